Background: an optimization exercise with open tools, aiming at small area. Do not read the settings as production practice.
RTL that was checked went through simulation tests only; none was proved equivalent to the original.
Runs are listed by start time; runs that overlapped did not see each other's results, and the first one shown may already differ from the original design.
Not every run is shown, and edits may drop behaviour that the tests do not exercise.
Only the layout flow was run in runs 1 to 6, 9 to 11, 15, 17 and 21; the RTL was not checked for function there.
No activity file was given, so power comes from the tool's default toggle rates.

## design/flow/run.sh

```bash
#!/bin/bash
# synth_recipe.tcl (not shown) runs the flow's synth.tcl, then flattens the netlist and writes it again
# the make line also repeats each setting of config.mk as NAME=value (left out here)
make -C /OpenROAD-flow-scripts/flow DESIGN_CONFIG=/design/flow/config.mk WORK_HOME=/design/flow/orfs CLKGATE_MAP_FILE= SYNTH_SCRIPT=/design/flow/synth_recipe.tcl finish
```

## design/flow/config.mk

```make
export PLATFORM = sky130hd
export DESIGN_NAME = alu_system
export DESIGN_NICKNAME = alu_system
export VERILOG_FILES = /design/flow/design.v
export SDC_FILE = /design/flow/constraint.sdc
export NUM_CORES = 4
export LEC_CHECK = 0
export CAP_MARGIN = 20
export CORE_MARGIN = 2
export CORE_UTILIZATION = 40
export SLEW_MARGIN = 20
```

## design/flow/constraint.sdc

```tcl
create_clock -name core_clock -period 10.0 [get_ports {clk}]
set_input_delay 2.0000 -clock core_clock [delete_from_list [all_inputs] [get_ports {clk}]]
set_output_delay 2.0000 -clock core_clock [all_outputs]
set_load 0.01 [all_outputs]
```

## design/flow/design.v

```verilog
`default_nettype none
package alu_system_pkg;
    localparam int DATA_W    = 8;
    localparam int IR_W      = 16;
    localparam int MEM_DEPTH = 256;
    localparam int MAX_REGS  = 4;    
    typedef logic [DATA_W-1:0] data_t;
    typedef logic [IR_W-1:0]   ir_t;
    typedef enum logic [1:0] {
        FUN_DEC   = 2'd0,
        FUN_INC   = 2'd1,
        FUN_LOAD  = 2'd2,
        FUN_CLEAR = 2'd3
    } reg_fun_e;
    typedef enum logic [3:0] {
        OP_PASS_A = 4'd0,
        OP_PASS_B = 4'd1,
        OP_NOT_A  = 4'd2,
        OP_NOT_B  = 4'd3,
        OP_ADD    = 4'd4,
        OP_ADC    = 4'd5,    
        OP_SUB    = 4'd6,
        OP_AND    = 4'd7,
        OP_OR     = 4'd8,
        OP_XOR    = 4'd9,
        OP_LSL    = 4'd10,
        OP_LSR    = 4'd11,
        OP_ASL    = 4'd12,
        OP_ASR    = 4'd13,
        OP_ROL    = 4'd14,   
        OP_ROR    = 4'd15
    } alu_op_e;
    typedef struct packed {
        logic z;
        logic n;
        logic c;
        logic o;
    } flags_t;
    typedef struct packed {
        reg_fun_e            fun;
        logic [MAX_REGS-1:0] load_n;     
        logic [1:0]          sel_a;
        logic [1:0]          sel_b;
    } bank_ctrl_t;
    typedef struct packed {
        bank_ctrl_t rf;
        bank_ctrl_t arf;
        logic [1:0] mux_a_sel;
        logic [1:0] mux_b_sel;
        logic       mux_c_sel;
        alu_op_e    alu_op;
        logic       flag_we;
        reg_fun_e   ir_fun;
        logic       ir_low;
        logic       ir_en;
        logic       mem_wr;
        logic       mem_cs_n;
    } ctrl_t;
endpackage
`default_nettype wire
`default_nettype none
module reg_bank #(
    parameter int NUM_REGS = 4
) (
    input  wire                       clk,
    input  wire                       reset,
    input  alu_system_pkg::bank_ctrl_t i_ctrl,
    input  alu_system_pkg::data_t      i_data,
    output alu_system_pkg::data_t      o_a,
    output alu_system_pkg::data_t      o_b
);
    localparam int unsigned FOLD = alu_system_pkg::MAX_REGS - NUM_REGS;
    alu_system_pkg::data_t regs [0:NUM_REGS-1];
    function automatic logic [1:0] fold_sel(input logic [1:0] sel);
        fold_sel = (32'(sel) < FOLD) ? 2'd0 : 2'(32'(sel) - FOLD);
    endfunction
    always_ff @(posedge clk or posedge reset)
    begin
        if (reset)
        begin
            for (int i = 0; i < NUM_REGS; i++)
            begin
                regs[i] <= '0;
            end
        end
        else
        begin
            for (int i = 0; i < NUM_REGS; i++)
            begin
                if (!i_ctrl.load_n[i])
                begin
                    case (i_ctrl.fun)
                        alu_system_pkg::FUN_DEC:   regs[i] <= regs[i] - 8'd1;    
                        alu_system_pkg::FUN_INC:   regs[i] <= regs[i] + 8'd1;
                        alu_system_pkg::FUN_LOAD:  regs[i] <= i_data;
                        alu_system_pkg::FUN_CLEAR: regs[i] <= '0;
                        default:   regs[i] <= regs[i];
                    endcase
                end
            end
        end
    end
    assign o_a = regs[fold_sel(i_ctrl.sel_a)];
    assign o_b = regs[fold_sel(i_ctrl.sel_b)];
endmodule
`default_nettype wire
`default_nettype none
module instr_reg (
    input  wire                     clk,
    input  wire                     reset,
    input  wire                     i_en,
    input  alu_system_pkg::reg_fun_e i_fun,
    input  wire                     i_low,
    input  alu_system_pkg::data_t    i_data,
    output alu_system_pkg::ir_t      o_ir
);
    alu_system_pkg::ir_t ir_q;
    always_ff @(posedge clk or posedge reset)
    begin
        if (reset)
        begin
            ir_q <= '0;
        end
        else if (i_en)
        begin
            case (i_fun)
                alu_system_pkg::FUN_DEC:   ir_q <= ir_q - 16'd1;
                alu_system_pkg::FUN_INC:   ir_q <= ir_q + 16'd1;
                alu_system_pkg::FUN_LOAD:
                begin
                    if (i_low)
                        ir_q[alu_system_pkg::DATA_W-1:0] <= i_data;     
                    else
                        ir_q[alu_system_pkg::IR_W-1:alu_system_pkg::DATA_W] <= i_data;
                end
                alu_system_pkg::FUN_CLEAR: ir_q <= '0;
                default:   ir_q <= ir_q;
            endcase
        end
    end
    assign o_ir = ir_q;
endmodule
`default_nettype wire
`default_nettype none
module bus_mux (
    input  wire [1:0]            i_mux_a_sel,
    input  wire [1:0]            i_mux_b_sel,
    input  wire                  i_mux_c_sel,
    input  alu_system_pkg::data_t i_alu,
    input  alu_system_pkg::data_t i_arf_c,
    input  alu_system_pkg::data_t i_rf_a,
    input  alu_system_pkg::data_t i_mem,
    input  alu_system_pkg::ir_t   i_ir,
    output alu_system_pkg::data_t o_rf_data,
    output alu_system_pkg::data_t o_arf_data,
    output alu_system_pkg::data_t o_alu_a
);
    alu_system_pkg::data_t ir_low;
    assign ir_low = i_ir[alu_system_pkg::DATA_W-1:0];
    always_comb
    begin
        case (i_mux_a_sel)
            2'd0:    o_rf_data = i_alu;
            2'd1:    o_rf_data = i_arf_c;
            2'd2:    o_rf_data = i_mem;
            default: o_rf_data = ir_low;
        endcase
        case (i_mux_b_sel)
            2'd0,
            2'd1:    o_arf_data = i_alu;
            2'd2:    o_arf_data = i_mem;
            default: o_arf_data = ir_low;
        endcase
        o_alu_a = i_mux_c_sel ? i_rf_a : i_arf_c;    
    end
endmodule
`default_nettype wire
`default_nettype none
module alu_unit (
    input  wire                     clk,
    input  wire                     reset,
    input  alu_system_pkg::alu_op_e  i_op,
    input  wire                     i_flag_we,
    input  alu_system_pkg::data_t    i_a,
    input  alu_system_pkg::data_t    i_b,
    output alu_system_pkg::data_t    o_result,
    output alu_system_pkg::flags_t   o_flags
);
    localparam int MSB = alu_system_pkg::DATA_W - 1;
    alu_system_pkg::flags_t        flags_q;
    alu_system_pkg::flags_t        flags_nxt;
    alu_system_pkg::data_t         result;
    alu_system_pkg::data_t         b_op;
    logic          cin;
    logic [alu_system_pkg::DATA_W:0] sum;
    always_comb
    begin
        b_op = (i_op == alu_system_pkg::OP_SUB) ? ~i_b : i_b;
        cin  = (i_op == alu_system_pkg::OP_SUB) | ((i_op == alu_system_pkg::OP_ADC) & flags_q.c);
        sum  = {1'b0, i_a} + {1'b0, b_op} + {{alu_system_pkg::DATA_W{1'b0}}, cin};
    end
    always_comb
    begin
        flags_nxt = flags_q;     
        case (i_op)
            alu_system_pkg::OP_PASS_A: result = i_a;
            alu_system_pkg::OP_PASS_B: result = i_b;
            alu_system_pkg::OP_NOT_A:  result = ~i_a;
            alu_system_pkg::OP_NOT_B:  result = ~i_b;
            alu_system_pkg::OP_ADD,
            alu_system_pkg::OP_ADC:
            begin
                result      = sum[MSB:0];
                flags_nxt.c = sum[alu_system_pkg::DATA_W];
                flags_nxt.o = (i_a[MSB] == i_b[MSB]) && (result[MSB] != i_a[MSB]);
            end
            alu_system_pkg::OP_SUB:
            begin
                result      = sum[MSB:0];
                flags_nxt.c = sum[alu_system_pkg::DATA_W];
                flags_nxt.o = (i_a[MSB] != i_b[MSB]) && (result[MSB] != i_a[MSB]);
            end
            alu_system_pkg::OP_AND:    result = i_a & i_b;
            alu_system_pkg::OP_OR:     result = i_a | i_b;
            alu_system_pkg::OP_XOR:    result = i_a ^ i_b;
            alu_system_pkg::OP_LSL:
            begin
                result      = {i_a[MSB-1:0], 1'b0};
                flags_nxt.c = i_a[MSB];
            end
            alu_system_pkg::OP_LSR:
            begin
                result      = {1'b0, i_a[MSB:1]};
                flags_nxt.c = i_a[0];
            end
            alu_system_pkg::OP_ASL:
            begin
                result      = {i_a[MSB-1:0], 1'b0};
                flags_nxt.c = i_a[MSB];
                flags_nxt.o = i_a[MSB] ^ i_a[MSB-1];    
            end
            alu_system_pkg::OP_ASR:
            begin
                result      = {i_a[MSB], i_a[MSB:1]};
                flags_nxt.c = i_a[0];
            end
            alu_system_pkg::OP_ROL:
            begin
                result      = {i_a[MSB-1:0], flags_q.c};
                flags_nxt.c = i_a[MSB];
            end
            default:     
            begin
                result      = {flags_q.c, i_a[MSB:1]};
                flags_nxt.c = i_a[0];
            end
        endcase
        flags_nxt.z = (result == '0);
        flags_nxt.n = result[MSB];
    end
    always_ff @(posedge clk or posedge reset)
    begin
        if (reset)
            flags_q <= '0;
        else if (i_flag_we)
            flags_q <= flags_nxt;
    end
    assign o_result = result;
    assign o_flags  = flags_q;
endmodule
`default_nettype wire
`default_nettype none
module data_memory (
    input  wire                  clk,
    input  alu_system_pkg::data_t i_addr,
    input  alu_system_pkg::data_t i_wdata,
    input  wire                  i_wr,
    input  wire                  i_cs_n,
    output alu_system_pkg::data_t o_rdata
);
    alu_system_pkg::data_t mem [0:alu_system_pkg::MEM_DEPTH-1];
    always_ff @(posedge clk)
    begin
        if (!i_cs_n && i_wr)
            mem[i_addr] <= i_wdata;
    end
    assign o_rdata = (!i_cs_n && !i_wr) ? mem[i_addr] : '0;
endmodule
`default_nettype wire
`default_nettype none
module alu_system (
    input  wire         clk,
    input  wire         reset,
    input  wire  [35:0] i_ctrl,
    output logic [7:0]  o_alu_out,
    output logic [3:0]  o_flags,
    output logic [7:0]  o_address,
    output logic [7:0]  o_mem_data,
    output logic [15:0] o_ir
);
    alu_system_pkg::ctrl_t ctrl;
    assign ctrl = alu_system_pkg::ctrl_t'(i_ctrl);
    alu_system_pkg::data_t rf_data;
    alu_system_pkg::data_t arf_data;
    alu_system_pkg::data_t rf_a;
    alu_system_pkg::data_t rf_b;
    alu_system_pkg::data_t arf_c;
    alu_system_pkg::data_t alu_a;
    reg_bank #(.NUM_REGS(4)) rf0 (
        .clk(clk), .reset(reset), .i_ctrl(ctrl.rf), .i_data(rf_data),
        .o_a(rf_a), .o_b(rf_b)
    );
    reg_bank #(.NUM_REGS(3)) arf0 (
        .clk(clk), .reset(reset), .i_ctrl(ctrl.arf), .i_data(arf_data),
        .o_a(arf_c), .o_b(o_address)
    );
    instr_reg ir0 (
        .clk(clk), .reset(reset), .i_en(ctrl.ir_en), .i_fun(ctrl.ir_fun),
        .i_low(ctrl.ir_low), .i_data(o_mem_data), .o_ir(o_ir)
    );
    bus_mux mux0 (
        .i_mux_a_sel(ctrl.mux_a_sel), .i_mux_b_sel(ctrl.mux_b_sel),
        .i_mux_c_sel(ctrl.mux_c_sel), .i_alu(o_alu_out), .i_arf_c(arf_c),
        .i_rf_a(rf_a), .i_mem(o_mem_data), .i_ir(o_ir),
        .o_rf_data(rf_data), .o_arf_data(arf_data), .o_alu_a(alu_a)
    );
    alu_unit alu0 (
        .clk(clk), .reset(reset), .i_op(ctrl.alu_op), .i_flag_we(ctrl.flag_we),
        .i_a(alu_a), .i_b(rf_b), .o_result(o_alu_out), .o_flags(o_flags)
    );
    data_memory mem0 (
        .clk(clk), .i_addr(o_address), .i_wdata(o_alu_out), .i_wr(ctrl.mem_wr),
        .i_cs_n(ctrl.mem_cs_n), .o_rdata(o_mem_data)
    );
endmodule
`default_nettype wire
```

==> results of run 1 <==
state kept, by name, summed over array words and instances, names as in the netlist:
register      cells
mem0.mem       2048
rf0.regs         32
arf0.regs        24
ir0.ir_q         16
alu0.flags_q      4
layer usage:
metal	vias up	global-route usage [%]	routed length (µm)
li1	20986	-	-
met1	26948	33.98	109600
met2	2879	35.51	120200
met3	490	5.612	29090
met4	6	8.226	10390
met5	-	0	46
kinds of logic after synthesis:
logic type,Yosys count
flip-flops,2124
buffers and inverters,391
adder cells (fa/ha/maj),76
XOR/XNOR,67
AO/OA/AOI/OAI,774
multiplexers,564
AND/OR/NAND/NOR,1116
power breakdown:
part | internal (µW) | leakage [µW] | switching (µW) | total [µW]
clock | 4230 | 0.00322 | 3480 | 7700
sequential | 10800 | 0.0195 | 160 | 11000
combinational | 1860 | 0.00939 | 4180 | 6040
total | 16900 | 0.0321 | 7810 | 24700
Yosys cell counts (all sizes together) (21+ instances only):
cell type	n
a211oi	21
o21ai	133
a31oi	48
a21oi	160
clkbuf	131
o22ai	23
mux4	429
nand3	114
a21o	27
nand4	39
nor2	382
o22a	41
and2	33
inv	79
dfrtp	76
nand2	414
mux2i	118
nor4	27
a221oi	43
buf	172
edfxtp	2048
a22oi	75
nor3	45
o211ai	23
xnor2	61
ha	67
how the worst min path moves through the flow:
stage | start | endpoint | slack [ps] | cells past startpoint
2_1_floorplan | rf0.regs[2][4]$_DFFE_PP0N_ | rf0.regs[2][4]$_DFFE_PP0N_ | 510 | 1
3_3_place_gp | alu0.flags_q[2]$_DFFE_PP0P_ | alu0.flags_q[2]$_DFFE_PP0P_ | 490 | 1
3_5_place_dp | alu0.flags_q[2]$_DFFE_PP0P_ | alu0.flags_q[2]$_DFFE_PP0P_ | 500 | 1
4_1_cts | alu0.flags_q[2]$_DFFE_PP0P_ | alu0.flags_q[2]$_DFFE_PP0P_ | 510 | 1
5_1_grt | alu0.flags_q[2]$_DFFE_PP0P_ | alu0.flags_q[2]$_DFFE_PP0P_ | 550 | 1
6_report | alu0.flags_q[2]$_DFFE_PP0P_ | alu0.flags_q[2]$_DFFE_PP0P_ | 510 | 1
area by class of cell:
| cell class | instances | area [µm²] | area share (%) |
|---|---|---|---|
| multi-input combinational | 2597 | 23050 | 23.05 |
| timing repair buffer | 321 | 2979 | 2.978 |
| clock inverter | 129 | 1167 | 1.167 |
| clock buffer | 263 | 5463 | 5.461 |
| inverter | 84 | 361.6 | 0.3615 |
| antenna | 4 | 10.01 | 0.01001 |
| tap | 2871 | 3592 | 3.591 |
| sequential | 2124 | 63400 | 63.38 |
worst max-delay path, delay by kind of cell:
kind            cells  cell delay (ps)
buf+inv             5             2210
compound gates      4             1630
mux                 2              800
simple gates        1              730
metrics by stage:
stage | hold WS (ps) | TNS, ps | instance area (µm²)
6_report | 514.5 | 0 | 100000
5_1_grt | 548.0 | 0 | 100000
4_1_cts | 513.0 | 0 | 99970
3_5_place_dp | 498.5 | 0 | 93340
3_3_place_gp | 490.4 | 0 | 93290
2_1_floorplan | 510.1 | -426270 | 88410
==> metrics.log, run 1 <==
INFO  metric worst_clock_skew = 72.88 ps
INFO  metric achievable-frequency = 104.0 MHz
INFO  metric drive_above_1_share = 18.56%
INFO  metric synth_comb_area_leader = multiplexers
INFO  metric critPathMaxFanout = 71
INFO  metric worstSkewPairLatency = 880 ps
INFO  metric synth_fa_ha_area_share = 1.153%
INFO  metric cts.htree.levels = 4
INFO  metric number_of_enable_flip_flop_cells_after_synthesis = 2048
INFO  metric synth_xor_xnor_area_share = 0.6643%
INFO  metric totalWireLength = 269400 µm
INFO  metric yosys_register_bits = 2124
INFO  metric fp-row-count = 172
INFO  metric synth_compound_gate_area_share = 6.073%
INFO  metric delay_of_the_slowest_critical_path_stage = 760 ps
INFO  metric post_synth_main_area_contributors = edfxtp_1, mux4_2, dfrtp_1
INFO  metric routed_via_count = 51309
INFO  metric ctsRootBufferMaster = clkbuf_16
INFO  metric worstSetupEndpoint = o_mem_data[6]
INFO  metric worst_setup_path_end_kind = primary output
INFO  metric number_of_global_route_vias_before_repair = 49299
INFO  metric number_of_detailed_route_iterations_in_the_first_pass = 6
INFO  metric criticalPathCategory = in2out
INFO  metric initial_antenna_violation_count = 11
INFO  metric die_x = 474.0 µm
INFO  metric synth_top_cell_area_share = 69.62%
INFO  metric cts_buffers = 209
INFO  metric initial_core_util = 40.24%
INFO  metric ys_seq_area_share = 71.77%
INFO  metric post_synth_inst_count = 5112
INFO  metric postSynth.asyncResetShare = 3.578%
INFO  metric final_common_cell = edfxtp_1
INFO  metric die-area = 224600 µm²
INFO  metric ir_worst_vdd = 201.5 µV
INFO  metric grt_first_pass_wirelength = 378800 µm
INFO  metric setup_viol = 0
INFO  metric fin_ws = 387.2 ps
INFO  metric crit-reg2reg-launch = arf0.regs[2][0]$_DFFE_PP0N_
INFO  metric post_cts_sizing_count = 0
INFO  metric cp_data_arrival_time = 7610 ps
INFO  metric clock-sinks = 2124
INFO  metric finalNetCount = 5451
INFO  metric global_route.overflow_total = 0
INFO  metric postCtsHoldBufs = 0
INFO  metric vias_per_cell = 6.113
INFO  metric total_power = 24700 µW
INFO  metric cell_count_after_placement = 7995
INFO  metric setup_repair_after_global_routing_missed_its_margin = false
INFO  metric crit_top_cell = clkdlybuf4s50_1
INFO  metric syn_area = 88340 µm²
INFO  metric timing_hold_violations_final = 0
INFO  metric areaGrowthSynthToFinish = 13.23%
INFO  metric cts-root-to-sink-buffers = 3
INFO  metric cp_data_required_time = 8000 ps
INFO  metric fin_cells = 8393
INFO  metric worstSetupStartpoint = i_ctrl[16]
INFO  metric synth-simple-area-share = 5.473%
INFO  metric outcome = no timing/DRC/antenna violations
INFO  metric dp_hpwl = 172400 µm
INFO  metric routabilityCongestion = 0.9075
INFO  metric pwr_density_cell = 247.0 nW/µm²
INFO  metric port-buffer-count = 80
INFO  metric max_slew_margin = 19.77%
INFO  metric floorplan.die.height = 474.0 µm
INFO  metric static-leakage-power = 0.03207 µW
INFO  metric routedWlPerCell = 32.09 µm
INFO  metric critical_path_s_slowest_cell = clkdlybuf4s50_1
INFO  metric crit-reg2reg-capture = rf0.regs[0][6]$_DFFE_PP0N_
INFO  metric core = 219500 µm²
INFO  metric post_cts.repair.setup_buffers = 0
INFO  metric tritoncts = built
INFO  metric ioPinCount = 82
INFO  metric grt_usage = 23.72%
INFO  metric worst_setup_path_start_kind = primary input
INFO  metric drc_errors = 0
INFO  metric fraction_of_synthesized_area_in_multiplexers = 12.52%
INFO  metric reg2regPathDepth = 18
INFO  metric worst_slew_pin_slew = 1197 ps
INFO  metric drv_slew = 0
INFO  metric cap_viol_max_count = 0
INFO  metric netlist-cell-type-count = 90
INFO  metric synthFlopType = edfxtp_1
INFO  metric cts.reportedPaths.clkPinSlew = 60 ps
INFO  metric layout.cells.most_common_list = edfxtp_1, mux4_2, nand2_1
INFO  metric largest_net_degree_at_the_start_of_global_routing = 193
INFO  metric critical_path.cell_chain = clkdlybuf4s50_1, mux2_4, o21ai_4, clkinv_16, buf_12, mux4_2, a22oi_1, o211ai_1, o2111ai_1, or4_1, inv_1, clkdlybuf4s50_1
INFO  metric dpl_worst_slack = 560.9 ps
INFO  metric library_cell_occupying_the_most_area_in_the_post_synthesis_netlist = edfxtp_1
INFO  metric final_util = 45.57%
INFO  metric yosysWarningCount = 8
INFO  metric min_path_type = reg2reg
INFO  metric timing.final.crit_share = 96.13%
INFO  metric avgSynthCellArea = 17.28 µm²
INFO  metric filler_cell_count = 18752
INFO  metric rrSetupSlack = 3920 ps
INFO  metric drt_first_iter_violations = 7518
INFO  metric post-route-min-period = 9613 ps
INFO  metric final_antenna_net_count = 0
==> run 2: changes to the inputs <==
--- a/design/flow/design.v
+++ b/design/flow/design.v
@@ -278,13 +278,49 @@
     input  wire                  i_cs_n,
     output alu_system_pkg::data_t o_rdata
 );
-    alu_system_pkg::data_t mem [0:alu_system_pkg::MEM_DEPTH-1];
+    localparam int DEPTH = alu_system_pkg::MEM_DEPTH;
+    logic [15:0] hi;
+    logic [15:0] lo;
+    logic [DEPTH-1:0] sel_n;     
+    logic [DEPTH-1:0] wen;       
+    alu_system_pkg::data_t col;  
+    alu_system_pkg::data_t mem [0:DEPTH-1];
+    alu_system_pkg::data_t rd;
+    logic ph;                    
+    always_comb
+    begin
+        for (int i = 0; i < 16; i++)
+        begin
+            hi[i] = (i_addr[7:4] == 4'(i)) & !i_cs_n;
+            lo[i] = (i_addr[3:0] == 4'(i));
+        end
+        for (int r = 0; r < DEPTH; r++)
+        begin
+            sel_n[r] = !(hi[r / 16] & lo[r % 16]);
+            wen[r]   = !sel_n[r] & i_wr;
+        end
+        col = i_wr ? (i_wdata ^ {8{ph}}) : '1;
+    end
     always_ff @(posedge clk)
     begin
-        if (!i_cs_n && i_wr)
-            mem[i_addr] <= i_wdata;
+        ph <= !ph;
+    end
+    always_ff @(posedge clk)
+    begin
+        for (int r = 0; r < DEPTH; r++)
+        begin
+            mem[r] <= ~((mem[r] | {8{wen[r]}}) & (col | {8{sel_n[r]}}));
+        end
+    end
+    always_comb
+    begin
+        rd = '1;
+        for (int r = 0; r < DEPTH; r++)
+        begin
+            rd = rd & (mem[r] | {8{sel_n[r]}});
+        end
     end
-    assign o_rdata = (!i_cs_n && !i_wr) ? mem[i_addr] : '0;
+    assign o_rdata = (!i_cs_n && !i_wr) ? (rd ^ {8{ph}}) : '0;
 endmodule
 `default_nettype wire
 `default_nettype none
==> metrics.log, run 2 <==
INFO  metric total_power = 27940 µW
INFO  metric areaGrowthSynthToFinish = 20.57%
INFO  metric crit_top_cell = buf_4
INFO  metric wl_met1 = 212600 µm
INFO  metric post_cts.repair.setup_buffers = 0
INFO  metric routed_via_count = 91142
INFO  metric worstSkewPairLatency = 940 ps
INFO  metric dpl_worst_slack = -100.6 ps
INFO  metric finalNetCount = 9637
INFO  metric fin_ws = -136.1 ps
INFO  metric p_sw = 10310 µW
INFO  metric filler_cell_count = 19722
INFO  metric initial_core_util = 40.20%
INFO  metric max_flop_register = mem0.mem
INFO  metric synth_top_cell_area_share = 48.74%
INFO  metric final_antenna_net_count = 0
INFO  metric grt_first_pass_wirelength = 744400 µm
INFO  metric achievable-frequency = 98.66 MHz
INFO  metric yosys_register_bits = 2125
INFO  metric delay_of_the_slowest_critical_path_stage = 630 ps
INFO  metric number_of_global_route_vias_before_repair = 81141
INFO  metric avgSynthCellArea = 9.018 µm²
INFO  metric worst_setup_path_end_kind = primary output
INFO  metric worst_clock_skew = 76.31 ps
INFO  metric global_route.overflow_total = 0
INFO  metric number_of_flip_flops_in_the_largest_register = 2048
INFO  metric post_synth_inst_count = 9333
INFO  metric netlist-cell-type-count = 90
INFO  metric final_common_cell = o22ai_1
INFO  metric tritoncts = built
INFO  metric post-route-min-period = 10140 ps
INFO  metric ir_worst_vdd = 213.5 µV
INFO  metric number_of_detailed_route_iterations_in_the_first_pass = 8
INFO  metric yosys.cell_count.top_type = o22ai_1
INFO  metric timing.final.crit_share = 101.4%
INFO  metric drt_first_iter_violations = 15537
INFO  metric final_util = 48.47%
INFO  metric cap_viol_max_count = 0
INFO  metric setup_viol = 6
INFO  metric routedWlPerCell = 45.26 µm
INFO  metric wl_met2 = 220800 µm
INFO  metric critical_path.cell_chain = clkdlybuf4s50_1, buf_4, mux2i_1, a21o_4, clkinv_2, buf_4, nor4_2, buf_12, buf_12, nand2_1, o22ai_1, buf_4, a211o_1, nor4_1, buf_4, nand4_1, buf_4, and4b_1, buf_4, mux2i_1, buf_4, clkdlybuf4s50_1
INFO  metric floorplan.die.height = 462.7 µm
INFO  metric pwr_density_cell = 275.3 nW/µm²
INFO  metric yosysWarningCount = 9
INFO  metric core = 209400 µm²
INFO  metric criticalPathCategory = in2out
INFO  metric outcome = finished with violations
INFO  metric grt_usage = 50.81%
INFO  metric timing_hold_violations_final = 0
INFO  metric totalWireLength = 568900 µm
INFO  metric power.share.switching = 36.90%
INFO  metric die_x = 462.7 µm
INFO  metric postSynth.asyncResetShare = 3.576%
INFO  metric port-buffer-count = 80
INFO  metric initial_antenna_violation_count = 111
INFO  metric worst_slew_pin_slew = 1469 ps
INFO  metric failed_layout_checks = negative setup slack
INFO  metric metal3_wl = 80230 µm
INFO  metric cts-root-to-sink-buffers = 3
INFO  metric routabilityCongestion = 1.135
INFO  metric worst_setup_path_start_kind = primary input
INFO  metric syn_area = 84170 µm²
INFO  metric cell_internal_pwr = 17630 µW
INFO  metric post_synth_main_area_contributors = dfxtp_1, o22ai_1, nand2_1
INFO  metric vias_per_cell = 7.251
INFO  metric drc_errors = 0
INFO  metric synth_common_cells = o22ai_1, dfxtp_1, nand2_1
INFO  metric reg.largest.list = mem0.mem (2048), rf0.regs (32), arf0.regs (24)
INFO  metric cts_buffers = 225
INFO  metric ys_seq_area_share = 51.00%
INFO  metric postCtsHoldBufs = 0
INFO  metric ctsRootBufferMaster = clkbuf_16
INFO  metric cts.htree.levels = 4
INFO  metric cts.reportedPaths.clkPinSlew = 60 ps
INFO  metric share_comb_of_total_power = 27.5%
INFO  metric number_of_enable_flip_flop_cells_after_synthesis = 0
INFO  metric cp_data_arrival_time = 8140 ps
INFO  metric critical_path_s_slowest_cell = nor4_2
INFO  metric routed.top_layer = met5
INFO  metric critPathMaxFanout = 23
INFO  metric static-leakage-power = 0.03898 µW
INFO  metric clock-sinks = 2125
INFO  metric max_slew_margin = 2.077%
INFO  metric synthFlopType = dfxtp_1
INFO  metric cp_data_required_time = 8000 ps
INFO  metric library_cell_occupying_the_most_area_in_the_post_synthesis_netlist = dfxtp_1
INFO  metric drv_slew = 0
INFO  metric die-area = 214100 µm²
INFO  metric dp_hpwl = 419000 µm
INFO  metric fp-row-count = 168
INFO  metric clock_power_share = 32.7%
INFO  metric pwr-share-seq = 39.8%
INFO  metric drive_above_1_share = 14.92%
INFO  metric largest_net_degree_at_the_start_of_global_routing = 141
INFO  metric layout.cells.most_common_list = o22ai_1, dfxtp_1, nand2_1
INFO  metric min_path_type = reg2reg
INFO  metric ioPinCount = 82
==> run 2: kinds of logic after synthesis <==
| family | share of synthesized area [%] |
|---|---|
| AO/OA/AOI/OAI | 25.43 |
| flip-flops | 51.00 |
| buffers and inverters | 5.444 |
| AND/OR/NAND/NOR | 13.72 |
| adder cells (fa/ha/maj) | 1.210 |
| multiplexers | 2.404 |
| XOR/XNOR | 0.8013 |
==> run 2: worst paths after layout <==
path | from | to | slack, ps | cells past startpoint
setup / recovery | i_ctrl[16] | o_mem_data[0] | -140 | 22
hold / removal | mem0.mem[27][6]$_DFF_P_ | mem0.mem[27][6]$_DFF_P_ | 430 | 1
setup reg to reg | arf0.regs[2][0]$_DFFE_PP0N_ | mem0.mem[202][6]$_DFF_P_ | 3630 | 19
hold reg to reg | mem0.mem[27][6]$_DFF_P_ | mem0.mem[27][6]$_DFF_P_ | 430 | 1
max in group asynchronous | reset | alu0.flags_q[3]$_DFFE_PP0P_ | 7780 | 3
min in group asynchronous | reset | arf0.regs[1][6]$_DFFE_PP0N_ | 1660 | 3
==> run 2: area by class of cell <==
type	count	area (µm²)	share of cell area, %
Tap cell	2805	3510	3.458
Antenna cell	55	137.6	0.1356
Inverter	76	302.8	0.2984
Clock buffer	320	6520	6.425
Timing Repair Buffer	1007	9513	9.374
Multi-Input combinational cell	6088	37140	36.60
Clock inverter	93	1431	1.411
Sequential cell	2125	42920	42.30
==> run 2: power by group through the flow <==
stage	clock (µW)	combinational (µW)	sequential, µW
2_1_floorplan	0	3440	10800
6_report	9130	7680	11100
5_1_grt	9440	7660	11200
4_1_cts	9080	7240	11000
3_3_place_gp	0	7130	11200
3_5_place_dp	0	7220	11200
==> run 2: routing by layer <==
metal  vias to the layer above  GRT usage (%)
li1                      36054              -
met1                     45417          63.27
met2                      7736          68.73
met4                        42          39.36
met3                      1893          21.19
met5                         -              0
==> run 2: repair_timing <==
action / 4_1_cts / 5_1_grt
pin swaps: 0 / 0
resized for setup: 2 / 5
setup endpoints to repair: 2 / 5
==> run 2: critical path, delay by kind of cell <==
kind                   cells  cell delay, ps
buffers and inverters     12            3490
AND/OR/NAND/NOR            5            1460
AO/OA/AOI/OAI              3             650
multiplexers               2             420
==> run 2: stage by stage <==
step / hold WS (ps) / instances / instance area (µm²) / setup TNS [ps]
global route: 440.9 / 12518 / 101400 / -4.178
global placement: 414.6 / 12100 / 93290 / -126.7
floorplan: 404.7 / 9333 / 84170 / 0
CTS: 428.4 / 12513 / 101300 / 0
detailed placement: 420.4 / 12100 / 93330 / -175.2
finish: 429.3 / 12569 / 101500 / -532.0
==> run 3: changes to the inputs <==
--- a/design/flow/design.v
+++ b/design/flow/design.v
@@ -270,23 +270,29 @@
 endmodule
 `default_nettype wire
 `default_nettype none
-module data_memory (
-    input  wire                  clk,
+module mem_row (
+    input  wire                   clk,
+    input  wire                   i_sel_n,
+    input  wire                   i_wen,
+    input  alu_system_pkg::data_t i_col,
+    output alu_system_pkg::data_t o_q
+);
+    alu_system_pkg::data_t q;
+    always_ff @(posedge clk)
+    begin
+        q <= ~((q | {8{i_wen}}) & (i_col | {8{i_sel_n}}));
+    end
+    assign o_q = q;
+endmodule
+module mem_dec (
     input  alu_system_pkg::data_t i_addr,
-    input  alu_system_pkg::data_t i_wdata,
-    input  wire                  i_wr,
-    input  wire                  i_cs_n,
-    output alu_system_pkg::data_t o_rdata
+    input  wire                   i_wr,
+    input  wire                   i_cs_n,
+    output logic [255:0]          o_sel_n,
+    output logic [255:0]          o_wen
 );
-    localparam int DEPTH = alu_system_pkg::MEM_DEPTH;
     logic [15:0] hi;
     logic [15:0] lo;
-    logic [DEPTH-1:0] sel_n;     
-    logic [DEPTH-1:0] wen;       
-    alu_system_pkg::data_t col;  
-    alu_system_pkg::data_t mem [0:DEPTH-1];
-    alu_system_pkg::data_t rd;
-    logic ph;                    
     always_comb
     begin
         for (int i = 0; i < 16; i++)
@@ -294,32 +300,56 @@
             hi[i] = (i_addr[7:4] == 4'(i)) & !i_cs_n;
             lo[i] = (i_addr[3:0] == 4'(i));
         end
-        for (int r = 0; r < DEPTH; r++)
+        for (int r = 0; r < 256; r++)
         begin
-            sel_n[r] = !(hi[r / 16] & lo[r % 16]);
-            wen[r]   = !sel_n[r] & i_wr;
+            o_sel_n[r] = !(hi[r / 16] & lo[r % 16]);
+            o_wen[r]   = hi[r / 16] & lo[r % 16] & i_wr;
         end
-        col = i_wr ? (i_wdata ^ {8{ph}}) : '1;
     end
-    always_ff @(posedge clk)
-    begin
-        ph <= !ph;
-    end
-    always_ff @(posedge clk)
+endmodule
+module mem_read (
+    input  wire [255:0]           i_sel_n,
+    input  wire [2047:0]          i_q,
+    output alu_system_pkg::data_t o_rd
+);
+    always_comb
     begin
-        for (int r = 0; r < DEPTH; r++)
+        o_rd = '1;
+        for (int r = 0; r < 256; r++)
         begin
-            mem[r] <= ~((mem[r] | {8{wen[r]}}) & (col | {8{sel_n[r]}}));
+            o_rd = o_rd & (i_q[r*8 +: 8] | {8{i_sel_n[r]}});
         end
     end
-    always_comb
+endmodule
+module data_memory (
+    input  wire                  clk,
+    input  alu_system_pkg::data_t i_addr,
+    input  alu_system_pkg::data_t i_wdata,
+    input  wire                  i_wr,
+    input  wire                  i_cs_n,
+    output alu_system_pkg::data_t o_rdata
+);
+    logic [255:0]          sel_n;
+    logic [255:0]          wen;
+    logic [2047:0]         q;
+    alu_system_pkg::data_t col;      
+    alu_system_pkg::data_t rd;
+    logic                  ph;       
+    always_ff @(posedge clk)
     begin
-        rd = '1;
-        for (int r = 0; r < DEPTH; r++)
-        begin
-            rd = rd & (mem[r] | {8{sel_n[r]}});
-        end
+        ph <= !ph;
+    end
+    assign col = i_wr ? (i_wdata ^ {8{ph}}) : '1;
+    mem_dec dec0 (
+        .i_addr(i_addr), .i_wr(i_wr), .i_cs_n(i_cs_n), .o_sel_n(sel_n), .o_wen(wen)
+    );
+    for (genvar r = 0; r < 256; r++)
+    begin : g_row
+        mem_row row (
+            .clk(clk), .i_sel_n(sel_n[r]), .i_wen(wen[r]), .i_col(col), .o_q(q[r*8 +: 8])
+        );
     end
+    mem_read rd0 (.i_sel_n(sel_n), .i_q(q), .o_rd(rd));
     assign o_rdata = (!i_cs_n && !i_wr) ? (rd ^ {8{ph}}) : '0;
 endmodule
 `default_nettype wire
==> design/flow/flow/run.sh (new file) <==
#!/bin/bash
# Standard ORFS layout, except that after the standard synthesis every
# combinational cell is set to its smallest drive strength; the flow's own
# repair steps then size up only what timing needs.
set -euo pipefail
W=$(pwd)
R=$W/orfs/results/$FLOW_PLATFORM/alu_system/base
LIB=$FLOW_HOME/platforms/$FLOW_PLATFORM/lib/sky130_fd_sc_hd__tt_025C_1v80.lib
bash standard.sh synth > $W/flow_synth.log 2>&1
cp $R/1_2_yosys.v $W/1_2_yosys_orig.v
python3 $W/flow/downsize.py $LIB $R/1_2_yosys.v > $W/flow_downsize.log 2>&1
rm -f $R/1_synth.odb
bash standard.sh "BUFFER_PORTS_ARGS=-buffer_cell sky130_fd_sc_hd__buf_2" RECOVER_POWER=100 finish > $W/flow_finish.log 2>&1
==> design/flow/flow/downsize.py (new file) <==
# Rewrites a Yosys netlist so that every combinational cell uses the smallest-area
# variant of its function (same cell family, different drive strength).
# Registers keep their cell types. Usage: downsize.py LIB NETLIST
import re, sys
lib = open(sys.argv[1]).read()
area = {m.group(1): float(m.group(2)) for m in
        re.finditer(r'cell\s*\(\s*"?(sky130_fd_sc_hd__\w+)"?\s*\)\s*\{.*?area\s*:\s*([\d.]+)', lib, re.S)}
skip = re.compile(r'sky130_fd_sc_hd__(s?e?df|dl|sdl|clk|tap|fill|decap|conb|lpflow|probe|fa_|ha_|maj)')
fam = {}
for c in area:
    m = re.match(r'(sky130_fd_sc_hd__\w+?)_(\d+)$', c)
    if m and not skip.match(c):
        fam.setdefault(m.group(1), []).append(c)
best = {}
for f, cells in fam.items():
    b = min(cells, key=lambda c: (area[c], int(c.rsplit('_', 1)[1])))
    for c in cells:
        if c != b and area[c] > area[b]:
            best[c] = b
text = open(sys.argv[2]).read()
n = [0]
def sub(m):
    c = m.group(1)
    if c in best:
        n[0] += 1
        return best[c] + m.group(2)
    return m.group(0)
text = re.sub(r'\b(sky130_fd_sc_hd__\w+)(\s+[\\\w])', sub, text)
open(sys.argv[2], 'w').write(text)
print("downsized", n[0], "cells")
==> design/flow/standard.sh (new file) <==
#!/bin/bash
# synth_recipe.tcl (not shown) runs the flow's synth.tcl, then flattens the netlist and writes it again
# the make line also repeats each setting of config.mk as NAME=value (left out here)
make -C /OpenROAD-flow-scripts/flow DESIGN_CONFIG=/design/flow/config.mk WORK_HOME=/design/flow/orfs CLKGATE_MAP_FILE= SYNTH_SCRIPT=/design/flow/synth_recipe.tcl "${@:-finish}"
--- a/design/flow/config.mk
+++ b/design/flow/config.mk
@@ -8,4 +8,8 @@
 export CAP_MARGIN = 20
 export CORE_MARGIN = 2
 export CORE_UTILIZATION = 40
+export CTS_BUF_LIST = sky130_fd_sc_hd__clkbuf_8
+export CTS_CLUSTER_SIZE = 30
 export SLEW_MARGIN = 20
+export SYNTH_HIERARCHICAL = 1
+export SYNTH_MINIMUM_KEEP_SIZE = 0
removed: design/flow/run.sh
==> metrics.log, run 3 <==
INFO  metric outcome = finished with violations
INFO  metric failed_layout_checks = max-capacitance violations, max-slew violations
INFO  metric post_cts.repair.setup_buffers = 0
INFO  metric postCtsHoldBufs = 0
INFO  metric timing.critical_path.depth = 15
INFO  metric ioPinCount = 82
INFO  metric largest_net_degree_at_the_start_of_global_routing = 145
INFO  metric achievable-frequency = 104.0 MHz
INFO  metric tritoncts = built
INFO  metric dp_hpwl = 161800 µm
INFO  metric drv_slew = 1298
INFO  metric worst_hold_path.num_cells = 1
INFO  metric critical_path_s_slowest_cell = nor4_1
INFO  metric cap_viol_max_count = 16
INFO  metric final_antenna_net_count = 0
INFO  metric timing.final.crit_share = 96.19%
INFO  metric grt_first_pass_wirelength = 408500 µm
INFO  metric reg.largest.list = mem0.g_row.row.q (2048), rf0.regs (32), arf0.regs (24)
INFO  metric timing_hold_violations_final = 0
INFO  metric worstSkewPairLatency = 1080 ps
INFO  metric finalNetCount = 8335
INFO  metric cts.htree.levels = 5
INFO  metric drc_errors = 0
INFO  metric worst_slew_pin_slew = 4150 ps
INFO  metric totalWireLength = 269900 µm
INFO  metric cp_data_required_time = 8000 ps
INFO  metric post_cts_sizing_count = 0
INFO  metric die_x = 448.6 µm
INFO  metric layout.cells.most_common_list = o22ai_1, dfxtp_1, nor2_1
INFO  metric crit-reg2reg-capture = mem0.g_row[9].row.q[1]$_DFF_P_
INFO  metric cts_buffers = 365
INFO  metric reg2regPathDepth = 12
INFO  metric drive_above_1_share = 13.98%
INFO  metric number_of_detailed_route_iterations_in_the_first_pass = 8
INFO  metric rrSetupSlack = 2690 ps
INFO  metric final_util = 45.96%
INFO  metric global_route.overflow_total = 0
INFO  metric top_family_by_delay_on_critical_path = simple AND/OR/NAND/NOR gates
INFO  metric fp-row-count = 163
INFO  metric die-area = 201300 µm²
INFO  metric yosysWarningCount = 17
INFO  metric cts-root-to-sink-buffers = 4
INFO  metric setup_total_negative_slack = 0 ps
INFO  metric worst_setup_path_end_kind = primary output
INFO  metric grt_usage = 25.57%
INFO  metric ir_worst_vdd = 188.7 µV
INFO  metric drt_first_iter_violations = 7099
INFO  metric max_slew_margin = -176.6%
INFO  metric ctsRootBufferMaster = clkbuf_8
INFO  metric cp_data_arrival_time = 7620 ps
INFO  metric area_post_placement = 83210 µm²
INFO  metric setup_viol = 0
INFO  metric min_path_type = reg2reg
INFO  metric port-buffer-count = 80
INFO  metric routed_via_count = 71554
INFO  metric number_of_flip_flops_in_the_largest_register = 2048
INFO  metric vias_per_cell = 6.436
INFO  metric pwr_density_cell = 283.0 nW/µm²
INFO  metric routabilityCongestion = 0.9142
INFO  metric setup_repair_after_global_routing_missed_its_margin = false
INFO  metric worst_hold_slack = 440.1 ps
INFO  metric delay_of_the_slowest_critical_path_stage = 1190 ps
INFO  metric criticalPathCategory = in2out
INFO  metric avgSynthCellArea = 9.397 µm²
INFO  metric initial_antenna_violation_count = 4
INFO  metric cts.reportedPaths.clkPinSlew = 60 ps
INFO  metric syn_area = 79070 µm²
INFO  metric final_common_cell = o22ai_1
INFO  metric critical_path.cell_chain = buf_2, nor2_1, a21oi_1, clkbuf_1, nor2b_4, clkbuf_1, nand3_1, o22ai_1, nor2_1, nand4_1, nor4_1, and4_1, xnor2_1, nor2_1, clkbuf_1
INFO  metric crit-reg2reg-launch = rf0.regs[3][0]$_DFFE_PP0N_
INFO  metric worst_setup_path_start_kind = primary input
INFO  metric worstSetupEndpoint = o_mem_data[7]
INFO  metric initial_core_util = 40.18%
INFO  metric post-route-min-period = 9619 ps
INFO  metric design_area = 90450 µm²
INFO  metric worstSetupStartpoint = i_ctrl[17]
INFO  metric areaGrowthSynthToFinish = 14.39%
INFO  metric max_flop_register = mem0.g_row.row.q
INFO  metric static-leakage-power = 0.03397 µW
INFO  metric post_synth_inst_count = 8415
INFO  metric floorplan.die.height = 448.6 µm
INFO  metric number_of_global_route_vias_before_repair = 66814
INFO  metric filler_cell_count = 18505
INFO  metric critical_path.n_buffers_inverters = 4
INFO  metric critPathMaxFanout = 16
INFO  metric routedWlPerCell = 24.27 µm
INFO  metric clock-sinks = 2125
INFO  metric worst_clock_skew = 86.05 ps
INFO  metric core = 196800 µm²
## run 3: cell types whose count changed in the layout (fill, tap and decap cells not counted), moves of 90 or more
cell	previous run	this run
clkbuf_16	227	0
o21ai_0	205	72
buf_4	786	333
nor2_1	242	596
and3_1	275	4
a21oi_1	186	96
nand2_1	1147	95
clkbuf_8	50	459
inv_1	59	160
nand4_1	244	143
buf_12	139	21
o22ai_1	2403	3083
nor4_2	25	166
## run 3: report_power, final
group,internal [µW],total [µW],switching (µW)
registers,10400,11400,1080
clock network,4310,7840,3530
logic,2170,6320,4150
## run 3: stage by stage
step	std cells	power, µW	setup WS [ps]
final	11117	25600	381.0
after global routing	11117	26620	384.0
after CTS	11111	25540	848.7
after detailed placement	10487	17760	834.6
after global placement	10479	17430	901.4
after floorplan	8415	15080	232.6
## run 3: worst min path at each step
stage                                     startpoint  slack [ps]                               end
floorplan           mem0.g_row[100].row.q[6]$_DFF_P_         420  mem0.g_row[100].row.q[6]$_DFF_P_
global placement     mem0.g_row[28].row.q[2]$_DFF_P_         430   mem0.g_row[28].row.q[2]$_DFF_P_
detailed placement  mem0.g_row[108].row.q[2]$_DFF_P_         440  mem0.g_row[108].row.q[2]$_DFF_P_
CTS                 mem0.g_row[104].row.q[0]$_DFF_P_         440  mem0.g_row[104].row.q[0]$_DFF_P_
global route         mem0.g_row[43].row.q[7]$_DFF_P_         450   mem0.g_row[43].row.q[7]$_DFF_P_
finish              mem0.g_row[215].row.q[7]$_DFF_P_         440  mem0.g_row[215].row.q[7]$_DFF_P_
## run 3: layer usage
layer | part of all wire (%) | wire (µm) | global-route usage (%) | up-vias
met5 | 0 | 0 | 0 | -
met4 | 3.6 | 9730 | 10.38 | 0
met3 | 8.6 | 23320 | 5.143 | 615
met2 | 44 | 119500 | 38.67 | 3301
met1 | 43 | 117300 | 35.56 | 34953
li1 | - | - | - | 32685
## run 3: cell type report
class | instances | area (µm²) | share of cell area (%)
flip-flops and latches | 2125 | 42920 | 47.45
well taps | 2640 | 3303 | 3.652
diodes | 2 | 5.005 | 0.005533
repair buffers | 476 | 3503 | 3.873
clock inverters | 165 | 915.9 | 1.013
clock buffers | 459 | 6317 | 6.984
multi-input cells | 5199 | 33290 | 36.81
inverters | 51 | 191.4 | 0.2116
## run 3: worst reg2reg max path, cell delays in order (launching register included)
cell and delay [ps]:
dfrtp_1 450, mux4_2 530, mux2_2 350, fa_1 470, fa_1 460, mux2_1 310, a21oi_1 150, nor2_1 60
or3_1 520, xnor2_1 190, nand2_1 2360, clkbuf_2 1040, o22ai_1 220
==> run 4: changes to the inputs <==
--- a/design/flow/config.mk
+++ b/design/flow/config.mk
@@ -8,8 +8,8 @@
 export CAP_MARGIN = 20
 export CORE_MARGIN = 2
 export CORE_UTILIZATION = 40
-export CTS_BUF_LIST = sky130_fd_sc_hd__clkbuf_8
-export CTS_CLUSTER_SIZE = 30
+export CTS_BUF_LIST = sky130_fd_sc_hd__clkbuf_4
+export CTS_CLUSTER_SIZE = 16
 export SLEW_MARGIN = 20
 export SYNTH_HIERARCHICAL = 1
 export SYNTH_MINIMUM_KEEP_SIZE = 0
==> metrics.log, run 4 <==
INFO  metric initial_core_util = 40.18%
INFO  metric reg2regPathDepth = 12
INFO  metric timing.final.crit_share = 96.17%
INFO  metric pwr_density_cell = 279.9 nW/µm²
INFO  metric syn_area = 79070 µm²
INFO  metric critical_path.n_buffers_inverters = 4
INFO  metric worst_slew_pin_slew = 4114 ps
INFO  metric totalWireLength = 272100 µm
INFO  metric routedWlPerCell = 23.82 µm
INFO  metric vias_per_cell = 6.378
INFO  metric finalNetCount = 8543
INFO  metric worst_setup_path_start_kind = primary input
INFO  metric number_of_global_route_vias_before_repair = 68994
INFO  metric drive_above_1_share = 17.48%
INFO  metric largest_net_degree_at_the_start_of_global_routing = 145
INFO  metric worstSkewPairLatency = 1390 ps
INFO  metric avgSynthCellArea = 9.397 µm²
INFO  metric areaGrowthSynthToFinish = 13.68%
INFO  metric setup_viol = 0
INFO  metric layout.cells.most_common_list = o22ai_1, dfxtp_1, clkbuf_4
INFO  metric criticalPathCategory = in2out
INFO  metric worstHoldEndpoint = mem0.g_row[191].row.q[1]$_DFF_P_
INFO  metric routabilityCongestion = 0.9142
INFO  metric critical_path.cell_chain = buf_2, nor2_1, a21oi_1, clkbuf_1, nor2b_4, clkbuf_1, nand3_1, o22ai_1, nor2_1, nand4_1, nor4_1, and4_1, xnor2_1, nor2_1, clkbuf_1
INFO  metric crit-reg2reg-capture = mem0.g_row[127].row.q[2]$_DFF_P_
INFO  metric core = 196800 µm²
INFO  metric post_cts_sizing_count = 0
INFO  metric max_slew_margin = -174.3%
INFO  metric routed_via_count = 72866
INFO  metric delay_of_the_slowest_critical_path_stage = 1080 ps
INFO  metric fp-row-count = 163
INFO  metric final_common_cell = o22ai_1
INFO  metric number_of_detailed_route_iterations_in_the_first_pass = 6
INFO  metric drc_errors = 0
INFO  metric floorplan.die.height = 448.6 µm
INFO  metric filler_cell_count = 18797
INFO  metric die-area = 201300 µm²
INFO  metric drt_first_iter_violations = 7568
INFO  metric post_cts.repair.setup_buffers = 0
INFO  metric final_util = 45.67%
INFO  metric drv_slew = 1736
INFO  metric achievable-frequency = 104.0 MHz
INFO  metric initial_antenna_violation_count = 10
INFO  metric dp_hpwl = 161800 µm
INFO  metric critPathMaxFanout = 16
INFO  metric crit-reg2reg-launch = rf0.regs[3][0]$_DFFE_PP0N_
INFO  metric setup_total_negative_slack = 0 ps
INFO  metric cp_data_arrival_time = 7620 ps
INFO  metric worst_clock_skew = 103.9 ps
INFO  metric min_path_type = reg2reg
INFO  metric timing_hold_violations_final = 0
INFO  metric cts.htree.levels = 6
INFO  metric post-route-min-period = 9617 ps
INFO  metric worst_hold_path.num_cells = 1
INFO  metric failed_layout_checks = max-capacitance violations, max-slew violations
INFO  metric top_family_by_delay_on_critical_path = simple AND/OR/NAND/NOR gates
INFO  metric port-buffer-count = 80
INFO  metric cts.reportedPaths.clkPinSlew = 50 ps
INFO  metric number_of_flip_flops_in_the_largest_register = 2048
INFO  metric reg.largest.list = mem0.g_row.row.q (2048), rf0.regs (32), arf0.regs (24)
INFO  metric cts-root-to-sink-buffers = 4
INFO  metric outcome = finished with violations
INFO  metric grt_first_pass_wirelength = 413200 µm
INFO  metric tritoncts = built
INFO  metric ioPinCount = 82
INFO  metric cts_buffers = 573
INFO  metric cap_viol_max_count = 22
INFO  metric cp_data_required_time = 8000 ps
INFO  metric setup_repair_after_global_routing_missed_its_margin = false
INFO  metric total_power = 25160 µW
INFO  metric critical_path_s_slowest_cell = nor4_1
INFO  metric rrSetupSlack = 2350 ps
INFO  metric die_x = 448.6 µm
INFO  metric final_antenna_net_count = 0
INFO  metric yosysWarningCount = 17
INFO  metric hold_path_startpoint = mem0.g_row[191].row.q[1]$_DFF_P_
INFO  metric static-leakage-power = 0.03388 µW
INFO  metric ctsRootBufferMaster = clkbuf_4
INFO  metric ir_worst_vdd = 143.7 µV
INFO  metric clock-sinks = 2125
INFO  metric max_flop_register = mem0.g_row.row.q
INFO  metric post_synth_inst_count = 8415
INFO  metric grt_usage = 25.85%
INFO  metric global_route.overflow_total = 0
INFO  metric postCtsHoldBufs = 0
INFO  metric worst_setup_path_end_kind = primary output
## run 4: worst max path at each step
| stage | end | slack (ps) | cells past startpoint | start |
|---|---|---|---|---|
| floorplan | mem0.g_row[0].row.q[6]$_DFF_P_ | 230 | 13 | i_ctrl[28] |
| global route | mem0.g_row[25].row.q[6]$_DFF_P_ | 350 | 16 | i_ctrl[8] |
| finish | o_mem_data[0] | 380 | 15 | i_ctrl[17] |
| global placement | o_mem_data[0] | 900 | 14 | i_ctrl[17] |
| CTS | o_mem_data[0] | 840 | 15 | i_ctrl[17] |
| detailed placement | o_mem_data[0] | 830 | 15 | i_ctrl[17] |
## run 4: worst register-to-register path: stages, from the launching register on
cell      delay [ps]
dfrtp_1          460
mux4_2           530
mux2_2           350
fa_1             470
fa_1             440
xnor2_1          160
o221ai_1         120
nor3_1           280
inv_1            250
xnor2_1          180
nand2_1         1750
buf_2           1960
o22ai_1          440
## run 4: where the power goes
part / internal (µW) / total, µW / leakage (µW) / switching (µW)
logic: 2150 / 6290 / 0.0102 / 4140
clock network: 3890 / 7430 / 0.00409 / 3530
registers: 10400 / 11400 / 0.0196 / 1080
## run 4: per-stage QoR
stage / setup slack [ps] / std cells / area (µm²) / hold slack [ps]
floorplan: 232.6 / 8415 / 79070 / 422.5
global placement: 901.4 / 10479 / 82370 / 429.5
detailed placement: 834.6 / 10487 / 83210 / 437.4
CTS: 839.0 / 11411 / 89940 / 445.1
global route: 351.2 / 11418 / 89870 / 452.7
finish: 382.8 / 11424 / 89890 / 439.6
## run 4: routing by layer
metal	GRT usage (%)	vias to the layer above	wire, µm
met1	35.11	35433	116200
met3	5.885	631	24850
met5	0	-	27
li1	-	33340	-
met4	11.48	4	10110
met2	39.13	3458	120900
## run 4: cell type report
cell class                      count  area [µm²]  share of cell area, %
Sequential cell                  2125       42920                  47.75
Multi-Input combinational cell   5199       33290                  37.04
Clock buffer                      829        6223                  6.923
Timing Repair Buffer              476        3425                  3.810
Tap cell                         2640        3303                  3.675
Clock inverter                     95       511.7                 0.5693
Inverter                           51       191.4                 0.2130
Antenna cell                        9       22.52                0.02505
==> run 5: changes to the inputs <==
--- a/design/flow/flow/run.sh
+++ b/design/flow/flow/run.sh
@@ -10,4 +10,4 @@
 cp $R/1_2_yosys.v $W/1_2_yosys_orig.v
 python3 $W/flow/downsize.py $LIB $R/1_2_yosys.v > $W/flow_downsize.log 2>&1
 rm -f $R/1_synth.odb
-bash standard.sh "BUFFER_PORTS_ARGS=-buffer_cell sky130_fd_sc_hd__buf_2" RECOVER_POWER=100 finish > $W/flow_finish.log 2>&1
+bash standard.sh "BUFFER_PORTS_ARGS=-buffer_cell sky130_fd_sc_hd__buf_2" finish > $W/flow_finish.log 2>&1
--- a/design/flow/config.mk
+++ b/design/flow/config.mk
@@ -8,8 +8,7 @@
 export CAP_MARGIN = 20
 export CORE_MARGIN = 2
 export CORE_UTILIZATION = 40
-export CTS_BUF_LIST = sky130_fd_sc_hd__clkbuf_4
-export CTS_CLUSTER_SIZE = 16
+export CTS_BUF_LIST = sky130_fd_sc_hd__clkbuf_8
 export SLEW_MARGIN = 20
 export SYNTH_HIERARCHICAL = 1
 export SYNTH_MINIMUM_KEEP_SIZE = 0
==> metrics.log, run 5 <==
INFO  metric timing_hold_violations_final = 0
INFO  metric achievable-frequency = 106.7 MHz
INFO  metric reg.largest.list = mem0.g_row.row.q (2048), rf0.regs (32), arf0.regs (24)
INFO  metric worst_setup_path_start_kind = primary input
INFO  metric totalWireLength = 269500 µm
INFO  metric initial_antenna_violation_count = 4
INFO  metric min_path_type = reg2reg
INFO  metric critical_path.cell_chain = buf_2, nor2_1, a21oi_4, buf_4, nor4_2, buf_4, nand3_1, o22ai_1, nor2_1, nand4_1, nor4_1, and4_1, xnor2_1, nor2_1, buf_2
INFO  metric routabilityCongestion = 0.9142
INFO  metric cts.htree.levels = 5
INFO  metric worst_hold_slack = 440.6 ps
INFO  metric cp_data_required_time = 8000 ps
INFO  metric ioPinCount = 82
INFO  metric cell_internal_pwr = 16890 µW
INFO  metric crit-reg2reg-launch = arf0.regs[2][3]$_DFFE_PP0N_
INFO  metric design_area = 90750 µm²
INFO  metric setup_repair_after_global_routing_missed_its_margin = false
INFO  metric hold_path_startpoint = mem0.g_row[104].row.q[3]$_DFF_P_
INFO  metric post-route-min-period = 9372 ps
INFO  metric share_comb_of_total_power = 24.9%
INFO  metric reg2regPathDepth = 18
INFO  metric area_post_placement = 83210 µm²
INFO  metric cts-root-to-sink-buffers = 4
INFO  metric max_flop_register = mem0.g_row.row.q
INFO  metric port-buffer-count = 80
INFO  metric crit-reg2reg-capture = rf0.regs[1][7]$_DFFE_PP0N_
INFO  metric global_route.overflow_total = 0
INFO  metric critPathMaxFanout = 16
INFO  metric cp_data_arrival_time = 7370 ps
INFO  metric layout.cells.most_common_list = o22ai_1, dfxtp_1, nor2_1
INFO  metric cts_buffers = 365
INFO  metric number_of_global_route_vias_before_repair = 66814
INFO  metric floorplan.die.height = 448.6 µm
INFO  metric dp_hpwl = 161800 µm
INFO  metric largest_net_degree_at_the_start_of_global_routing = 145
INFO  metric routedWlPerCell = 24.24 µm
INFO  metric worst_setup_path_end_kind = primary output
INFO  metric drt_first_iter_violations = 7376
INFO  metric cts.reportedPaths.clkPinSlew = 50 ps
INFO  metric pwr_density_cell = 282.6 nW/µm²
INFO  metric grt_first_pass_wirelength = 408500 µm
INFO  metric routed_via_count = 71388
INFO  metric grt_usage = 25.57%
INFO  metric final_util = 46.11%
INFO  metric clock-sinks = 2125
INFO  metric ctsRootBufferMaster = clkbuf_8
INFO  metric avgSynthCellArea = 9.397 µm²
INFO  metric post_synth_inst_count = 8415
INFO  metric drc_errors = 0
INFO  metric dpl_worst_slack = 834.6 ps
INFO  metric delay_of_the_slowest_critical_path_stage = 1020 ps
INFO  metric final_antenna_net_count = 0
INFO  metric die-area = 201300 µm²
INFO  metric criticalPathCategory = in2out
INFO  metric crit_top_cell = nor2_1
INFO  metric final_common_cell = o22ai_1
INFO  metric worst_hold_path.num_cells = 1
INFO  metric cap_viol_max_count = 0
INFO  metric drive_above_1_share = 14.76%
INFO  metric drv_slew = 0
INFO  metric outcome = no timing/DRC/antenna violations
INFO  metric tritoncts = built
INFO  metric worstSkewPairLatency = 1050 ps
INFO  metric number_of_flip_flops_in_the_largest_register = 2048
INFO  metric power.share.switching = 34.14%
INFO  metric worst_clock_skew = 82.92 ps
INFO  metric vias_per_cell = 6.420
INFO  metric post_cts_sizing_count = 0
INFO  metric critical_path.n_buffers_inverters = 4
INFO  metric syn_area = 79070 µm²
INFO  metric yosysWarningCount = 17
INFO  metric setup_total_negative_slack = 0 ps
INFO  metric critical_path_s_slowest_cell = nor4_1
INFO  metric areaGrowthSynthToFinish = 14.77%
INFO  metric post_cts.repair.setup_buffers = 0
INFO  metric ir_worst_vdd = 170.9 µV
INFO  metric worstHoldEndpoint = mem0.g_row[104].row.q[3]$_DFF_P_
INFO  metric top_family_by_delay_on_critical_path = simple AND/OR/NAND/NOR gates
INFO  metric worst_slew_pin_slew = 1220 ps
INFO  metric setup_viol = 0
INFO  metric p_sw = 8757 µW
INFO  metric clock_power_share = 30.5%
INFO  metric finalNetCount = 8335
INFO  metric rrSetupSlack = 3600 ps
INFO  metric fp-row-count = 163
INFO  metric max_slew_margin = 18.68%
INFO  metric static-leakage-power = 0.03425 µW
INFO  metric fin_ws = 628.1 ps
INFO  metric pwr-share-seq = 44.6%
INFO  metric core = 196800 µm²
INFO  metric initial_core_util = 40.18%
INFO  metric number_of_detailed_route_iterations_in_the_first_pass = 6
INFO  metric postCtsHoldBufs = 0
INFO  metric die_x = 448.6 µm
INFO  metric timing.final.crit_share = 93.72%
[run 5: changes by cell type in the layout (fill, tap and decap cells not counted), moves of 7 or more]
cell	before	now
clkbuf_1	60	0
inv_2	17	0
clkbuf_2	11	0
clkinvlp_4	2	9
buf_2	51	87
clkbuf_8	0	459
buf_12	16	29
clkinv_1	63	2
clkinv_2	9	36
buf_4	333	357
clkbuf_4	831	0
inv_1	49	160
[run 5: layout make-up]
| class | count | area [µm²] |
|---|---|---|
| fill | 18443 | 106100 |
| sequential | 2125 | 42920 |
| multi-input combinational | 5199 | 33340 |
| clock buffer | 459 | 6317 |
| timing repair buffer | 476 | 3750 |
| tap | 2640 | 3303 |
| clock inverter | 165 | 915.9 |
| inverter | 51 | 191.4 |
| antenna | 4 | 10.01 |
[run 5: worst max-delay path by stage]
stage,startpoint,end,slack (ps),cells past startpoint
floorplan,i_ctrl[28],mem0.g_row[0].row.q[6]$_DFF_P_,230,13
global placement,i_ctrl[17],o_mem_data[0],900,14
detailed placement,i_ctrl[17],o_mem_data[0],830,15
CTS,i_ctrl[17],o_mem_data[0],850,15
global route,i_ctrl[17],o_mem_data[0],750,14
finish,i_ctrl[17],o_mem_data[0],630,15
[run 5: metrics by stage]
stage               instances  total power (µW)
global route            11117             26680
floorplan                8415             15080
CTS                     11111             25540
detailed placement      10487             17760
global placement        10479             17430
finish                  11119             25650
[run 5: metal layers]
layer	global-route usage, %	share of wire [%]	wire length, µm	up-vias
li1	-	-	-	32651
met1	35.56	43	116500	34652
met2	38.67	44	118900	3450
met3	5.143	8.9	23960	635
met4	10.38	3.8	10210	0
met5	0	0	0	-
[run 5: power groups by stage]
stage / logic, µW / clock network (µW) / registers (µW)
floorplan: 3750 / 0 / 11300
global placement: 5950 / 0 / 11500
detailed placement: 6190 / 0 / 11600
CTS: 6200 / 7940 / 11400
global route: 6690 / 8360 / 11600
finish: 6380 / 7830 / 11400
==> run 6: changes to the inputs <==
--- a/design/flow/config.mk
+++ b/design/flow/config.mk
@@ -8,7 +8,7 @@
 export CAP_MARGIN = 20
 export CORE_MARGIN = 2
 export CORE_UTILIZATION = 40
-export CTS_BUF_LIST = sky130_fd_sc_hd__clkbuf_8
+export CTS_BUF_LIST = sky130_fd_sc_hd__clkbuf_4
 export SLEW_MARGIN = 20
 export SYNTH_HIERARCHICAL = 1
 export SYNTH_MINIMUM_KEEP_SIZE = 0
==> metrics.log, run 6 <==
INFO  metric outcome = no timing/DRC/antenna violations
INFO  metric post_cts_sizing_count = 0
INFO  metric final_common_cell = o22ai_1
INFO  metric setup_repair_after_global_routing_missed_its_margin = false
INFO  metric cts.reportedPaths.clkPinSlew = 50 ps
INFO  metric number_of_flip_flops_in_the_largest_register = 2048
INFO  metric crit-reg2reg-launch = arf0.regs[2][3]$_DFFE_PP0N_
INFO  metric core = 196800 µm²
INFO  metric worst_setup_path_end_kind = primary output
INFO  metric totalWireLength = 272200 µm
INFO  metric setup_viol = 0
INFO  metric post-route-min-period = 9459 ps
INFO  metric cts-root-to-sink-buffers = 4
INFO  metric clock-sinks = 2125
INFO  metric reg.largest.list = mem0.g_row.row.q (2048), rf0.regs (32), arf0.regs (24)
INFO  metric clock_power_share = 29.4%
INFO  metric worstSkewPairLatency = 1390 ps
INFO  metric initial_antenna_violation_count = 10
INFO  metric number_of_global_route_vias_before_repair = 68994
INFO  metric cap_viol_max_count = 0
INFO  metric drc_errors = 0
INFO  metric pwr_density_cell = 279.6 nW/µm²
INFO  metric hold_path_startpoint = mem0.g_row[191].row.q[1]$_DFF_P_
INFO  metric setup_total_negative_slack = 0 ps
INFO  metric timing_hold_violations_final = 0
INFO  metric p_sw = 8770 µW
INFO  metric initial_core_util = 40.18%
INFO  metric syn_area = 79070 µm²
INFO  metric share_comb_of_total_power = 25.3%
INFO  metric worst_slew_pin_slew = 1235 ps
INFO  metric dp_hpwl = 161800 µm
INFO  metric ctsRootBufferMaster = clkbuf_4
INFO  metric grt_first_pass_wirelength = 413200 µm
INFO  metric die_x = 448.6 µm
INFO  metric area.sequential = 42920 µm²
INFO  metric timing.final.crit_share = 94.59%
INFO  metric cp_data_arrival_time = 7460 ps
INFO  metric criticalPathCategory = in2out
INFO  metric fp-row-count = 163
INFO  metric crit-reg2reg-capture = arf0.regs[1][0]$_DFFE_PP0N_
INFO  metric post_synth_inst_count = 8415
INFO  metric postCtsHoldBufs = 0
INFO  metric routabilityCongestion = 0.9142
INFO  metric cts.htree.levels = 6
INFO  metric post_cts.repair.setup_buffers = 0
INFO  metric largest_net_degree_at_the_start_of_global_routing = 145
INFO  metric pwr-share-seq = 45.3%
INFO  metric fin_ws = 541.1 ps
INFO  metric min_path_type = reg2reg
INFO  metric final_antenna_net_count = 0
INFO  metric avgSynthCellArea = 9.397 µm²
INFO  metric ioPinCount = 82
INFO  metric layout.cells.most_common_list = o22ai_1, dfxtp_1, clkbuf_4
INFO  metric power.share.switching = 34.75%
INFO  metric multi_input_comb_area = 33340 µm²
INFO  metric floorplan.die.height = 448.6 µm
INFO  metric worst_clock_skew = 104.4 ps
INFO  metric cell_internal_pwr = 16470 µW
INFO  metric drv_slew = 0
INFO  metric die-area = 201300 µm²
INFO  metric critPathMaxFanout = 16
INFO  metric routed_via_count = 72785
INFO  metric drive_above_1_share = 18.25%
INFO  metric dpl_worst_slack = 834.6 ps
INFO  metric cp_data_required_time = 8000 ps
INFO  metric rrSetupSlack = 3580 ps
INFO  metric yosysWarningCount = 17
INFO  metric routedWlPerCell = 23.83 µm
INFO  metric cts_buffers = 573
INFO  metric filler_cell_count = 18729
INFO  metric max_flop_register = mem0.g_row.row.q
INFO  metric drt_first_iter_violations = 7385
INFO  metric achievable-frequency = 105.7 MHz
INFO  metric worst_setup_path_start_kind = primary input
INFO  metric reg2regPathDepth = 18
INFO  metric design_area = 90260 µm²
INFO  metric finalNetCount = 8543
INFO  metric worst_hold_path.num_cells = 1
INFO  metric grt_usage = 25.85%
INFO  metric port-buffer-count = 80
INFO  metric tritoncts = built
INFO  metric global_route.overflow_total = 0
INFO  metric area_post_placement = 83210 µm²
INFO  metric worstSetupStartpoint = i_ctrl[17]
INFO  metric vias_per_cell = 6.373
INFO  metric areaGrowthSynthToFinish = 14.15%
INFO  metric number_of_detailed_route_iterations_in_the_first_pass = 6
INFO  metric max_slew_margin = 17.68%
INFO  metric static-leakage-power = 0.03419 µW
INFO  metric worstHoldEndpoint = mem0.g_row[191].row.q[1]$_DFF_P_
INFO  metric ir_worst_vdd = 149.9 µV
run 6: how the worst max path moves through the flow:
stage                                                 to  cells after the start
after floorplan           mem0.g_row[0].row.q[6]$_DFF_P_                     13
after global placement                     o_mem_data[0]                     14
after detailed placement                   o_mem_data[0]                     15
after CTS                                  o_mem_data[0]                     15
after global routing                       o_mem_data[0]                     15
final                                      o_mem_data[0]                     15
run 6: metrics by stage:
| stage | power, µW | instances | hold WS (ps) | util [%] |
|---|---|---|---|---|
| 6_report | 25240 | 11421 | 439.6 | 45.86 |
| 3_5_place_dp | 17760 | 10487 | 437.4 | 42.28 |
| 3_3_place_gp | 17430 | 10479 | 429.5 | 41.85 |
| 4_1_cts | 25170 | 11411 | 445.1 | 45.70 |
| 2_1_floorplan | 15080 | 8415 | 422.5 | - |
| 5_1_grt | 26390 | 11419 | 452.7 | 45.86 |
run 6: cell type report:
class,instances,share of cell area (%)
tap,2640,3.660
antenna,6,0.01664
inverter,51,0.2121
multi-input combinational,5199,36.94
clock buffer,829,6.895
sequential,2125,47.55
timing repair buffer,476,4.155
clock inverter,95,0.5670
run 6: power groups by stage:
| stage | combinational, µW | clock (µW) | sequential [µW] |
|---|---|---|---|
| 2_1_floorplan | 3750 | 0 | 11300 |
| 3_3_place_gp | 5950 | 0 | 11500 |
| 3_5_place_dp | 6190 | 0 | 11600 |
| 4_1_cts | 6200 | 7580 | 11400 |
| 5_1_grt | 6690 | 8060 | 11600 |
| 6_report | 6380 | 7420 | 11400 |
run 6: critical path, stage by stage:
cell,delay (ps)
buf_2,350
nor2_1,150
a21oi_4,530
buf_4,310
nor4_2,70
buf_4,280
nand3_1,480
o22ai_1,180
nor2_1,220
nand4_1,330
nor4_1,1090
and4_1,540
xnor2_1,120
nor2_1,500
buf_2,250
run 6: per-layer routing:
layer  wire length (µm)  GRT usage, %
met1             117200         35.11
met2             120500         39.13
met3              24090         5.885
met4              10340         11.48
met5                 27             0
==> run 7: changes to the inputs <==
--- a/design/flow/design.v
+++ b/design/flow/design.v
@@ -71,9 +71,31 @@
 );
     localparam int unsigned FOLD = alu_system_pkg::MAX_REGS - NUM_REGS;
     alu_system_pkg::data_t regs [0:NUM_REGS-1];
+    alu_system_pkg::data_t nxt  [0:NUM_REGS-1];
     function automatic logic [1:0] fold_sel(input logic [1:0] sel);
         fold_sel = (32'(sel) < FOLD) ? 2'd0 : 2'(32'(sel) - FOLD);
     endfunction
+    alu_system_pkg::data_t ld_data;
+    logic                  is_dec;
+    assign ld_data = i_ctrl.fun[0] ? '0 : i_data;
+    assign is_dec  = !i_ctrl.fun[0];
+    always_comb
+    begin
+        for (int i = 0; i < NUM_REGS; i++)
+        begin
+            logic                  en;
+            logic                  step;
+            alu_system_pkg::data_t flip;
+            en   = !i_ctrl.load_n[i];
+            step = en & !i_ctrl.fun[1];
+            for (int b = 0; b < alu_system_pkg::DATA_W; b++)
+            begin
+                flip[b] = step;
+                step    = step & (regs[i][b] ^ is_dec);
+            end
+            nxt[i] = (en & i_ctrl.fun[1]) ? ld_data : (regs[i] ^ flip);
+        end
+    end
     always_ff @(posedge clk or posedge reset)
     begin
         if (reset)
@@ -87,16 +109,7 @@
         begin
             for (int i = 0; i < NUM_REGS; i++)
             begin
-                if (!i_ctrl.load_n[i])
-                begin
-                    case (i_ctrl.fun)
-                        alu_system_pkg::FUN_DEC:   regs[i] <= regs[i] - 8'd1;    
-                        alu_system_pkg::FUN_INC:   regs[i] <= regs[i] + 8'd1;
-                        alu_system_pkg::FUN_LOAD:  regs[i] <= i_data;
-                        alu_system_pkg::FUN_CLEAR: regs[i] <= '0;
-                        default:   regs[i] <= regs[i];
-                    endcase
-                end
+                regs[i] <= nxt[i];
             end
         end
     end
@@ -115,28 +128,32 @@
     output alu_system_pkg::ir_t      o_ir
 );
     alu_system_pkg::ir_t ir_q;
+    alu_system_pkg::ir_t ir_nxt;
+    alu_system_pkg::ir_t flip;
+    alu_system_pkg::ir_t ld_val;
+    logic                step;
+    logic                is_dec;
+    logic                do_ld;
+    always_comb
+    begin
+        is_dec = !i_fun[0];
+        step   = i_en & !i_fun[1];
+        for (int b = 0; b < alu_system_pkg::IR_W; b++)
+        begin
+            flip[b] = step;
+            step    = step & (ir_q[b] ^ is_dec);
+        end
+        ld_val = i_fun[0] ? '0 :
+                 (i_low ? {ir_q[15:8], i_data} : {i_data, ir_q[7:0]});
+        do_ld  = i_en & i_fun[1];
+        ir_nxt = do_ld ? ld_val : (ir_q ^ flip);
+    end
     always_ff @(posedge clk or posedge reset)
     begin
         if (reset)
-        begin
             ir_q <= '0;
-        end
-        else if (i_en)
-        begin
-            case (i_fun)
-                alu_system_pkg::FUN_DEC:   ir_q <= ir_q - 16'd1;
-                alu_system_pkg::FUN_INC:   ir_q <= ir_q + 16'd1;
-                alu_system_pkg::FUN_LOAD:
-                begin
-                    if (i_low)
-                        ir_q[alu_system_pkg::DATA_W-1:0] <= i_data;     
-                    else
-                        ir_q[alu_system_pkg::IR_W-1:alu_system_pkg::DATA_W] <= i_data;
-                end
-                alu_system_pkg::FUN_CLEAR: ir_q <= '0;
-                default:   ir_q <= ir_q;
-            endcase
-        end
+        else
+            ir_q <= ir_nxt;
     end
     assign o_ir = ir_q;
 endmodule
--- a/design/flow/flow/run.sh
+++ b/design/flow/flow/run.sh
@@ -10,4 +10,4 @@
 cp $R/1_2_yosys.v $W/1_2_yosys_orig.v
 python3 $W/flow/downsize.py $LIB $R/1_2_yosys.v > $W/flow_downsize.log 2>&1
 rm -f $R/1_synth.odb
-bash standard.sh "BUFFER_PORTS_ARGS=-buffer_cell sky130_fd_sc_hd__buf_2" finish > $W/flow_finish.log 2>&1
+bash standard.sh REMOVE_ABC_BUFFERS=1 "BUFFER_PORTS_ARGS=-buffer_cell sky130_fd_sc_hd__buf_2" finish > $W/flow_finish.log 2>&1
--- a/design/flow/config.mk
+++ b/design/flow/config.mk
@@ -7,8 +7,12 @@
 export LEC_CHECK = 0
 export CAP_MARGIN = 20
 export CORE_MARGIN = 2
-export CORE_UTILIZATION = 40
-export CTS_BUF_LIST = sky130_fd_sc_hd__clkbuf_4
+export CORE_UTILIZATION = 60
+export CTS_BUF_LIST = sky130_fd_sc_hd__clkbuf_16
+export CTS_CLUSTER_DIAMETER = 100
+export CTS_CLUSTER_SIZE = 28
+export GPL_TIMING_DRIVEN = 0
+export SETUP_SLACK_MARGIN = 0.1
 export SLEW_MARGIN = 20
 export SYNTH_HIERARCHICAL = 1
 export SYNTH_MINIMUM_KEEP_SIZE = 0
==> metrics.log, run 7 <==
INFO  metric p_sw = 6463 µW
INFO  metric top_family_by_delay_on_critical_path = simple AND/OR/NAND/NOR gates
INFO  metric reg.largest.list = mem0.g_row.row.q (2048), rf0.regs (32), arf0.regs (24)
INFO  metric global_route.overflow_total = 0
INFO  metric areaGrowthSynthToFinish = 7.469%
INFO  metric achievable-frequency = 101.0 MHz
INFO  metric number_of_detailed_route_iterations_in_the_first_pass = 8
INFO  metric cts-root-to-sink-buffers = 3
INFO  metric setup_viol = 0
INFO  metric critical_path.n_buffers_inverters = 7
INFO  metric area_post_placement = 81590 µm²
INFO  metric layout.cells.most_common_list = o22ai_1, dfxtp_1, nor2_1
INFO  metric critical_path.cell_chain = buf_2, nor2_1, a21oi_1, nor3b_2, buf_6, buf_6, buf_6, buf_4, buf_4, nand3_1, o22ai_1, nor2_1, nand4_1, nor4_2, and4_1, xnor2_1, nor2_1, buf_2
INFO  metric initial_core_util = 60.46%
INFO  metric grt_first_pass_wirelength = 382200 µm
INFO  metric pwr-share-seq = 54.0%
INFO  metric worst_clock_skew = 45.39 ps
INFO  metric dp_hpwl = 165600 µm
INFO  metric final_util = 64.97%
INFO  metric port-buffer-count = 80
INFO  metric totalWireLength = 252700 µm
INFO  metric setup_repair_after_global_routing_missed_its_margin = false
INFO  metric die_x = 365.2 µm
INFO  metric rrSetupSlack = 3160 ps
INFO  metric cap_viol_max_count = 0
INFO  metric timing.final.crit_share = 99.03%
INFO  metric clock_power_share = 21.9%
INFO  metric fp-row-count = 132
INFO  metric largest_net_degree_at_the_start_of_global_routing = 57
INFO  metric drt_first_iter_violations = 8102
INFO  metric routabilityCongestion = 0.8814
INFO  metric cell_internal_pwr = 13230 µW
INFO  metric vias_per_cell = 7.334
INFO  metric cp_data_arrival_time = 7900 ps
INFO  metric number_of_global_route_vias_before_repair = 62109
INFO  metric static-leakage-power = 0.03030 µW
INFO  metric final_antenna_net_count = 0
INFO  metric worst_slew_pin_slew = 1203 ps
INFO  metric ctsRootBufferMaster = clkbuf_16
INFO  metric cp_data_required_time = 8000 ps
INFO  metric delay_of_the_slowest_critical_path_stage = 880 ps
INFO  metric tritoncts = built
INFO  metric ioPinCount = 82
INFO  metric grt_usage = 36.59%
INFO  metric post_cts.repair.setup_buffers = 0
INFO  metric share_comb_of_total_power = 24.2%
INFO  metric min_path_type = reg2reg
INFO  metric drc_errors = 0
INFO  metric initial_antenna_violation_count = 8
INFO  metric die-area = 133400 µm²
INFO  metric final_common_cell = o22ai_1
INFO  metric drv_slew = 0
INFO  metric timing_hold_violations_final = 0
INFO  metric setup_total_negative_slack = 0 ps
INFO  metric yosysWarningCount = 19
INFO  metric clock-sinks = 2125
INFO  metric design_area = 84130 µm²
INFO  metric critical_path_s_slowest_cell = nor4_2
INFO  metric number_of_flip_flops_in_the_largest_register = 2048
INFO  metric post-route-min-period = 9903 ps
INFO  metric outcome = no timing/DRC/antenna violations
INFO  metric ir_worst_vdd = 184.0 µV
INFO  metric max_flop_register = mem0.g_row.row.q
INFO  metric postCtsHoldBufs = 0
INFO  metric cell_count_after_placement = 9254
INFO  metric max_slew_margin = 19.05%
INFO  metric worst_setup_path_end_kind = primary output
INFO  metric cts_buffers = 87
INFO  metric routedWlPerCell = 27.01 µm
INFO  metric worst_hold_slack = 447.6 ps
INFO  metric finalNetCount = 7664
INFO  metric cts.reportedPaths.clkPinSlew = 100 ps
INFO  metric avgSynthCellArea = 9.403 µm²
INFO  metric syn_area = 78280 µm²
INFO  metric pwr_density_cell = 234.1 nW/µm²
INFO  metric criticalPathCategory = in2out
INFO  metric power.share.switching = 32.82%
INFO  metric floorplan.die.height = 365.2 µm
INFO  metric worstSkewPairLatency = 750 ps
INFO  metric fin_cells = 9357
INFO  metric post_synth_inst_count = 8325
INFO  metric critPathMaxFanout = 16
INFO  metric drive_above_1_share = 9.456%
INFO  metric core = 129500 µm²
INFO  metric worst_setup_path_start_kind = primary input
INFO  metric routed_via_count = 68621
INFO  metric cts.htree.levels = 3
run 7: final timing paths:
| path | from | endpoint | cells past startpoint |
|---|---|---|---|
| worst min-delay path | mem0.g_row[231].row.q[0]$_DFF_P_ | mem0.g_row[231].row.q[0]$_DFF_P_ | 1 |
| min in group asynchronous | reset | alu0.flags_q[2]$_DFFE_PP0P_ | 2 |
| worst min register to register | mem0.g_row[231].row.q[0]$_DFF_P_ | mem0.g_row[231].row.q[0]$_DFF_P_ | 1 |
| max in group asynchronous | reset | arf0.regs[2][5]$_DFF_PP0_ | 2 |
| worst max-delay path | i_ctrl[17] | o_mem_data[3] | 18 |
| worst max register to register | arf0.regs[1][7]$_DFF_PP0_ | rf0.regs[1][3]$_DFF_PP0_ | 20 |
run 7: layer usage:
layer  vias up  track usage, %  part of all wire, %
li1      31095               -                    -
met1     33615           52.21                   42
met2      3357           55.92                   45
met3       544           6.152                  9.3
met4        10           13.18                  3.8
met5         -               0                0.025
run 7: worst reg2reg max path, cell delays in order, from the launching register on:
cell,delay (ps)
dfrtp_1,430
mux2i_1,90
a21oi_1,630
nor3b_2,240
buf_6,220
buf_6,150
buf_6,150
buf_4,200
buf_4,210
nand3_1,450
o22ai_1,190
nor2_1,270
nand4_1,320
nor4_2,880
and4_1,450
xnor2_1,100
nor2_1,720
mux4_2,380
nor2b_1,420
nor2_1,110
a21oi_1,140
run 7: cell type report:
cell class                      instances  area [µm²]
Antenna cell                            1       2.502
Timing Repair Buffer                  249        3318
Clock inverter                         11       111.4
Tap cell                             1742        2180
Fill cell                           10624       45360
Clock buffer                           91        2277
Sequential cell                      2125       42920
Multi-Input combinational cell       5103       33190
Inverter                               35       131.4
run 7: per-stage QoR:
step / total power (µW) / setup WS [ps]
6_report: 19690 / 97.05
5_1_grt: 20350 / 143.4
4_1_cts: 19550 / 176.1
3_5_place_dp: 15400 / 172.8
3_3_place_gp: 14640 / -12050
2_1_floorplan: 13050 / -403.1
run 7: power by group through the flow:
stage	Clock [µW]	Sequential, µW	Combinational [µW]
after CTS	4330	10600	4620
final	4300	10600	4760
after detailed placement	0	10800	4620
after global placement	0	10800	3880
after global routing	4630	10800	4940
after floorplan	0	10600	2430
run 7: repair_timing:
item / CTS / global route
resized for setup: 0 / 1
endpoints found under the setup margin: 0 / 1
endpoints found under the hold margin: 0 / 0
==> run 8: changes to the inputs <==
--- a/design/flow/config.mk
+++ b/design/flow/config.mk
@@ -7,7 +7,7 @@
 export LEC_CHECK = 0
 export CAP_MARGIN = 20
 export CORE_MARGIN = 2
-export CORE_UTILIZATION = 60
+export CORE_UTILIZATION = 70
 export CTS_BUF_LIST = sky130_fd_sc_hd__clkbuf_16
 export CTS_CLUSTER_DIAMETER = 100
 export CTS_CLUSTER_SIZE = 28
==> metrics.log, run 8 <==
INFO  metric fin_ws = 167.5 ps
INFO  metric drive_above_1_share = 9.373%
INFO  metric reg2regPathDepth = 20
INFO  metric dp_hpwl = 162700 µm
INFO  metric tritoncts = built
INFO  metric drt_first_iter_violations = 9236
INFO  metric power.share.switching = 32.80%
INFO  metric grt_usage = 41.35%
INFO  metric dpl_worst_slack = 391.8 ps
INFO  metric worst_clock_skew = 41.43 ps
INFO  metric number_of_flip_flops_in_the_largest_register = 2048
INFO  metric cp_data_required_time = 8000 ps
INFO  metric worstSkewPairLatency = 730 ps
INFO  metric largest_net_degree_at_the_start_of_global_routing = 59
INFO  metric ioPinCount = 82
INFO  metric pwr_density_cell = 234.3 nW/µm²
INFO  metric static-leakage-power = 0.03019 µW
INFO  metric syn_area = 78280 µm²
INFO  metric hold_path_startpoint = mem0.g_row[185].row.q[4]$_DFF_P_
INFO  metric global_route.overflow_total = 0
INFO  metric cp_data_arrival_time = 7830 ps
INFO  metric avgSynthCellArea = 9.403 µm²
INFO  metric cts-root-to-sink-buffers = 3
INFO  metric final_util = 75.39%
INFO  metric initial_antenna_violation_count = 8
INFO  metric pwr-share-seq = 54.4%
INFO  metric worst_setup_path_start_kind = primary input
INFO  metric floorplan.die.height = 338.4 µm
INFO  metric filler_cell_count = 7934
INFO  metric reg.largest.list = mem0.g_row.row.q (2048), rf0.regs (32), arf0.regs (24)
INFO  metric fp-row-count = 122
INFO  metric post_cts_sizing_count = 0
INFO  metric die_x = 338.4 µm
INFO  metric total_power = 19570 µW
INFO  metric setup_viol = 0
INFO  metric worst_slew_pin_slew = 1279 ps
INFO  metric ir_worst_vdd = 184.5 µV
INFO  metric drv_slew = 0
INFO  metric finalNetCount = 7658
INFO  metric drc_errors = 0
INFO  metric design_area = 83550 µm²
INFO  metric crit-reg2reg-capture = rf0.regs[1][6]$_DFF_PP0_
INFO  metric criticalPathCategory = in2out
INFO  metric die-area = 114500 µm²
INFO  metric clock_power_share = 21.5%
INFO  metric clock-sinks = 2125
INFO  metric worst_hold_path.num_cells = 1
INFO  metric final_antenna_net_count = 0
INFO  metric totalWireLength = 247700 µm
INFO  metric final_common_cell = o22ai_1
INFO  metric layout.cells.most_common_list = o22ai_1, dfxtp_1, nor2_1
INFO  metric yosysWarningCount = 19
INFO  metric core = 110800 µm²
INFO  metric routedWlPerCell = 27.23 µm
INFO  metric vias_per_cell = 7.678
INFO  metric outcome = no timing/DRC/antenna violations
INFO  metric rrSetupSlack = 3250 ps
INFO  metric timing.final.crit_share = 98.33%
INFO  metric cts.htree.levels = 3
INFO  metric postCtsHoldBufs = 0
INFO  metric critPathMaxFanout = 16
INFO  metric ctsRootBufferMaster = clkbuf_16
INFO  metric grt_first_pass_wirelength = 378800 µm
INFO  metric areaGrowthSynthToFinish = 6.735%
INFO  metric max_slew_margin = 13.95%
INFO  metric number_of_detailed_route_iterations_in_the_first_pass = 10
INFO  metric area_post_placement = 81040 µm²
INFO  metric post_synth_inst_count = 8325
INFO  metric timing_hold_violations_final = 0
INFO  metric setup_repair_after_global_routing_missed_its_margin = false
INFO  metric worst_setup_path_end_kind = primary output
INFO  metric port-buffer-count = 80
INFO  metric achievable-frequency = 101.7 MHz
INFO  metric number_of_global_route_vias_before_repair = 63501
INFO  metric worst_hold_slack = 447.6 ps
INFO  metric crit-reg2reg-launch = arf0.regs[2][6]$_DFF_PP0_
INFO  metric post-route-min-period = 9833 ps
INFO  metric max_flop_register = mem0.g_row.row.q
INFO  metric cell_internal_pwr = 13150 µW
INFO  metric min_path_type = reg2reg
INFO  metric worstHoldEndpoint = mem0.g_row[185].row.q[4]$_DFF_P_
INFO  metric cts.reportedPaths.clkPinSlew = 100 ps
INFO  metric cap_viol_max_count = 0
INFO  metric share_comb_of_total_power = 24.1%
INFO  metric post_cts.repair.setup_buffers = 0
INFO  metric routed_via_count = 69851
INFO  metric cts_buffers = 86
INFO  metric initial_core_util = 70.64%
INFO  metric routabilityCongestion = 0.9126
INFO  metric p_sw = 6420 µW
## run 8: cell type report
| class | instances | area [µm²] | share of cell area, % |
|---|---|---|---|
| clock buffers | 89 | 2227 | 2.666 |
| well taps | 1488 | 1862 | 2.228 |
| multi-input cells | 5103 | 33200 | 39.74 |
| repair buffers | 244 | 3107 | 3.718 |
| flip-flops and latches | 2125 | 42920 | 51.37 |
| diodes | 2 | 5.005 | 0.005990 |
| inverters | 35 | 131.4 | 0.1572 |
| clock inverters | 11 | 96.34 | 0.1153 |
## run 8: routing by layer
layer  wire length [µm]  part of all wire, %  track usage [%]
met1              98210                   40            57.21
met2             108700                   44            62.01
met3              26790                   11            8.255
met4              13990                  5.6            20.49
met5                 37                0.015                0
## run 8: how the worst max path moves through the flow
stage | startpoint | to | slack [ps] | cells after the start
after CTS | i_ctrl[17] | o_mem_data[7] | 360 | 15
after floorplan | i_ctrl[16] | o_mem_data[0] | -400 | 11
final | i_ctrl[17] | o_mem_data[6] | 170 | 18
after global routing | i_ctrl[17] | o_mem_data[5] | 140 | 17
after global placement | i_ctrl[16] | o_mem_data[6] | -11510 | 13
after detailed placement | i_ctrl[17] | o_mem_data[7] | 390 | 15
## run 8: through the flow
| step | setup TNS (ps) | std cells |
|---|---|---|
| 2_1_floorplan | -3079 | 7263 |
| 3_3_place_gp | - | 8831 |
| 3_5_place_dp | 0 | 8993 |
| 4_1_cts | 0 | 9093 |
| 5_1_grt | 0 | 9096 |
| 6_report | 0 | 9097 |
## run 8: power by group through the flow
stage	logic (µW)	registers, µW	clock network (µW)
final	4710	10600	4220
after CTS	4510	10600	4210
after floorplan	2430	10600	0
after detailed placement	4500	10800	0
after global placement	3790	10800	0
after global routing	4840	10800	4510
## run 8: critical path, cell delays in order
cell and delay, ps:
buf_2 370, nor2_1 90, a21oi_1 720, nor3_2 50, buf_4 230, buf_6 170, buf_6 150, buf_4 190
buf_4 200, nand3_1 470, o22ai_1 240, nor2_1 240, nand4_1 350, nor4_2 980, and4_1 420, xnor2_1 90
nor2_1 580, buf_2 250
==> run 9: changes to the inputs <==
--- a/design/flow/design.v
+++ b/design/flow/design.v
@@ -67,7 +67,8 @@
     input  alu_system_pkg::bank_ctrl_t i_ctrl,
     input  alu_system_pkg::data_t      i_data,
     output alu_system_pkg::data_t      o_a,
-    output alu_system_pkg::data_t      o_b
+    output alu_system_pkg::data_t      o_b,
+    output logic [8*NUM_REGS-1:0]      o_regs
 );
     localparam int unsigned FOLD = alu_system_pkg::MAX_REGS - NUM_REGS;
     alu_system_pkg::data_t regs [0:NUM_REGS-1];
@@ -113,6 +114,10 @@
             end
         end
     end
+    for (genvar i = 0; i < NUM_REGS; i++)
+    begin : g_out
+        assign o_regs[8*i +: 8] = regs[i];
+    end
     assign o_a = regs[fold_sel(i_ctrl.sel_a)];
     assign o_b = regs[fold_sel(i_ctrl.sel_b)];
 endmodule
@@ -302,7 +307,8 @@
     assign o_q = q;
 endmodule
 module mem_dec (
-    input  alu_system_pkg::data_t i_addr,
+    input  wire [23:0]            i_arf,      
+    input  wire [1:0]             i_sel,      
     input  wire                   i_wr,
     input  wire                   i_cs_n,
     output logic [255:0]          o_sel_n,
@@ -310,12 +316,22 @@
 );
     logic [15:0] hi;
     logic [15:0] lo;
+    logic [2:0]  pick;           
     always_comb
     begin
+        pick[0] = !i_sel[1];
+        pick[1] = i_sel[1] & !i_sel[0];
+        pick[2] = i_sel[1] & i_sel[0];
+        hi = '0;
+        lo = '0;
         for (int i = 0; i < 16; i++)
         begin
-            hi[i] = (i_addr[7:4] == 4'(i)) & !i_cs_n;
-            lo[i] = (i_addr[3:0] == 4'(i));
+            for (int r = 0; r < 3; r++)
+            begin
+                hi[i] = hi[i] | (pick[r] & (i_arf[8*r+4 +: 4] == 4'(i)));
+                lo[i] = lo[i] | (pick[r] & (i_arf[8*r +: 4] == 4'(i)));
+            end
+            hi[i] = hi[i] & !i_cs_n;
         end
         for (int r = 0; r < 256; r++)
         begin
@@ -340,7 +356,8 @@
 endmodule
 module data_memory (
     input  wire                  clk,
-    input  alu_system_pkg::data_t i_addr,
+    input  wire [23:0]           i_arf,      
+    input  wire [1:0]            i_sel,      
     input  alu_system_pkg::data_t i_wdata,
     input  wire                  i_wr,
     input  wire                  i_cs_n,
@@ -358,7 +375,7 @@
     end
     assign col = i_wr ? (i_wdata ^ {8{ph}}) : '1;
     mem_dec dec0 (
-        .i_addr(i_addr), .i_wr(i_wr), .i_cs_n(i_cs_n), .o_sel_n(sel_n), .o_wen(wen)
+        .i_arf(i_arf), .i_sel(i_sel), .i_wr(i_wr), .i_cs_n(i_cs_n), .o_sel_n(sel_n), .o_wen(wen)
     );
     for (genvar r = 0; r < 256; r++)
     begin : g_row
@@ -389,13 +406,14 @@
     alu_system_pkg::data_t rf_b;
     alu_system_pkg::data_t arf_c;
     alu_system_pkg::data_t alu_a;
+    logic [23:0]           arf_regs;     
     reg_bank #(.NUM_REGS(4)) rf0 (
         .clk(clk), .reset(reset), .i_ctrl(ctrl.rf), .i_data(rf_data),
-        .o_a(rf_a), .o_b(rf_b)
+        .o_a(rf_a), .o_b(rf_b), .o_regs()
     );
     reg_bank #(.NUM_REGS(3)) arf0 (
         .clk(clk), .reset(reset), .i_ctrl(ctrl.arf), .i_data(arf_data),
-        .o_a(arf_c), .o_b(o_address)
+        .o_a(arf_c), .o_b(o_address), .o_regs(arf_regs)
     );
     instr_reg ir0 (
         .clk(clk), .reset(reset), .i_en(ctrl.ir_en), .i_fun(ctrl.ir_fun),
@@ -412,7 +430,7 @@
         .i_a(alu_a), .i_b(rf_b), .o_result(o_alu_out), .o_flags(o_flags)
     );
     data_memory mem0 (
-        .clk(clk), .i_addr(o_address), .i_wdata(o_alu_out), .i_wr(ctrl.mem_wr),
+        .clk(clk), .i_arf(arf_regs), .i_sel(ctrl.arf.sel_b), .i_wdata(o_alu_out), .i_wr(ctrl.mem_wr),
         .i_cs_n(ctrl.mem_cs_n), .o_rdata(o_mem_data)
     );
 endmodule
--- a/design/flow/config.mk
+++ b/design/flow/config.mk
@@ -12,7 +12,6 @@
 export CTS_CLUSTER_DIAMETER = 100
 export CTS_CLUSTER_SIZE = 28
 export GPL_TIMING_DRIVEN = 0
-export SETUP_SLACK_MARGIN = 0.1
 export SLEW_MARGIN = 20
 export SYNTH_HIERARCHICAL = 1
 export SYNTH_MINIMUM_KEEP_SIZE = 0
==> metrics.log, run 9 <==
INFO  metric wl_met2 = 114000 µm
INFO  metric timing_hold_violations_final = 0
INFO  metric drive_above_1_share = 9.203%
INFO  metric post_cts_sizing_count = 3
INFO  metric dp_hpwl = 191600 µm
INFO  metric vias_per_cell = 7.938
INFO  metric post_cts.repair.setup_buffers = 0
INFO  metric critical_path.n_buffers_inverters = 6
INFO  metric avgSynthCellArea = 9.423 µm²
INFO  metric filler_cell_count = 8059
INFO  metric max_flop_register = mem0.g_row.row.q
INFO  metric final_common_cell = o22ai_1
INFO  metric cts-root-to-sink-buffers = 3
INFO  metric design_area = 85530 µm²
INFO  metric grt_first_pass_wirelength = 418300 µm
INFO  metric drt_first_iter_violations = 12031
INFO  metric timing.final.crit_share = 102.8%
INFO  metric layout.cells.most_common_list = o22ai_1, dfxtp_1, nor2_1
INFO  metric final_antenna_net_count = 0
INFO  metric timing.critical_path.depth = 16
INFO  metric power.share.switching = 32.38%
INFO  metric min_path_type = reg2reg
INFO  metric ctsRootBufferMaster = clkbuf_16
INFO  metric number_of_detailed_route_iterations_in_the_first_pass = 13
INFO  metric die_x = 342.2 µm
INFO  metric ioPinCount = 82
INFO  metric area_post_placement = 82500 µm²
INFO  metric die-area = 117100 µm²
INFO  metric fin_ws = -282.2 ps
INFO  metric metal3_wl = 43670 µm
INFO  metric clock-sinks = 2125
INFO  metric number_of_flip_flops_in_the_largest_register = 2048
INFO  metric areaGrowthSynthToFinish = 6.834%
INFO  metric routed.top_layer = met5
INFO  metric critical_path.cell_chain = buf_4, nor3b_1, a222oi_1, buf_2, buf_2, buf_2, clkdlybuf4s18_2, a21o_1, o22ai_1, nor2_1, nand4_1, nor4_1, and4_1, xnor2_1, nor2_1, buf_2
INFO  metric crit-reg2reg-launch = arf0.regs[0][0]$_DFF_PP0_
INFO  metric worst_setup_path_end_kind = primary output
INFO  metric worstSkewPairLatency = 760 ps
INFO  metric cts_buffers = 87
INFO  metric reg2regPathDepth = 17
INFO  metric global_route.overflow_total = 0
INFO  metric crit_top_cell = buf_2
INFO  metric drc_errors = 0
INFO  metric worst_clock_skew = 47.66 ps
INFO  metric cp_data_required_time = 8000 ps
INFO  metric wl_met1 = 106100 µm
INFO  metric static-leakage-power = 0.03309 µW
INFO  metric cp_data_arrival_time = 8280 ps
INFO  metric share_comb_of_total_power = 22.0%
INFO  metric cell_internal_pwr = 13220 µW
INFO  metric clock_power_share = 21.9%
INFO  metric routabilityCongestion = 0.9869
INFO  metric pwr-share-seq = 56.1%
INFO  metric number_of_global_route_vias_before_repair = 66103
INFO  metric worstSetupStartpoint = i_ctrl[17]
INFO  metric criticalPathCategory = in2out
INFO  metric floorplan.die.height = 342.2 µm
INFO  metric finalNetCount = 7885
INFO  metric outcome = finished with violations
INFO  metric initial_core_util = 70.30%
INFO  metric cap_viol_max_count = 0
INFO  metric rrSetupSlack = 2520 ps
INFO  metric critPathMaxFanout = 69
INFO  metric initial_antenna_violation_count = 15
INFO  metric crit-reg2reg-capture = rf0.regs[0][1]$_DFF_PP0_
INFO  metric cts.reportedPaths.clkPinSlew = 100 ps
INFO  metric achievable-frequency = 97.26 MHz
INFO  metric fp-row-count = 124
INFO  metric top_family_by_delay_on_critical_path = simple AND/OR/NAND/NOR gates
INFO  metric syn_area = 80060 µm²
INFO  metric largest_net_degree_at_the_start_of_global_routing = 70
INFO  metric grt_usage = 46.61%
INFO  metric drv_slew = 0
INFO  metric totalWireLength = 286000 µm
INFO  metric p_sw = 6329 µW
INFO  metric setup_viol = 6
INFO  metric tritoncts = built
INFO  metric worst_slew_pin_slew = 1321 ps
INFO  metric final_util = 75.11%
INFO  metric worst_setup_path_start_kind = primary input
INFO  metric ir_worst_vdd = 182.5 µV
INFO  metric worstSetupEndpoint = o_mem_data[1]
INFO  metric max_slew_margin = 11.12%
INFO  metric setup_repair_after_global_routing_missed_its_margin = false
INFO  metric reg.largest.list = mem0.g_row.row.q (2048), rf0.regs (32), arf0.regs (24)
INFO  metric yosysWarningCount = 19
INFO  metric pwr_density_cell = 228.5 nW/µm²
INFO  metric critical_path_s_slowest_cell = nor4_1
INFO  metric routedWlPerCell = 30.55 µm
INFO  metric post_synth_inst_count = 8496
INFO  metric core = 113900 µm²
INFO  metric failed_layout_checks = negative setup slack
INFO  metric routed_via_count = 74318
INFO  metric port-buffer-count = 80
INFO  metric postCtsHoldBufs = 0
INFO  metric post-route-min-period = 10280 ps
INFO  metric cts.htree.levels = 3
INFO  metric delay_of_the_slowest_critical_path_stage = 1100 ps
run 9: per-stage QoR:
step	cells	setup TNS, ps	setup slack (ps)	hold slack [ps]	power, µW
3_3_place_gp	9045	-7806910	-4150	429.5	14620
5_1_grt	9348	0	17.44	457.3	20040
6_report	9362	-727.4	-282.2	448.4	19540
3_5_place_dp	9238	-339.2	-160.2	437.4	15100
2_1_floorplan	7453	0	426.1	422.5	13280
4_1_cts	9339	0	186.5	451.4	19160
run 9: per-layer routing:
| layer | track usage (%) | vias to the layer above |
|---|---|---|
| met2 | 63.28 | 5562 |
| met4 | 27.76 | 27 |
| met1 | 61.86 | 35348 |
| met5 | 1.471 | - |
| li1 | - | 31943 |
| met3 | 18.92 | 1438 |
run 9: final cells by class:
cell class | count | area (µm²) | share of cell area, %
clock buffer | 89 | 2227 | 2.604
antenna | 16 | 40.04 | 0.04681
sequential | 2125 | 42920 | 50.18
clock inverter | 12 | 125.1 | 0.1463
timing repair buffer | 280 | 3413 | 3.991
inverter | 36 | 135.1 | 0.1580
multi-input combinational | 5292 | 34780 | 40.66
tap | 1512 | 1892 | 2.212
run 9: how the worst min path moves through the flow:
stage | start | to | slack (ps) | depth (start not counted)
after floorplan | mem0.g_row[100].row.q[6]$_DFF_P_ | mem0.g_row[100].row.q[6]$_DFF_P_ | 420 | 1
after global placement | mem0.g_row[27].row.q[4]$_DFF_P_ | mem0.g_row[27].row.q[4]$_DFF_P_ | 430 | 1
after detailed placement | mem0.g_row[100].row.q[3]$_DFF_P_ | mem0.g_row[100].row.q[3]$_DFF_P_ | 440 | 1
after CTS | mem0.g_row[87].row.q[7]$_DFF_P_ | mem0.g_row[87].row.q[7]$_DFF_P_ | 450 | 1
after global routing | mem0.g_row[169].row.q[0]$_DFF_P_ | mem0.g_row[169].row.q[0]$_DFF_P_ | 460 | 1
final | mem0.g_row[28].row.q[4]$_DFF_P_ | mem0.g_row[28].row.q[4]$_DFF_P_ | 450 | 1
run 9: power groups by stage:
stage / combinational [µW] / sequential, µW / clock, µW
6_report: 4310 / 11000 / 4270
4_1_cts: 4040 / 10900 / 4230
2_1_floorplan: 2470 / 10800 / 0
3_3_place_gp: 3590 / 11000 / 0
5_1_grt: 4430 / 11100 / 4520
3_5_place_dp: 4020 / 11100 / 0
==> run 10: changes to the inputs <==
--- a/design/flow/design.v
+++ b/design/flow/design.v
@@ -67,8 +67,7 @@
     input  alu_system_pkg::bank_ctrl_t i_ctrl,
     input  alu_system_pkg::data_t      i_data,
     output alu_system_pkg::data_t      o_a,
-    output alu_system_pkg::data_t      o_b,
-    output logic [8*NUM_REGS-1:0]      o_regs
+    output alu_system_pkg::data_t      o_b
 );
     localparam int unsigned FOLD = alu_system_pkg::MAX_REGS - NUM_REGS;
     alu_system_pkg::data_t regs [0:NUM_REGS-1];
@@ -114,10 +113,6 @@
             end
         end
     end
-    for (genvar i = 0; i < NUM_REGS; i++)
-    begin : g_out
-        assign o_regs[8*i +: 8] = regs[i];
-    end
     assign o_a = regs[fold_sel(i_ctrl.sel_a)];
     assign o_b = regs[fold_sel(i_ctrl.sel_b)];
 endmodule
@@ -208,77 +203,61 @@
     output alu_system_pkg::data_t    o_result,
     output alu_system_pkg::flags_t   o_flags
 );
-    localparam int MSB = alu_system_pkg::DATA_W - 1;
-    alu_system_pkg::flags_t        flags_q;
-    alu_system_pkg::flags_t        flags_nxt;
-    alu_system_pkg::data_t         result;
-    alu_system_pkg::data_t         b_op;
-    logic          cin;
-    logic [alu_system_pkg::DATA_W:0] sum;
+    localparam int W   = alu_system_pkg::DATA_W;
+    localparam int MSB = W - 1;
+    alu_system_pkg::flags_t flags_q;
+    alu_system_pkg::flags_t flags_nxt;
+    alu_system_pkg::data_t  result;
+    alu_system_pkg::data_t  b_op;
+    alu_system_pkg::data_t  sum;
+    logic [W:0]             carry;
+    logic                   is_sub;
+    logic                   is_arith;    
+    logic                   shl;         
+    logic                   shr;         
     always_comb
     begin
-        b_op = (i_op == alu_system_pkg::OP_SUB) ? ~i_b : i_b;
-        cin  = (i_op == alu_system_pkg::OP_SUB) | ((i_op == alu_system_pkg::OP_ADC) & flags_q.c);
-        sum  = {1'b0, i_a} + {1'b0, b_op} + {{alu_system_pkg::DATA_W{1'b0}}, cin};
+        is_sub   = (i_op == alu_system_pkg::OP_SUB);
+        b_op     = is_sub ? ~i_b : i_b;
+        carry[0] = is_sub | ((i_op == alu_system_pkg::OP_ADC) & flags_q.c);
+        for (int i = 0; i < W; i++)
+        begin
+            sum[i]     = i_a[i] ^ b_op[i] ^ carry[i];
+            carry[i+1] = (i_a[i] & b_op[i]) | (carry[i] & (i_a[i] ^ b_op[i]));
+        end
     end
     always_comb
     begin
-        flags_nxt = flags_q;     
         case (i_op)
             alu_system_pkg::OP_PASS_A: result = i_a;
             alu_system_pkg::OP_PASS_B: result = i_b;
             alu_system_pkg::OP_NOT_A:  result = ~i_a;
             alu_system_pkg::OP_NOT_B:  result = ~i_b;
             alu_system_pkg::OP_ADD,
-            alu_system_pkg::OP_ADC:
-            begin
-                result      = sum[MSB:0];
-                flags_nxt.c = sum[alu_system_pkg::DATA_W];
-                flags_nxt.o = (i_a[MSB] == i_b[MSB]) && (result[MSB] != i_a[MSB]);
-            end
-            alu_system_pkg::OP_SUB:
-            begin
-                result      = sum[MSB:0];
-                flags_nxt.c = sum[alu_system_pkg::DATA_W];
-                flags_nxt.o = (i_a[MSB] != i_b[MSB]) && (result[MSB] != i_a[MSB]);
-            end
+            alu_system_pkg::OP_ADC,
+            alu_system_pkg::OP_SUB:    result = sum;
             alu_system_pkg::OP_AND:    result = i_a & i_b;
             alu_system_pkg::OP_OR:     result = i_a | i_b;
             alu_system_pkg::OP_XOR:    result = i_a ^ i_b;
-            alu_system_pkg::OP_LSL:
-            begin
-                result      = {i_a[MSB-1:0], 1'b0};
-                flags_nxt.c = i_a[MSB];
-            end
-            alu_system_pkg::OP_LSR:
-            begin
-                result      = {1'b0, i_a[MSB:1]};
-                flags_nxt.c = i_a[0];
-            end
-            alu_system_pkg::OP_ASL:
-            begin
-                result      = {i_a[MSB-1:0], 1'b0};
-                flags_nxt.c = i_a[MSB];
-                flags_nxt.o = i_a[MSB] ^ i_a[MSB-1];    
-            end
-            alu_system_pkg::OP_ASR:
-            begin
-                result      = {i_a[MSB], i_a[MSB:1]};
-                flags_nxt.c = i_a[0];
-            end
-            alu_system_pkg::OP_ROL:
-            begin
-                result      = {i_a[MSB-1:0], flags_q.c};
-                flags_nxt.c = i_a[MSB];
-            end
-            default:     
-            begin
-                result      = {flags_q.c, i_a[MSB:1]};
-                flags_nxt.c = i_a[0];
-            end
+            alu_system_pkg::OP_LSL,
+            alu_system_pkg::OP_ASL:    result = {i_a[MSB-1:0], 1'b0};
+            alu_system_pkg::OP_LSR:    result = {1'b0, i_a[MSB:1]};
+            alu_system_pkg::OP_ASR:    result = {i_a[MSB], i_a[MSB:1]};
+            alu_system_pkg::OP_ROL:    result = {i_a[MSB-1:0], flags_q.c};
+            default:                   result = {flags_q.c, i_a[MSB:1]};    
         endcase
+        is_arith = (i_op == alu_system_pkg::OP_ADD) | (i_op == alu_system_pkg::OP_ADC) | is_sub;
+        shl      = (i_op == alu_system_pkg::OP_LSL) | (i_op == alu_system_pkg::OP_ASL) |
+                   (i_op == alu_system_pkg::OP_ROL);
+        shr      = (i_op == alu_system_pkg::OP_LSR) | (i_op == alu_system_pkg::OP_ASR) |
+                   (i_op == alu_system_pkg::OP_ROR);
         flags_nxt.z = (result == '0);
         flags_nxt.n = result[MSB];
+        flags_nxt.c = is_arith ? carry[W] :
+                      shl      ? i_a[MSB] :
+                      shr      ? i_a[0]   : flags_q.c;
+        flags_nxt.o = is_arith ? ((i_a[MSB] == b_op[MSB]) & (sum[MSB] != i_a[MSB])) :
+                      (i_op == alu_system_pkg::OP_ASL) ? (i_a[MSB] ^ i_a[MSB-1]) : flags_q.o;
     end
     always_ff @(posedge clk or posedge reset)
     begin
@@ -307,8 +286,7 @@
     assign o_q = q;
 endmodule
 module mem_dec (
-    input  wire [23:0]            i_arf,      
-    input  wire [1:0]             i_sel,      
+    input  alu_system_pkg::data_t i_addr,
     input  wire                   i_wr,
     input  wire                   i_cs_n,
     output logic [255:0]          o_sel_n,
@@ -316,22 +294,12 @@
 );
     logic [15:0] hi;
     logic [15:0] lo;
-    logic [2:0]  pick;           
     always_comb
     begin
-        pick[0] = !i_sel[1];
-        pick[1] = i_sel[1] & !i_sel[0];
-        pick[2] = i_sel[1] & i_sel[0];
-        hi = '0;
-        lo = '0;
         for (int i = 0; i < 16; i++)
         begin
-            for (int r = 0; r < 3; r++)
-            begin
-                hi[i] = hi[i] | (pick[r] & (i_arf[8*r+4 +: 4] == 4'(i)));
-                lo[i] = lo[i] | (pick[r] & (i_arf[8*r +: 4] == 4'(i)));
-            end
-            hi[i] = hi[i] & !i_cs_n;
+            hi[i] = (i_addr[7:4] == 4'(i)) & !i_cs_n;
+            lo[i] = (i_addr[3:0] == 4'(i));
         end
         for (int r = 0; r < 256; r++)
         begin
@@ -356,8 +324,7 @@
 endmodule
 module data_memory (
     input  wire                  clk,
-    input  wire [23:0]           i_arf,      
-    input  wire [1:0]            i_sel,      
+    input  alu_system_pkg::data_t i_addr,
     input  alu_system_pkg::data_t i_wdata,
     input  wire                  i_wr,
     input  wire                  i_cs_n,
@@ -375,7 +342,7 @@
     end
     assign col = i_wr ? (i_wdata ^ {8{ph}}) : '1;
     mem_dec dec0 (
-        .i_arf(i_arf), .i_sel(i_sel), .i_wr(i_wr), .i_cs_n(i_cs_n), .o_sel_n(sel_n), .o_wen(wen)
+        .i_addr(i_addr), .i_wr(i_wr), .i_cs_n(i_cs_n), .o_sel_n(sel_n), .o_wen(wen)
     );
     for (genvar r = 0; r < 256; r++)
     begin : g_row
@@ -406,14 +373,13 @@
     alu_system_pkg::data_t rf_b;
     alu_system_pkg::data_t arf_c;
     alu_system_pkg::data_t alu_a;
-    logic [23:0]           arf_regs;     
     reg_bank #(.NUM_REGS(4)) rf0 (
         .clk(clk), .reset(reset), .i_ctrl(ctrl.rf), .i_data(rf_data),
-        .o_a(rf_a), .o_b(rf_b), .o_regs()
+        .o_a(rf_a), .o_b(rf_b)
     );
     reg_bank #(.NUM_REGS(3)) arf0 (
         .clk(clk), .reset(reset), .i_ctrl(ctrl.arf), .i_data(arf_data),
-        .o_a(arf_c), .o_b(o_address), .o_regs(arf_regs)
+        .o_a(arf_c), .o_b(o_address)
     );
     instr_reg ir0 (
         .clk(clk), .reset(reset), .i_en(ctrl.ir_en), .i_fun(ctrl.ir_fun),
@@ -430,7 +396,7 @@
         .i_a(alu_a), .i_b(rf_b), .o_result(o_alu_out), .o_flags(o_flags)
     );
     data_memory mem0 (
-        .clk(clk), .i_arf(arf_regs), .i_sel(ctrl.arf.sel_b), .i_wdata(o_alu_out), .i_wr(ctrl.mem_wr),
+        .clk(clk), .i_addr(o_address), .i_wdata(o_alu_out), .i_wr(ctrl.mem_wr),
         .i_cs_n(ctrl.mem_cs_n), .o_rdata(o_mem_data)
     );
 endmodule
==> design/flow/config.mk (replaced) <==
export PLATFORM = sky130hd
export DESIGN_NAME = alu_system
export DESIGN_NICKNAME = alu_system
export VERILOG_FILES = /design/flow/design.v
export SDC_FILE = /design/flow/constraint.sdc
export NUM_CORES = 4
export LEC_CHECK = 0
export CAP_MARGIN = 10
export CORE_MARGIN = 2
export CORE_UTILIZATION = 60
export CTS_BUF_LIST = sky130_fd_sc_hd__clkbuf_8
export CTS_CLUSTER_DIAMETER = 70
export CTS_CLUSTER_SIZE = 18
export GPL_TIMING_DRIVEN = 0
export SETUP_SLACK_MARGIN = 0.2
export SLEW_MARGIN = 10
export SYNTH_HIERARCHICAL = 1
export SYNTH_MINIMUM_KEEP_SIZE = 0
==> metrics.log, run 10 <==
INFO  metric floorplan.die.height = 364.6 µm
INFO  metric ctsRootBufferMaster = clkbuf_8
INFO  metric worst_hold_path.num_cells = 1
INFO  metric ioPinCount = 82
INFO  metric routedWlPerCell = 27.28 µm
INFO  metric criticalPathCategory = in2out
INFO  metric worstSkewPairLatency = 930 ps
INFO  metric worstHoldEndpoint = mem0.g_row[150].row.q[0]$_DFF_P_
INFO  metric critical_path.cell_chain = buf_2, nor2_1, a21oi_4, buf_16, and4b_1, nand3_1, o22ai_1, nor2_1, nand4_1, nor4_2, and4_1, xnor2_1, nor2_1, buf_2
INFO  metric tritoncts = built
INFO  metric drive_above_1_share = 9.432%
INFO  metric final_antenna_net_count = 0
INFO  metric grt_first_pass_wirelength = 382800 µm
INFO  metric number_of_flip_flops_in_the_largest_register = 2048
INFO  metric min_path_type = reg2reg
INFO  metric worstSetupStartpoint = i_ctrl[17]
INFO  metric largest_net_degree_at_the_start_of_global_routing = 64
INFO  metric postCtsHoldBufs = 0
INFO  metric setup_repair_after_global_routing_missed_its_margin = true
INFO  metric areaGrowthSynthToFinish = 6.616%
INFO  metric dpl_worst_slack = -6.203 ps
INFO  metric setup_viol = 0
INFO  metric global_route.overflow_total = 0
INFO  metric cp_data_required_time = 8000 ps
INFO  metric core = 129300 µm²
INFO  metric area.sequential = 42920 µm²
INFO  metric max_flop_register = mem0.g_row.row.q
INFO  metric grt_usage = 37.04%
INFO  metric post_cts.repair.setup_buffers = 0
INFO  metric static-leakage-power = 0.03011 µW
INFO  metric initial_core_util = 60.34%
INFO  metric critPathMaxFanout = 16
INFO  metric syn_area = 78030 µm²
INFO  metric timing.final.crit_share = 98.66%
INFO  metric routabilityCongestion = 0.9035
INFO  metric total_power = 19270 µW
INFO  metric pwr_density_cell = 231.7 nW/µm²
INFO  metric outcome = no timing/DRC/antenna violations
INFO  metric yosysWarningCount = 19
INFO  metric filler_cell_count = 10728
INFO  metric vias_per_cell = 7.327
INFO  metric port-buffer-count = 80
INFO  metric finalNetCount = 7690
INFO  metric number_of_global_route_vias_before_repair = 61244
INFO  metric routed_via_count = 68900
INFO  metric post-route-min-period = 9866 ps
INFO  metric cts-root-to-sink-buffers = 3
INFO  metric die-area = 133000 µm²
INFO  metric crit-reg2reg-launch = rf0.regs[0][0]$_DFF_PP0_
INFO  metric cts.htree.levels = 4
INFO  metric multi_input_comb_area = 32660 µm²
INFO  metric reg.largest.list = mem0.g_row.row.q (2048), rf0.regs (32), arf0.regs (24)
INFO  metric max_slew_margin = 10.12%
INFO  metric fin_ws = 133.6 ps
INFO  metric drv_slew = 0
INFO  metric timing_hold_violations_final = 0
INFO  metric dp_hpwl = 164900 µm
INFO  metric cap_viol_max_count = 0
INFO  metric drc_errors = 0
INFO  metric post_synth_inst_count = 8298
INFO  metric crit-reg2reg-capture = mem0.g_row[109].row.q[7]$_DFF_P_
INFO  metric die_x = 364.6 µm
INFO  metric cts_buffers = 139
INFO  metric worst_slew_pin_slew = 1347 ps
INFO  metric rrSetupSlack = 3010 ps
INFO  metric worst_clock_skew = 37.33 ps
INFO  metric avgSynthCellArea = 9.403 µm²
INFO  metric clock-sinks = 2125
INFO  metric ir_worst_vdd = 149.3 µV
INFO  metric fp-row-count = 132
INFO  metric reg2regPathDepth = 22
INFO  metric worst_setup_path_start_kind = primary input
INFO  metric delay_of_the_slowest_critical_path_stage = 930 ps
INFO  metric crit_top_cell = nor2_1
INFO  metric hold_path_startpoint = mem0.g_row[150].row.q[0]$_DFF_P_
INFO  metric cp_data_arrival_time = 7870 ps
INFO  metric drt_first_iter_violations = 8276
INFO  metric cts.reportedPaths.clkPinSlew = 80 ps
INFO  metric totalWireLength = 256500 µm
INFO  metric final_common_cell = o22ai_1
INFO  metric achievable-frequency = 101.4 MHz
INFO  metric layout.cells.most_common_list = o22ai_1, dfxtp_1, nor2_1
INFO  metric number_of_detailed_route_iterations_in_the_first_pass = 7
INFO  metric worst_setup_path_end_kind = primary output
INFO  metric critical_path_s_slowest_cell = nor4_2
INFO  metric initial_antenna_violation_count = 6
## run 10: metrics by stage
step | utilization [%] | hold slack, ps | instance area [µm²] | std cells | TNS [ps]
after floorplan | - | 422.5 | 73980 | 7239 | -647730
after detailed placement | 61.63 | 437.4 | 79700 | 9206 | -6.203
after global placement | 59.20 | 429.6 | 76560 | 9061 | -
final | 64.33 | 446.8 | 83190 | 9404 | 0
after CTS | 63.39 | 450.6 | 81980 | 9375 | 0
after global routing | 64.33 | 457.7 | 83190 | 9402 | 0
## run 10: layer usage
| metal | vias to the layer above | part of all wire (%) | GRT usage (%) |
|---|---|---|---|
| met5 | - | 0.014 | 0 |
| met4 | 6 | 3.4 | 14.23 |
| met3 | 561 | 9.9 | 7.076 |
| met2 | 3556 | 44 | 54.62 |
| met1 | 33717 | 43 | 53.65 |
| li1 | 31060 | - | - |
## run 10: worst max-delay path by stage
stage / slack, ps / endpoint
2_1_floorplan: -1240 / mem0.g_row[0].row.q[7]$_DFF_P_
3_3_place_gp: -12640 / o_mem_data[1]
3_5_place_dp: -6 / o_alu_out[7]
4_1_cts: 220 / o_mem_data[2]
5_1_grt: 200 / o_mem_data[0]
6_report: 130 / o_mem_data[0]
## run 10: final cells by class
type                       count  area share [%]
antenna                        7         0.02106
clock buffer                 149           2.465
clock inverter                20          0.2632
inverter                      38          0.1715
multi-input combinational   5076           39.26
sequential                  2125           51.59
tap                         1742           2.620
timing repair buffer         247           3.611
## run 10: where the power goes
part	internal (µW)	switching, µW	total [µW]
combinational	1640	2910	4550
sequential	9790	815	10600
clock	1450	2680	4120
## run 10: timing repair
item,CTS,global route
pin swaps,0,0
setup endpoints to repair,1,7
gates resized for setup,1,8
## run 10: critical path: cells and delay by family
family	cells	cell delay [ps]
AO/OA/AOI/OAI	2	760
XOR/XNOR	1	90
buffers and inverters	3	860
AND/OR/NAND/NOR	8	4090
==> run 11: changes to the inputs <==
--- a/design/flow/config.mk
+++ b/design/flow/config.mk
@@ -8,9 +8,9 @@
 export CAP_MARGIN = 10
 export CORE_MARGIN = 2
 export CORE_UTILIZATION = 60
-export CTS_BUF_LIST = sky130_fd_sc_hd__clkbuf_8
-export CTS_CLUSTER_DIAMETER = 70
-export CTS_CLUSTER_SIZE = 18
+export CTS_BUF_LIST = sky130_fd_sc_hd__clkbuf_16
+export CTS_CLUSTER_DIAMETER = 100
+export CTS_CLUSTER_SIZE = 28
 export GPL_TIMING_DRIVEN = 0
 export SETUP_SLACK_MARGIN = 0.2
 export SLEW_MARGIN = 10
==> metrics.log, run 11 <==
INFO  metric outcome = no timing/DRC/antenna violations
INFO  metric cap_viol_max_count = 0
INFO  metric area.sequential = 42920 µm²
INFO  metric tritoncts = built
INFO  metric areaGrowthSynthToFinish = 6.669%
INFO  metric critical_path_s_slowest_cell = nor4_2
INFO  metric routedWlPerCell = 27.42 µm
INFO  metric number_of_flip_flops_in_the_largest_register = 2048
INFO  metric criticalPathCategory = in2out
INFO  metric ctsRootBufferMaster = clkbuf_16
INFO  metric routed_via_count = 68448
INFO  metric timing.final.crit_share = 98.93%
INFO  metric number_of_global_route_vias_before_repair = 60995
INFO  metric cp_data_required_time = 8000 ps
INFO  metric vias_per_cell = 7.339
INFO  metric die_x = 364.6 µm
INFO  metric yosysWarningCount = 19
INFO  metric drt_first_iter_violations = 8351
INFO  metric final_common_cell = o22ai_1
INFO  metric achievable-frequency = 101.1 MHz
INFO  metric clock_power_share = 21.9%
INFO  metric drc_errors = 0
INFO  metric grt_first_pass_wirelength = 381500 µm
INFO  metric pwr_density_cell = 233.1 nW/µm²
INFO  metric worst_setup_path_start_kind = primary input
INFO  metric pwr-share-seq = 54.7%
INFO  metric fp-row-count = 132
INFO  metric clock-sinks = 2125
INFO  metric post_synth_inst_count = 8298
INFO  metric cts-root-to-sink-buffers = 3
INFO  metric dpl_worst_slack = -6.203 ps
INFO  metric core = 129300 µm²
INFO  metric cell_internal_pwr = 13040 µW
INFO  metric port-buffer-count = 80
INFO  metric routabilityCongestion = 0.9035
INFO  metric final_antenna_net_count = 0
INFO  metric setup_viol = 0
INFO  metric global_route.overflow_total = 0
INFO  metric post-route-min-period = 9893 ps
INFO  metric multi_input_comb_area = 32670 µm²
INFO  metric initial_antenna_violation_count = 6
INFO  metric layout.cells.most_common_list = o22ai_1, dfxtp_1, nor2_1
INFO  metric p_sw = 6356 µW
INFO  metric cp_data_arrival_time = 7890 ps
INFO  metric worstSkewPairLatency = 750 ps
INFO  metric crit_top_cell = nor2_1
INFO  metric cts.reportedPaths.clkPinSlew = 100 ps
INFO  metric min_path_type = reg2reg
INFO  metric critical_path.cell_chain = buf_2, nor2_1, a21oi_4, buf_16, and4b_1, nand3_1, o22ai_1, nor2_1, nand4_1, nor4_2, and4_1, xnor2_1, nor2_1, buf_2
INFO  metric setup_repair_after_global_routing_missed_its_margin = true
INFO  metric delay_of_the_slowest_critical_path_stage = 950 ps
INFO  metric reg.largest.list = mem0.g_row.row.q (2048), rf0.regs (32), arf0.regs (24)
INFO  metric worst_setup_path_end_kind = primary output
INFO  metric dp_hpwl = 164900 µm
INFO  metric max_flop_register = mem0.g_row.row.q
INFO  metric grt_usage = 36.84%
INFO  metric drv_slew = 0
INFO  metric finalNetCount = 7633
INFO  metric setup_total_negative_slack = 0 ps
INFO  metric largest_net_degree_at_the_start_of_global_routing = 64
INFO  metric cts_buffers = 86
INFO  metric number_of_detailed_route_iterations_in_the_first_pass = 6
INFO  metric filler_cell_count = 10623
INFO  metric totalWireLength = 255700 µm
INFO  metric critical_path.n_buffers_inverters = 3
INFO  metric postCtsHoldBufs = 0
INFO  metric top_family_by_delay_on_critical_path = simple AND/OR/NAND/NOR gates
INFO  metric ir_worst_vdd = 170.9 µV
INFO  metric avgSynthCellArea = 9.403 µm²
INFO  metric ioPinCount = 82
INFO  metric initial_core_util = 60.34%
INFO  metric worst_clock_skew = 39.78 ps
INFO  metric drive_above_1_share = 8.586%
INFO  metric floorplan.die.height = 364.6 µm
INFO  metric timing_hold_violations_final = 0
INFO  metric static-leakage-power = 0.03006 µW
INFO  metric syn_area = 78030 µm²
INFO  metric max_slew_margin = 9.126%
INFO  metric worst_slew_pin_slew = 1351 ps
INFO  metric share_comb_of_total_power = 23.5%
INFO  metric power.share.switching = 32.76%
INFO  metric critPathMaxFanout = 16
INFO  metric die-area = 133000 µm²
INFO  metric cts.htree.levels = 3
INFO  metric fin_ws = 107.5 ps
==> run 11: stage by stage <==
| stage | util [%] | cells | power [µW] | hold WS [ps] | instance area [µm²] |
|---|---|---|---|---|---|
| floorplan | - | 7239 | 12920 | 422.5 | 73980 |
| global placement | 59.20 | 9061 | 14530 | 429.6 | 76560 |
| detailed placement | 61.63 | 9206 | 15070 | 437.4 | 79700 |
| CTS | 63.44 | 9306 | 19160 | 451.9 | 82040 |
| global route | 64.36 | 9324 | 20020 | 457.4 | 83230 |
| finish | 64.36 | 9327 | 19400 | 448.5 | 83230 |
==> run 11: layer usage <==
| metal | global-route usage (%) | vias to the layer above | wire [µm] |
|---|---|---|---|
| met3 | 6.984 | 547 | 24410 |
| met5 | 0 | - | 69 |
| li1 | - | 30920 | - |
| met2 | 54.30 | 3398 | 112500 |
| met1 | 53.24 | 33573 | 109600 |
| met4 | 14.55 | 10 | 9206 |
==> run 11: cell type report <==
type,instances,area share (%)
Antenna cell,3,0.009019
Clock buffer,89,2.676
Clock inverter,11,0.1233
Inverter,38,0.1714
Multi-Input combinational cell,5076,39.25
Sequential cell,2125,51.57
Tap cell,1742,2.619
Timing Repair Buffer,243,3.585
==> run 11: final timing paths <==
kind | startpoint | to | slack (ps) | cells past startpoint
max | i_ctrl[17] | o_mem_data[5] | 110 | 14
min | mem0.g_row[109].row.q[0]$_DFF_P_ | mem0.g_row[109].row.q[0]$_DFF_P_ | 450 | 1
max reg2reg | rf0.regs[3][0]$_DFF_PP0_ | mem0.g_row[109].row.q[7]$_DFF_P_ | 3000 | 22
min reg2reg | mem0.g_row[109].row.q[0]$_DFF_P_ | mem0.g_row[109].row.q[0]$_DFF_P_ | 450 | 1
max in group asynchronous | reset | arf0.regs[2][5]$_DFF_PP0_ | 7760 | 2
min in group asynchronous | reset | alu0.flags_q[2]$_DFFE_PP0P_ | 1200 | 2
==> run 11: power groups by stage <==
stage / clock [µW] / sequential (µW) / combinational [µW]
floorplan: 0 / 10600 / 2340
finish: 4240 / 10600 / 4550
global placement: 0 / 10700 / 3790
global route: 4560 / 10700 / 4720
detailed placement: 0 / 10800 / 4310
CTS: 4270 / 10600 / 4310
==> run 11: what timing repair did <==
| action | in CTS | in global routing |
|---|---|---|
| setup endpoints to repair | 1 | 7 |
| endpoints found under the hold margin | 0 | 0 |
| resized for setup | 1 | 8 |
| cloned | 0 | 0 |
| setup buffers | 0 | 0 |
==> run 12: changes to the inputs <==
--- a/design/flow/design.v
+++ b/design/flow/design.v
@@ -285,26 +285,41 @@
     end
     assign o_q = q;
 endmodule
-module mem_dec (
+module mem_wen (
+    input  wire  i_sel_n,
+    input  wire  i_hw_n,
+    output logic o_wen
+);
+    assign o_wen = !(i_sel_n | i_hw_n);
+endmodule
+module mem_pre (
     input  alu_system_pkg::data_t i_addr,
-    input  wire                   i_wr,
     input  wire                   i_cs_n,
-    output logic [255:0]          o_sel_n,
-    output logic [255:0]          o_wen
+    input  wire                   i_wr,
+    output logic [15:0]           o_hi,
+    output logic [15:0]           o_hw_n,
+    output logic [15:0]           o_lo
 );
-    logic [15:0] hi;
-    logic [15:0] lo;
     always_comb
     begin
         for (int i = 0; i < 16; i++)
         begin
-            hi[i] = (i_addr[7:4] == 4'(i)) & !i_cs_n;
-            lo[i] = (i_addr[3:0] == 4'(i));
+            o_hi[i]   = (i_addr[7:4] == 4'(i)) & !i_cs_n;
+            o_hw_n[i] = !(o_hi[i] & i_wr);
+            o_lo[i]   = (i_addr[3:0] == 4'(i));
         end
+    end
+endmodule
+module mem_dec (
+    input  wire [15:0]            i_hi,
+    input  wire [15:0]            i_lo,
+    output logic [255:0]          o_sel_n
+);
+    always_comb
+    begin
         for (int r = 0; r < 256; r++)
         begin
-            o_sel_n[r] = !(hi[r / 16] & lo[r % 16]);
-            o_wen[r]   = hi[r / 16] & lo[r % 16] & i_wr;
+            o_sel_n[r] = !(i_hi[r / 16] & i_lo[r % 16]);
         end
     end
 endmodule
@@ -330,6 +345,9 @@
     input  wire                  i_cs_n,
     output alu_system_pkg::data_t o_rdata
 );
+    logic [15:0]           hi;
+    logic [15:0]           hw_n;
+    logic [15:0]           lo;
     logic [255:0]          sel_n;
     logic [255:0]          wen;
     logic [2047:0]         q;
@@ -341,11 +359,13 @@
         ph <= !ph;
     end
     assign col = i_wr ? (i_wdata ^ {8{ph}}) : '1;
-    mem_dec dec0 (
-        .i_addr(i_addr), .i_wr(i_wr), .i_cs_n(i_cs_n), .o_sel_n(sel_n), .o_wen(wen)
+    mem_pre pre0 (
+        .i_addr(i_addr), .i_cs_n(i_cs_n), .i_wr(i_wr), .o_hi(hi), .o_hw_n(hw_n), .o_lo(lo)
     );
+    mem_dec dec0 (.i_hi(hi), .i_lo(lo), .o_sel_n(sel_n));
     for (genvar r = 0; r < 256; r++)
     begin : g_row
+        mem_wen wen0 (.i_sel_n(sel_n[r]), .i_hw_n(hw_n[r / 16]), .o_wen(wen[r]));
         mem_row row (
             .clk(clk), .i_sel_n(sel_n[r]), .i_wen(wen[r]), .i_col(col), .o_q(q[r*8 +: 8])
         );
==> metrics.log, run 12 <==
INFO  metric outcome = no timing/DRC/antenna violations
INFO  metric drt_first_iter_violations = 7602
INFO  metric filler_cell_count = 10699
INFO  metric worst_hold_slack = 447.7 ps
INFO  metric drv_slew = 0
INFO  metric grt_first_pass_wirelength = 361400 µm
INFO  metric max_slew_margin = 25.85%
INFO  metric min_path_type = reg2reg
INFO  metric initial_antenna_violation_count = 13
INFO  metric cp_data_required_time = 8000 ps
INFO  metric number_of_detailed_route_iterations_in_the_first_pass = 8
INFO  metric cts.htree.levels = 3
INFO  metric floorplan.die.height = 361.4 µm
INFO  metric port-buffer-count = 80
INFO  metric reg2regPathDepth = 22
INFO  metric drive_above_1_share = 5.267%
INFO  metric area.sequential = 42920 µm²
INFO  metric worst_setup_path_start_kind = primary input
INFO  metric worst_setup_path_end_kind = primary output
INFO  metric cap_viol_max_count = 0
INFO  metric cts-root-to-sink-buffers = 3
INFO  metric number_of_flip_flops_in_the_largest_register = 2048
INFO  metric vias_per_cell = 7.068
INFO  metric timing.final.crit_share = 98.06%
INFO  metric cp_data_arrival_time = 7810 ps
INFO  metric die_x = 361.4 µm
INFO  metric cts.reportedPaths.clkPinSlew = 100 ps
INFO  metric worst_slew_pin_slew = 1102 ps
INFO  metric largest_net_degree_at_the_start_of_global_routing = 63
INFO  metric pwr_density_cell = 212.7 nW/µm²
INFO  metric criticalPathCategory = in2out
INFO  metric ioPinCount = 82
INFO  metric yosysWarningCount = 20
INFO  metric ctsRootBufferMaster = clkbuf_16
INFO  metric syn_area = 76660 µm²
INFO  metric clock-sinks = 2125
INFO  metric layout.cells.most_common_list = o22ai_1, dfxtp_1, nor2_1
INFO  metric postCtsHoldBufs = 0
INFO  metric areaGrowthSynthToFinish = 4.645%
INFO  metric tritoncts = built
INFO  metric avgSynthCellArea = 9.362 µm²
INFO  metric setup_viol = 0
INFO  metric initial_core_util = 60.27%
INFO  metric worstSkewPairLatency = 740 ps
INFO  metric die-area = 130600 µm²
INFO  metric post_cts.repair.setup_buffers = 0
INFO  metric post-route-min-period = 9806 ps
INFO  metric grt_usage = 35.65%
INFO  metric post_synth_inst_count = 8188
INFO  metric static-leakage-power = 0.02970 µW
INFO  metric max_flop_register = mem0.g_row.row.q
INFO  metric cell_count_after_placement = 9094
INFO  metric worst_hold_path.num_cells = 1
INFO  metric final_antenna_net_count = 0
INFO  metric reg.largest.list = mem0.g_row.row.q (2048), rf0.regs (32), arf0.regs (24)
INFO  metric number_of_global_route_vias_before_repair = 57289
INFO  metric fin_cells = 9201
INFO  metric totalWireLength = 243100 µm
INFO  metric cts_buffers = 87
INFO  metric finalNetCount = 7585
INFO  metric drc_errors = 0
INFO  metric routed_via_count = 65030
INFO  metric worst_clock_skew = 47.82 ps
INFO  metric critPathMaxFanout = 17
INFO  metric setup_repair_after_global_routing_missed_its_margin = false
INFO  metric dp_hpwl = 161900 µm
INFO  metric ir_worst_vdd = 164.3 µV
INFO  metric global_route.overflow_total = 0
INFO  metric timing_hold_violations_final = 0
INFO  metric multi_input_comb_area = 30450 µm²
INFO  metric achievable-frequency = 102.0 MHz
INFO  metric core = 127200 µm²
INFO  metric fp-row-count = 131
INFO  metric total_power = 17060 µW
INFO  metric final_common_cell = o22ai_1
INFO  metric routabilityCongestion = 0.8818
INFO  metric routedWlPerCell = 26.42 µm
-- run 12: layout make-up --
class | count | area share [%]
Antenna cell | 2 | 0.006239
Clock buffer | 91 | 2.839
Clock inverter | 13 | 0.1607
Inverter | 39 | 0.1825
Multi-Input combinational cell | 5096 | 37.96
Sequential cell | 2125 | 53.50
Tap cell | 1662 | 2.592
Timing Repair Buffer | 173 | 2.751
-- run 12: final timing paths --
| kind | from | endpoint | slack, ps |
|---|---|---|---|
| max | i_ctrl[17] | o_mem_data[3] | 190 |
| min | mem0.g_row[199].row.q[3]$_DFF_P_ | mem0.g_row[199].row.q[3]$_DFF_P_ | 450 |
| max reg2reg | rf0.regs[2][0]$_DFF_PP0_ | mem0.g_row[44].row.q[7]$_DFF_P_ | 2930 |
| min reg2reg | mem0.g_row[199].row.q[3]$_DFF_P_ | mem0.g_row[199].row.q[3]$_DFF_P_ | 450 |
| max in group asynchronous | reset | arf0.regs[0][7]$_DFF_PP0_ | 7800 |
| min in group asynchronous | reset | alu0.flags_q[0]$_DFFE_PP0P_ | 1260 |
-- run 12: timing repair --
item                                   in CTS  in global routing
pin swaps                                   0                  0
gates resized for setup                     9                 14
setup endpoints to repair                   9                  8
endpoints found under the hold margin       0                  0
-- run 12: layer usage --
metal,vias up,part of all wire [%],routed length (µm),track usage [%]
met3,398,8.6,20950,5.503
met2,2819,43,104900,52.47
li1,30058,-,-,-
met1,31749,44,108200,52.98
met5,-,0.016,40,0
met4,6,3.7,9052,12.79
-- run 12: power breakdown --
part	leakage [µW]	switching, µW	internal, µW
combinational	0.00881	2030	1120
sequential	0.0197	483	9130
clock	0.00121	2630	1660
-- run 12: critical path, stage by stage --
cell      delay, ps
buf_2           340
nor2_1          110
a21oi_2         670
and4bb_2        360
and2_2          380
buf_12          260
nand2_1         430
o22ai_1         120
nor2_1          260
nand4_1         330
nor4_1          890
and4_1          490
xnor2_1         110
nor2_1          720
buf_2           270
-- run 12: through the flow --
stage | utilization (%) | instance area, µm² | setup WS (ps) | TNS [ps]
after floorplan | - | 73110 | -1237 | -644660
after global placement | 59.43 | 75590 | -6897 | -
after detailed placement | 61.08 | 77680 | -235.0 | -1154
after CTS | 63.00 | 80130 | 110.6 | 0
after global routing | 63.07 | 80210 | 220.0 | 0
final | 63.07 | 80220 | 194.3 | 0
==> run 13: changes to the inputs <==
--- a/design/flow/config.mk
+++ b/design/flow/config.mk
@@ -8,9 +8,9 @@
 export CAP_MARGIN = 10
 export CORE_MARGIN = 2
 export CORE_UTILIZATION = 60
-export CTS_BUF_LIST = sky130_fd_sc_hd__clkbuf_16
-export CTS_CLUSTER_DIAMETER = 100
-export CTS_CLUSTER_SIZE = 28
+export CTS_BUF_LIST = sky130_fd_sc_hd__clkbuf_8
+export CTS_CLUSTER_DIAMETER = 70
+export CTS_CLUSTER_SIZE = 18
 export GPL_TIMING_DRIVEN = 0
 export SETUP_SLACK_MARGIN = 0.2
 export SLEW_MARGIN = 10
==> metrics.log, run 13 <==
INFO  metric outcome = no timing/DRC/antenna violations
INFO  metric worst_setup_path_end_kind = primary output
INFO  metric routedWlPerCell = 26.28 µm
INFO  metric fin_ws = 139.0 ps
INFO  metric ir_worst_vdd = 183.4 µV
INFO  metric final_common_cell = o22ai_1
INFO  metric timing.final.crit_share = 98.61%
INFO  metric fp-row-count = 131
INFO  metric tritoncts = built
INFO  metric areaGrowthSynthToFinish = 4.392%
INFO  metric setup_repair_after_global_routing_missed_its_margin = false
INFO  metric routabilityCongestion = 0.8818
INFO  metric max_slew_margin = 24.89%
INFO  metric worst_setup_path_start_kind = primary input
INFO  metric fin_cells = 9275
INFO  metric drv_slew = 0
INFO  metric min_path_type = reg2reg
INFO  metric setup_total_negative_slack = 0 ps
INFO  metric worst_slew_pin_slew = 1116 ps
INFO  metric core = 127200 µm²
INFO  metric worst_clock_skew = 83.52 ps
INFO  metric post-route-min-period = 9861 ps
INFO  metric die_x = 361.4 µm
INFO  metric worstSkewPairLatency = 940 ps
INFO  metric crit_top_cell = nor2_1
INFO  metric port-buffer-count = 80
INFO  metric critical_path_s_slowest_cell = nor4_1
INFO  metric achievable-frequency = 101.4 MHz
INFO  metric drive_above_1_share = 6.065%
INFO  metric critPathMaxFanout = 17
INFO  metric die-area = 130600 µm²
INFO  metric syn_area = 76660 µm²
INFO  metric post_synth_inst_count = 8188
INFO  metric critical_path.cell_chain = buf_2, nor2_1, a21oi_2, nand2b_1, nor3_2, buf_6, buf_4, nand2_1, o22ai_1, nor2_1, nand4_1, nor4_1, and4_1, xnor2_1, nor2_1, buf_2
INFO  metric postCtsHoldBufs = 0
INFO  metric delay_of_the_slowest_critical_path_stage = 900 ps
INFO  metric layout.cells.most_common_list = o22ai_1, dfxtp_1, nor2_1
INFO  metric grt_usage = 35.84%
INFO  metric routed_via_count = 65453
INFO  metric avgSynthCellArea = 9.362 µm²
INFO  metric ioPinCount = 82
INFO  metric final_antenna_net_count = 0
INFO  metric cts-root-to-sink-buffers = 3
INFO  metric cts_buffers = 139
INFO  metric initial_antenna_violation_count = 15
INFO  metric dpl_worst_slack = -235.0 ps
INFO  metric static-leakage-power = 0.02964 µW
INFO  metric finalNetCount = 7637
INFO  metric number_of_global_route_vias_before_repair = 57621
INFO  metric floorplan.die.height = 361.4 µm
INFO  metric number_of_flip_flops_in_the_largest_register = 2048
INFO  metric global_route.overflow_total = 0
INFO  metric grt_first_pass_wirelength = 362000 µm
INFO  metric cts.htree.levels = 4
INFO  metric cp_data_required_time = 8000 ps
INFO  metric drt_first_iter_violations = 7695
INFO  metric cp_data_arrival_time = 7860 ps
INFO  metric pwr_density_cell = 209.8 nW/µm²
INFO  metric cap_viol_max_count = 0
INFO  metric criticalPathCategory = in2out
INFO  metric cell_count_after_placement = 9094
INFO  metric reg.largest.list = mem0.g_row.row.q (2048), rf0.regs (32), arf0.regs (24)
INFO  metric setup_viol = 0
INFO  metric drc_errors = 0
INFO  metric initial_core_util = 60.27%
INFO  metric number_of_detailed_route_iterations_in_the_first_pass = 8
INFO  metric totalWireLength = 243800 µm
INFO  metric dp_hpwl = 161900 µm
INFO  metric ctsRootBufferMaster = clkbuf_8
INFO  metric total_power = 16790 µW
INFO  metric largest_net_degree_at_the_start_of_global_routing = 63
INFO  metric vias_per_cell = 7.057
INFO  metric timing_hold_violations_final = 0
INFO  metric yosysWarningCount = 20
INFO  metric clock-sinks = 2125
INFO  metric cts.reportedPaths.clkPinSlew = 100 ps
INFO  metric max_flop_register = mem0.g_row.row.q
[run 13: critical path, delay by kind of cell]
kind            cells  cell delay [ps]
xor+xnor            1              100
simple gates        9             3880
buf+inv             4             1020
compound gates      2              800
[run 13: metal layers]
metal	vias to the layer above	routed length, µm	global-route usage [%]
met5	-	50	0
met2	2879	105000	52.56
li1	30132	-	-
met4	8	9156	13.13
met3	427	22160	6.308
met1	32007	107400	52.82
[run 13: what timing repair did]
action / in CTS / in global routing
hold endpoints to repair: 0 / 0
setup endpoints to repair: 9 / 9
gates resized for setup: 10 / 13
setup buffers: 0 / 0
[run 13: power breakdown]
group          internal (µW)  switching (µW)  leakage [µW]
sequential              9130             481        0.0197
combinational           1120            2030       0.00881
clock                   1370            2650       0.00115
total                  11600            5170        0.0296
[run 13: final timing paths]
kind,depth (start not counted),start,endpoint,slack (ps)
min reg2reg,1,mem0.g_row[182].row.q[7]$_DFF_P_,mem0.g_row[182].row.q[7]$_DFF_P_,450
min,1,mem0.g_row[182].row.q[7]$_DFF_P_,mem0.g_row[182].row.q[7]$_DFF_P_,450
max in group asynchronous,2,reset,arf0.regs[0][7]$_DFF_PP0_,7950
max reg2reg,22,rf0.regs[2][0]$_DFF_PP0_,mem0.g_row[197].row.q[7]$_DFF_P_,2880
min in group asynchronous,2,reset,alu0.flags_q[2]$_DFFE_PP0P_,1100
max,16,i_ctrl[17],o_mem_data[3],140
[run 13: area by class of cell]
class | count | area (µm²)
Clock inverter | 18 | 125.1
Tap cell | 1662 | 2079
Fill cell | 10791 | 47170
Multi-Input combinational cell | 5096 | 30450
Sequential cell | 2125 | 42920
Clock buffer | 150 | 2064
Inverter | 39 | 146.4
Timing Repair Buffer | 173 | 2207
Antenna cell | 12 | 30.03
[run 13: through the flow]
step	util, %	hold slack (ps)	area, µm²
global placement	59.43	429.6	75590
floorplan	-	422.5	73110
global route	62.90	459.5	80010
finish	62.92	447.3	80030
detailed placement	61.08	437.4	77680
CTS	62.84	451.5	79920
==> run 14: changes to the inputs <==
--- a/design/flow/config.mk
+++ b/design/flow/config.mk
@@ -12,6 +12,7 @@
 export CTS_CLUSTER_DIAMETER = 70
 export CTS_CLUSTER_SIZE = 18
 export GPL_TIMING_DRIVEN = 0
+export PLACE_DENSITY = 0.72
 export SETUP_SLACK_MARGIN = 0.2
 export SLEW_MARGIN = 10
 export SYNTH_HIERARCHICAL = 1
==> metrics.log, run 14 <==
INFO  metric outcome = no timing/DRC/antenna violations
INFO  metric crit_top_cell = nor2_1
INFO  metric static-leakage-power = 0.02972 µW
INFO  metric syn_area = 76660 µm²
INFO  metric worstHoldEndpoint = mem0.g_row[119].row.q[1]$_DFF_P_
INFO  metric final_antenna_net_count = 0
INFO  metric achievable-frequency = 102.1 MHz
INFO  metric number_of_flip_flops_in_the_largest_register = 2048
INFO  metric cts.reportedPaths.clkPinSlew = 100 ps
INFO  metric fin_cells = 9273
INFO  metric delay_of_the_slowest_critical_path_stage = 1050 ps
INFO  metric cts_buffers = 139
INFO  metric totalWireLength = 237000 µm
INFO  metric largest_net_degree_at_the_start_of_global_routing = 65
INFO  metric worst_hold_path.num_cells = 1
INFO  metric cp_data_arrival_time = 7800 ps
INFO  metric post-route-min-period = 9797 ps
INFO  metric port-buffer-count = 80
INFO  metric cap_viol_max_count = 0
INFO  metric tritoncts = built
INFO  metric post_synth_inst_count = 8188
INFO  metric hold_path_startpoint = mem0.g_row[119].row.q[1]$_DFF_P_
INFO  metric cp_data_required_time = 8000 ps
INFO  metric timing.final.crit_share = 97.97%
INFO  metric drive_above_1_share = 6.115%
INFO  metric final_common_cell = o22ai_1
INFO  metric worstSkewPairLatency = 930 ps
INFO  metric fp-row-count = 131
INFO  metric setup_repair_after_global_routing_missed_its_margin = false
INFO  metric total_power = 16830 µW
INFO  metric drc_errors = 0
INFO  metric initial_antenna_violation_count = 12
INFO  metric crit-reg2reg-launch = rf0.regs[3][0]$_DFF_PP0_
INFO  metric grt_first_pass_wirelength = 353700 µm
INFO  metric worst_setup_path_start_kind = primary input
INFO  metric cell_count_after_placement = 9097
INFO  metric yosysWarningCount = 20
INFO  metric top_family_by_delay_on_critical_path = simple AND/OR/NAND/NOR gates
INFO  metric min_path_type = reg2reg
INFO  metric worst_hold_slack = 448.2 ps
INFO  metric critical_path.n_buffers_inverters = 4
INFO  metric crit-reg2reg-capture = mem0.g_row[151].row.q[7]$_DFF_P_
INFO  metric post_cts.repair.setup_buffers = 0
INFO  metric ir_worst_vdd = 137.0 µV
INFO  metric worst_slew_pin_slew = 1298 ps
INFO  metric critical_path.cell_chain = buf_2, nor2_1, a21oi_2, and4bb_2, nor2b_4, buf_12, buf_16, nand2_1, o22ai_1, nor2_1, nand4_1, nor4_1, and4_1, xnor2_1, nor2_1, buf_2
INFO  metric number_of_global_route_vias_before_repair = 58654
INFO  metric grt_usage = 34.53%
INFO  metric worst_clock_skew = 43.22 ps
INFO  metric drv_slew = 0
INFO  metric number_of_detailed_route_iterations_in_the_first_pass = 6
INFO  metric cts-root-to-sink-buffers = 3
INFO  metric floorplan.die.height = 361.4 µm
INFO  metric global_route.overflow_total = 0
INFO  metric core = 127200 µm²
INFO  metric setup_viol = 0
INFO  metric cts.htree.levels = 4
INFO  metric pwr_density_cell = 209.8 nW/µm²
INFO  metric reg.largest.list = mem0.g_row.row.q (2048), rf0.regs (32), arf0.regs (24)
INFO  metric critPathMaxFanout = 17
INFO  metric die_x = 361.4 µm
INFO  metric routedWlPerCell = 25.55 µm
INFO  metric areaGrowthSynthToFinish = 4.596%
INFO  metric dp_hpwl = 159700 µm
INFO  metric layout.cells.most_common_list = o22ai_1, dfxtp_1, nor2_1
INFO  metric postCtsHoldBufs = 0
INFO  metric rrSetupSlack = 2480 ps
INFO  metric vias_per_cell = 7.113
INFO  metric timing_hold_violations_final = 0
INFO  metric finalNetCount = 7639
INFO  metric routabilityCongestion = 0.9156
INFO  metric max_flop_register = mem0.g_row.row.q
INFO  metric worst_setup_path_end_kind = primary output
INFO  metric drt_first_iter_violations = 8339
INFO  metric ctsRootBufferMaster = clkbuf_8
INFO  metric critical_path_s_slowest_cell = nor4_1
INFO  metric clock-sinks = 2125
INFO  metric max_slew_margin = 12.65%
INFO  metric ioPinCount = 82
INFO  metric criticalPathCategory = in2out
INFO  metric die-area = 130600 µm²
INFO  metric reg2regPathDepth = 24
INFO  metric avgSynthCellArea = 9.362 µm²
INFO  metric routed_via_count = 65959
INFO  metric initial_core_util = 60.27%
-- run 14: worst max-delay path by stage --
| stage | start | endpoint | slack [ps] | cells past startpoint |
|---|---|---|---|---|
| after floorplan | i_ctrl[10] | mem0.g_row[0].row.q[7]$_DFF_P_ | -1240 | 21 |
| after global placement | i_ctrl[9] | mem0.g_row[141].row.q[7]$_DFF_P_ | -6940 | 22 |
| after detailed placement | i_ctrl[16] | o_mem_data[1] | -140 | 15 |
| after CTS | i_ctrl[17] | o_mem_data[6] | 300 | 15 |
| after global routing | i_ctrl[9] | o_alu_out[7] | 300 | 20 |
| final | i_ctrl[17] | o_mem_data[5] | 200 | 16 |
-- run 14: timing repair --
item,4_1_cts,5_1_grt
gates resized for setup,10,7
gates cloned,0,0
endpoints found under the setup margin,8,6
-- run 14: final cells by class --
class                      count  area [µm²]
fill                       10400       47010
sequential                  2125       42920
multi-input combinational   5096       30440
timing repair buffer         175        2351
tap                         1662        2079
clock buffer                 146        2009
clock inverter                23       215.2
inverter                      39       146.4
antenna                        7       17.52
-- run 14: routing by layer --
layer,wire length [µm],up-vias,global-route usage (%)
li1,-,30169,-
met1,99620,31907,49.12
met2,101800,3250,50.61
met3,23820,623,6.861
met4,11690,10,15.92
met5,61,-,0
-- run 14: per-stage QoR --
stage                     worst slack, ps  TNS, ps  area, µm²  utilization (%)
after floorplan                     -1237  -644660      73110                -
after global placement              -6941        -      75590            59.43
after detailed placement           -140.8   -140.8      77840            61.20
after CTS                           298.7        0      80120            62.99
after global routing                303.2        0      80180            63.04
final                               203.3        0      80180            63.04
-- run 14: where the power goes --
group          total (µW)  leakage, µW  internal, µW  switching, µW
combinational        3170      0.00888          1130           2030
clock                4040      0.00117          1400           2650
sequential           9620       0.0197          9130            485
==> run 15: changes to the inputs <==
--- a/design/flow/design.v
+++ b/design/flow/design.v
@@ -323,19 +323,56 @@
         end
     end
 endmodule
+module rd_pair (
+    input  wire                   i_sel_n0,
+    input  wire                   i_sel_n1,
+    input  alu_system_pkg::data_t i_q0,
+    input  alu_system_pkg::data_t i_q1,
+    output alu_system_pkg::data_t o_z
+);
+    assign o_z = ~((i_q0 | {8{i_sel_n0}}) & (i_q1 | {8{i_sel_n1}}));
+endmodule
+module rd_nor4 (
+    input  wire [31:0]            i_x,
+    output alu_system_pkg::data_t o_y
+);
+    assign o_y = ~(i_x[7:0] | i_x[15:8] | i_x[23:16] | i_x[31:24]);
+endmodule
+module rd_nand4 (
+    input  wire [31:0]            i_x,
+    output alu_system_pkg::data_t o_y
+);
+    assign o_y = ~(i_x[7:0] & i_x[15:8] & i_x[23:16] & i_x[31:24]);
+endmodule
 module mem_read (
     input  wire [255:0]           i_sel_n,
     input  wire [2047:0]          i_q,
     output alu_system_pkg::data_t o_rd
 );
-    always_comb
-    begin
-        o_rd = '1;
-        for (int r = 0; r < 256; r++)
-        begin
-            o_rd = o_rd & (i_q[r*8 +: 8] | {8{i_sel_n[r]}});
-        end
+    logic [1023:0] z1;       
+    logic [255:0]  a2;       
+    logic [63:0]   z3;       
+    logic [15:0]   a4;       
+    for (genvar p = 0; p < 128; p++)
+    begin : g_l1
+        rd_pair l1 (
+            .i_sel_n0(i_sel_n[2*p]), .i_sel_n1(i_sel_n[2*p+1]),
+            .i_q0(i_q[16*p +: 8]), .i_q1(i_q[16*p+8 +: 8]), .o_z(z1[8*p +: 8])
+        );
+    end
+    for (genvar k = 0; k < 32; k++)
+    begin : g_l2
+        rd_nor4 l2 (.i_x(z1[32*k +: 32]), .o_y(a2[8*k +: 8]));
     end
+    for (genvar k = 0; k < 8; k++)
+    begin : g_l3
+        rd_nand4 l3 (.i_x(a2[32*k +: 32]), .o_y(z3[8*k +: 8]));
+    end
+    for (genvar k = 0; k < 2; k++)
+    begin : g_l4
+        rd_nor4 l4 (.i_x(z3[32*k +: 32]), .o_y(a4[8*k +: 8]));
+    end
+    assign o_rd = a4[7:0] & a4[15:8];
 endmodule
 module data_memory (
     input  wire                  clk,
@@ -371,7 +408,14 @@
         );
     end
     mem_read rd0 (.i_sel_n(sel_n), .i_q(q), .o_rd(rd));
-    assign o_rdata = (!i_cs_n && !i_wr) ? (rd ^ {8{ph}}) : '0;
+    logic rd_one;    
+    logic rd_zero;   
+    assign rd_one  = !i_cs_n & !i_wr & !ph;
+    assign rd_zero = !i_cs_n & !i_wr & ph;
+    for (genvar b = 0; b < 8; b++)
+    begin : g_out
+        assign o_rdata[b] = rd[b] ? rd_one : rd_zero;
+    end
 endmodule
 `default_nettype wire
 `default_nettype none
--- a/design/flow/config.mk
+++ b/design/flow/config.mk
@@ -12,8 +12,7 @@
 export CTS_CLUSTER_DIAMETER = 70
 export CTS_CLUSTER_SIZE = 18
 export GPL_TIMING_DRIVEN = 0
-export PLACE_DENSITY = 0.72
-export SETUP_SLACK_MARGIN = 0.2
+export SETUP_SLACK_MARGIN = 0.45
 export SLEW_MARGIN = 10
 export SYNTH_HIERARCHICAL = 1
 export SYNTH_MINIMUM_KEEP_SIZE = 0
==> metrics.log, run 15 <==
INFO  metric outcome = no timing/DRC/antenna violations
INFO  metric rrSetupSlack = 2500 ps
INFO  metric post_cts.repair.setup_buffers = 0
INFO  metric worst_setup_path_end_kind = primary output
INFO  metric fin_cells = 8913
INFO  metric critPathMaxFanout = 17
INFO  metric top_family_by_delay_on_critical_path = simple AND/OR/NAND/NOR gates
INFO  metric initial_antenna_violation_count = 3
INFO  metric critical_path.n_buffers_inverters = 5
INFO  metric dp_hpwl = 152100 µm
INFO  metric critical_path_s_slowest_cell = nor4_1
INFO  metric setup_viol = 0
INFO  metric grt_most_used_layer = met1
INFO  metric number_of_detailed_route_iterations_in_the_first_pass = 6
INFO  metric cts.htree.levels = 4
INFO  metric timing.final.crit_share = 96.58%
INFO  metric clock-sinks = 2125
INFO  metric critical_path.cell_chain = buf_2, nor2_1, a21oi_2, nand2b_1, nor3_2, buf_4, buf_4, buf_6, nand2_1, o22ai_1, nor4_1, nand4_1, nor4_4, and2_1, xnor2_1, nor2_2, buf_2
INFO  metric worst_setup_path_start_kind = primary input
INFO  metric vias_per_cell = 7.139
INFO  metric reg2regPathDepth = 20
INFO  metric total_power = 16920 µW
INFO  metric post_synth_inst_count = 7857
INFO  metric met1_demand_to_capacity_share_in_global_routing = 50.50%
INFO  metric totalWireLength = 230300 µm
INFO  metric floorplan.die.height = 359.4 µm
INFO  metric timing.critical_path.depth = 17
INFO  metric setup_repair_after_global_routing_missed_its_margin = true
INFO  metric dpl_worst_slack = -323.0 ps
INFO  metric areaGrowthSynthToFinish = 4.336%
INFO  metric drv_slew = 0
INFO  metric number_of_flip_flops_in_the_largest_register = 2048
INFO  metric max_slew_margin = 21.97%
INFO  metric met2_usage = 49.73%
INFO  metric yosysWarningCount = 19
INFO  metric reg.largest.list = mem0.g_row.row.q (2048), rf0.regs (32), arf0.regs (24)
INFO  metric finalNetCount = 7296
INFO  metric final_antenna_net_count = 0
INFO  metric avgSynthCellArea = 9.643 µm²
INFO  metric post-route-min-period = 9658 ps
INFO  metric grt.met3_usage = 6.348%
INFO  metric drive_above_1_share = 6.266%
INFO  metric min_path_type = reg2reg
INFO  metric port-buffer-count = 80
INFO  metric global_route.overflow_total = 0
INFO  metric criticalPathCategory = in2out
INFO  metric die_x = 359.4 µm
INFO  metric drt_first_iter_violations = 7033
INFO  metric number_of_global_route_vias_before_repair = 56711
INFO  metric worst_hold_path.num_cells = 1
INFO  metric layout.cells.most_common_list = o22ai_1, dfxtp_1, nor2_1
INFO  metric final_common_cell = o22ai_1
INFO  metric worst_hold_slack = 446.2 ps
INFO  metric hold_path_startpoint = mem0.g_row[255].row.q[0]$_DFF_P_
INFO  metric cts.reportedPaths.clkPinSlew = 100 ps
INFO  metric worstSkewPairLatency = 940 ps
INFO  metric worstSetupStartpoint = i_ctrl[17]
INFO  metric pwr_density_cell = 214.0 nW/µm²
INFO  metric routedWlPerCell = 25.84 µm
INFO  metric fp-row-count = 130
INFO  metric routed_via_count = 63629
INFO  metric cp_data_arrival_time = 7660 ps
INFO  metric core = 125400 µm²
INFO  metric tritoncts = built
INFO  metric die-area = 129100 µm²
INFO  metric syn_area = 75770 µm²
INFO  metric worst_slew_pin_slew = 1170 ps
INFO  metric largest_net_degree_at_the_start_of_global_routing = 64
INFO  metric grt_first_pass_wirelength = 347000 µm
INFO  metric cell_count_after_placement = 8742
INFO  metric filler_cell_count = 10466
INFO  metric cts-root-to-sink-buffers = 3
INFO  metric static-leakage-power = 0.02921 µW
INFO  metric postCtsHoldBufs = 0
INFO  metric ctsRootBufferMaster = clkbuf_8
INFO  metric cap_viol_max_count = 0
INFO  metric worst_clock_skew = 53.77 ps
INFO  metric cts_buffers = 139
INFO  metric cp_data_required_time = 8000 ps
INFO  metric drc_errors = 0
INFO  metric ir_worst_vdd = 153.5 µV
INFO  metric routabilityCongestion = 0.8659
INFO  metric grt_usage = 34.11%
INFO  metric achievable-frequency = 103.5 MHz
INFO  metric design_area = 79050 µm²
INFO  metric crit-reg2reg-launch = rf0.regs[2][0]$_DFF_PP0_
INFO  metric timing_hold_violations_final = 0
INFO  metric ioPinCount = 82
INFO  metric delay_of_the_slowest_critical_path_stage = 640 ps
INFO  metric fin_ws = 341.6 ps
INFO  metric area_post_placement = 76590 µm²
INFO  metric initial_core_util = 60.42%
INFO  metric max_flop_register = mem0.g_row.row.q
[run 15: metrics by stage]
step / utilization, % / TNS (ps)
CTS: 62.92 / 0
floorplan: - / -772180
finish: 63.04 / 0
global placement: 59.59 / -
detailed placement: 61.08 / -1963
global route: 63.04 / 0
[run 15: worst register-to-register path: cells and delay by family, from the launching register on]
kind | cells | cell delay [ps]
fa+ha+maj | 7 | 2660
compound gates | 3 | 1050
flops | 1 | 510
buf+inv | 6 | 1420
simple gates | 1 | 550
xor+xnor | 1 | 280
mux | 2 | 860
[run 15: power breakdown]
group | total [µW] | internal (µW) | switching (µW) | leakage, µW
logic | 3290 | 1190 | 2100 | 0.00839
clock network | 4010 | 1360 | 2650 | 0.00114
registers | 9610 | 9140 | 474 | 0.0197
total | 16900 | 11700 | 5220 | 0.0292
[run 15: metal layers]
layer | vias up | routed length (µm)
li1 | 29516 | -
met1 | 31244 | 104400
met2 | 2441 | 98580
met3 | 424 | 19180
met4 | 4 | 8124
met5 | - | 59
[run 15: layout make-up]
type | instances | area (µm²) | share of cell area, %
Inverter | 36 | 135.1 | 0.1709
Tap cell | 1650 | 2064 | 2.612
Sequential cell | 2125 | 42920 | 54.29
Antenna cell | 2 | 5.005 | 0.006331
Timing Repair Buffer | 166 | 2053 | 2.597
Clock buffer | 145 | 1996 | 2.524
Clock inverter | 24 | 195.2 | 0.2469
Multi-Input combinational cell | 4765 | 29680 | 37.55
[run 15: final timing paths]
path / endpoint
worst max-delay path: o_mem_data[4]
worst min-delay path: mem0.g_row[255].row.q[0]$_DFF_P_
worst max register to register: mem0.g_row[111].row.q[6]$_DFF_P_
worst min register to register: mem0.g_row[255].row.q[0]$_DFF_P_
max in group asynchronous: arf0.regs[1][1]$_DFF_PP0_
min in group asynchronous: alu0.flags_q[2]$_DFFE_PP0P_
[run 15: repair_timing]
action,4_1_cts,5_1_grt
resized for setup,24,23
setup endpoints to repair,10,10
pin swaps,0,6
cloned,0,0
==> run 16: changes to the inputs <==
--- a/design/flow/design.v
+++ b/design/flow/design.v
@@ -408,14 +408,7 @@
         );
     end
     mem_read rd0 (.i_sel_n(sel_n), .i_q(q), .o_rd(rd));
-    logic rd_one;    
-    logic rd_zero;   
-    assign rd_one  = !i_cs_n & !i_wr & !ph;
-    assign rd_zero = !i_cs_n & !i_wr & ph;
-    for (genvar b = 0; b < 8; b++)
-    begin : g_out
-        assign o_rdata[b] = rd[b] ? rd_one : rd_zero;
-    end
+    assign o_rdata = (!i_cs_n && !i_wr) ? (rd ^ {8{ph}}) : '0;
 endmodule
 `default_nettype wire
 `default_nettype none
==> metrics.log, run 16 <==
INFO  metric outcome = no timing/DRC/antenna violations
INFO  metric rrSetupSlack = 2550 ps
INFO  metric number_of_flip_flops_in_the_largest_register = 2048
INFO  metric max_slew_margin = 28.45%
INFO  metric ctsRootBufferMaster = clkbuf_8
INFO  metric design_area = 79060 µm²
INFO  metric reg.largest.list = mem0.g_row.row.q (2048), rf0.regs (32), arf0.regs (24)
INFO  metric grt_usage = 34.05%
INFO  metric area.sequential = 42920 µm²
INFO  metric multi_input_comb_area = 29550 µm²
INFO  metric cts_buffers = 141
INFO  metric drive_above_1_share = 6.186%
INFO  metric cap_viol_max_count = 0
INFO  metric ir_worst_vdd = 171.4 µV
INFO  metric reg2regPathDepth = 22
INFO  metric worst_hold_path.num_cells = 1
INFO  metric post_synth_inst_count = 7857
INFO  metric critical_path_s_slowest_cell = nor4_1
INFO  metric initial_core_util = 60.42%
INFO  metric global_route.overflow_total = 0
INFO  metric die-area = 129100 µm²
INFO  metric floorplan.die.height = 359.4 µm
INFO  metric number_of_global_route_vias_before_repair = 56482
INFO  metric drt_first_iter_violations = 6809
INFO  metric cp_data_arrival_time = 7640 ps
INFO  metric max_flop_register = mem0.g_row.row.q
INFO  metric dp_hpwl = 152500 µm
INFO  metric totalWireLength = 230300 µm
INFO  metric filler_cell_count = 10502
INFO  metric routabilityCongestion = 0.8782
INFO  metric area_post_placement = 76600 µm²
INFO  metric hold_path_startpoint = mem0.g_row[255].row.q[0]$_DFF_P_
INFO  metric final_common_cell = o22ai_1
INFO  metric cts.reportedPaths.clkPinSlew = 90 ps
INFO  metric number_of_detailed_route_iterations_in_the_first_pass = 6
INFO  metric routedWlPerCell = 25.80 µm
INFO  metric final_antenna_net_count = 0
INFO  metric setup_total_negative_slack = 0 ps
INFO  metric tritoncts = built
INFO  metric syn_area = 75770 µm²
INFO  metric worst_slew_pin_slew = 1058 ps
INFO  metric finalNetCount = 7302
INFO  metric timing.final.crit_share = 96.38%
INFO  metric critical_path.cell_chain = buf_2, nor2_1, a21oi_2, nand2b_1, nor3_2, buf_4, buf_6, nand2_1, o22ai_1, nor4_1, nand4_1, nor4_1, and2_1, xnor2_1, nor2_1, buf_2
INFO  metric largest_net_degree_at_the_start_of_global_routing = 63
INFO  metric postCtsHoldBufs = 0
INFO  metric drv_slew = 0
INFO  metric static-leakage-power = 0.02925 µW
INFO  metric crit-reg2reg-launch = rf0.regs[2][0]$_DFF_PP0_
INFO  metric worst_clock_skew = 36.55 ps
INFO  metric achievable-frequency = 103.8 MHz
INFO  metric worst_hold_slack = 447.4 ps
INFO  metric initial_antenna_violation_count = 7
INFO  metric die_x = 359.4 µm
INFO  metric setup_repair_after_global_routing_missed_its_margin = true
INFO  metric timing_hold_violations_final = 0
INFO  metric layout.cells.most_common_list = o22ai_1, dfxtp_1, nor2_1
INFO  metric drc_errors = 0
INFO  metric post-route-min-period = 9638 ps
INFO  metric worstSkewPairLatency = 930 ps
INFO  metric clock-sinks = 2125
INFO  metric grt_first_pass_wirelength = 346300 µm
INFO  metric delay_of_the_slowest_critical_path_stage = 800 ps
INFO  metric avgSynthCellArea = 9.643 µm²
INFO  metric cp_data_required_time = 8000 ps
INFO  metric ioPinCount = 82
INFO  metric port-buffer-count = 80
INFO  metric crit-reg2reg-capture = mem0.g_row[127].row.q[7]$_DFF_P_
INFO  metric fp-row-count = 130
INFO  metric routed_via_count = 63714
INFO  metric critPathMaxFanout = 17
INFO  metric criticalPathCategory = in2out
INFO  metric yosysWarningCount = 19
INFO  metric total_power = 17000 µW
INFO  metric setup_viol = 0
INFO  metric core = 125400 µm²
INFO  metric areaGrowthSynthToFinish = 4.343%
INFO  metric final_util = 63.04%
INFO  metric worst_setup_path_end_kind = primary output
INFO  metric pwr_density_cell = 215.1 nW/µm²
INFO  metric cts.htree.levels = 4
INFO  metric worstHoldEndpoint = mem0.g_row[255].row.q[0]$_DFF_P_
INFO  metric cts-root-to-sink-buffers = 3
INFO  metric vias_per_cell = 7.138
INFO  metric min_path_type = reg2reg
INFO  metric worst_setup_path_start_kind = primary input
-- run 16: worst max-delay path by stage --
stage | endpoint | depth (start not counted) | start | slack [ps]
2_1_floorplan | mem0.g_row[0].row.q[7]$_DFF_P_ | 20 | i_ctrl[9] | -1300
3_3_place_gp | mem0.g_row[208].row.q[7]$_DFF_P_ | 21 | i_ctrl[9] | -6890
3_5_place_dp | o_alu_out[7] | 19 | i_ctrl[9] | -130
4_1_cts | o_mem_data[6] | 16 | i_ctrl[17] | 420
5_1_grt | o_mem_data[5] | 16 | i_ctrl[17] | 370
6_report | o_mem_data[3] | 16 | i_ctrl[17] | 360
-- run 16: power breakdown --
| group | total, µW | internal [µW] | leakage [µW] | switching (µW) |
|---|---|---|---|---|
| sequential | 9610 | 9140 | 0.0197 | 473 |
| combinational | 3260 | 1170 | 0.00836 | 2090 |
| clock | 4130 | 1440 | 0.00121 | 2690 |
| total | 17000 | 11800 | 0.0293 | 5250 |
-- run 16: metrics by stage --
| step | worst slack (ps) | std cells |
|---|---|---|
| 2_1_floorplan | -1297 | 6926 |
| 3_3_place_gp | -6894 | 8656 |
| 3_5_place_dp | -131.1 | 8745 |
| 4_1_cts | 417.2 | 8923 |
| 5_1_grt | 367.4 | 8926 |
| 6_report | 362.2 | 8926 |
-- run 16: cell type report --
cell class	count	area share, %
antenna	2	0.006331
timing repair buffer	170	2.608
clock inverter	28	0.3213
clock buffer	150	2.611
tap	1650	2.611
inverter	36	0.1709
multi-input combinational	4765	37.38
sequential	2125	54.29
-- run 16: critical path: cells and delay by family --
family                 cells  cell delay, ps
AND/OR/NAND/NOR            9            3900
buffers and inverters      4             980
AO/OA/AOI/OAI              2             620
XOR/XNOR                   1              90
-- run 16: routing by layer --
| metal | vias to the layer above | global-route usage, % | routed length, µm |
|---|---|---|---|
| met2 | 2520 | 49.68 | 99260 |
| met1 | 31258 | 50.75 | 103500 |
| met4 | 0 | 11.47 | 7864 |
| met3 | 385 | 6.075 | 19680 |
| met5 | - | 0 | 0 |
| li1 | 29551 | - | - |
-- run 16: what timing repair did --
action	in CTS	in global routing
endpoints found under the setup margin	10	10
gates cloned	0	0
resized for setup	12	12
setup buffers	0	0
==> run 17: changes to the inputs <==
--- a/design/flow/design.v
+++ b/design/flow/design.v
@@ -59,6 +59,18 @@
 endpackage
 `default_nettype wire
 `default_nettype none
+module cnt_bit (
+    input  wire  i_q,
+    input  wire  i_t,
+    input  wire  i_dec,
+    input  wire  i_ld,
+    input  wire  i_ldv_n,    
+    output logic o_nxt,
+    output logic o_t
+);
+    assign o_nxt = i_ld ? !i_ldv_n : (i_q ^ i_t);
+    assign o_t   = i_t & (i_q ^ i_dec);
+endmodule
 module reg_bank #(
     parameter int NUM_REGS = 4
 ) (
@@ -75,25 +87,22 @@
     function automatic logic [1:0] fold_sel(input logic [1:0] sel);
         fold_sel = (32'(sel) < FOLD) ? 2'd0 : 2'(32'(sel) - FOLD);
     endfunction
-    alu_system_pkg::data_t ld_data;
+    alu_system_pkg::data_t ld_data_n;
     logic                  is_dec;
-    assign ld_data = i_ctrl.fun[0] ? '0 : i_data;
-    assign is_dec  = !i_ctrl.fun[0];
-    always_comb
-    begin
-        for (int i = 0; i < NUM_REGS; i++)
-        begin
-            logic                  en;
-            logic                  step;
-            alu_system_pkg::data_t flip;
-            en   = !i_ctrl.load_n[i];
-            step = en & !i_ctrl.fun[1];
-            for (int b = 0; b < alu_system_pkg::DATA_W; b++)
-            begin
-                flip[b] = step;
-                step    = step & (regs[i][b] ^ is_dec);
-            end
-            nxt[i] = (en & i_ctrl.fun[1]) ? ld_data : (regs[i] ^ flip);
+    assign ld_data_n = ~(i_ctrl.fun[0] ? '0 : i_data);
+    assign is_dec    = !i_ctrl.fun[0];
+    for (genvar i = 0; i < NUM_REGS; i++)
+    begin : g_reg
+        logic [alu_system_pkg::DATA_W:0] t;
+        logic                            ld;
+        assign t[0] = !i_ctrl.load_n[i] & !i_ctrl.fun[1];
+        assign ld   = !i_ctrl.load_n[i] & i_ctrl.fun[1];
+        for (genvar b = 0; b < alu_system_pkg::DATA_W; b++)
+        begin : g_bit
+            cnt_bit cb (
+                .i_q(regs[i][b]), .i_t(t[b]), .i_dec(is_dec), .i_ld(ld),
+                .i_ldv_n(ld_data_n[b]), .o_nxt(nxt[i][b]), .o_t(t[b+1])
+            );
         end
     end
     always_ff @(posedge clk or posedge reset)
@@ -129,24 +138,23 @@
 );
     alu_system_pkg::ir_t ir_q;
     alu_system_pkg::ir_t ir_nxt;
-    alu_system_pkg::ir_t flip;
-    alu_system_pkg::ir_t ld_val;
-    logic                step;
-    logic                is_dec;
+    alu_system_pkg::ir_t ldv_n;
+    logic [alu_system_pkg::IR_W:0] t;
     logic                do_ld;
-    always_comb
-    begin
-        is_dec = !i_fun[0];
-        step   = i_en & !i_fun[1];
-        for (int b = 0; b < alu_system_pkg::IR_W; b++)
-        begin
-            flip[b] = step;
-            step    = step & (ir_q[b] ^ is_dec);
-        end
-        ld_val = i_fun[0] ? '0 :
-                 (i_low ? {ir_q[15:8], i_data} : {i_data, ir_q[7:0]});
-        do_ld  = i_en & i_fun[1];
-        ir_nxt = do_ld ? ld_val : (ir_q ^ flip);
+    logic                ld_lo;
+    logic                ld_hi;
+    assign do_ld = i_en & i_fun[1];
+    assign ld_lo = do_ld & (i_fun[0] | i_low);
+    assign ld_hi = do_ld & (i_fun[0] | !i_low);
+    assign ldv_n = ~(i_fun[0] ? '0 : {i_data, i_data});
+    assign t[0]  = i_en & !i_fun[1];
+    for (genvar b = 0; b < alu_system_pkg::IR_W; b++)
+    begin : g_bit
+        cnt_bit cb (
+            .i_q(ir_q[b]), .i_t(t[b]), .i_dec(!i_fun[0]),
+            .i_ld((b < alu_system_pkg::DATA_W) ? ld_lo : ld_hi),
+            .i_ldv_n(ldv_n[b]), .o_nxt(ir_nxt[b]), .o_t(t[b+1])
+        );
     end
     always_ff @(posedge clk or posedge reset)
     begin
@@ -408,7 +416,14 @@
         );
     end
     mem_read rd0 (.i_sel_n(sel_n), .i_q(q), .o_rd(rd));
-    assign o_rdata = (!i_cs_n && !i_wr) ? (rd ^ {8{ph}}) : '0;
+    logic rd_one;    
+    logic rd_zero;   
+    assign rd_one  = !i_cs_n & !i_wr & !ph;
+    assign rd_zero = !i_cs_n & !i_wr & ph;
+    for (genvar b = 0; b < 8; b++)
+    begin : g_out
+        assign o_rdata[b] = rd[b] ? rd_one : rd_zero;
+    end
 endmodule
 `default_nettype wire
 `default_nettype none
--- a/design/flow/config.mk
+++ b/design/flow/config.mk
@@ -9,8 +9,8 @@
 export CORE_MARGIN = 2
 export CORE_UTILIZATION = 60
 export CTS_BUF_LIST = sky130_fd_sc_hd__clkbuf_8
-export CTS_CLUSTER_DIAMETER = 70
-export CTS_CLUSTER_SIZE = 18
+export CTS_CLUSTER_DIAMETER = 65
+export CTS_CLUSTER_SIZE = 16
 export GPL_TIMING_DRIVEN = 0
 export SETUP_SLACK_MARGIN = 0.45
 export SLEW_MARGIN = 10
==> metrics.log, run 17 <==
INFO  metric outcome = no timing/DRC/antenna violations
INFO  metric fp-row-count = 129
INFO  metric post-route-min-period = 9717 ps
INFO  metric drive_above_1_share = 6.294%
INFO  metric final_antenna_net_count = 0
INFO  metric achievable-frequency = 102.9 MHz
INFO  metric reg.largest.list = mem0.g_row.row.q (2048), rf0.regs (32), arf0.regs (24)
INFO  metric area_post_placement = 76070 µm²
INFO  metric layout.cells.most_common_list = o22ai_1, dfxtp_1, nand2_1
INFO  metric grt_first_pass_wirelength = 338900 µm
INFO  metric drc_errors = 0
INFO  metric worst_clock_skew = 53.18 ps
INFO  metric delay_of_the_slowest_critical_path_stage = 880 ps
INFO  metric tritoncts = built
INFO  metric drv_slew = 0
INFO  metric multi_input_comb_area = 29200 µm²
INFO  metric number_of_detailed_route_iterations_in_the_first_pass = 6
INFO  metric areaGrowthSynthToFinish = 4.711%
INFO  metric totalWireLength = 227400 µm
INFO  metric timing.final.crit_share = 97.17%
INFO  metric worst_setup_path_start_kind = primary input
INFO  metric routabilityCongestion = 0.8790
INFO  metric worst_slew_pin_slew = 1270 ps
INFO  metric timing_hold_violations_final = 0
INFO  metric total_power = 17910 µW
INFO  metric grt_usage = 34.14%
INFO  metric die-area = 128100 µm²
INFO  metric core = 124000 µm²
INFO  metric largest_net_degree_at_the_start_of_global_routing = 64
INFO  metric yosysWarningCount = 21
INFO  metric critical_path.cell_chain = buf_2, nor2_1, a21oi_2, nand2b_1, nor3_2, buf_6, buf_6, nand2_1, o22ai_1, nor4_1, nand4_1, nor4_1, and2_1, xnor2_1, nor2_2, buf_2
INFO  metric die_x = 357.9 µm
INFO  metric post_synth_inst_count = 7647
INFO  metric worst_setup_path_end_kind = primary output
INFO  metric syn_area = 75140 µm²
INFO  metric rrSetupSlack = 3030 ps
INFO  metric area.sequential = 42920 µm²
INFO  metric number_of_flip_flops_in_the_largest_register = 2048
INFO  metric design_area = 78680 µm²
INFO  metric cap_viol_max_count = 0
INFO  metric setup_repair_after_global_routing_missed_its_margin = true
INFO  metric pwr_density_cell = 227.6 nW/µm²
INFO  metric max_slew_margin = 15.13%
INFO  metric routedWlPerCell = 25.96 µm
INFO  metric cts.htree.levels = 4
INFO  metric setup_viol = 0
INFO  metric finalNetCount = 7159
INFO  metric initial_antenna_violation_count = 7
INFO  metric routed_via_count = 62010
INFO  metric number_of_global_route_vias_before_repair = 55095
INFO  metric initial_core_util = 60.61%
INFO  metric critical_path_s_slowest_cell = nor4_1
INFO  metric global_route.overflow_total = 0
INFO  metric ioPinCount = 82
INFO  metric vias_per_cell = 7.078
INFO  metric cts-root-to-sink-buffers = 3
INFO  metric criticalPathCategory = in2out
INFO  metric dp_hpwl = 150400 µm
INFO  metric worst_hold_slack = 446.3 ps
INFO  metric postCtsHoldBufs = 0
INFO  metric floorplan.die.height = 357.9 µm
INFO  metric filler_cell_count = 10276
INFO  metric ir_worst_vdd = 154.7 µV
INFO  metric port-buffer-count = 80
INFO  metric cp_data_arrival_time = 7720 ps
INFO  metric cp_data_required_time = 8000 ps
INFO  metric static-leakage-power = 0.02927 µW
INFO  metric cts_buffers = 154
INFO  metric max_flop_register = mem0.g_row.row.q
INFO  metric final_common_cell = o22ai_1
INFO  metric min_path_type = reg2reg
INFO  metric clock-sinks = 2125
INFO  metric worstSkewPairLatency = 930 ps
INFO  metric avgSynthCellArea = 9.826 µm²
INFO  metric critPathMaxFanout = 17
INFO  metric ctsRootBufferMaster = clkbuf_8
INFO  metric cts.reportedPaths.clkPinSlew = 90 ps
INFO  metric drt_first_iter_violations = 7032
-- run 17: per-stage QoR --
| step | setup slack, ps | instances | utilization (%) | setup TNS (ps) |
|---|---|---|---|---|
| floorplan | -1296 | 6778 | - | -780140 |
| global placement | -7118 | 8495 | 59.95 | - |
| detailed placement | -263.1 | 8577 | 61.37 | -566.1 |
| CTS | 316.4 | 8755 | 63.37 | 0 |
| global route | 377.5 | 8760 | 63.47 | 0 |
| finish | 282.8 | 8761 | 63.47 | 0 |
-- run 17: what timing repair did --
action / CTS / global route
resized for setup: 14 / 17
gates cloned: 0 / 0
setup buffers: 0 / 0
pin swaps: 0 / 3
setup endpoints to repair: 9 / 8
-- run 17: area by class of cell --
cell class                 count  share of cell area, %
antenna                        6                0.01908
timing repair buffer         162                  2.470
clock buffer                 159                  2.781
multi-input combinational   4616                  37.12
sequential                  2125                  54.55
tap                         1637                  2.603
inverter                      37                 0.1765
clock inverter                19                 0.2751
-- run 17: per-layer routing --
layer  GRT usage [%]  part of all wire (%)
met5          0.3333                 0.031
met3           5.527                   8.3
met2           50.20                    43
met1           51.26                    45
met4           10.67                   2.9
-- run 17: critical path: cells and delay by family --
kind | cells | cell delay (ps)
AO/OA/AOI/OAI | 2 | 660
XOR/XNOR | 1 | 100
AND/OR/NAND/NOR | 9 | 3960
buffers and inverters | 4 | 970
-- run 17: path summary, 6_finish.rpt --
kind / startpoint / to / cells after the start
max: i_ctrl[17] / o_mem_data[3] / 16
min: mem0.g_row[221].row.q[1]$_DFF_P_ / mem0.g_row[221].row.q[1]$_DFF_P_ / 1
max reg2reg: rf0.regs[3][0]$_DFF_PP0_ / mem0.g_row[86].row.q[6]$_DFF_P_ / 19
min reg2reg: mem0.g_row[221].row.q[1]$_DFF_P_ / mem0.g_row[221].row.q[1]$_DFF_P_ / 1
max in group asynchronous: reset / arf0.regs[1][0]$_DFF_PP0_ / 2
min in group asynchronous: reset / alu0.flags_q[2]$_DFFE_PP0P_ / 2
-- run 17: report_power, final --
| group | switching (µW) | internal [µW] | total [µW] |
|---|---|---|---|
| clock | 2650 | 1550 | 4200 |
| combinational | 2430 | 1430 | 3860 |
| sequential | 542 | 9300 | 9840 |
==> run 18: changes to the inputs <==
--- a/design/flow/design.v
+++ b/design/flow/design.v
@@ -201,6 +201,13 @@
 endmodule
 `default_nettype wire
 `default_nettype none
+module alu_mux4 (
+    input  wire [3:0] i_d,
+    input  wire [1:0] i_s,
+    output logic      o_y
+);
+    assign o_y = i_d[i_s];
+endmodule
 module alu_unit (
     input  wire                     clk,
     input  wire                     reset,
@@ -218,11 +225,15 @@
     alu_system_pkg::data_t  result;
     alu_system_pkg::data_t  b_op;
     alu_system_pkg::data_t  sum;
+    alu_system_pkg::data_t  logic_r;     
+    alu_system_pkg::data_t  shl_r;       
+    alu_system_pkg::data_t  shr_r;       
     logic [W:0]             carry;
+    logic [3:0]             tt;          
+    logic [1:0]             pick;        
     logic                   is_sub;
     logic                   is_arith;    
-    logic                   shl;         
-    logic                   shr;         
+    logic                   is_shift;
     always_comb
     begin
         is_sub   = (i_op == alu_system_pkg::OP_SUB);
@@ -237,33 +248,38 @@
     always_comb
     begin
         case (i_op)
-            alu_system_pkg::OP_PASS_A: result = i_a;
-            alu_system_pkg::OP_PASS_B: result = i_b;
-            alu_system_pkg::OP_NOT_A:  result = ~i_a;
-            alu_system_pkg::OP_NOT_B:  result = ~i_b;
-            alu_system_pkg::OP_ADD,
-            alu_system_pkg::OP_ADC,
-            alu_system_pkg::OP_SUB:    result = sum;
-            alu_system_pkg::OP_AND:    result = i_a & i_b;
-            alu_system_pkg::OP_OR:     result = i_a | i_b;
-            alu_system_pkg::OP_XOR:    result = i_a ^ i_b;
-            alu_system_pkg::OP_LSL,
-            alu_system_pkg::OP_ASL:    result = {i_a[MSB-1:0], 1'b0};
-            alu_system_pkg::OP_LSR:    result = {1'b0, i_a[MSB:1]};
-            alu_system_pkg::OP_ASR:    result = {i_a[MSB], i_a[MSB:1]};
-            alu_system_pkg::OP_ROL:    result = {i_a[MSB-1:0], flags_q.c};
-            default:                   result = {flags_q.c, i_a[MSB:1]};    
+            alu_system_pkg::OP_PASS_A: tt = 4'b1100;
+            alu_system_pkg::OP_PASS_B: tt = 4'b1010;
+            alu_system_pkg::OP_NOT_A:  tt = 4'b0011;
+            alu_system_pkg::OP_NOT_B:  tt = 4'b0101;
+            alu_system_pkg::OP_AND:    tt = 4'b1000;
+            alu_system_pkg::OP_OR:     tt = 4'b1110;
+            default:                   tt = 4'b0110;    
         endcase
+    end
+    for (genvar i = 0; i < W; i++)
+    begin : g_lu
+        alu_mux4 lu (.i_d(tt), .i_s({i_a[i], i_b[i]}), .o_y(logic_r[i]));
+    end
+    assign shl_r = {i_a[MSB-1:0], (i_op == alu_system_pkg::OP_ROL) & flags_q.c};
+    assign shr_r = {((i_op == alu_system_pkg::OP_ASR) & i_a[MSB]) |
+                    ((i_op == alu_system_pkg::OP_ROR) & flags_q.c), i_a[MSB:1]};
+    always_comb
+    begin
         is_arith = (i_op == alu_system_pkg::OP_ADD) | (i_op == alu_system_pkg::OP_ADC) | is_sub;
-        shl      = (i_op == alu_system_pkg::OP_LSL) | (i_op == alu_system_pkg::OP_ASL) |
-                   (i_op == alu_system_pkg::OP_ROL);
-        shr      = (i_op == alu_system_pkg::OP_LSR) | (i_op == alu_system_pkg::OP_ASR) |
-                   (i_op == alu_system_pkg::OP_ROR);
+        is_shift = i_op[3] & (i_op[2] | i_op[1]);        
+        pick     = is_shift ? {1'b1, i_op[0]} : {1'b0, is_arith};
+    end
+    for (genvar i = 0; i < W; i++)
+    begin : g_res
+        alu_mux4 rs (.i_d({shr_r[i], shl_r[i], sum[i], logic_r[i]}), .i_s(pick), .o_y(result[i]));
+    end
+    always_comb
+    begin
         flags_nxt.z = (result == '0);
         flags_nxt.n = result[MSB];
         flags_nxt.c = is_arith ? carry[W] :
-                      shl      ? i_a[MSB] :
-                      shr      ? i_a[0]   : flags_q.c;
+                      is_shift ? (i_op[0] ? i_a[0] : i_a[MSB]) : flags_q.c;
         flags_nxt.o = is_arith ? ((i_a[MSB] == b_op[MSB]) & (sum[MSB] != i_a[MSB])) :
                       (i_op == alu_system_pkg::OP_ASL) ? (i_a[MSB] ^ i_a[MSB-1]) : flags_q.o;
     end
==> metrics.log, run 18 <==
INFO  metric outcome = no timing/DRC/antenna violations
INFO  metric design_area = 78130 µm²
INFO  metric totalWireLength = 223300 µm
INFO  metric cell_count_after_placement = 8472
INFO  metric cp_data_required_time = 8000 ps
INFO  metric worst_slew_pin_slew = 1246 ps
INFO  metric drv_slew = 0
INFO  metric fp-row-count = 129
INFO  metric number_of_detailed_route_iterations_in_the_first_pass = 6
INFO  metric cts_buffers = 154
INFO  metric fin_cells = 8657
INFO  metric worst_setup_path_end_kind = primary output
INFO  metric largest_net_degree_at_the_start_of_global_routing = 63
INFO  metric min_path_type = reg2reg
INFO  metric timing.final.crit_share = 95.51%
INFO  metric post-route-min-period = 9551 ps
INFO  metric drc_errors = 0
INFO  metric ctsRootBufferMaster = clkbuf_8
INFO  metric final_antenna_net_count = 0
INFO  metric finalNetCount = 7041
INFO  metric areaGrowthSynthToFinish = 4.721%
INFO  metric global_route.overflow_total = 0
INFO  metric cp_data_arrival_time = 7550 ps
INFO  metric port-buffer-count = 80
INFO  metric grt_first_pass_wirelength = 336100 µm
INFO  metric cts.htree.levels = 4
INFO  metric ioPinCount = 82
INFO  metric post_synth_inst_count = 7535
INFO  metric worstSetupStartpoint = i_ctrl[17]
INFO  metric layout.cells.most_common_list = o22ai_1, dfxtp_1, nor2_1
INFO  metric core = 123500 µm²
INFO  metric routedWlPerCell = 25.80 µm
INFO  metric routabilityCongestion = 0.8601
INFO  metric area.sequential = 42920 µm²
INFO  metric critPathMaxFanout = 17
INFO  metric worstSetupEndpoint = o_mem_data[7]
INFO  metric rrSetupSlack = 3090 ps
INFO  metric floorplan.die.height = 356.6 µm
INFO  metric tritoncts = built
INFO  metric drive_above_1_share = 6.455%
INFO  metric die_x = 356.6 µm
INFO  metric number_of_flip_flops_in_the_largest_register = 2048
INFO  metric syn_area = 74610 µm²
INFO  metric setup_viol = 0
INFO  metric ir_worst_vdd = 203.7 µV
INFO  metric yosysWarningCount = 21
INFO  metric final_common_cell = o22ai_1
INFO  metric timing_hold_violations_final = 0
INFO  metric grt_usage = 33.83%
INFO  metric filler_cell_count = 10307
INFO  metric worst_setup_path_start_kind = primary input
INFO  metric cap_viol_max_count = 0
INFO  metric static-leakage-power = 0.02901 µW
INFO  metric setup_repair_after_global_routing_missed_its_margin = true
INFO  metric cts.reportedPaths.clkPinSlew = 90 ps
INFO  metric clock-sinks = 2125
INFO  metric pwr_density_cell = 246.5 nW/µm²
INFO  metric delay_of_the_slowest_critical_path_stage = 830 ps
INFO  metric critical_path.cell_chain = buf_2, nor2_1, a21oi_2, or3_1, nor3_2, buf_6, nand2_1, o22ai_1, nor4_1, nand4_1, nor4_4, and2_1, xnor2_1, nor2_1, buf_2
INFO  metric routed_via_count = 61055
INFO  metric total_power = 19260 µW
INFO  metric max_flop_register = mem0.g_row.row.q
INFO  metric number_of_global_route_vias_before_repair = 54564
INFO  metric cts-root-to-sink-buffers = 3
INFO  metric achievable-frequency = 104.7 MHz
INFO  metric postCtsHoldBufs = 0
INFO  metric initial_antenna_violation_count = 5
INFO  metric max_slew_margin = 16.78%
INFO  metric initial_core_util = 60.42%
INFO  metric area_post_placement = 75540 µm²
INFO  metric worstSkewPairLatency = 930 ps
INFO  metric avgSynthCellArea = 9.901 µm²
INFO  metric crit-reg2reg-capture = mem0.g_row[71].row.q[7]$_DFF_P_
INFO  metric crit-reg2reg-launch = arf0.regs[2][0]$_DFF_PP0_
INFO  metric critical_path_s_slowest_cell = nor4_1
INFO  metric reg2regPathDepth = 20
INFO  metric criticalPathCategory = in2out
INFO  metric die-area = 127200 µm²
INFO  metric drt_first_iter_violations = 7023
INFO  metric vias_per_cell = 7.053
INFO  metric multi_input_comb_area = 28740 µm²
INFO  metric worst_clock_skew = 38.86 ps
INFO  metric dp_hpwl = 147400 µm
INFO  metric reg.largest.list = mem0.g_row.row.q (2048), rf0.regs (32), arf0.regs (24)
run 18: cell type report:
cell class,instances,area share (%)
Multi-Input combinational cell,4527,36.79
Inverter,22,0.1057
Sequential cell,2125,54.94
Clock inverter,18,0.2370
Tap cell,1637,2.622
Timing Repair Buffer,164,2.452
Clock buffer,162,2.854
Antenna cell,2,0.006406
run 18: how the worst min path moves through the flow:
| stage | start | to | depth (start not counted) |
|---|---|---|---|
| final | mem0.g_row[179].row.q[1]$_DFF_P_ | mem0.g_row[179].row.q[1]$_DFF_P_ | 1 |
| after global routing | mem0.g_row[174].row.q[2]$_DFF_P_ | mem0.g_row[174].row.q[2]$_DFF_P_ | 1 |
| after CTS | mem0.g_row[86].row.q[3]$_DFF_P_ | mem0.g_row[86].row.q[3]$_DFF_P_ | 1 |
| after detailed placement | mem0.g_row[103].row.q[2]$_DFF_P_ | mem0.g_row[103].row.q[2]$_DFF_P_ | 1 |
| after global placement | mem0.g_row[155].row.q[6]$_DFF_P_ | mem0.g_row[155].row.q[6]$_DFF_P_ | 1 |
| after floorplan | mem0.g_row[101].row.q[6]$_DFF_P_ | mem0.g_row[101].row.q[6]$_DFF_P_ | 1 |
run 18: layer usage:
layer	track usage, %	part of all wire [%]	vias up
met5	0	0.0094	-
met4	9.468	2.5	4
met3	5.673	8.5	322
met2	49.56	43	2352
met1	51.27	46	30057
li1	-	-	28320
run 18: per-stage QoR:
step	setup WS [ps]	setup TNS (ps)	utilization, %	hold WS [ps]
2_1_floorplan	-1115	-713460	-	422.5
3_3_place_gp	-6859	-	59.79	429.5
3_5_place_dp	-510.1	-1349	61.18	437.4
4_1_cts	416.7	0	63.20	448.2
5_1_grt	420.9	0	63.28	458.3
6_report	449.2	0	63.28	446.4
run 18: where the power goes:
| part | switching, µW | internal, µW |
|---|---|---|
| Sequential | 604 | 9430 |
| Combinational | 3190 | 1830 |
| Clock | 2660 | 1550 |
run 18: what timing repair did:
item	in CTS	in global routing
pin swaps	0	5
endpoints found under the setup margin	7	8
cloned	0	0
setup buffers	0	3
gates resized for setup	15	12
run 18: critical path, delay by kind of cell:
| kind | cells | cell delay [ps] |
|---|---|---|
| simple gates | 9 | 3770 |
| xor+xnor | 1 | 70 |
| buf+inv | 3 | 780 |
| compound gates | 2 | 910 |
==> run 19: changes to the inputs <==
--- a/design/flow/config.mk
+++ b/design/flow/config.mk
@@ -9,10 +9,10 @@
 export CORE_MARGIN = 2
 export CORE_UTILIZATION = 60
 export CTS_BUF_LIST = sky130_fd_sc_hd__clkbuf_8
-export CTS_CLUSTER_DIAMETER = 65
-export CTS_CLUSTER_SIZE = 16
+export CTS_CLUSTER_DIAMETER = 70
+export CTS_CLUSTER_SIZE = 18
 export GPL_TIMING_DRIVEN = 0
-export SETUP_SLACK_MARGIN = 0.45
+export SETUP_SLACK_MARGIN = 0.3
 export SLEW_MARGIN = 10
 export SYNTH_HIERARCHICAL = 1
 export SYNTH_MINIMUM_KEEP_SIZE = 0
==> metrics.log, run 19 <==
INFO  metric layout.cells.most_common_list = o22ai_1, dfxtp_1, nor2_1
INFO  metric number_of_detailed_route_iterations_in_the_first_pass = 6
INFO  metric final_common_cell = o22ai_1
INFO  metric critical_path.cell_chain = buf_2, nor2_1, a21oi_4, and4bb_2, and2_1, nand2_1, o22ai_1, nor4_1, nand4_1, nor4_1, and2_1, xnor2_1, nor2_1, buf_2
INFO  metric delay_of_the_slowest_critical_path_stage = 690 ps
INFO  metric clock_power_share = 21.6%
INFO  metric cts-root-to-sink-buffers = 3
INFO  metric global_route.overflow_total = 0
INFO  metric grt_first_pass_wirelength = 336100 µm
INFO  metric cp_data_arrival_time = 7700 ps
INFO  metric finalNetCount = 7024
INFO  metric worst_clock_skew = 32.24 ps
INFO  metric min_path_type = reg2reg
INFO  metric cts.reportedPaths.clkPinSlew = 90 ps
INFO  metric critical_path_s_slowest_cell = a21oi_4
INFO  metric top_family_by_delay_on_critical_path = simple AND/OR/NAND/NOR gates
INFO  metric clock-sinks = 2125
INFO  metric cts.htree.levels = 4
INFO  metric totalWireLength = 223500 µm
INFO  metric critical_path.n_buffers_inverters = 2
INFO  metric fin_cells = 8651
INFO  metric grt.met3_usage = 5.882%
INFO  metric timing.final.crit_share = 97.00%
INFO  metric grt_most_used_layer = met1
INFO  metric routed_via_count = 61121
INFO  metric port-buffer-count = 80
INFO  metric initial_antenna_violation_count = 6
INFO  metric number_of_flip_flops_in_the_largest_register = 2048
INFO  metric share_comb_of_total_power = 26.1%
INFO  metric worstSkewPairLatency = 930 ps
INFO  metric grt_usage = 33.86%
INFO  metric drv_slew = 0
INFO  metric cap_viol_max_count = 0
INFO  metric critPathMaxFanout = 17
INFO  metric max_flop_register = mem0.g_row.row.q
INFO  metric core = 123500 µm²
INFO  metric ioPinCount = 82
INFO  metric final_util = 63.17%
INFO  metric achievable-frequency = 103.1 MHz
INFO  metric syn_area = 74610 µm²
INFO  metric worst_hold_slack = 447.7 ps
INFO  metric post_synth_inst_count = 7535
INFO  metric worst_setup_path_end_kind = primary output
INFO  metric cp_data_required_time = 8000 ps
INFO  metric setup_repair_after_global_routing_missed_its_margin = true
INFO  metric yosysWarningCount = 21
INFO  metric cts_buffers = 140
INFO  metric pwr_density_cell = 246.0 nW/µm²
INFO  metric criticalPathCategory = in2out
INFO  metric number_of_global_route_vias_before_repair = 54673
INFO  metric cell_count_after_placement = 8472
INFO  metric drc_errors = 0
INFO  metric area_post_placement = 75540 µm²
INFO  metric areaGrowthSynthToFinish = 4.541%
INFO  metric reg.largest.list = mem0.g_row.row.q (2048), rf0.regs (32), arf0.regs (24)
INFO  metric tritoncts = built
INFO  metric die-area = 127200 µm²
INFO  metric setup_viol = 0
INFO  metric outcome = no timing/DRC/antenna violations
INFO  metric static-leakage-power = 0.02893 µW
INFO  metric largest_net_degree_at_the_start_of_global_routing = 63
INFO  metric post_cts.repair.setup_buffers = 0
INFO  metric worst_setup_path_start_kind = primary input
INFO  metric ctsRootBufferMaster = clkbuf_8
INFO  metric cell_internal_pwr = 12730 µW
INFO  metric post-route-min-period = 9700 ps
INFO  metric met2_usage = 49.80%
INFO  metric vias_per_cell = 7.065
INFO  metric total_power = 19190 µW
INFO  metric initial_core_util = 60.42%
INFO  metric timing_hold_violations_final = 0
INFO  metric routedWlPerCell = 25.84 µm
INFO  metric pwr-share-seq = 52.3%
INFO  metric met1_demand_to_capacity_share_in_global_routing = 50.90%
INFO  metric dp_hpwl = 147400 µm
INFO  metric design_area = 77990 µm²
INFO  metric power.share.switching = 33.64%
INFO  metric avgSynthCellArea = 9.901 µm²
INFO  metric max_slew_margin = 16.61%
INFO  metric final_antenna_net_count = 0
INFO  metric routabilityCongestion = 0.8601
INFO  metric ir_worst_vdd = 182.1 µV
INFO  metric drt_first_iter_violations = 7090
INFO  metric fp-row-count = 129
INFO  metric floorplan.die.height = 356.6 µm
INFO  metric worst_slew_pin_slew = 1248 ps
INFO  metric die_x = 356.6 µm
INFO  metric drive_above_1_share = 6.277%
INFO  metric p_sw = 6455 µW
## run 19: cell types whose count changed in the layout (fill, tap and decap cells not counted), moves of 3 or more
| cell | before | now |
|---|---|---|
| nor4_2 | 5 | 2 |
| clkbuf_8 | 162 | 149 |
| nor4_1 | 264 | 267 |
| buf_4 | 22 | 19 |
| inv_8 | 0 | 3 |
| clkinvlp_4 | 1 | 5 |
## run 19: per-layer routing
layer	wire (µm)	vias up
met5	29	-
met3	18690	319
met4	6118	4
met1	101500	30225
li1	-	28315
met2	97200	2258
## run 19: area by class of cell
cell class | count | area [µm²]
fill | 10310 | 45480
sequential | 2125 | 42920
multi-input combinational | 4527 | 28710
clock buffer | 149 | 2051
tap | 1637 | 2048
timing repair buffer | 161 | 1893
clock inverter | 26 | 279.0
inverter | 22 | 82.58
antenna | 4 | 10.01
## run 19: worst register-to-register path, stage by stage (launching register included)
cell,delay (ps)
dfrtp_1,430
mux2i_1,100
a21oi_1,380
mux2_2,320
inv_1,80
fa_1,450
fa_1,410
fa_1,410
fa_1,420
fa_1,400
fa_1,380
inv_1,80
fa_1,180
fa_1,450
mux4_2,580
xnor2_1,200
nand2_4,390
buf_12,280
buf_16,310
buf_16,290
o22ai_1,210
## run 19: power groups by stage
stage,logic (µW),registers (µW),clock network (µW)
floorplan,2730,10100,0
global placement,4440,10200,0
detailed placement,4860,10200,0
CTS,4880,10000,4220
global route,5210,10100,4530
finish,5010,10000,4140
## run 19: final timing paths
path	startpoint	to	slack, ps	cells after the start
setup / recovery	i_ctrl[17]	o_mem_data[2]	300	14
hold / removal	mem0.g_row[87].row.q[7]$_DFF_P_	mem0.g_row[87].row.q[7]$_DFF_P_	450	1
setup reg to reg	arf0.regs[2][0]$_DFF_PP0_	mem0.g_row[65].row.q[7]$_DFF_P_	3120	20
hold reg to reg	mem0.g_row[87].row.q[7]$_DFF_P_	mem0.g_row[87].row.q[7]$_DFF_P_	450	1
max in group asynchronous	reset	arf0.regs[1][6]$_DFF_PP0_	8010	2
min in group asynchronous	reset	alu0.flags_q[3]$_DFFE_PP0P_	1050	2
## run 19: per-stage QoR
step / setup WS [ps] / setup TNS, ps
6_report: 299.9 / 0
5_1_grt: 244.4 / 0
3_3_place_gp: -6859 / -
4_1_cts: 364.0 / 0
2_1_floorplan: -1115 / -713460
3_5_place_dp: -510.1 / -1349
## run 19: timing repair
item / in CTS / in global routing
gates resized for setup: 10 / 10
endpoints found under the setup margin: 7 / 8
pin swaps: 0 / 1
hold buffers: 0 / 0
==> run 20: changes to the inputs <==
--- a/design/flow/flow/run.sh
+++ b/design/flow/flow/run.sh
@@ -1,7 +1,11 @@
 #!/bin/bash
-# Standard ORFS layout, except that after the standard synthesis every
-# combinational cell is set to its smallest drive strength; the flow's own
-# repair steps then size up only what timing needs.
+# Standard ORFS layout with three changes:
+# - after the standard synthesis (run unchanged), every combinational cell is
+#   set to its smallest drive strength (downsize.py); registers keep their
+#   cells, and the flow's repair steps size up only what slew and timing need;
+# - the buffers ABC inserted are removed at floorplan (REMOVE_ABC_BUFFERS);
+# - the port buffers are small buffers instead of delay cells.
+# Each tool's output goes to flow_*.log here; ORFS keeps its own logs in orfs/logs.
 set -euo pipefail
 W=$(pwd)
 R=$W/orfs/results/$FLOW_PLATFORM/alu_system/base
==> metrics.log, run 20 <==
INFO  metric cell_internal_pwr = 12730 µW
INFO  metric yosysWarningCount = 21
INFO  metric power.share.switching = 33.64%
INFO  metric global_route.overflow_total = 0
INFO  metric core = 123500 µm²
INFO  metric filler_cell_count = 10310
INFO  metric die-area = 127200 µm²
INFO  metric port-buffer-count = 80
INFO  metric setup_viol = 0
INFO  metric avgSynthCellArea = 9.901 µm²
INFO  metric cp_data_required_time = 8000 ps
INFO  metric delay_of_the_slowest_critical_path_stage = 690 ps
INFO  metric worst_clock_skew = 32.24 ps
INFO  metric dp_hpwl = 147400 µm
INFO  metric final_antenna_net_count = 0
INFO  metric worst_slew_pin_slew = 1248 ps
INFO  metric max_flop_register = mem0.g_row.row.q
INFO  metric number_of_global_route_vias_before_repair = 54673
INFO  metric largest_net_degree_at_the_start_of_global_routing = 63
INFO  metric cts_buffers = 140
INFO  metric worstSkewPairLatency = 930 ps
INFO  metric criticalPathCategory = in2out
INFO  metric rrSetupSlack = 3120 ps
INFO  metric floorplan.die.height = 356.6 µm
INFO  metric critical_path_s_slowest_cell = a21oi_4
INFO  metric initial_antenna_violation_count = 6
INFO  metric syn_area = 74610 µm²
INFO  metric achievable-frequency = 103.1 MHz
INFO  metric post_synth_inst_count = 7535
INFO  metric share_comb_of_total_power = 26.1%
INFO  metric critPathMaxFanout = 17
INFO  metric grt_usage = 33.86%
INFO  metric outcome = no timing/DRC/antenna violations
INFO  metric worst_hold_slack = 447.7 ps
INFO  metric routedWlPerCell = 25.84 µm
INFO  metric totalWireLength = 223500 µm
INFO  metric clock_power_share = 21.6%
INFO  metric vias_per_cell = 7.065
INFO  metric ioPinCount = 82
INFO  metric cts.reportedPaths.clkPinSlew = 90 ps
INFO  metric ctsRootBufferMaster = clkbuf_8
INFO  metric drc_errors = 0
INFO  metric pwr-share-seq = 52.3%
INFO  metric drt_first_iter_violations = 7090
INFO  metric max_slew_margin = 16.61%
INFO  metric cts-root-to-sink-buffers = 3
INFO  metric reg.largest.list = mem0.g_row.row.q (2048), rf0.regs (32), arf0.regs (24)
INFO  metric multi_input_comb_area = 28710 µm²
INFO  metric setup_repair_after_global_routing_missed_its_margin = true
INFO  metric drive_above_1_share = 6.277%
INFO  metric timing_hold_violations_final = 0
INFO  metric fp-row-count = 129
INFO  metric p_sw = 6455 µW
INFO  metric routed_via_count = 61121
INFO  metric static-leakage-power = 0.02893 µW
INFO  metric cts.htree.levels = 4
INFO  metric tritoncts = built
INFO  metric clock-sinks = 2125
INFO  metric post-route-min-period = 9700 ps
INFO  metric number_of_flip_flops_in_the_largest_register = 2048
INFO  metric ir_worst_vdd = 182.1 µV
INFO  metric layout.cells.most_common_list = o22ai_1, dfxtp_1, nor2_1
INFO  metric number_of_detailed_route_iterations_in_the_first_pass = 6
INFO  metric finalNetCount = 7024
INFO  metric cp_data_arrival_time = 7700 ps
INFO  metric worst_setup_path_start_kind = primary input
INFO  metric final_common_cell = o22ai_1
INFO  metric min_path_type = reg2reg
INFO  metric pwr_density_cell = 246.0 nW/µm²
INFO  metric initial_core_util = 60.42%
INFO  metric timing.final.crit_share = 97.00%
INFO  metric area.sequential = 42920 µm²
INFO  metric critical_path.cell_chain = buf_2, nor2_1, a21oi_4, and4bb_2, and2_1, nand2_1, o22ai_1, nor4_1, nand4_1, nor4_1, and2_1, xnor2_1, nor2_1, buf_2
INFO  metric cap_viol_max_count = 0
INFO  metric grt_first_pass_wirelength = 336100 µm
INFO  metric die_x = 356.6 µm
INFO  metric routabilityCongestion = 0.8601
INFO  metric postCtsHoldBufs = 0
INFO  metric drv_slew = 0
INFO  metric areaGrowthSynthToFinish = 4.541%
INFO  metric worst_setup_path_end_kind = primary output
INFO  metric setup_total_negative_slack = 0 ps
run 20: worst paths after layout:
path / from / to / cells after the start
max in group asynchronous: reset / arf0.regs[1][6]$_DFF_PP0_ / 2
max: i_ctrl[17] / o_mem_data[2] / 14
min reg2reg: mem0.g_row[87].row.q[7]$_DFF_P_ / mem0.g_row[87].row.q[7]$_DFF_P_ / 1
min in group asynchronous: reset / alu0.flags_q[3]$_DFFE_PP0P_ / 2
max reg2reg: arf0.regs[2][0]$_DFF_PP0_ / mem0.g_row[65].row.q[7]$_DFF_P_ / 20
min: mem0.g_row[87].row.q[7]$_DFF_P_ / mem0.g_row[87].row.q[7]$_DFF_P_ / 1
run 20: per-stage QoR:
| stage | worst slack (ps) | cell area [µm²] | util (%) | power (µW) | cells |
|---|---|---|---|---|---|
| global route | 244.4 | 77990 | 63.16 | 19890 | 8649 |
| detailed placement | -510.1 | 75540 | 61.18 | 15060 | 8472 |
| global placement | -6859 | 73820 | 59.79 | 14630 | 8391 |
| finish | 299.9 | 77990 | 63.17 | 19190 | 8651 |
| CTS | 364.0 | 77910 | 63.10 | 19120 | 8647 |
| floorplan | -1115 | 71370 | - | 12820 | 6674 |
run 20: power by group through the flow:
stage	clock network (µW)	logic, µW	registers, µW
final	4140	5010	10000
after global routing	4530	5210	10100
after CTS	4220	4880	10000
after detailed placement	0	4860	10200
after global placement	0	4440	10200
after floorplan	0	2730	10100
run 20: per-layer routing:
metal  vias up  routed length (µm)  share of wire, %  global-route usage, %
met5         -                  29             0.013                      0
met4         4                6118               2.7                  9.806
met3       319               18690               8.4                  5.882
met2      2258               97200                43                  49.80
met1     30225              101500                45                  50.90
li1      28315                   -                 -                      -
run 20: final cells by class:
class | count | share of cell area, %
clock inverter | 26 | 0.3577
antenna | 4 | 0.01283
multi-input combinational | 4527 | 36.81
tap | 1637 | 2.626
timing repair buffer | 161 | 2.427
inverter | 22 | 0.1059
clock buffer | 149 | 2.629
sequential | 2125 | 55.03
run 20: timing repair:
action,in CTS,in global routing
resized for setup,10,10
pin swaps,0,1
endpoints found under the setup margin,7,8
setup buffers,0,0
endpoints found under the hold margin,0,0
run 20: worst max-delay path: cells and delay by family:
kind            cells  cell delay, ps
simple gates        9            4040
compound gates      2             930
xor+xnor            1              70
buf+inv             2             610
==> run 21: changes to the inputs <==
--- a/design/flow/design.v
+++ b/design/flow/design.v
@@ -309,6 +309,14 @@
     end
     assign o_q = q;
 endmodule
+module mem_col (
+    input  alu_system_pkg::data_t i_wdata,
+    input  wire                   i_ph,
+    input  wire                   i_wr,
+    output alu_system_pkg::data_t o_col
+);
+    assign o_col = i_wr ? (i_wdata ^ {8{i_ph}}) : '1;
+endmodule
 module mem_wen (
     input  wire  i_sel_n,
     input  wire  i_hw_n,
@@ -412,14 +420,17 @@
     logic [255:0]          sel_n;
     logic [255:0]          wen;
     logic [2047:0]         q;
-    alu_system_pkg::data_t col;      
+    logic [15:0]           col;      
     alu_system_pkg::data_t rd;
     logic                  ph;       
     always_ff @(posedge clk)
     begin
         ph <= !ph;
     end
-    assign col = i_wr ? (i_wdata ^ {8{ph}}) : '1;
+    for (genvar h = 0; h < 2; h++)
+    begin : g_col
+        mem_col cd (.i_wdata(i_wdata), .i_ph(ph), .i_wr(i_wr), .o_col(col[8*h +: 8]));
+    end
     mem_pre pre0 (
         .i_addr(i_addr), .i_cs_n(i_cs_n), .i_wr(i_wr), .o_hi(hi), .o_hw_n(hw_n), .o_lo(lo)
     );
@@ -428,7 +439,7 @@
     begin : g_row
         mem_wen wen0 (.i_sel_n(sel_n[r]), .i_hw_n(hw_n[r / 16]), .o_wen(wen[r]));
         mem_row row (
-            .clk(clk), .i_sel_n(sel_n[r]), .i_wen(wen[r]), .i_col(col), .o_q(q[r*8 +: 8])
+            .clk(clk), .i_sel_n(sel_n[r]), .i_wen(wen[r]), .i_col(col[8*(r/128) +: 8]), .o_q(q[r*8 +: 8])
         );
     end
     mem_read rd0 (.i_sel_n(sel_n), .i_q(q), .o_rd(rd));
==> metrics.log, run 21 <==
INFO  metric dp_hpwl = 144700 µm
INFO  metric fin_ws = 143.6 ps
INFO  metric top_family_by_delay_on_critical_path = simple AND/OR/NAND/NOR gates
INFO  metric achievable-frequency = 101.5 MHz
INFO  metric setup_repair_after_global_routing_missed_its_margin = true
INFO  metric wl_met1 = 97390 µm
INFO  metric vias_per_cell = 6.987
INFO  metric die-area = 127400 µm²
INFO  metric post_cts_sizing_count = 10
INFO  metric critPathMaxFanout = 17
INFO  metric design_area = 78080 µm²
INFO  metric drive_above_1_share = 6.416%
INFO  metric metal3_wl = 14920 µm
INFO  metric cp_data_required_time = 8000 ps
INFO  metric dpl_worst_slack = -63.10 ps
INFO  metric max_slew_margin = 9.667%
INFO  metric cts.htree.levels = 4
INFO  metric area_post_placement = 75560 µm²
INFO  metric p_sw = 6416 µW
INFO  metric worstSetupEndpoint = o_mem_data[6]
INFO  metric worst_setup_path_end_kind = primary output
INFO  metric number_of_flip_flops_in_the_largest_register = 2048
INFO  metric pwr_density_cell = 245.3 nW/µm²
INFO  metric rrSetupSlack = 3210 ps
INFO  metric reg.largest.list = mem0.g_row.row.q (2048), rf0.regs (32), arf0.regs (24)
INFO  metric cts-root-to-sink-buffers = 3
INFO  metric setup_viol = 0
INFO  metric static-leakage-power = 0.02896 µW
INFO  metric share_comb_of_total_power = 25.9%
INFO  metric post-route-min-period = 9856 ps
INFO  metric cap_viol_max_count = 0
INFO  metric pwr-share-seq = 52.3%
INFO  metric delay_of_the_slowest_critical_path_stage = 1030 ps
INFO  metric wl_met2 = 97040 µm
INFO  metric largest_net_degree_at_the_start_of_global_routing = 63
INFO  metric drc_errors = 0
INFO  metric initial_antenna_violation_count = 4
INFO  metric worst_slew_pin_slew = 1355 ps
INFO  metric final_common_cell = o22ai_1
INFO  metric crit-reg2reg-launch = arf0.regs[1][0]$_DFF_PP0_
INFO  metric core = 123600 µm²
INFO  metric worst_clock_skew = 37.51 ps
INFO  metric final_antenna_net_count = 0
INFO  metric cp_data_arrival_time = 7860 ps
INFO  metric ctsRootBufferMaster = clkbuf_8
INFO  metric reg2regPathDepth = 19
INFO  metric critical_path.cell_chain = buf_2, nor2_1, a21oi_1, or3_1, nor3_2, buf_6, nand2_1, o22ai_1, nor4_1, nand4_1, nor4_1, and2_1, xnor2_1, nor2_1, buf_2
INFO  metric timing_hold_violations_final = 0
INFO  metric drt_first_iter_violations = 6189
INFO  metric timing.final.crit_share = 98.56%
INFO  metric drv_slew = 0
INFO  metric routed.top_layer = met4
INFO  metric number_of_global_route_vias_before_repair = 54122
INFO  metric critical_path_s_slowest_cell = a21oi_1
INFO  metric port-buffer-count = 80
INFO  metric min_path_type = reg2reg
INFO  metric global_route.overflow_total = 0
INFO  metric max_flop_register = mem0.g_row.row.q
INFO  metric finalNetCount = 7036
INFO  metric worstSetupStartpoint = i_ctrl[17]
INFO  metric avgSynthCellArea = 9.892 µm²
INFO  metric fp-row-count = 129
INFO  metric ioPinCount = 82
INFO  metric die_x = 356.9 µm
INFO  metric power.share.switching = 33.49%
INFO  metric postCtsHoldBufs = 0
INFO  metric cts.reportedPaths.clkPinSlew = 90 ps
INFO  metric worstSkewPairLatency = 900 ps
INFO  metric grt_usage = 32.92%
INFO  metric routabilityCongestion = 0.8795
INFO  metric worst_hold_path.num_cells = 1
INFO  metric yosysWarningCount = 21
INFO  metric clock_power_share = 21.8%
INFO  metric criticalPathCategory = in2out
INFO  metric crit-reg2reg-capture = mem0.g_row[238].row.q[7]$_DFF_P_
INFO  metric critical_path.n_buffers_inverters = 3
INFO  metric areaGrowthSynthToFinish = 4.512%
INFO  metric number_of_detailed_route_iterations_in_the_first_pass = 6
INFO  metric ir_worst_vdd = 208.4 µV
INFO  metric clock-sinks = 2125
INFO  metric grt_first_pass_wirelength = 329300 µm
INFO  metric routedWlPerCell = 25.13 µm
INFO  metric tritoncts = built
INFO  metric post_synth_inst_count = 7553
INFO  metric worst_setup_path_start_kind = primary input
INFO  metric cell_internal_pwr = 12740 µW
INFO  metric timing.critical_path.depth = 15
INFO  metric initial_core_util = 60.43%
INFO  metric totalWireLength = 217900 µm
INFO  metric cts_buffers = 141
INFO  metric floorplan.die.height = 356.9 µm
INFO  metric layout.cells.most_common_list = o22ai_1, dfxtp_1, nor2_1
INFO  metric outcome = no timing/DRC/antenna violations
INFO  metric filler_cell_count = 10321
INFO  metric post_cts.repair.setup_buffers = 0
INFO  metric syn_area = 74710 µm²
INFO  metric routed_via_count = 60586
[run 21: cell count changes in the layout (fill, tap and decap cells not counted), sizes merged]
cell      change
diode         +1
clkinv        +1
clkbuf        +7
xnor2         +8
clkinvlp      +1
nand2         +8
bufinv        -1
buf           -5
[run 21: how the worst min path moves through the flow]
stage                                                start                          endpoint  slack (ps)
after floorplan           mem0.g_row[101].row.q[6]$_DFF_P_  mem0.g_row[101].row.q[6]$_DFF_P_         420
after global placement     mem0.g_row[76].row.q[4]$_DFF_P_   mem0.g_row[76].row.q[4]$_DFF_P_         430
after detailed placement  mem0.g_row[121].row.q[1]$_DFF_P_  mem0.g_row[121].row.q[1]$_DFF_P_         440
after CTS                 mem0.g_row[245].row.q[1]$_DFF_P_  mem0.g_row[245].row.q[1]$_DFF_P_         450
after global routing       mem0.g_row[35].row.q[7]$_DFF_P_   mem0.g_row[35].row.q[7]$_DFF_P_         460
final                     mem0.g_row[245].row.q[0]$_DFF_P_  mem0.g_row[245].row.q[0]$_DFF_P_         450
[run 21: cell type report]
cell class,instances,area [µm²],share of cell area (%)
diodes,5,12.51,0.01602
clock inverters,27,259.0,0.3317
repair buffers,156,1774,2.272
flip-flops and latches,2125,42920,54.97
inverters,22,82.58,0.1058
well taps,1637,2048,2.623
multi-input cells,4543,28840,36.93
clock buffers,156,2147,2.750
[run 21: per-layer routing]
| metal | up-vias | track usage (%) |
|---|---|---|
| met5 | - | 0 |
| met4 | 0 | 13.45 |
| met3 | 379 | 4.658 |
| met2 | 2191 | 49.41 |
| met1 | 29692 | 47.85 |
| li1 | 28324 | - |
[run 21: through the flow]
stage | setup TNS, ps | cells | util, % | power, µW | hold slack [ps]
6_report | 0 | 8671 | 63.16 | 19160 | 446.1
5_1_grt | 0 | 8669 | 63.15 | 19860 | 458.4
4_1_cts | 0 | 8666 | 63.10 | 19110 | 450.8
3_5_place_dp | -117.0 | 8483 | 61.12 | 15030 | 437.4
3_3_place_gp | -2466550 | 8407 | 59.79 | 14490 | 429.7
2_1_floorplan | 0 | 6690 | - | 12780 | 422.5
[run 21: power groups by stage]
stage	clock, µW	combinational [µW]	sequential [µW]
after global routing	4560	5160	10100
after floorplan	0	2700	10100
final	4180	4950	10000
after detailed placement	0	4830	10200
after CTS	4250	4840	10000
after global placement	0	4310	10200
==> run 22: changes to the inputs <==
--- a/design/flow/design.v
+++ b/design/flow/design.v
@@ -309,14 +309,6 @@
     end
     assign o_q = q;
 endmodule
-module mem_col (
-    input  alu_system_pkg::data_t i_wdata,
-    input  wire                   i_ph,
-    input  wire                   i_wr,
-    output alu_system_pkg::data_t o_col
-);
-    assign o_col = i_wr ? (i_wdata ^ {8{i_ph}}) : '1;
-endmodule
 module mem_wen (
     input  wire  i_sel_n,
     input  wire  i_hw_n,
@@ -420,17 +412,14 @@
     logic [255:0]          sel_n;
     logic [255:0]          wen;
     logic [2047:0]         q;
-    logic [15:0]           col;      
+    alu_system_pkg::data_t col;      
     alu_system_pkg::data_t rd;
     logic                  ph;       
     always_ff @(posedge clk)
     begin
         ph <= !ph;
     end
-    for (genvar h = 0; h < 2; h++)
-    begin : g_col
-        mem_col cd (.i_wdata(i_wdata), .i_ph(ph), .i_wr(i_wr), .o_col(col[8*h +: 8]));
-    end
+    assign col = i_wr ? (i_wdata ^ {8{ph}}) : '1;
     mem_pre pre0 (
         .i_addr(i_addr), .i_cs_n(i_cs_n), .i_wr(i_wr), .o_hi(hi), .o_hw_n(hw_n), .o_lo(lo)
     );
@@ -439,7 +428,7 @@
     begin : g_row
         mem_wen wen0 (.i_sel_n(sel_n[r]), .i_hw_n(hw_n[r / 16]), .o_wen(wen[r]));
         mem_row row (
-            .clk(clk), .i_sel_n(sel_n[r]), .i_wen(wen[r]), .i_col(col[8*(r/128) +: 8]), .o_q(q[r*8 +: 8])
+            .clk(clk), .i_sel_n(sel_n[r]), .i_wen(wen[r]), .i_col(col), .o_q(q[r*8 +: 8])
         );
     end
     mem_read rd0 (.i_sel_n(sel_n), .i_q(q), .o_rd(rd));
--- a/design/flow/config.mk
+++ b/design/flow/config.mk
@@ -5,7 +5,7 @@
 export SDC_FILE = /design/flow/constraint.sdc
 export NUM_CORES = 4
 export LEC_CHECK = 0
-export CAP_MARGIN = 10
+export CAP_MARGIN = 0
 export CORE_MARGIN = 2
 export CORE_UTILIZATION = 60
 export CTS_BUF_LIST = sky130_fd_sc_hd__clkbuf_8
@@ -13,6 +13,6 @@
 export CTS_CLUSTER_SIZE = 18
 export GPL_TIMING_DRIVEN = 0
 export SETUP_SLACK_MARGIN = 0.3
-export SLEW_MARGIN = 10
+export SLEW_MARGIN = 0
 export SYNTH_HIERARCHICAL = 1
 export SYNTH_MINIMUM_KEEP_SIZE = 0
==> metrics.log, run 22 <==
INFO  metric postCtsHoldBufs = 0
INFO  metric avgSynthCellArea = 9.901 µm²
INFO  metric post_synth_inst_count = 7535
INFO  metric post_cts_sizing_count = 12
INFO  metric critical_path_s_slowest_cell = nor4_4
INFO  metric cts.reportedPaths.clkPinSlew = 80 ps
INFO  metric number_of_global_route_vias_before_repair = 54461
INFO  metric delay_of_the_slowest_critical_path_stage = 690 ps
INFO  metric cts-root-to-sink-buffers = 3
INFO  metric largest_net_degree_at_the_start_of_global_routing = 71
INFO  metric top_family_by_delay_on_critical_path = simple AND/OR/NAND/NOR gates
INFO  metric static-leakage-power = 0.02902 µW
INFO  metric area.sequential = 42920 µm²
INFO  metric floorplan.die.height = 356.6 µm
INFO  metric yosysWarningCount = 21
INFO  metric layout.cells.most_common_list = o22ai_1, dfxtp_1, nor2_1
INFO  metric totalWireLength = 222500 µm
INFO  metric timing_hold_violations_final = 0
INFO  metric cap_viol_max_count = 0
INFO  metric drt_first_iter_violations = 7078
INFO  metric final_common_cell = o22ai_1
INFO  metric worstSkewPairLatency = 920 ps
INFO  metric finalNetCount = 7019
INFO  metric dp_hpwl = 146200 µm
INFO  metric global_route.overflow_total = 0
INFO  metric rrSetupSlack = 2980 ps
INFO  metric core = 123500 µm²
INFO  metric final_antenna_net_count = 0
INFO  metric worst_hold_path.num_cells = 1
INFO  metric port-buffer-count = 80
INFO  metric syn_area = 74610 µm²
INFO  metric ir_worst_vdd = 199.5 µV
INFO  metric clock-sinks = 2125
INFO  metric grt_usage = 33.64%
INFO  metric die-area = 127200 µm²
INFO  metric worst_slew_pin_slew = 1332 ps
INFO  metric post_cts.repair.setup_buffers = 0
INFO  metric multi_input_comb_area = 28710 µm²
INFO  metric cell_count_after_placement = 8463
INFO  metric max_slew_margin = 10.87%
INFO  metric routed_via_count = 61150
INFO  metric initial_core_util = 60.42%
INFO  metric crit-reg2reg-launch = arf0.regs[2][0]$_DFF_PP0_
INFO  metric number_of_flip_flops_in_the_largest_register = 2048
INFO  metric critPathMaxFanout = 17
INFO  metric cts.htree.levels = 4
INFO  metric ctsRootBufferMaster = clkbuf_8
INFO  metric max_flop_register = mem0.g_row.row.q
INFO  metric vias_per_cell = 7.060
INFO  metric crit-reg2reg-capture = mem0.g_row[86].row.q[7]$_DFF_P_
INFO  metric critical_path.cell_chain = buf_2, nor2_1, a21oi_2, nand2b_1, nor3_2, buf_6, buf_6, nand2_1, o22ai_1, nor4_1, nand4_1, nor4_4, and2_1, xnor2_1, nor2_1, buf_2
INFO  metric worst_setup_path_start_kind = primary input
INFO  metric die_x = 356.6 µm
INFO  metric worst_setup_path_end_kind = primary output
INFO  metric cp_data_arrival_time = 7710 ps
INFO  metric post-route-min-period = 9706 ps
INFO  metric reg2regPathDepth = 19
INFO  metric areaGrowthSynthToFinish = 4.734%
INFO  metric worstHoldEndpoint = mem0.g_row[87].row.q[7]$_DFF_P_
INFO  metric drc_errors = 0
INFO  metric setup_repair_after_global_routing_missed_its_margin = true
INFO  metric ioPinCount = 82
INFO  metric criticalPathCategory = in2out
INFO  metric grt_first_pass_wirelength = 334200 µm
INFO  metric hold_path_startpoint = mem0.g_row[87].row.q[7]$_DFF_P_
INFO  metric tritoncts = built
INFO  metric outcome = no timing/DRC/antenna violations
INFO  metric pwr_density_cell = 246.2 nW/µm²
INFO  metric reg.largest.list = mem0.g_row.row.q (2048), rf0.regs (32), arf0.regs (24)
INFO  metric achievable-frequency = 103.0 MHz
INFO  metric cts_buffers = 142
INFO  metric filler_cell_count = 10362
INFO  metric min_path_type = reg2reg
INFO  metric timing.final.crit_share = 97.06%
INFO  metric drv_slew = 0
INFO  metric cp_data_required_time = 8000 ps
INFO  metric routabilityCongestion = 0.8601
INFO  metric setup_total_negative_slack = 0 ps
INFO  metric fp-row-count = 129
INFO  metric number_of_detailed_route_iterations_in_the_first_pass = 8
INFO  metric drive_above_1_share = 6.309%
INFO  metric initial_antenna_violation_count = 2
INFO  metric critical_path.n_buffers_inverters = 4
INFO  metric setup_viol = 0
INFO  metric worst_clock_skew = 37.63 ps
INFO  metric routedWlPerCell = 25.69 µm
INFO  metric fin_cells = 8662
==> run 22: worst max-delay path by stage <==
stage | start | end | slack [ps] | cells after the start
after detailed placement | i_ctrl[16] | o_mem_data[0] | -510 | 14
after CTS | i_ctrl[17] | o_mem_data[0] | 160 | 14
after global placement | i_ctrl[16] | o_mem_data[1] | -6860 | 13
after floorplan | i_ctrl[10] | mem0.g_row[0].row.q[7]$_DFF_P_ | -1120 | 16
final | i_ctrl[17] | o_mem_data[5] | 290 | 16
after global routing | i_ctrl[17] | o_mem_data[0] | 270 | 14
==> run 22: layer usage <==
layer | global-route usage, % | vias to the layer above | share of wire (%)
met5 | 0 | - | 0
met2 | 49.55 | 2225 | 43
met4 | 9.941 | 0 | 2.6
li1 | - | 28277 | -
met1 | 51.05 | 30346 | 46
met3 | 4.880 | 302 | 7.9
==> run 22: cell type report <==
class | count | area share [%]
flip-flops and latches | 2125 | 54.93
multi-input cells | 4527 | 36.74
clock buffers | 159 | 2.801
well taps | 1637 | 2.621
repair buffers | 154 | 2.418
clock inverters | 35 | 0.3795
inverters | 22 | 0.1057
diodes | 3 | 0.009608
==> run 22: per-stage QoR <==
step | instance area [µm²] | setup WS [ps] | util, % | hold slack (ps) | power (µW)
2_1_floorplan | 71370 | -1115 | - | 422.5 | 12820
5_1_grt | 78140 | 265.4 | 63.28 | 459.3 | 19920
6_report | 78140 | 294.0 | 63.28 | 445.7 | 19230
4_1_cts | 78000 | 156.0 | 63.17 | 451.9 | 19150
3_3_place_gp | 73820 | -6859 | 59.79 | 429.5 | 14630
3_5_place_dp | 75450 | -514.0 | 61.11 | 437.4 | 15020
==> run 22: worst reg2reg max path, delay by kind of cell, from the launching register on <==
| kind | cells | cell delay, ps |
|---|---|---|
| multiplexers | 3 | 990 |
| adder cells (fa/ha/maj) | 8 | 3090 |
| buffers and inverters | 4 | 860 |
| XOR/XNOR | 1 | 200 |
| AO/OA/AOI/OAI | 2 | 600 |
| flip-flops | 1 | 440 |
| AND/OR/NAND/NOR | 1 | 710 |
==> run 22: where the power goes <==
part	switching (µW)	leakage [µW]	internal [µW]
registers	602	0.0197	9430
logic	3180	0.00796	1800
clock network	2690	0.00134	1540

## static timing again, ports no longer ideal
How much do the figures lean on ideal ports? The routed layouts below were timed once more, with nothing changed but the port constraints.
Step 1: set_driving_cell puts a clkbuf_16 on clk and a buf_2 on each other input, an assumption about the parent block.
Step 2 also shifts input and output timing later by t, the mid clock arrival at the registers, as if the neighbouring blocks saw the same clock.
Slacks: no drivers / after step 1 / after step 2; pairs: no drivers / after step 1.
run	t, ns	setup slack, ns	worst hold slack (ns)	worst setup path after step 2
run 1	0.932	0.387 / 0.354 / 0.354	0.514 / 0.514 / 0.514	input to output
run 2	0.993	-0.136 / -0.162 / -0.162	0.429 / 0.429 / 0.429	input to output
run 3	1.106	0.381 / 0.353 / -0.405	0.440 / 0.440 / 0.440	input to register
run 4	1.412	0.383 / 0.355 / -0.640	0.440 / 0.440 / 0.440	input to register
run 5	1.103	0.628 / 0.600 / 0.600	0.441 / 0.441 / 0.441	input to output
run 6	1.419	0.541 / 0.513 / 0.513	0.440 / 0.440 / 0.440	input to output
run 7	0.816	0.097 / 0.045 / 0.045	0.448 / 0.448 / 0.448	input to output
run 8	0.792	0.167 / 0.123 / 0.123	0.448 / 0.448 / 0.448	input to output
run 9	0.824	-0.282 / -0.314 / -0.314	0.448 / 0.448 / 0.448	input to output
run 10	0.988	0.134 / 0.081 / 0.081	0.447 / 0.447 / 0.447	input to output
run 11	0.820	0.107 / 0.056 / 0.056	0.448 / 0.448 / 0.448	input to output
run 12	0.793	0.194 / 0.158 / 0.158	0.448 / 0.448 / 0.448	input to output
run 13	0.969	0.139 / 0.103 / 0.103	0.447 / 0.447 / 0.447	input to output
run 14	0.976	0.203 / 0.176 / 0.176	0.448 / 0.448 / 0.448	input to output
run 15	0.986	0.342 / 0.320 / 0.320	0.446 / 0.446 / 0.446	input to output
run 16	0.980	0.362 / 0.336 / 0.336	0.447 / 0.447 / 0.447	input to output
run 17	0.976	0.283 / 0.256 / 0.256	0.446 / 0.446 / 0.446	input to output
run 18	0.986	0.449 / 0.400 / 0.400	0.446 / 0.446 / 0.446	input to output
run 19	0.984	0.300 / 0.247 / 0.247	0.448 / 0.448 / 0.448	input to output
run 20	0.984	0.300 / 0.247 / 0.247	0.448 / 0.448 / 0.448	input to output
run 21	0.964	0.144 / 0.096 / 0.096	0.446 / 0.446 / 0.446	input to output
run 22	0.974	0.294 / 0.244 / 0.244	0.446 / 0.446 / 0.446	input to output
The setup slack of run 4, which loses most, moves by -0.028 ns with the drivers and by -1.023 ns with both steps.
